This is an optimization exercise on Yosys and OpenROAD, whose aim is small area, a short achievable clock period and few clock cycles per item, not a production implementation.
Only simulation tests tie the RTL to the original design; equivalence was not proved.
Order is by start time. A run may have started before the one above it ended, and the first run may already hold edits.
Some runs may be left out. An edit can pass the tests and still lose a function that they never use.

`design/flow/config.mk`:
```
export PLATFORM = sky130hd
export DESIGN_NAME = inverse
export DESIGN_NICKNAME = inverse
export VERILOG_FILES = /design/flow/design.v
export SDC_FILE = /design/flow/constraint.sdc
export NUM_CORES = 4
export LEC_CHECK = 0
export CAP_MARGIN = 20
export CORE_MARGIN = 2
export CORE_UTILIZATION = 40
export SLEW_MARGIN = 20
```
`design/flow/constraint.sdc`:
```
create_clock -name core_clock -period 16.0 [get_ports {i}]
set_input_delay 3.2000 -clock core_clock [delete_from_list [all_inputs] [get_ports {i}]]
set_output_delay 3.2000 -clock core_clock [all_outputs]
set_load 0.01 [all_outputs]
```
`design/flow/design.v`:
```
`timescale 1ns/1ns
`default_nettype none
module array_div #(
	parameter int WIDTH = 32,
	parameter int FRAC = 12
) (
	input logic i,
	input logic arst_n,
	input logic signed [WIDTH-1:0] dividend,
	input logic signed [WIDTH-1:0] divisor,
	input logic req_valid,
	output logic req_ready,
	output logic signed [WIDTH-1:0] quotient,
	output logic res_valid
);
	localparam int DIV_STEPS = WIDTH + FRAC;
	localparam int DIV_CNT_W = $clog2(DIV_STEPS + 1);
	logic busy_q;
	logic [DIV_CNT_W-1:0] cnt_q;
	logic neg_q;
	logic [WIDTH-1:0] dvs_q;
	logic [WIDTH-1:0] rem_q;
	logic [DIV_STEPS-1:0] quo_q;
	logic [WIDTH-1:0] dvd_mag;
	logic [WIDTH-1:0] dvs_mag;
	logic [WIDTH:0] rem_sh;
	logic fits;
	assign dvd_mag = dividend[WIDTH-1] ? -dividend : dividend;
	assign dvs_mag = divisor[WIDTH-1] ? -divisor : divisor;
	assign req_ready = !busy_q;
	assign rem_sh = {rem_q, quo_q[DIV_STEPS-1]};
	assign fits = rem_sh >= {1'b0, dvs_q};
	always_ff @(posedge i or negedge arst_n) begin
		if (!arst_n) begin
			busy_q <= 1'b0;
			cnt_q <= '0;
			res_valid <= 1'b0;
		end else begin
			res_valid <= 1'b0;
			if (req_valid && req_ready) begin
				busy_q <= 1'b1;
				cnt_q <= DIV_CNT_W'(DIV_STEPS);
			end else if (busy_q) begin
				if (cnt_q == '0) begin
					busy_q <= 1'b0;
					res_valid <= 1'b1;
				end else begin
					cnt_q <= cnt_q - 1'b1;
				end
			end
		end
	end
	always_ff @(posedge i) begin
		if (req_valid && req_ready) begin
			neg_q <= dividend[WIDTH-1] ^ divisor[WIDTH-1];
			dvs_q <= dvs_mag;
			rem_q <= '0;
			quo_q <= {dvd_mag, {FRAC{1'b0}}};
		end else if (busy_q && cnt_q != '0) begin
			rem_q <= fits ? WIDTH'(rem_sh - {1'b0, dvs_q}) : rem_sh[WIDTH-1:0];
			quo_q <= {quo_q[DIV_STEPS-2:0], fits};
		end else if (busy_q) begin
			quotient <= neg_q ? -quo_q[WIDTH-1:0] : quo_q[WIDTH-1:0];
		end
	end
endmodule
`default_nettype wire
`timescale 1ns/1ns
`default_nettype none
module cholesky_block #(
	parameter int N = 3,
	parameter int WIDTH = 32,
	parameter int FRAC = 12
) (
	input logic i,
	input logic arst_n,
	input logic start,
	input logic [N*N*WIDTH-1:0] a,
	output logic [N*N*WIDTH-1:0] l,
	output logic done,
	output logic signed [WIDTH-1:0] div_dividend,
	output logic signed [WIDTH-1:0] div_divisor,
	output logic div_valid,
	input logic div_ready,
	input logic signed [WIDTH-1:0] div_quotient,
	input logic div_done
);
	localparam int IDX_W = $clog2(N);
	localparam int ROOT_W = (WIDTH + FRAC) / 2;
	localparam int ROOT_BIT_W = $clog2(ROOT_W);
	function automatic logic signed [WIDTH-1:0] fx_mul(
		input logic signed [WIDTH-1:0] fa, input logic signed [WIDTH-1:0] fb);
		logic signed [2*WIDTH-1:0] full;
		full = fa * fb;
		fx_mul = full[FRAC +: WIDTH];
	endfunction
	function automatic logic signed [WIDTH-1:0] mat_get(
		input logic [N*N*WIDTH-1:0] m, input logic [IDX_W-1:0] r, input logic [IDX_W-1:0] c);
		mat_get = '0;
		for (int rr = 0; rr < N; rr++)
			for (int cc = 0; cc < N; cc++)
				if (r == IDX_W'(rr) && c == IDX_W'(cc))
					mat_get = m[(rr*N + cc)*WIDTH +: WIDTH];
	endfunction
	typedef enum logic [2:0] {C_IDLE, C_ACC, C_ROOT, C_DREQ, C_DWAIT} chol_state_t;
	chol_state_t state_q;
	logic [IDX_W-1:0] j_q;
	logic [IDX_W-1:0] r_q;
	logic [IDX_W-1:0] k_q;
	logic signed [WIDTH-1:0] acc_q;
	logic signed [WIDTH-1:0] prod;
	logic [2*ROOT_W-1:0] rad_q;
	logic [2*ROOT_W-1:0] root_sq;
	logic [ROOT_W-1:0] root_q;
	logic [ROOT_W-1:0] root_try;
	logic [ROOT_W-1:0] root_nxt;
	logic [ROOT_BIT_W-1:0] bit_q;
	logic diag;
	logic acc_end;
	logic [IDX_W-1:0] j_nxt;
	logic [IDX_W-1:0] r_nxt;
	assign prod = fx_mul(mat_get(l, r_q, k_q), mat_get(l, j_q, k_q));
	assign diag = r_q == j_q;
	assign acc_end = k_q == j_q;
	assign j_nxt = j_q + 1'b1;
	assign r_nxt = r_q + 1'b1;
	assign root_try = root_q | (ROOT_W'(1) << bit_q);
	assign root_sq = root_try * root_try;
	assign root_nxt = (root_sq <= rad_q) ? root_try : root_q;
	assign div_dividend = acc_q;
	assign div_divisor = mat_get(l, j_q, j_q);
	assign div_valid = state_q == C_DREQ;
	always_ff @(posedge i or negedge arst_n) begin
		if (!arst_n) begin
			state_q <= C_IDLE;
			j_q <= '0;
			r_q <= '0;
			k_q <= '0;
			bit_q <= '0;
			done <= 1'b0;
		end else begin
			done <= 1'b0;
			case (state_q)
				C_IDLE: if (start) begin
					state_q <= C_ACC;
					j_q <= '0;
					r_q <= '0;
					k_q <= '0;
				end
				C_ACC: begin
					if (!acc_end) begin
						k_q <= k_q + 1'b1;
					end else if (diag) begin
						state_q <= C_ROOT;
						bit_q <= ROOT_BIT_W'(ROOT_W - 1);
					end else begin
						state_q <= C_DREQ;
					end
				end
				C_ROOT: begin
					bit_q <= bit_q - 1'b1;
					if (bit_q == '0) begin
						if (j_q == IDX_W'(N - 1)) begin
							state_q <= C_IDLE;
							done <= 1'b1;
						end else begin
							state_q <= C_ACC;
							r_q <= j_nxt;
							k_q <= '0;
						end
					end
				end
				C_DREQ: if (div_ready) state_q <= C_DWAIT;
				C_DWAIT: if (div_done) begin
					state_q <= C_ACC;
					k_q <= '0;
					if (r_q == IDX_W'(N - 1)) begin
						j_q <= j_nxt;
						r_q <= j_nxt;
					end else begin
						r_q <= r_nxt;
					end
				end
				default: state_q <= C_IDLE;
			endcase
		end
	end
	always_ff @(posedge i) begin
		case (state_q)
			C_IDLE: if (start) begin
				l <= '0;
				acc_q <= mat_get(a, '0, '0);
			end
			C_ACC: begin
				if (!acc_end) begin
					acc_q <= acc_q - prod;
				end else if (diag) begin
					rad_q <= {acc_q, {FRAC{1'b0}}};
					root_q <= '0;
				end
			end
			C_ROOT: begin
				root_q <= root_nxt;
				if (bit_q == '0) begin
					for (int rr = 0; rr < N; rr++)
						if (j_q == IDX_W'(rr))
							l[(rr*N + rr)*WIDTH +: WIDTH] <= WIDTH'(root_nxt);
					if (j_q != IDX_W'(N - 1))
						acc_q <= mat_get(a, j_nxt, j_q);
				end
			end
			C_DWAIT: if (div_done) begin
				for (int rr = 0; rr < N; rr++)
					for (int cc = 0; cc < N; cc++)
						if (r_q == IDX_W'(rr) && j_q == IDX_W'(cc))
							l[(rr*N + cc)*WIDTH +: WIDTH] <= div_quotient;
				if (r_q == IDX_W'(N - 1))
					acc_q <= mat_get(a, j_nxt, j_nxt);
				else
					acc_q <= mat_get(a, r_nxt, j_q);
			end
			default: ;
		endcase
	end
endmodule
`default_nettype wire
`timescale 1ns/1ns
`default_nettype none
module lt_block #(
	parameter int N = 3,
	parameter int WIDTH = 32,
	parameter int FRAC = 12
) (
	input logic i,
	input logic arst_n,
	input logic start,
	input logic [N*N*WIDTH-1:0] l,
	output logic [N*N*WIDTH-1:0] x,
	output logic done,
	output logic signed [WIDTH-1:0] div_dividend,
	output logic signed [WIDTH-1:0] div_divisor,
	output logic div_valid,
	input logic div_ready,
	input logic signed [WIDTH-1:0] div_quotient,
	input logic div_done
);
	localparam int IDX_W = $clog2(N);
	function automatic logic signed [WIDTH-1:0] fx_mul(
		input logic signed [WIDTH-1:0] fa, input logic signed [WIDTH-1:0] fb);
		logic signed [2*WIDTH-1:0] full;
		full = fa * fb;
		fx_mul = full[FRAC +: WIDTH];
	endfunction
	function automatic logic signed [WIDTH-1:0] mat_get(
		input logic [N*N*WIDTH-1:0] m, input logic [IDX_W-1:0] r, input logic [IDX_W-1:0] c);
		mat_get = '0;
		for (int rr = 0; rr < N; rr++)
			for (int cc = 0; cc < N; cc++)
				if (r == IDX_W'(rr) && c == IDX_W'(cc))
					mat_get = m[(rr*N + cc)*WIDTH +: WIDTH];
	endfunction
	typedef enum logic [1:0] {T_IDLE, T_DREQ, T_DWAIT, T_ACC} lt_state_t;
	lt_state_t state_q;
	logic [IDX_W-1:0] r_q;
	logic [IDX_W-1:0] c_q;
	logic [IDX_W-1:0] k_q;
	logic signed [WIDTH-1:0] acc_q;
	logic signed [WIDTH-1:0] mul_a;
	logic signed [WIDTH-1:0] mul_b;
	logic signed [WIDTH-1:0] prod;
	logic acc_end;
	assign acc_end = k_q == r_q;
	assign mul_a = acc_end ? mat_get(x, r_q, r_q) : mat_get(l, r_q, k_q);
	assign mul_b = acc_end ? acc_q : mat_get(x, k_q, c_q);
	assign prod = fx_mul(mul_a, mul_b);
	assign div_dividend = WIDTH'(1 << FRAC);
	assign div_divisor = mat_get(l, r_q, r_q);
	assign div_valid = state_q == T_DREQ;
	always_ff @(posedge i or negedge arst_n) begin
		if (!arst_n) begin
			state_q <= T_IDLE;
			r_q <= '0;
			c_q <= '0;
			k_q <= '0;
			done <= 1'b0;
		end else begin
			done <= 1'b0;
			case (state_q)
				T_IDLE: if (start) begin
					state_q <= T_DREQ;
					r_q <= '0;
				end
				T_DREQ: if (div_ready) state_q <= T_DWAIT;
				T_DWAIT: if (div_done) begin
					if (r_q == '0) begin
						r_q <= r_q + 1'b1;
						state_q <= T_DREQ;
					end else begin
						state_q <= T_ACC;
						c_q <= '0;
						k_q <= '0;
					end
				end
				T_ACC: begin
					if (!acc_end) begin
						k_q <= k_q + 1'b1;
					end else if (c_q == r_q - 1'b1) begin
						if (r_q == IDX_W'(N - 1)) begin
							state_q <= T_IDLE;
							done <= 1'b1;
						end else begin
							r_q <= r_q + 1'b1;
							state_q <= T_DREQ;
						end
					end else begin
						c_q <= c_q + 1'b1;
						k_q <= c_q + 1'b1;
					end
				end
				default: state_q <= T_IDLE;
			endcase
		end
	end
	always_ff @(posedge i) begin
		case (state_q)
			T_IDLE: if (start) x <= '0;
			T_DWAIT: if (div_done) begin
				for (int rr = 0; rr < N; rr++)
					if (r_q == IDX_W'(rr))
						x[(rr*N + rr)*WIDTH +: WIDTH] <= div_quotient;
				acc_q <= '0;
			end
			T_ACC: begin
				if (!acc_end) begin
					acc_q <= acc_q - prod;
				end else begin
					for (int rr = 0; rr < N; rr++)
						for (int cc = 0; cc < N; cc++)
							if (r_q == IDX_W'(rr) && c_q == IDX_W'(cc))
								x[(rr*N + cc)*WIDTH +: WIDTH] <= prod;
					acc_q <= '0;
				end
			end
			default: ;
		endcase
	end
endmodule
`default_nettype wire
`timescale 1ns/1ns
`default_nettype none
module mat_mult #(
	parameter int N = 3,
	parameter int WIDTH = 32,
	parameter int FRAC = 12
) (
	input logic i,
	input logic arst_n,
	input logic start,
	input logic [N*N*WIDTH-1:0] x,
	output logic [N*N*WIDTH-1:0] p,
	output logic done
);
	localparam int IDX_W = $clog2(N);
	function automatic logic signed [WIDTH-1:0] fx_mul(
		input logic signed [WIDTH-1:0] fa, input logic signed [WIDTH-1:0] fb);
		logic signed [2*WIDTH-1:0] full;
		full = fa * fb;
		fx_mul = full[FRAC +: WIDTH];
	endfunction
	function automatic logic signed [WIDTH-1:0] mat_get(
		input logic [N*N*WIDTH-1:0] m, input logic [IDX_W-1:0] r, input logic [IDX_W-1:0] c);
		mat_get = '0;
		for (int rr = 0; rr < N; rr++)
			for (int cc = 0; cc < N; cc++)
				if (r == IDX_W'(rr) && c == IDX_W'(cc))
					mat_get = m[(rr*N + cc)*WIDTH +: WIDTH];
	endfunction
	typedef enum logic {M_IDLE, M_RUN} mm_state_t;
	mm_state_t state_q;
	logic [IDX_W-1:0] r_q;
	logic [IDX_W-1:0] c_q;
	logic [IDX_W-1:0] k_q;
	logic signed [WIDTH-1:0] acc_q;
	logic signed [WIDTH-1:0] sum;
	logic last_k;
	assign sum = acc_q + fx_mul(mat_get(x, k_q, r_q), mat_get(x, k_q, c_q));
	assign last_k = k_q == IDX_W'(N - 1);
	always_ff @(posedge i or negedge arst_n) begin
		if (!arst_n) begin
			state_q <= M_IDLE;
			r_q <= '0;
			c_q <= '0;
			k_q <= '0;
			done <= 1'b0;
		end else begin
			done <= 1'b0;
			case (state_q)
				M_IDLE: if (start) begin
					state_q <= M_RUN;
					r_q <= '0;
					c_q <= '0;
					k_q <= '0;
				end
				M_RUN: begin
					if (!last_k) begin
						k_q <= k_q + 1'b1;
					end else begin
						k_q <= '0;
						if (c_q == IDX_W'(N - 1)) begin
							c_q <= '0;
							if (r_q == IDX_W'(N - 1)) begin
								state_q <= M_IDLE;
								done <= 1'b1;
							end else begin
								r_q <= r_q + 1'b1;
							end
						end else begin
							c_q <= c_q + 1'b1;
						end
					end
				end
				default: state_q <= M_IDLE;
			endcase
		end
	end
	always_ff @(posedge i) begin
		if (state_q == M_IDLE) begin
			acc_q <= '0;
		end else if (last_k) begin
			for (int rr = 0; rr < N; rr++)
				for (int cc = 0; cc < N; cc++)
					if (r_q == IDX_W'(rr) && c_q == IDX_W'(cc))
						p[(rr*N + cc)*WIDTH +: WIDTH] <= sum;
			acc_q <= '0;
		end else begin
			acc_q <= sum;
		end
	end
endmodule
`default_nettype wire
`timescale 1ns/1ns
`default_nettype none
module inverse (
	input logic i,
	input logic arst_n,
	input logic [287:0] in_mat,
	input logic in_valid,
	output logic in_ready,
	output logic [287:0] out_mat,
	output logic out_valid,
	input logic out_ready
);
	localparam int N = 3;
	localparam int WIDTH = 32;
	localparam int FRAC = 12;
	typedef enum logic [2:0] {IDLE, FACTOR, TRI_INV, PRODUCT, HOLD} seq_state_t;
	seq_state_t state_q;
	logic [N*N*WIDTH-1:0] a_q;
	logic [N*N*WIDTH-1:0] l;
	logic [N*N*WIDTH-1:0] x;
	logic [N*N*WIDTH-1:0] p;
	logic chol_start;
	logic lt_start;
	logic mm_start;
	logic chol_done;
	logic lt_done;
	logic mm_done;
	logic signed [WIDTH-1:0] chol_dividend;
	logic signed [WIDTH-1:0] chol_divisor;
	logic signed [WIDTH-1:0] lt_dividend;
	logic signed [WIDTH-1:0] lt_divisor;
	logic signed [WIDTH-1:0] div_dividend;
	logic signed [WIDTH-1:0] div_divisor;
	logic chol_div_valid;
	logic lt_div_valid;
	logic div_valid;
	logic div_ready;
	logic chol_div_ready;
	logic lt_div_ready;
	logic div_done;
	logic chol_div_done;
	logic lt_div_done;
	logic signed [WIDTH-1:0] div_quotient;
	assign in_ready = state_q == IDLE;
	assign out_valid = state_q == HOLD;
	always_ff @(posedge i or negedge arst_n) begin
		if (!arst_n) begin
			state_q <= IDLE;
			chol_start <= 1'b0;
			lt_start <= 1'b0;
			mm_start <= 1'b0;
		end else begin
			chol_start <= 1'b0;
			lt_start <= 1'b0;
			mm_start <= 1'b0;
			case (state_q)
				IDLE: if (in_valid) begin
					state_q <= FACTOR;
					chol_start <= 1'b1;
				end
				FACTOR: if (chol_done) begin
					state_q <= TRI_INV;
					lt_start <= 1'b1;
				end
				TRI_INV: if (lt_done) begin
					state_q <= PRODUCT;
					mm_start <= 1'b1;
				end
				PRODUCT: if (mm_done) state_q <= HOLD;
				HOLD: if (out_ready) state_q <= IDLE;
				default: state_q <= IDLE;
			endcase
		end
	end
	always_ff @(posedge i) begin
		if (in_valid && in_ready)
			a_q <= in_mat;
		if (state_q == PRODUCT && mm_done)
			out_mat <= p;
	end
	always_comb begin
		div_dividend = '0;
		div_divisor = '0;
		div_valid = 1'b0;
		chol_div_ready = 1'b0;
		lt_div_ready = 1'b0;
		chol_div_done = 1'b0;
		lt_div_done = 1'b0;
		case (state_q)
			FACTOR: begin
				div_dividend = chol_dividend;
				div_divisor = chol_divisor;
				div_valid = chol_div_valid;
				chol_div_ready = div_ready;
				chol_div_done = div_done;
			end
			TRI_INV: begin
				div_dividend = lt_dividend;
				div_divisor = lt_divisor;
				div_valid = lt_div_valid;
				lt_div_ready = div_ready;
				lt_div_done = div_done;
			end
			default: ;
		endcase
	end
	cholesky_block #(.N(N), .WIDTH(WIDTH), .FRAC(FRAC)) u_cholesky_block (
		.i(i), .arst_n(arst_n), .start(chol_start), .a(a_q), .l(l), .done(chol_done),
		.div_dividend(chol_dividend), .div_divisor(chol_divisor), .div_valid(chol_div_valid),
		.div_ready(chol_div_ready), .div_quotient(div_quotient), .div_done(chol_div_done)
	);
	lt_block #(.N(N), .WIDTH(WIDTH), .FRAC(FRAC)) u_lt_block (
		.i(i), .arst_n(arst_n), .start(lt_start), .l(l), .x(x), .done(lt_done),
		.div_dividend(lt_dividend), .div_divisor(lt_divisor), .div_valid(lt_div_valid),
		.div_ready(lt_div_ready), .div_quotient(div_quotient), .div_done(lt_div_done)
	);
	array_div #(.WIDTH(WIDTH), .FRAC(FRAC)) u_array_div (
		.i(i), .arst_n(arst_n), .dividend(div_dividend), .divisor(div_divisor),
		.req_valid(div_valid), .req_ready(div_ready), .quotient(div_quotient),
		.res_valid(div_done)
	);
	mat_mult #(.N(N), .WIDTH(WIDTH), .FRAC(FRAC)) u_mat_mult (
		.i(i), .arst_n(arst_n), .start(mm_start), .x(x), .p(p), .done(mm_done)
	);
endmodule
`default_nettype wire
```
`design/flow/run.sh`:
```
#!/bin/bash
# synth_recipe.tcl (not shown) runs the flow's synth.tcl, then flattens the netlist and writes it again
# the make line also repeats each setting of config.mk as NAME=value (left out here)
make -C /OpenROAD-flow-scripts/flow DESIGN_CONFIG=/design/flow/config.mk WORK_HOME=/design/flow/orfs CLKGATE_MAP_FILE= SYNTH_SCRIPT=/design/flow/synth_recipe.tcl finish
```
==> parameters.txt, run 1 <==
Parameter                              Value

Global routing
  Pin count of the biggest net entering global routing    approximately 120
  Congestion Overflow GR    0
  Vias in the first global route    ~140k
  Global-route wire length before repair    between 1000 and 1500 mm
  Total global routing track utilization    31.72%
  Number of antenna violations at the first check in global routing    slightly below 90

Worst setup path
  Setup slack on the worst flop-to-flop path    roughly 1.5 ns
  Max stage delay cell, worst path    sky130_fd_sc_hd__and2_1
  Startpoint Class    flop
  Max Fanout on Critical Path    between 50 and 60
  Slowest cell delay on critical path    slightly below 1 ns
  Endpoint of the most critical register-to-register path    u_lt_block.acc_q[31]
  Worst-case reg-to-reg path depth    49
  Total buffers and inverters traversed by the critical path    7
  Worst path top cell family by delay    compound AO/OA/AOI/OAI gates
  Most repeated library cell on the critical path    sky130_fd_sc_hd__inv_1
  Required time of the critical path    roughly 17 ns
  Category of the critical setup timing path    flop to flop
  Critical path data arrival time    about 15 ns
  Startpoint of the worst-slack reg-to-reg timing path    u_lt_block.k_q[0]
  Category of the worst setup path capture point    flop

STA
  Highest clock rate    slightly below 70 MHz
  Post-route clock skew    roughly 0.09 ns
  Clock period minus final worst setup slack    approximately 14 ns
  Final setup violating endpoints    0
  Final worst slack    between 1.5 and 2 ns
  Worst slew slack as a fraction of its limit    between 10% and 20%
  Unrepaired setup endpoints after global routing    false
  Slew at the pin closest to its max-slew limit    around 1.3 ns
  Number of hold violations in the final report    0
  Ratio of final minimum period to clock period    90.59%
  Final-report max-slew violation count    0
  Total negative slack    0 ns

Synthesis
  Mapped Cells    17890
  Avg Inst Size Synth    9.971 µm²
  Register bit total from synthesis    1777
  Post-Synthesis Net Count    21586
  Cell type contributing the most total cell area after synthesis    sky130_fd_sc_hd__fa_1
  Synth Cell Area    around 180000 µm²
  Leading cell type by number of instances after synthesis    sky130_fd_sc_hd__inv_1
  Share of synthesized flip-flops with an asynchronous set or reset    about 2.6%
  Yosys warnings    5
  Main area contributors after synthesis    sky130_fd_sc_hd__fa_1 (29%), sky130_fd_sc_hd__edfxtp_1 (28%), sky130_fd_sc_hd__inv_1 (6.2%), sky130_fd_sc_hd__ha_1 (5.7%), sky130_fd_sc_hd__nand2_1 (4.6%)
  Most frequent cells after synthesis    sky130_fd_sc_hd__inv_1 (2959), sky130_fd_sc_hd__fa_1 (2587), sky130_fd_sc_hd__nand2_1 (2173)
  Share of synthesized area occupied by flip-flops and latches    29.36%
  Share of the synthesized area in the top cell type    between 20 and 30%
  Most frequently used flop master after synthesis    sky130_fd_sc_hd__edfxtp_1
  Count of flip-flops with a built-in enable after synthesis    ~1700
  Cell variety after synth    123

Clock network
  Buffers from clock root to sink, at most    4
  CTS HTree Levels    4
  Number of setup buffers added after CTS    0
  CTS tree    done
  Library cell used as clock root buffer    sky130_fd_sc_hd__clkbuf_16
  Post-cts hold buffer count    0
  PostCTS Resize Cnt    0
  Number of CTS-inserted buffers    190
  Number of clock sinks    between 1500 and 2000
  CTS clock-pin slew for the worst setup and hold paths    around 0.06 ns
  Insertion delay of the later-clocked pin in the worst-skew pair    a little over 0.9 ns

Layout
  Core Util, Final    ~45%
  Layout overhead on the synthesized area    11.83%
  Net total in the final layout    21931
  Share of cells above drive strength 1    about 7.3%
  Area of all placed cells without fillers    about 200000 µm²

Worst hold path
  Instance count along the most critical hold path    0
  Start point of the worst min-delay path    u_mat_mult.p[174]
  Terminating pin of the worst hold path    out_mat[174]
  Min-Delay Path Class    flop to flop

Flow run
  Count of max-cap constraint violations    0

Routing
  Total number of vias    approximately 140k
  Count of unresolved DRC violations after routing    0
  Ratio of routed vias to standard cells    5.782
  Total wire length after detailed routing    around 720 mm
  Final antenna-violating net count    0
  Starting DRT DRC Count    17157
  Number of optimization iterations in the first detailed-route pass    9
  WL per Instance    between 20 and 30 µm

Status
  Status    complete, no violations

Die
  # IOs    about 580
  Site Rows    roughly 250
  Effective utilization at floorplan    approximately two fifths
  Core box area    about 440000 µm²
  Die H    671.8 µm
  Die Width    671.8 µm
  Die Outline Area    around 450000 µm²

Place
  Post-detail-place hpwl    ~560 mm
  Dpl cell area    193100 µm²
  Count of input and output buffers    slightly below 600
  Worst setup timing slack at the placement stage    1.848 ns
  Global placer's final weighted congestion    around 1.1
[cells in the final DEF (no fill, tap or decap), types with 40 or more instances in the layout]
master,instances
sky130_fd_sc_hd__a211oi_1,104
sky130_fd_sc_hd__a21o_1,188
sky130_fd_sc_hd__a21oi_1,635
sky130_fd_sc_hd__a221oi_1,127
sky130_fd_sc_hd__a222oi_1,60
sky130_fd_sc_hd__a22o_1,42
sky130_fd_sc_hd__a22oi_1,272
sky130_fd_sc_hd__a31oi_1,72
sky130_fd_sc_hd__and2_1,265
sky130_fd_sc_hd__and3_1,143
sky130_fd_sc_hd__buf_4,596
sky130_fd_sc_hd__clkbuf_16,192
sky130_fd_sc_hd__clkdlybuf4s50_1,580
sky130_fd_sc_hd__dfrtp_1,43
sky130_fd_sc_hd__dfxtp_1,76
sky130_fd_sc_hd__diode_2,51
sky130_fd_sc_hd__edfxtp_1,1655
sky130_fd_sc_hd__fa_1,2587
sky130_fd_sc_hd__ha_1,800
sky130_fd_sc_hd__inv_1,2956
sky130_fd_sc_hd__mux2_2,40
sky130_fd_sc_hd__mux2i_1,83
sky130_fd_sc_hd__nand2_1,2171
sky130_fd_sc_hd__nand2b_1,171
sky130_fd_sc_hd__nand3_1,125
sky130_fd_sc_hd__nand3b_1,45
sky130_fd_sc_hd__nor2_1,1508
sky130_fd_sc_hd__nor2b_1,186
sky130_fd_sc_hd__nor3_1,100
sky130_fd_sc_hd__o211ai_1,206
sky130_fd_sc_hd__o21a_1,68
sky130_fd_sc_hd__o21ai_0,534
sky130_fd_sc_hd__o21bai_1,74
sky130_fd_sc_hd__o22ai_1,78
sky130_fd_sc_hd__o31ai_1,44
sky130_fd_sc_hd__or2_2,110
sky130_fd_sc_hd__or3_1,58
sky130_fd_sc_hd__xnor2_1,318
sky130_fd_sc_hd__xor2_1,127
[routing by layer]
layer  up-vias  wire length (µm)  share of wire [%]  global-route usage, %
met5         -               445              0.062                      0
met4        60             58530                8.1                  21.00
met3      2047             81570                 11                  9.209
met2      8425            311100                 43                  47.47
met1     71207            271700                 38                  40.00
li1      59096                 -                  -                      -
[cell type report]
type	count	area (µm²)
fillers	41952	245300
multi-input cells	12113	111800
flip-flops and latches	1777	52370
inverters	2966	11130
repair buffers	1187	10460
well taps	5928	7417
clock buffers	222	4957
clock inverters	115	1232
diodes	51	127.6
[kinds of logic after synthesis]
family	Yosys count	synth area share (%)
flops	1777	29.36
buf+inv	4000	8.660
compound gates	3022	11.44
xor+xnor	469	2.406
fa+ha+maj	3404	34.76
simple gates	5094	12.64
mux	124	0.7308
[metrics by stage]
stage          instances  hold WS [ns]
2_1_floorplan      17890        0.4003
3_3_place_gp       23966        0.4000
3_5_place_dp       23967        0.4045
4_1_cts            24304        0.3696
5_1_grt            24323        0.3583
6_report           24359        0.3755
[worst max-delay path by stage]
stage	end	slack, ns	from	cells past startpoint
final	u_lt_block.acc_q[31]	1.51	u_lt_block.k_q[0]	49
after detailed placement	u_lt_block.acc_q[31]	1.85	u_lt_block.k_q[1]	48
after floorplan	out_mat[0]	2.39	state_q[0]	3
after global routing	u_lt_block.acc_q[31]	0.83	u_lt_block.k_q[0]	49
after CTS	u_lt_block.acc_q[31]	1.74	u_lt_block.k_q[0]	49
after global placement	u_lt_block.acc_q[31]	1.99	u_lt_block.k_q[1]	48
Testbench counts, summed over its fixed seeds: cycles 51,200, matrices 128.
Power of run 1 is left out: the tool's default activity adds up to more than one toggle a clock period on the data nets, which glitch-free logic cannot reach.
==> run 2, diff against run 1 <==
==> design/flow/design.v (replaced) <==
`timescale 1ns/1ns
`default_nettype none
module array_div (
	input logic i,
	input logic arst_n,
	input logic pre_load,
	input logic [31:0] dividend,
	input logic load,
	input logic [21:0] d_in,
	output logic idle,
	output logic rdy,
	output logic [31:0] quotient
);
	localparam int K = 2;
	logic [3:0] cnt_q;
	logic rdy_q;
	logic neg_q;
	logic [21:0] r_q;
	logic [21:0] d_q;
	logic [23:0] d3_q;
	logic [39:0] n_q;
	logic [31:0] q_q;
	logic [31:0] qm_q;
	logic [31:0] mag;
	logic [5:0] nb;
	logic [31:0] mag_p;
	logic neg_p;
	logic [5:0] nb_p;
	logic [4:0] db;
	logic [6:0] need;
	logic [3:0] c_in;
	logic [61:0] win;
	logic [21:0] r_n [0:K];
	logic [31:0] q_n [0:K];
	logic [31:0] qm_n [0:K];
	function automatic logic [5:0] bitlen32(input logic [31:0] v);
		bitlen32 = '0;
		for (int b = 0; b < 32; b++)
			if (v[b]) bitlen32 = 6'(b + 1);
	endfunction
	function automatic logic [4:0] bitlen22(input logic [21:0] v);
		bitlen22 = '0;
		for (int b = 0; b < 22; b++)
			if (v[b]) bitlen22 = 5'(b + 1);
	endfunction
	assign mag = dividend[31] ? -dividend : dividend;
	assign nb = bitlen32(mag);
	always_comb begin
		db = bitlen22(d_in);
		need = 7'(nb_p) + 7'd16 - 7'(db);
		c_in = 4'(need >> 2);
		if (need[6] || need < 7'd8)
			c_in = 4'd1;
		else if (c_in > 4'd10)
			c_in = 4'd10;
		win = 62'({30'b0, mag_p} << (52 - 4 * c_in));
	end
	always_comb begin
		r_n[0] = r_q;
		q_n[0] = q_q;
		qm_n[0] = qm_q;
		for (int k = 0; k < K; k++) begin
			logic [23:0] rs;
			logic [24:0] e1, e2, e3;
			logic [1:0] dg;
			rs = {r_n[k], n_q[39-2*k -: 2]};
			e1 = {1'b0, rs} - {3'b0, d_q};
			e2 = {1'b0, rs} - {2'b0, d_q, 1'b0};
			e3 = {1'b0, rs} - {1'b0, d3_q};
			if (!e3[24]) begin
				dg = 2'd3;
				r_n[k+1] = e3[21:0];
			end else if (!e2[24]) begin
				dg = 2'd2;
				r_n[k+1] = e2[21:0];
			end else if (!e1[24]) begin
				dg = 2'd1;
				r_n[k+1] = e1[21:0];
			end else begin
				dg = 2'd0;
				r_n[k+1] = rs[21:0];
			end
			q_n[k+1] = {q_n[k][29:0], dg};
			qm_n[k+1] = (dg != 2'd0) ? {q_n[k][29:0], dg - 2'd1} : {qm_n[k][29:0], 2'b11};
		end
	end
	always_ff @(posedge i or negedge arst_n) begin
		if (!arst_n) begin
			cnt_q <= '0;
			rdy_q <= 1'b0;
		end else begin
			rdy_q <= 1'b0;
			if (load) begin
				cnt_q <= c_in;
			end else if (cnt_q != '0) begin
				cnt_q <= cnt_q - 4'd1;
				if (cnt_q == 4'd1)
					rdy_q <= 1'b1;
			end
		end
	end
	always_ff @(posedge i) begin
		if (pre_load) begin
			mag_p <= mag;
			neg_p <= dividend[31];
			nb_p <= nb;
		end
		if (load) begin
			d_q <= d_in;
			d3_q <= {2'b0, d_in} + {1'b0, d_in, 1'b0};
			q_q <= '0;
			qm_q <= '1;
			neg_q <= neg_p;
			r_q <= win[61:40];
			n_q <= win[39:0];
		end else if (cnt_q != '0) begin
			r_q <= r_n[K];
			q_q <= q_n[K];
			qm_q <= qm_n[K];
			n_q <= n_q << (2*K);
		end
	end
	assign quotient = neg_q ? ~qm_q : q_q;
	assign idle = cnt_q == '0;
	assign rdy = rdy_q;
endmodule
`default_nettype wire
`timescale 1ns/1ns
`default_nettype none
module sqrt_unit (
	input logic i,
	input logic arst_n,
	input logic load,
	input logic [31:0] s_in,
	output logic idle,
	output logic rdy,
	output logic [21:0] q_out
);
	localparam int K = 3;
	logic [3:0] cnt_q;
	logic norm_q;
	logic rdy_q;
	logic [23:0] r_q;
	logic [21:0] q_q;
	logic [47:0] x_q;
	logic [2:0] m_x;
	logic [5:0] g_x;
	logic [2:0] q_x;
	logic [23:0] r_n [0:K];
	logic [21:0] q_n [0:K];
	function automatic logic [2:0] lead_groups(input logic [47:0] v);
		lead_groups = 3'd0;
		if (v[47:42] == '0) lead_groups = 3'd1;
		if (v[47:36] == '0) lead_groups = 3'd2;
		if (v[47:30] == '0) lead_groups = 3'd3;
		if (v[47:24] == '0) lead_groups = 3'd4;
		if (v[47:18] == '0) lead_groups = 3'd5;
	endfunction
	function automatic logic [2:0] root6(input logic [5:0] g);
		root6 = 3'd7;
		if (g < 6'd49) root6 = 3'd6;
		if (g < 6'd36) root6 = 3'd5;
		if (g < 6'd25) root6 = 3'd4;
		if (g < 6'd16) root6 = 3'd3;
		if (g < 6'd9) root6 = 3'd2;
		if (g < 6'd4) root6 = 3'd1;
	endfunction
	assign m_x = lead_groups(x_q);
	assign g_x = x_q[47 - 6 * m_x -: 6];
	assign q_x = root6(g_x);
	always_comb begin
		r_n[0] = r_q;
		q_n[0] = q_q;
		for (int k = 0; k < K; k++) begin
			logic [25:0] rs;
			logic [26:0] df;
			rs = {r_n[k], x_q[47-2*k -: 2]};
			df = {1'b0, rs} - {3'b0, q_n[k], 2'b01};
			r_n[k+1] = df[26] ? rs[23:0] : df[23:0];
			q_n[k+1] = {q_n[k][20:0], !df[26]};
		end
	end
	always_ff @(posedge i or negedge arst_n) begin
		if (!arst_n) begin
			cnt_q <= '0;
			norm_q <= 1'b0;
			rdy_q <= 1'b0;
		end else begin
			rdy_q <= 1'b0;
			if (load) begin
				norm_q <= 1'b1;
			end else if (norm_q) begin
				norm_q <= 1'b0;
				cnt_q <= 4'd7 - 4'(m_x);
			end else if (cnt_q != '0) begin
				cnt_q <= cnt_q - 4'd1;
				if (cnt_q == 4'd1)
					rdy_q <= 1'b1;
			end
		end
	end
	always_ff @(posedge i) begin
		if (load) begin
			x_q <= {5'b0, s_in[30:0], 12'b0};
		end else if (norm_q) begin
			q_q <= 22'(q_x);
			r_q <= 24'(g_x) - 24'(q_x) * 24'(q_x);
			x_q <= x_q << (6 * m_x + 6);
		end else if (cnt_q != '0) begin
			r_q <= r_n[K];
			q_q <= q_n[K];
			x_q <= x_q << (2*K);
		end
	end
	assign idle = cnt_q == '0 && !norm_q;
	assign rdy = rdy_q;
	assign q_out = q_q;
endmodule
module rec_unit (
	input logic i,
	input logic arst_n,
	input logic load,
	input logic [21:0] d_in,
	output logic idle,
	output logic rdy,
	output logic [18:0] q_out
);
	localparam int K = 2;
	logic [3:0] cnt_q;
	logic rdy_q;
	logic [21:0] r_q;
	logic [21:0] d_q;
	logic [18:0] q_q;
	logic [3:0] c_in;
	logic [21:0] r_in;
	logic [21:0] r_n [0:K];
	logic [18:0] q_n [0:K];
	always_comb begin
		c_in = 4'd10;
		if (d_in[21:8] != '0) c_in = 4'd9;
		if (d_in[21:10] != '0) c_in = 4'd8;
		if (d_in[21:12] != '0) c_in = 4'd7;
		if (d_in[21:14] != '0) c_in = 4'd6;
		if (d_in[21:16] != '0) c_in = 4'd5;
		if (d_in[21:18] != '0) c_in = 4'd4;
		if (d_in[21:20] != '0) c_in = 4'd3;
		r_in = 22'd1 << (24 - 2 * c_in);
	end
	always_comb begin
		r_n[0] = r_q;
		q_n[0] = q_q;
		for (int k = 0; k < K; k++) begin
			logic [23:0] df;
			df = {1'b0, r_n[k], 1'b0} - {2'b0, d_q};
			r_n[k+1] = df[23] ? {r_n[k][20:0], 1'b0} : df[21:0];
			q_n[k+1] = {q_n[k][17:0], !df[23]};
		end
	end
	always_ff @(posedge i or negedge arst_n) begin
		if (!arst_n) begin
			cnt_q <= '0;
			rdy_q <= 1'b0;
		end else begin
			rdy_q <= 1'b0;
			if (load) begin
				cnt_q <= c_in;
			end else if (cnt_q != '0) begin
				cnt_q <= cnt_q - 4'd1;
				if (cnt_q == 4'd1)
					rdy_q <= 1'b1;
			end
		end
	end
	always_ff @(posedge i) begin
		if (load) begin
			r_q <= r_in;
			q_q <= '0;
			d_q <= d_in;
		end else if (cnt_q != '0) begin
			r_q <= r_n[K];
			q_q <= q_n[K];
		end
	end
	assign idle = cnt_q == '0;
	assign rdy = rdy_q;
	assign q_out = q_q;
endmodule
`default_nettype wire
`timescale 1ns/1ns
`default_nettype none
module mat_mult (
	input logic signed [32:0] a,
	input logic signed [31:0] b,
	input logic signed [43:0] base,
	output logic [31:0] y
);
	logic signed [43:0] acc;
	assign acc = base + a * b;
	assign y = acc[43:12];
endmodule
`default_nettype wire
`timescale 1ns/1ns
`default_nettype none
module inverse (
	input logic i,
	input logic arst_n,
	input logic [287:0] in_mat,
	input logic in_valid,
	output logic in_ready,
	output logic [287:0] out_mat,
	output logic out_valid,
	input logic out_ready
);
	localparam logic [4:0] P_M5 = 5'd0;    
	localparam logic [4:0] P_M7 = 5'd1;    
	localparam logic [4:0] P_M6 = 5'd2;    
	localparam logic [4:0] P_M9 = 5'd3;    
	localparam logic [4:0] P_M8 = 5'd4;    
	localparam logic [4:0] P_M12 = 5'd5;   
	localparam logic [4:0] P_M15 = 5'd6;   
	localparam logic [4:0] P_M13 = 5'd7;   
	localparam logic [4:0] P_M18 = 5'd8;   
	localparam logic [4:0] P_M10 = 5'd9;   
	localparam logic [4:0] P_M11 = 5'd10;  
	localparam logic [4:0] P_M21 = 5'd11;  
	localparam logic [4:0] P_M19 = 5'd12;  
	localparam logic [4:0] P_M20 = 5'd13;  
	localparam logic [4:0] P_M14 = 5'd14;  
	localparam logic [4:0] P_M16 = 5'd15;  
	localparam logic [4:0] P_M17 = 5'd16;  
	localparam logic [4:0] P_M1 = 5'd20;   
	localparam logic [4:0] P_M2 = 5'd21;   
	localparam logic [4:0] P_M3 = 5'd22;   
	localparam logic [4:0] P_M4 = 5'd23;   
	localparam logic [4:0] P_NONE = 5'd31;
	logic [31:0] a00, a10, a20, a11, a21, a22;
	logic [21:0] l00_q, l11_q, l22_q;
	logic [31:0] l10_q, l20_q, l21_q;
	logic [18:0] x00_q, x11_q, x22_q;
	logic [31:0] x10_q, x20_q, x21_q;
	logic [31:0] ta_q, tb_q, tc_reg, s21_q, s22_q;
	logic [31:0] p00_q, p01_q, p02_q, p11_q, p12_q, p22_q;
	logic s0_load, s0_idle, s0_rdy;
	logic [21:0] s0_q;
	logic started_q;
	logic sq_load, sq_idle, sq_rdy;
	logic [21:0] sq_q;
	logic sq_pc_q;    
	logic sq_tag_q;   
	logic rc_load, rc_idle, rc_rdy;
	logic [21:0] rc_d;
	logic [18:0] rc_q;
	logic [1:0] rc_tag_q;
	logic [1:0] rc_sel;
	logic [1:0] rc_pc_q;
	logic dv_pre, dv_load, dv_idle, dv_rdy;
	logic [31:0] dv_n;
	logic [21:0] dv_d;
	logic [31:0] dv_q;
	logic [1:0] dv_tag_q;
	logic pre_full_q;
	logic [1:0] pre_tag_q;
	logic [1:0] pre_seq_q;    
	logic need_a10_q;
	logic pre_a10, pre_a20, pre_ta;
	logic tk_l00_dv_q, tk_l00_rc_q, tk_l11_dv_q, tk_l11_rc_q, tk_l22_q;
	logic tk_l10_q, tk_l10b_q, tk_l20_q, tk_l20b_q, tk_l21_q, tk_l21b_q;
	logic tk_x00_q, tk_x11_q, tk_x22_q, tk_s21_q, tk_s22_q;
	logic tk_l00_dv, tk_l00_rc, tk_l11_dv, tk_l11_rc, tk_l22;
	logic tk_l10, tk_l20, tk_l21, tk_x22;
	logic l10busy_q, l20busy_q, l21busy_q, xpend_q, xpend22_q;
	logic sq_done1, sq_done2;
	logic dv_done0, dv_done1, dv_done2;
	logic rc_done0, rc_done1, rc_done2;
	logic [4:0] mpc_q;
	logic [4:0] op_q;
	logic [4:0] op_nx;
	logic issue;
	logic ready;
	logic pri1, pri2, pri3, pri4;
	logic [2:0] rd_q;
	logic tk_l20c_q;
	logic [2:0] rd_n;
	logic [31:0] pa, pb, pbase;
	logic psub;
	logic signed [32:0] opa_q;
	logic signed [31:0] opb_q;
	logic signed [43:0] base_q;
	logic [31:0] mac_y;
	logic in_ready_q;
	assign a00 = in_mat[0*32 +: 32];
	assign a10 = in_mat[3*32 +: 32];
	assign a11 = in_mat[4*32 +: 32];
	assign a20 = in_mat[6*32 +: 32];
	assign a21 = in_mat[7*32 +: 32];
	assign a22 = in_mat[8*32 +: 32];
	assign sq_done1 = sq_rdy && !sq_tag_q;
	assign sq_done2 = sq_rdy && sq_tag_q;
	assign dv_done0 = dv_rdy && dv_tag_q == 2'd0;
	assign dv_done1 = dv_rdy && dv_tag_q == 2'd1;
	assign dv_done2 = dv_rdy && dv_tag_q == 2'd2;
	assign rc_done0 = rc_rdy && rc_tag_q == 2'd0;
	assign rc_done1 = rc_rdy && rc_tag_q == 2'd1;
	assign rc_done2 = rc_rdy && rc_tag_q == 2'd2;
	assign tk_l00_dv = tk_l00_dv_q || s0_rdy;
	assign tk_l00_rc = tk_l00_rc_q || s0_rdy;
	assign tk_l11_dv = tk_l11_dv_q || sq_done1;
	assign tk_l11_rc = tk_l11_rc_q || sq_done1;
	assign tk_l22 = tk_l22_q || sq_done2;
	assign tk_l10 = tk_l10_q || dv_done0;
	assign tk_l20 = tk_l20_q || dv_done1;
	assign tk_l21 = tk_l21_q || dv_done2;
	assign tk_x22 = tk_x22_q || rc_done2;
	assign s0_load = in_valid && !started_q && s0_idle && !tk_l00_dv && !tk_l00_rc;
	sqrt_unit u_sqrt0 (
		.i(i), .arst_n(arst_n), .load(s0_load),
		.s_in(a00), .idle(s0_idle), .rdy(s0_rdy), .q_out(s0_q)
	);
	assign sq_load = op_q == P_M1 || op_q == P_M4;
	sqrt_unit u_sqrt (
		.i(i), .arst_n(arst_n), .load(sq_load),
		.s_in(mac_y), .idle(sq_idle), .rdy(sq_rdy), .q_out(sq_q)
	);
	always_comb begin
		dv_load = 1'b0;
		dv_d = s0_q;
		if (dv_idle && pre_full_q) begin
			case (pre_tag_q)
				2'd0: dv_load = tk_l00_dv && !l10busy_q;
				2'd1: begin
					dv_load = !l20busy_q;
					dv_d = l00_q;
				end
				default: begin
					dv_load = tk_l11_dv && !l21busy_q;
					dv_d = sq_done1 ? sq_q : l11_q;
				end
			endcase
		end
		pre_a10 = need_a10_q && pre_seq_q == 2'd0 && !pre_full_q;
		pre_a20 = dv_load && pre_tag_q == 2'd0;
		pre_ta = tk_s21_q && pre_seq_q == 2'd2 && (!pre_full_q || dv_load);
		dv_pre = pre_a10 || pre_a20 || pre_ta;
		dv_n = a10;
		if (pre_a20)
			dv_n = a20;
		else if (pre_ta)
			dv_n = s21_q;
	end
	array_div u_div (
		.i(i), .arst_n(arst_n), .pre_load(dv_pre), .dividend(dv_n), .load(dv_load),
		.d_in(dv_d), .idle(dv_idle), .rdy(dv_rdy), .quotient(dv_q)
	);
	always_comb begin
		rc_sel = rc_pc_q;
		case (rc_pc_q)
			2'd0: rc_load = rc_idle && tk_l00_rc && !xpend_q;
			2'd1: rc_load = rc_idle && tk_l11_rc;
			default: rc_load = rc_idle && tk_l22 && !xpend22_q;
		endcase
		case (rc_sel)
			2'd0: rc_d = s0_q;
			2'd1: rc_d = sq_done1 ? sq_q : l11_q;
			default: rc_d = sq_done2 ? sq_q : l22_q;
		endcase
	end
	rec_unit u_rec (
		.i(i), .arst_n(arst_n), .load(rc_load), .d_in(rc_d), .idle(rc_idle),
		.rdy(rc_rdy), .q_out(rc_q)
	);
	always_comb begin
		case (mpc_q)
			P_M5: ready = tk_x00_q && tk_l10b_q;
			P_M7: ready = tk_l20c_q;
			P_M6: ready = tk_x11_q;
			P_M9: ready = tk_l21b_q;
			P_M12: ready = !out_valid;
			P_M10: ready = tk_x22;
			default: ready = 1'b1;
		endcase
	end
	assign pri1 = tk_l10 && !sq_pc_q && sq_idle && !tk_l11_rc;
	assign pri4 = !pri1 && tk_l21 && tk_s22_q && sq_pc_q && sq_idle && !tk_l22;
	assign pri2 = !pri1 && !pri4 && tk_l20 && !tk_s21_q;
	assign pri3 = !pri1 && !pri4 && !pri2 && tk_l20b_q && !tk_s22_q && op_q != P_M3;
	assign issue = !pri1 && !pri4 && !pri2 && !pri3 && ready;
	assign op_nx = pri1 ? P_M1 : pri4 ? P_M4 : pri2 ? P_M2 : pri3 ? P_M3 : issue ? mpc_q : P_NONE;
	always_comb begin
		pa = '0;
		pb = '0;
		pbase = '0;
		psub = 1'b0;
		case (op_nx)
			P_M1: begin pa = dv_done0 ? dv_q : l10_q; pb = pa; pbase = a11; psub = 1'b1; end
			P_M2: begin pa = dv_done1 ? dv_q : l20_q; pb = l10_q; pbase = a21; psub = 1'b1; end
			P_M4: begin pa = dv_done2 ? dv_q : l21_q; pb = pa; pbase = s22_q; psub = 1'b1; end
			P_M3: begin pa = l20_q; pb = l20_q; pbase = a22; psub = 1'b1; end
			P_M5: begin pa = 32'(x00_q); pb = l10_q; psub = 1'b1; end
			P_M7: begin pa = 32'(x00_q); pb = l20_q; psub = 1'b1; end
			P_M6: begin pa = 32'(x11_q); pb = tc_reg; end
			P_M9: begin pa = 32'(x11_q); pb = l21_q; psub = 1'b1; end
			P_M8: begin pa = x10_q; pb = l21_q; pbase = ta_q; psub = 1'b1; end
			P_M12: begin pa = 32'(x00_q); pb = 32'(x00_q); end
			P_M15: begin pa = 32'(x11_q); pb = x10_q; end
			P_M13: begin pa = x10_q; pb = x10_q; pbase = p00_q; end
			P_M18: begin pa = 32'(x11_q); pb = 32'(x11_q); end
			P_M10: begin pa = rc_done2 ? 32'(rc_q) : 32'(x22_q); pb = tb_q; end
			P_M11: begin pa = 32'(x22_q); pb = ta_q; end
			P_M21: begin pa = 32'(x22_q); pb = 32'(x22_q); end
			P_M19: begin pa = x21_q; pb = x21_q; pbase = p11_q; end
			P_M20: begin pa = 32'(x22_q); pb = x21_q; end
			P_M14: begin pa = x20_q; pb = x20_q; pbase = p00_q; end
			P_M16: begin pa = x20_q; pb = x21_q; pbase = p01_q; end
			P_M17: begin pa = 32'(x22_q); pb = x20_q; end
			default: ;
		endcase
	end
	always_ff @(posedge i) begin
		opa_q <= psub ? -{pa[31], pa} : {pa[31], pa};
		opb_q <= pb;
		base_q <= {pbase, {12{psub}}};
	end
	mat_mult u_mac (
		.a(opa_q), .b(opb_q), .base(base_q), .y(mac_y)
	);
	assign in_ready = in_ready_q;
	assign rd_n = rd_q | {pri3, pri2, pri1};
	always_ff @(posedge i or negedge arst_n) begin
		if (!arst_n) begin
			started_q <= 1'b0;
			sq_pc_q <= 1'b0;
			sq_tag_q <= 1'b0;
			rc_tag_q <= '0;
			rc_pc_q <= '0;
			dv_tag_q <= '0;
			pre_full_q <= 1'b0;
			pre_tag_q <= '0;
			pre_seq_q <= '0;
			need_a10_q <= 1'b0;
			tk_l00_dv_q <= 1'b0;
			tk_l00_rc_q <= 1'b0;
			tk_l11_dv_q <= 1'b0;
			tk_l11_rc_q <= 1'b0;
			tk_l22_q <= 1'b0;
			tk_l10_q <= 1'b0;
			tk_l10b_q <= 1'b0;
			tk_l20_q <= 1'b0;
			tk_l20b_q <= 1'b0;
			tk_l21_q <= 1'b0;
			tk_l21b_q <= 1'b0;
			tk_x00_q <= 1'b0;
			tk_x11_q <= 1'b0;
			tk_x22_q <= 1'b0;
			tk_s21_q <= 1'b0;
			tk_s22_q <= 1'b0;
			rd_q <= '0;
			tk_l20c_q <= 1'b0;
			l10busy_q <= 1'b0;
			l20busy_q <= 1'b0;
			l21busy_q <= 1'b0;
			xpend_q <= 1'b0;
			xpend22_q <= 1'b0;
			mpc_q <= P_M5;
			op_q <= P_NONE;
			out_valid <= 1'b0;
			in_ready_q <= 1'b0;
		end else begin
			if (s0_load)
				started_q <= 1'b1;
			else if (in_ready_q)
				started_q <= 1'b0;
			if (sq_load) begin
				sq_pc_q <= !sq_pc_q;
				sq_tag_q <= sq_pc_q;
			end
			if (s0_load)
				need_a10_q <= 1'b1;
			else if (pre_a10)
				need_a10_q <= 1'b0;
			if (dv_pre) begin
				pre_full_q <= 1'b1;
				pre_tag_q <= pre_a10 ? 2'd0 : pre_a20 ? 2'd1 : 2'd2;
				pre_seq_q <= pre_a10 ? 2'd1 : pre_a20 ? 2'd2 : 2'd0;
			end else if (dv_load) begin
				pre_full_q <= 1'b0;
			end
			if (dv_load)
				dv_tag_q <= pre_tag_q;
			if (rc_load) begin
				rc_tag_q <= rc_sel;
				rc_pc_q <= rc_pc_q == 2'd2 ? 2'd0 : rc_pc_q + 2'd1;
			end
			tk_l00_dv_q <= tk_l00_dv && !(dv_load && pre_tag_q == 2'd0);
			tk_l00_rc_q <= tk_l00_rc && !(rc_load && rc_sel == 2'd0);
			tk_l11_dv_q <= tk_l11_dv && !(dv_load && pre_tag_q == 2'd2);
			tk_l11_rc_q <= tk_l11_rc && !(rc_load && rc_sel == 2'd1);
			tk_l22_q <= tk_l22 && !(rc_load && rc_sel == 2'd2);
			tk_l10_q <= tk_l10 && !pri1;
			tk_l10b_q <= (tk_l10b_q || dv_done0) && !(issue && mpc_q == P_M5);
			tk_l20_q <= tk_l20 && !pri2;
			tk_l20b_q <= (tk_l20b_q || dv_done1) && !pri3;
			tk_l20c_q <= (tk_l20c_q || dv_done1) && !(issue && mpc_q == P_M7);
			tk_l21_q <= tk_l21 && !pri4;
			tk_l21b_q <= (tk_l21b_q || dv_done2) && !(issue && mpc_q == P_M9);
			tk_x00_q <= (tk_x00_q || rc_done0) && !(issue && mpc_q == P_M5);
			tk_x11_q <= (tk_x11_q || rc_done1) && !(issue && mpc_q == P_M6);
			tk_x22_q <= tk_x22 && !(issue && mpc_q == P_M10);
			tk_s21_q <= (tk_s21_q || op_q == P_M2) && !pre_ta;
			tk_s22_q <= (tk_s22_q || op_q == P_M3) && !pri4;
			if (dv_load && pre_tag_q == 2'd0)
				l10busy_q <= 1'b1;
			else if (issue && mpc_q == P_M5)
				l10busy_q <= 1'b0;
			if (dv_load && pre_tag_q == 2'd1)
				l20busy_q <= 1'b1;
			else if (issue && mpc_q == P_M7)
				l20busy_q <= 1'b0;
			if (dv_load && pre_tag_q == 2'd2)
				l21busy_q <= 1'b1;
			else if (issue && mpc_q == P_M8)
				l21busy_q <= 1'b0;
			if (rc_load && rc_sel == 2'd0)
				xpend_q <= 1'b1;
			else if (issue && mpc_q == P_M18)
				xpend_q <= 1'b0;
			if (rc_load && rc_sel == 2'd2)
				xpend22_q <= 1'b1;
			else if (issue && mpc_q == P_M17)
				xpend22_q <= 1'b0;
			op_q <= op_nx;
			if (issue)
				mpc_q <= mpc_q == P_M17 ? P_M5 : mpc_q + 5'd1;
			in_ready_q <= rd_n == 3'b111;
			rd_q <= rd_n == 3'b111 ? 3'b000 : rd_n;
			if (out_valid && out_ready)
				out_valid <= 1'b0;
			if (op_q == P_M17)
				out_valid <= 1'b1;
		end
	end
	always_ff @(posedge i) begin
		if (dv_load && pre_tag_q == 2'd0) l00_q <= s0_q;
		if (sq_done1) l11_q <= sq_q;
		if (sq_done2) l22_q <= sq_q;
		if (dv_done0) l10_q <= dv_q;
		if (dv_done1) l20_q <= dv_q;
		if (dv_done2) l21_q <= dv_q;
		if (rc_done0) x00_q <= rc_q;
		if (rc_done1) x11_q <= rc_q;
		if (rc_done2) x22_q <= rc_q;
		case (op_q)
			P_M2: s21_q <= mac_y;
			P_M3: s22_q <= mac_y;
			P_M7, P_M8: ta_q <= mac_y;
			P_M9: tb_q <= mac_y;
			P_M5: tc_reg <= mac_y;
			P_M6: x10_q <= mac_y;
			P_M10: x21_q <= mac_y;
			P_M11: x20_q <= mac_y;
			P_M12, P_M13, P_M14: p00_q <= mac_y;
			P_M15, P_M16: p01_q <= mac_y;
			P_M17: p02_q <= mac_y;
			P_M18, P_M19: p11_q <= mac_y;
			P_M20: p12_q <= mac_y;
			P_M21: p22_q <= mac_y;
			default: ;
		endcase
	end
	assign out_mat = {p22_q, p12_q, p02_q, p12_q, p11_q, p01_q, p02_q, p01_q, p00_q};
endmodule
`default_nettype wire
==> run 2 against run 1 <==
  * Worst setup slack improved by 3.6 ns
  * Synthesized cell count decreased by 36%
  * Global-route usage decreased by 3.0 points
  * Critical endpoint is now u_div.qm_q[27]
  * Flip-flop and latch count decreased by 477
  * Clock skew decreased by 0.033 ns
  * Critical path type unchanged
  * Highest routed layer unchanged
  * Register-to-register slack improved by 3.6 ns
==> parameters.txt, run 2 <==
Parameter                              Value

Worst setup path
  Required time of the critical path    16.63 ns (was 16.58 ns)
  Startpoint Class    flop (unchanged)
  Slowest cell delay on critical path    0.63 ns (was 0.98 ns)
  Critical path data arrival time    11.52 ns (was 15.08 ns)
  Origin of the worst setup path    u_div.d3_q[0] (was u_lt_block.k_q[0])
  Category of the critical setup timing path    flop to flop (unchanged)
  Startpoint of the worst-slack reg-to-reg timing path    u_div.d3_q[0] (was u_lt_block.k_q[0])
  Max Fanout on Critical Path    35 (was 52)
  Category of the worst setup path capture point    flop (unchanged)
  Worst path top cell family by delay    compound AO/OA/AOI/OAI gates (unchanged)
  Total buffers and inverters traversed by the critical path    4 (was 7)
  Max stage delay cell, worst path    sky130_fd_sc_hd__a21oi_1 (was sky130_fd_sc_hd__and2_1)

Synthesis
  Cell type contributing the most total cell area after synthesis    sky130_fd_sc_hd__edfxtp_1 (was sky130_fd_sc_hd__fa_1)
  Post-Synthesis Net Count    13066 (was 21586)
  Yosys warnings    11 (was 5)
  Register bit total from synthesis    1300 (was 1777)
  Main area contributors after synthesis    sky130_fd_sc_hd__edfxtp_1 (24%), sky130_fd_sc_hd__fa_1 (15%), sky130_fd_sc_hd__ha_1 (6.7%), sky130_fd_sc_hd__dfxtp_1 (6.6%), sky130_fd_sc_hd__nand2_1 (5.9%) (was sky130_fd_sc_hd__fa_1 (29%), sky130_fd_sc_hd__edfxtp_1 (28%), sky130_fd_sc_hd__inv_1 (6.2%), sky130_fd_sc_hd__ha_1 (5.7%), sky130_fd_sc_hd__nand2_1 (4.6%))
  Mapped Cells    11388 (was 17890)
  Share of synthesized flip-flops with an asynchronous set or reset    5.615% (was 2.589%)
  Most frequent cells after synthesis    sky130_fd_sc_hd__nand2_1 (1682), sky130_fd_sc_hd__inv_1 (1169), sky130_fd_sc_hd__edfxtp_1 (872) (was sky130_fd_sc_hd__inv_1 (2959), sky130_fd_sc_hd__fa_1 (2587), sky130_fd_sc_hd__nand2_1 (2173))
  Leading cell type by number of instances after synthesis    sky130_fd_sc_hd__nand2_1 (was sky130_fd_sc_hd__inv_1)
  Synth Cell Area    107400 µm² (was 178400 µm²)
  Share of the synthesized area in the top cell type    24.39% (was 29.03%)
  Count of flip-flops with a built-in enable after synthesis    872 (was 1655)
  Avg Inst Size Synth    9.428 µm² (was 9.971 µm²)
  Most frequently used flop master after synthesis    sky130_fd_sc_hd__edfxtp_1 (unchanged)
  Share of synthesized area occupied by flip-flops and latches    32.71% (was 29.36%)
  Cell variety after synth    109 (was 123)

Routing
  Number of optimization iterations in the first detailed-route pass    6 (was 9)
  Ratio of routed vias to standard cells    5.948 (was 5.782)
  Count of unresolved DRC violations after routing    0 (unchanged)
  WL per Instance    26.19 µm (was 29.70 µm)
  Routed met1 length    159.8 mm (was 271.7 mm)
  Top Layer Used    met5 (unchanged)
  Final antenna-violating net count    0 (unchanged)
  DR WL met3    38.52 mm (was 81.57 mm)
  Total wire length after detailed routing    399.4 mm (was 723.4 mm)
  Met2 wire len    179.0 mm (was 311.1 mm)
  Starting DRT DRC Count    10077 (was 17157)
  Total number of vias    90695 (was 140835)

Layout
  Largest registers ranked by flip-flop count    u_sqrt.x_q (48), u_sqrt0.x_q (48), u_div.n_q (40)
  Most frequent cells in the layout    sky130_fd_sc_hd__nand2_1 (1680), sky130_fd_sc_hd__inv_1 (1166), sky130_fd_sc_hd__edfxtp_1 (872), sky130_fd_sc_hd__fa_1 (813), sky130_fd_sc_hd__nor2_1 (657) (was sky130_fd_sc_hd__inv_1 (2956), sky130_fd_sc_hd__fa_1 (2587), sky130_fd_sc_hd__nand2_1 (2171), sky130_fd_sc_hd__edfxtp_1 (1655), sky130_fd_sc_hd__nor2_1 (1508))
  Layout overhead on the synthesized area    12.78% (was 11.83%)
  Net total in the final layout    13248 (was 21931)
  Share of cells above drive strength 1    7.288% (was 7.296%)
  Commonest non-fill, non-tap cell in the layout    sky130_fd_sc_hd__nand2_1 (was sky130_fd_sc_hd__inv_1)

Global routing
  Congestion Overflow GR    0 (unchanged)
  Number of antenna violations at the first check in global routing    21 (was 88)
  Vias in the first global route    89801 (was 142117)
  Total global routing track utilization    28.75% (was 31.72%)
  Global-route wire length before repair    588.3 mm (was 1033 mm)
  Pin count of the biggest net entering global routing    94 (was 118)

Clock network
  Post-cts hold buffer count    0 (unchanged)
  Buffers from clock root to sink, at most    3 (was 4)
  CTS HTree Levels    4 (unchanged)
  Number of CTS-inserted buffers    142 (was 190)
  PostCTS Resize Cnt    0 (unchanged)
  CTS tree    done (unchanged)
  Number of setup buffers added after CTS    0 (unchanged)
  Insertion delay of the later-clocked pin in the worst-skew pair    0.83 ns (was 0.92 ns)
  Library cell used as clock root buffer    sky130_fd_sc_hd__clkbuf_16 (unchanged)
  Number of clock sinks    1300 (was 1777)
  CTS clock-pin slew for the worst setup and hold paths    0.06 ns (about the same)

Place
  Global placer's final weighted congestion    0.9502 (was 1.062)
  Post-detail-place hpwl    293.2 mm (was 558.4 mm)
  Count of input and output buffers    484 (was 581)

Die
  Die H    522.1 µm (was 671.8 µm)
  Die Outline Area    272600 µm² (was 451300 µm²)
  Site Rows    190 (was 245)
  # IOs    582 (unchanged)
  Effective utilization at floorplan    40.15% (was 40.11%)
  Core box area    267400 µm² (was 444800 µm²)
  Die Width    522.1 µm (was 671.8 µm)

STA
  Final-report max-slew violation count    0 (unchanged)
  Number of hold violations in the final report    0 (unchanged)
  Unrepaired setup endpoints after global routing    false (unchanged)
  Slew at the pin closest to its max-slew limit    1.270 ns (was 1.310 ns)
  Ratio of final minimum period to clock period    68.03% (was 90.59%)
  Highest clock rate    91.87 MHz (was 68.99 MHz)
  Total negative slack    0 ns (unchanged)
  Worst slew slack as a fraction of its limit    15.36% (was 12.65%)
  Post-route clock skew    0.05857 ns (was 0.09118 ns)
  Final setup violating endpoints    0 (unchanged)
  Clock period minus final worst setup slack    10.89 ns (was 14.49 ns)

Flow run
  Count of max-cap constraint violations    0 (unchanged)

Status
  Status    complete, no violations (unchanged)

Worst hold path
  Min-Delay Path Class    flop to flop (unchanged)
  Start point of the worst min-delay path    u_div.qm_q[9] (was u_mat_mult.p[174])
## run 2: cell count changes after synthesis, sizes merged, moves of 87 or more
cell,before,now
and2,269,140
clkbuf,806,498
dfxtp,76,355
edfxtp,1655,872
fa,2587,813
ha,817,573
inv,2961,1175
mux2i,83,271
mux4,1,88
nand2,2175,1683
nand2b,173,82
nor2,1549,687
nor2b,189,66
o211ai,210,65
## run 2: logic make-up (layout without fill, tap and decap cells)
logic type / after synthesis / in the layout / share of synthesized area [%]
other: 0 / 4 / 0
AOI/OAI and AO/OA: 2621 / 2621 / 16.03
adders and majority gates: 1386 / 1386 / 21.84
muxes: 437 / 437 / 5.190
buffers and inverters: 1860 / 2163 / 6.862
and+or+nand+nor: 3348 / 3348 / 13.81
xor gates and xnor gates: 436 / 436 / 3.556
DFF: 1300 / 1300 / 32.71
## run 2: layer usage
| layer | vias up | GRT usage (%) |
|---|---|---|
| li1 | 40063 | - |
| met3 | 865 | 6.219 |
| met5 | - | 0 |
| met2 | 4665 | 44.62 |
| met1 | 45092 | 38.00 |
| met4 | 10 | 14.02 |
## run 2: cell type report
class	instances	area, µm²
clock inverter	76	872.1
fill	25252	146300
tap	3552	4444
sequential	1300	35150
clock buffer	189	4015
timing repair buffer	713	6579
multi-input combinational	8228	65580
inverter	1185	4451
antenna	4	10.01
## run 2: stage by stage
| stage | instance area (µm²) | hold WS (ns) | std cells | utilization, % | worst slack (ns) |
|---|---|---|---|---|---|
| after floorplan | 107400 | 0.4003 | 11388 | - | 7.611 |
| after global placement | 116100 | 0.4428 | 14974 | 43.43 | 5.218 |
| after detailed placement | 116200 | 0.4476 | 14976 | 43.44 | 5.063 |
| after CTS | 121100 | 0.4559 | 15241 | 45.26 | 4.988 |
| after global routing | 121100 | 0.4775 | 15244 | 45.28 | 4.400 |
| final | 121100 | 0.4480 | 15247 | 45.28 | 5.115 |
## run 2: path summary, 6_finish.rpt
kind,cells after the start,slack [ns],end
max in group asynchronous,2,12.63,u_rec.cnt_q[0]
worst max-delay path,34,5.11,u_div.qm_q[27]
worst max register to register,34,5.11,u_div.qm_q[27]
worst min register to register,2,0.45,u_div.qm_q[13]
worst min-delay path,2,0.45,u_div.qm_q[13]
min in group asynchronous,1,2.32,u_sqrt0.norm_q
## run 2: worst min-delay path: cells and delay by family, from the launching register on
kind / cells / cell delay, ns
flip-flops: 1 / 0.32
AO/OA/AOI/OAI: 1 / 0.07
AND/OR/NAND/NOR: 1 / 0.06
Testbench counts for the RTL of run 2, summed over its fixed seeds: cycles 3,367, matrices 128.
Power of run 2 is not shown: the default activity estimate is doubtful for this run.
==> run 3, diff against run 2 <==
--- a/design/flow/design.v
+++ b/design/flow/design.v
@@ -127,7 +127,9 @@
 `default_nettype wire
 `timescale 1ns/1ns
 `default_nettype none
-module sqrt_unit (
+module sqrt_unit #(
+	parameter int K = 3
+) (
 	input logic i,
 	input logic arst_n,
 	input logic load,
@@ -136,38 +138,31 @@
 	output logic rdy,
 	output logic [21:0] q_out
 );
-	localparam int K = 3;
+	localparam int G = 2 * K;
+	localparam int NG = 48 / G;
+	localparam int MAXM = 35 / G;
 	logic [3:0] cnt_q;
 	logic norm_q;
 	logic rdy_q;
 	logic [23:0] r_q;
 	logic [21:0] q_q;
 	logic [47:0] x_q;
-	logic [2:0] m_x;
-	logic [5:0] g_x;
-	logic [2:0] q_x;
+	logic [3:0] m_x;
+	logic [G-1:0] g_x;
+	logic [K-1:0] q_x;
 	logic [23:0] r_n [0:K];
 	logic [21:0] q_n [0:K];
-	function automatic logic [2:0] lead_groups(input logic [47:0] v);
-		lead_groups = 3'd0;
-		if (v[47:42] == '0) lead_groups = 3'd1;
-		if (v[47:36] == '0) lead_groups = 3'd2;
-		if (v[47:30] == '0) lead_groups = 3'd3;
-		if (v[47:24] == '0) lead_groups = 3'd4;
-		if (v[47:18] == '0) lead_groups = 3'd5;
-	endfunction
-	function automatic logic [2:0] root6(input logic [5:0] g);
-		root6 = 3'd7;
-		if (g < 6'd49) root6 = 3'd6;
-		if (g < 6'd36) root6 = 3'd5;
-		if (g < 6'd25) root6 = 3'd4;
-		if (g < 6'd16) root6 = 3'd3;
-		if (g < 6'd9) root6 = 3'd2;
-		if (g < 6'd4) root6 = 3'd1;
-	endfunction
-	assign m_x = lead_groups(x_q);
-	assign g_x = x_q[47 - 6 * m_x -: 6];
-	assign q_x = root6(g_x);
+	always_comb begin
+		m_x = '0;
+		for (int j = 1; j <= MAXM; j++)
+			if ((x_q >> (48 - G * j)) == 48'd0)
+				m_x = 4'(j);
+		g_x = x_q[47 - G * m_x -: G];
+		q_x = '0;
+		for (int v = 1; v < (1 << K); v++)
+			if (G'(v * v) <= g_x)
+				q_x = K'(v);
+	end
 	always_comb begin
 		r_n[0] = r_q;
 		q_n[0] = q_q;
@@ -191,7 +186,7 @@
 				norm_q <= 1'b1;
 			end else if (norm_q) begin
 				norm_q <= 1'b0;
-				cnt_q <= 4'd7 - 4'(m_x);
+				cnt_q <= 4'(NG - 1) - m_x;
 			end else if (cnt_q != '0) begin
 				cnt_q <= cnt_q - 4'd1;
 				if (cnt_q == 4'd1)
@@ -205,7 +200,7 @@
 		end else if (norm_q) begin
 			q_q <= 22'(q_x);
 			r_q <= 24'(g_x) - 24'(q_x) * 24'(q_x);
-			x_q <= x_q << (6 * m_x + 6);
+			x_q <= x_q << (G * m_x + G);
 		end else if (cnt_q != '0) begin
 			r_q <= r_n[K];
 			q_q <= q_n[K];
@@ -225,7 +220,7 @@
 	output logic rdy,
 	output logic [18:0] q_out
 );
-	localparam int K = 2;
+	localparam int K = 3;
 	logic [3:0] cnt_q;
 	logic rdy_q;
 	logic [21:0] r_q;
@@ -236,15 +231,13 @@
 	logic [21:0] r_n [0:K];
 	logic [18:0] q_n [0:K];
 	always_comb begin
-		c_in = 4'd10;
-		if (d_in[21:8] != '0) c_in = 4'd9;
-		if (d_in[21:10] != '0) c_in = 4'd8;
-		if (d_in[21:12] != '0) c_in = 4'd7;
-		if (d_in[21:14] != '0) c_in = 4'd6;
-		if (d_in[21:16] != '0) c_in = 4'd5;
-		if (d_in[21:18] != '0) c_in = 4'd4;
-		if (d_in[21:20] != '0) c_in = 4'd3;
-		r_in = 22'd1 << (24 - 2 * c_in);
+		c_in = 4'd7;
+		if (d_in[21:7] != '0) c_in = 4'd6;
+		if (d_in[21:10] != '0) c_in = 4'd5;
+		if (d_in[21:13] != '0) c_in = 4'd4;
+		if (d_in[21:16] != '0) c_in = 4'd3;
+		if (d_in[21:19] != '0) c_in = 4'd2;
+		r_in = 22'd1 << (24 - 3 * c_in);
 	end
 	always_comb begin
 		r_n[0] = r_q;
@@ -294,8 +287,31 @@
 	input logic signed [43:0] base,
 	output logic [31:0] y
 );
-	logic signed [43:0] acc;
-	assign acc = base + a * b;
+	localparam int R = 16;
+	localparam logic [43:0] CK = 44'h556_0000_0000;
+	logic [43:0] rows [0:R-1];
+	logic [43:0] negs;
+	logic [43:0] acc;
+	always_comb begin
+		negs = '0;
+		for (int j = 0; j < R; j++) begin
+			logic b2, b1, b0, one, two, neg;
+			logic [33:0] mag, v;
+			b2 = b[2*j+1];
+			b1 = b[2*j];
+			b0 = (j == 0) ? 1'b0 : b[2*j-1];
+			one = b1 ^ b0;
+			two = (b2 & !b1 & !b0) | (!b2 & b1 & b0);
+			neg = b2 & !(b1 & b0);
+			mag = one ? {a[32], a} : two ? {a, 1'b0} : 34'd0;
+			v = neg ? ~mag : mag;
+			rows[j] = 44'({!v[33], v[32:0]}) << (2 * j);
+			negs[2*j] = neg;
+		end
+		acc = base + CK + negs;
+		for (int j = 0; j < R; j++)
+			acc = acc + rows[j];
+	end
 	assign y = acc[43:12];
 endmodule
 `default_nettype wire
@@ -313,13 +329,13 @@
 );
 	localparam logic [4:0] P_M5 = 5'd0;    
 	localparam logic [4:0] P_M7 = 5'd1;    
-	localparam logic [4:0] P_M6 = 5'd2;    
-	localparam logic [4:0] P_M9 = 5'd3;    
-	localparam logic [4:0] P_M8 = 5'd4;    
-	localparam logic [4:0] P_M12 = 5'd5;   
-	localparam logic [4:0] P_M15 = 5'd6;   
+	localparam logic [4:0] P_M12 = 5'd2;   
+	localparam logic [4:0] P_M6 = 5'd3;    
+	localparam logic [4:0] P_M18 = 5'd4;   
+	localparam logic [4:0] P_M15 = 5'd5;   
+	localparam logic [4:0] P_M9 = 5'd6;    
 	localparam logic [4:0] P_M13 = 5'd7;   
-	localparam logic [4:0] P_M18 = 5'd8;   
+	localparam logic [4:0] P_M8 = 5'd8;    
 	localparam logic [4:0] P_M10 = 5'd9;   
 	localparam logic [4:0] P_M11 = 5'd10;  
 	localparam logic [4:0] P_M21 = 5'd11;  
@@ -366,7 +382,7 @@
 	logic tk_l00_dv_q, tk_l00_rc_q, tk_l11_dv_q, tk_l11_rc_q, tk_l22_q;
 	logic tk_l10_q, tk_l10b_q, tk_l20_q, tk_l20b_q, tk_l21_q, tk_l21b_q;
 	logic tk_x00_q, tk_x11_q, tk_x22_q, tk_s21_q, tk_s22_q;
-	logic tk_l00_dv, tk_l00_rc, tk_l11_dv, tk_l11_rc, tk_l22;
+	logic tk_l00_dv, tk_l11_dv, tk_l11_rc, tk_l22;
 	logic tk_l10, tk_l20, tk_l21, tk_x22;
 	logic l10busy_q, l20busy_q, l21busy_q, xpend_q, xpend22_q;
 	logic sq_done1, sq_done2;
@@ -403,7 +419,6 @@
 	assign rc_done1 = rc_rdy && rc_tag_q == 2'd1;
 	assign rc_done2 = rc_rdy && rc_tag_q == 2'd2;
 	assign tk_l00_dv = tk_l00_dv_q || s0_rdy;
-	assign tk_l00_rc = tk_l00_rc_q || s0_rdy;
 	assign tk_l11_dv = tk_l11_dv_q || sq_done1;
 	assign tk_l11_rc = tk_l11_rc_q || sq_done1;
 	assign tk_l22 = tk_l22_q || sq_done2;
@@ -411,13 +426,13 @@
 	assign tk_l20 = tk_l20_q || dv_done1;
 	assign tk_l21 = tk_l21_q || dv_done2;
 	assign tk_x22 = tk_x22_q || rc_done2;
-	assign s0_load = in_valid && !started_q && s0_idle && !tk_l00_dv && !tk_l00_rc;
-	sqrt_unit u_sqrt0 (
+	assign s0_load = in_valid && !started_q && s0_idle && !tk_l00_dv;
+	sqrt_unit #(.K(2)) u_sqrt0 (
 		.i(i), .arst_n(arst_n), .load(s0_load),
 		.s_in(a00), .idle(s0_idle), .rdy(s0_rdy), .q_out(s0_q)
 	);
 	assign sq_load = op_q == P_M1 || op_q == P_M4;
-	sqrt_unit u_sqrt (
+	sqrt_unit #(.K(3)) u_sqrt (
 		.i(i), .arst_n(arst_n), .load(sq_load),
 		.s_in(mac_y), .idle(sq_idle), .rdy(sq_rdy), .q_out(sq_q)
 	);
@@ -426,7 +441,7 @@
 		dv_d = s0_q;
 		if (dv_idle && pre_full_q) begin
 			case (pre_tag_q)
-				2'd0: dv_load = tk_l00_dv && !l10busy_q;
+				2'd0: dv_load = tk_l00_dv && !l10busy_q && !tk_l00_rc_q;
 				2'd1: begin
 					dv_load = !l20busy_q;
 					dv_d = l00_q;
@@ -454,12 +469,12 @@
 	always_comb begin
 		rc_sel = rc_pc_q;
 		case (rc_pc_q)
-			2'd0: rc_load = rc_idle && tk_l00_rc && !xpend_q;
+			2'd0: rc_load = rc_idle && tk_l00_rc_q && !xpend_q;
 			2'd1: rc_load = rc_idle && tk_l11_rc;
 			default: rc_load = rc_idle && tk_l22 && !xpend22_q;
 		endcase
 		case (rc_sel)
-			2'd0: rc_d = s0_q;
+			2'd0: rc_d = l00_q;
 			2'd1: rc_d = sq_done1 ? sq_q : l11_q;
 			default: rc_d = sq_done2 ? sq_q : l22_q;
 		endcase
@@ -591,7 +606,7 @@
 				rc_pc_q <= rc_pc_q == 2'd2 ? 2'd0 : rc_pc_q + 2'd1;
 			end
 			tk_l00_dv_q <= tk_l00_dv && !(dv_load && pre_tag_q == 2'd0);
-			tk_l00_rc_q <= tk_l00_rc && !(rc_load && rc_sel == 2'd0);
+			tk_l00_rc_q <= (tk_l00_rc_q || (dv_load && pre_tag_q == 2'd0)) && !(rc_load && rc_sel == 2'd0);
 			tk_l11_dv_q <= tk_l11_dv && !(dv_load && pre_tag_q == 2'd2);
 			tk_l11_rc_q <= tk_l11_rc && !(rc_load && rc_sel == 2'd1);
 			tk_l22_q <= tk_l22 && !(rc_load && rc_sel == 2'd2);
@@ -621,7 +636,7 @@
 				l21busy_q <= 1'b0;
 			if (rc_load && rc_sel == 2'd0)
 				xpend_q <= 1'b1;
-			else if (issue && mpc_q == P_M18)
+			else if (issue && mpc_q == P_M9)
 				xpend_q <= 1'b0;
 			if (rc_load && rc_sel == 2'd2)
 				xpend22_q <= 1'b1;
==> run 3 against run 2 <==
  * Synthesized cell count is 4.8% lower
  * Clock skew fell by 0.0092 ns
  * Largest cell class unchanged
  * Clock-buffer cell count fell by 1
  * Final cell count down 5.3%
  * Wire length fell by 1.6%
  * Register-to-register slack got worse by 0.82 ns
  * Critical path type unchanged
  * Still clean on timing, DRC and antenna
  * Final area fell by 5.1%
  * Sequential share of layout area grew 1.6 points
  * Synthesized area is 5.6% lower
  * Worst setup slack worse by 0.82 ns
  * Maximum frequency is 7.0% lower
  * Worst hold slack better by 0.0055 ns
==> parameters.txt, run 3 <==
Parameter                              Value

Status
  Status    complete, no violations (unchanged)

Routing
  Total wire length after detailed routing    392.8 mm (was 399.4 mm)
  Final antenna-violating net count    0 (unchanged)
  WL per Instance    27.19 µm (was 26.19 µm)
  Starting DRT DRC Count    11389 (was 10077)
  Count of unresolved DRC violations after routing    0 (unchanged)
  Total number of vias    88727 (was 90695)
  Ratio of routed vias to standard cells    6.142 (was 5.948)
  Number of optimization iterations in the first detailed-route pass    11 (was 6)

Clock network
  PostCTS Resize Cnt    0 (unchanged)
  Number of setup buffers added after CTS    0 (unchanged)
  Buffers from clock root to sink, at most    3 (unchanged)
  Post-cts hold buffer count    0 (unchanged)
  CTS clock-pin slew for the worst setup and hold paths    0.06 ns (about the same)
  Library cell used as clock root buffer    sky130_fd_sc_hd__clkbuf_16 (unchanged)
  Number of clock sinks    1300 (unchanged)
  Number of CTS-inserted buffers    144 (was 142)
  CTS HTree Levels    4 (unchanged)
  CTS tree    done (unchanged)
  Insertion delay of the later-clocked pin in the worst-skew pair    0.84 ns (was 0.83 ns)

STA
  Final setup violating endpoints    0 (unchanged)
  Final worst slack    4.290 ns (was 5.115 ns)
  Number of hold violations in the final report    0 (unchanged)
  Slew at the pin closest to its max-slew limit    1.231 ns (was 1.270 ns)
  Worst slew slack as a fraction of its limit    17.08% (was 15.36%)
  Post-route clock skew    0.04935 ns (was 0.05857 ns)
  Final-report max-slew violation count    0 (unchanged)
  Ratio of final minimum period to clock period    73.19% (was 68.03%)
  Clock period minus final worst setup slack    11.71 ns (was 10.89 ns)
  Total negative slack    0 ns (unchanged)
  Highest clock rate    85.40 MHz (was 91.87 MHz)
  Unrepaired setup endpoints after global routing    false (unchanged)

Worst setup path
  CP Capture Point    u_sqrt.x_q[42] (was u_div.qm_q[27])
  Max Fanout on Critical Path    33 (was 35)
  Most repeated library cell on the critical path    sky130_fd_sc_hd__fa_1
  Category of the worst setup path capture point    flop (unchanged)
  Critical path data arrival time    12.38 ns (was 11.52 ns)
  Category of the critical setup timing path    flop to flop (unchanged)
  Max stage delay cell, worst path    sky130_fd_sc_hd__xor2_4 (was sky130_fd_sc_hd__a21oi_1)
  Origin of the worst setup path    opb_q[11] (was u_div.d3_q[0])
  Startpoint of the worst-slack reg-to-reg timing path    opb_q[11] (was u_div.d3_q[0])
  Required time of the critical path    16.67 ns (was 16.63 ns)
  Startpoint Class    flop (unchanged)
  Setup slack on the worst flop-to-flop path    4.29 ns (was 5.11 ns)
  Slowest cell delay on critical path    0.93 ns (was 0.63 ns)
  Worst-case reg-to-reg path depth    28 (was 34)
  Endpoint of the most critical register-to-register path    u_sqrt.x_q[42] (was u_div.qm_q[27])

Die
  Site Rows    184 (was 190)
  Die Width    507.3 µm (was 522.1 µm)
  Die Outline Area    257400 µm² (was 272600 µm²)
  Core box area    251600 µm² (was 267400 µm²)
  # IOs    582 (unchanged)
  Die H    507.3 µm (was 522.1 µm)
  Effective utilization at floorplan    40.27% (was 40.15%)

Global routing
  Vias in the first global route    85387 (was 89801)
  Pin count of the biggest net entering global routing    91 (was 94)
  Number of antenna violations at the first check in global routing    20 (was 21)
  Total global routing track utilization    29.36% (was 28.75%)
  Global-route wire length before repair    568.7 mm (was 588.3 mm)
  Congestion Overflow GR    0 (unchanged)

Worst hold path
  Min-Delay Path Class    flop to flop (unchanged)

Synthesis
  Main area contributors after synthesis    sky130_fd_sc_hd__edfxtp_1 (26%), sky130_fd_sc_hd__fa_1 (7.9%), sky130_fd_sc_hd__dfxtp_1 (7.0%), sky130_fd_sc_hd__ha_1 (6.5%), sky130_fd_sc_hd__xnor2_1 (4.4%) (was sky130_fd_sc_hd__edfxtp_1 (24%), sky130_fd_sc_hd__fa_1 (15%), sky130_fd_sc_hd__ha_1 (6.7%), sky130_fd_sc_hd__dfxtp_1 (6.6%), sky130_fd_sc_hd__nand2_1 (5.9%))
  Post-Synthesis Net Count    12060 (was 13066)
  Cell type contributing the most total cell area after synthesis    sky130_fd_sc_hd__edfxtp_1 (unchanged)
  Most frequent cells after synthesis    sky130_fd_sc_hd__nand2_1 (1071), sky130_fd_sc_hd__edfxtp_1 (872), sky130_fd_sc_hd__nor2_1 (799) (was sky130_fd_sc_hd__nand2_1 (1682), sky130_fd_sc_hd__inv_1 (1169), sky130_fd_sc_hd__edfxtp_1 (872))
  Mapped Cells    10843 (was 11388)
  Share of synthesized area occupied by flip-flops and latches    34.66% (was 32.71%)
  Share of the synthesized area in the top cell type    25.84% (was 24.39%)
  Share of synthesized flip-flops with an asynchronous set or reset    5.615% (unchanged)
  Register bit total from synthesis    1300 (unchanged)
  Count of flip-flops with a built-in enable after synthesis    872 (unchanged)
  Synth Cell Area    101300 µm² (was 107400 µm²)
  Leading cell type by number of instances after synthesis    sky130_fd_sc_hd__nand2_1 (unchanged)
  Cell variety after synth    121 (was 109)
  Avg Inst Size Synth    9.346 µm² (was 9.428 µm²)
  Most frequently used flop master after synthesis    sky130_fd_sc_hd__edfxtp_1 (unchanged)
  Yosys warnings    16 (was 11)

Place
  Count of input and output buffers    484 (unchanged)
  Global placer's final weighted congestion    0.9785 (was 0.9502)
  Post-detail-place hpwl    277.7 mm (was 293.2 mm)
  Worst setup timing slack at the placement stage    4.406 ns (was 5.063 ns)

Layout
  Commonest non-fill, non-tap cell in the layout    sky130_fd_sc_hd__nand2_1 (unchanged)
  Fillers    23670 (was 25252)
  Most frequent cells in the layout    sky130_fd_sc_hd__nand2_1 (1068), sky130_fd_sc_hd__edfxtp_1 (872), sky130_fd_sc_hd__nor2_1 (778), sky130_fd_sc_hd__inv_1 (719), sky130_fd_sc_hd__o21ai_0 (681) (was sky130_fd_sc_hd__nand2_1 (1680), sky130_fd_sc_hd__inv_1 (1166), sky130_fd_sc_hd__edfxtp_1 (872), sky130_fd_sc_hd__fa_1 (813), sky130_fd_sc_hd__nor2_1 (657))
  Footprint of the multi-input gates    60930 µm² (was 65580 µm²)
  Largest registers ranked by flip-flop count    u_sqrt.x_q (48), u_sqrt0.x_q (48), u_div.n_q (40) (unchanged)
  Layout overhead on the synthesized area    13.40% (was 12.78%)
  FF+latch area    35140 µm² (was 35150 µm²)
  Share of cells above drive strength 1    7.595% (was 7.288%)
  Net total in the final layout    12180 (was 13248)

Flow run
  Count of max-cap constraint violations    0 (unchanged)
## run 3: changes by cell type in the layout (fill, tap and decap cells not counted), sizes merged, moves of 128 or more
cell and change:
xor2 +137, nand2 -608, fa -412, a22oi +128
mux2i +130, xnor2 +215, inv -441
## run 3: final cells by class
type,count,share of cell area (%)
well taps,3348,3.645
repair buffers,731,5.853
inverters,744,2.432
diodes,12,0.02613
clock inverters,81,0.8841
clock buffers,188,3.561
multi-input cells,8042,53.02
flip-flops and latches,1300,30.58
## run 3: routing by layer
metal,share of wire (%),track usage [%]
met4,4.1,11.02
met2,44,44.91
met3,11,7.064
met1,41,40.14
met5,0.0046,0
## run 3: worst min-delay path by stage
stage | to | startpoint | cells past startpoint
detailed placement | u_div.q_q[30] | u_div.q_q[30] | 2
floorplan | u_div.neg_q | u_div.neg_p | 0
CTS | u_div.q_q[30] | u_div.q_q[30] | 2
global route | u_div.q_q[31] | u_div.q_q[31] | 2
global placement | l00_q[4] | u_sqrt0.q_q[4] | 0
finish | u_div.q_q[30] | u_div.q_q[30] | 2
## run 3: stage by stage
stage	instances	util (%)	hold slack [ns]	instance area, µm²
finish	14446	45.67	0.4535	114900
global placement	14160	43.60	0.4338	109700
detailed placement	14161	43.60	0.4474	109700
CTS	14430	45.63	0.4559	114800
floorplan	10843	-	0.4003	101300
global route	14438	45.66	0.4730	114900
## run 3: cells by family (layout without fill, tap and decap cells)
kind of cell / Yosys count / after routing / synth area share [%]
AOI/OAI and AO/OA: 2976 / 2976 / 19.89
and+or+nand+nor: 2871 / 2871 / 13.03
buffers and inverters: 1501 / 1744 / 6.029
DFF: 1300 / 1300 / 34.66
adders and majority gates: 925 / 925 / 14.39
xor gates and xnor gates: 788 / 788 / 6.810
muxes: 482 / 482 / 5.194
other: 0 / 12 / 0
## run 3: critical path: cells and delay by family, from the launching register on
| kind | cells | cell delay [ns] |
|---|---|---|
| flops | 1 | 0.47 |
| fa+ha+maj | 8 | 3.67 |
| compound gates | 12 | 4.19 |
| buf+inv | 4 | 0.89 |
| simple gates | 2 | 1.13 |
| xor+xnor | 2 | 1.13 |
Testbench counts for the RTL of run 3, summed over its fixed seeds: cycles 3,006, matrices 128.
Power of run 3 is not shown: the default activity estimate is doubtful for this run.
==> run 4, diff against run 3 <==
--- a/design/flow/design.v
+++ b/design/flow/design.v
@@ -20,7 +20,6 @@
 	logic [23:0] d3_q;
 	logic [39:0] n_q;
 	logic [31:0] q_q;
-	logic [31:0] qm_q;
 	logic [31:0] mag;
 	logic [5:0] nb;
 	logic [31:0] mag_p;
@@ -32,7 +31,6 @@
 	logic [61:0] win;
 	logic [21:0] r_n [0:K];
 	logic [31:0] q_n [0:K];
-	logic [31:0] qm_n [0:K];
 	function automatic logic [5:0] bitlen32(input logic [31:0] v);
 		bitlen32 = '0;
 		for (int b = 0; b < 32; b++)
@@ -58,7 +56,6 @@
 	always_comb begin
 		r_n[0] = r_q;
 		q_n[0] = q_q;
-		qm_n[0] = qm_q;
 		for (int k = 0; k < K; k++) begin
 			logic [23:0] rs;
 			logic [24:0] e1, e2, e3;
@@ -81,7 +78,6 @@
 				r_n[k+1] = rs[21:0];
 			end
 			q_n[k+1] = {q_n[k][29:0], dg};
-			qm_n[k+1] = (dg != 2'd0) ? {q_n[k][29:0], dg - 2'd1} : {qm_n[k][29:0], 2'b11};
 		end
 	end
 	always_ff @(posedge i or negedge arst_n) begin
@@ -109,18 +105,16 @@
 			d_q <= d_in;
 			d3_q <= {2'b0, d_in} + {1'b0, d_in, 1'b0};
 			q_q <= '0;
-			qm_q <= '1;
 			neg_q <= neg_p;
 			r_q <= win[61:40];
 			n_q <= win[39:0];
 		end else if (cnt_q != '0) begin
 			r_q <= r_n[K];
 			q_q <= q_n[K];
-			qm_q <= qm_n[K];
 			n_q <= n_q << (2*K);
 		end
 	end
-	assign quotient = neg_q ? ~qm_q : q_q;
+	assign quotient = neg_q ? -q_q : q_q;
 	assign idle = cnt_q == '0;
 	assign rdy = rdy_q;
 endmodule
@@ -220,33 +214,50 @@
 	output logic rdy,
 	output logic [18:0] q_out
 );
-	localparam int K = 3;
-	logic [3:0] cnt_q;
+	localparam int K = 2;
+	logic [2:0] cnt_q;
 	logic rdy_q;
 	logic [21:0] r_q;
 	logic [21:0] d_q;
+	logic [23:0] d3_q;
 	logic [18:0] q_q;
-	logic [3:0] c_in;
+	logic [2:0] c_in;
 	logic [21:0] r_in;
 	logic [21:0] r_n [0:K];
 	logic [18:0] q_n [0:K];
 	always_comb begin
-		c_in = 4'd7;
-		if (d_in[21:7] != '0) c_in = 4'd6;
-		if (d_in[21:10] != '0) c_in = 4'd5;
-		if (d_in[21:13] != '0) c_in = 4'd4;
-		if (d_in[21:16] != '0) c_in = 4'd3;
-		if (d_in[21:19] != '0) c_in = 4'd2;
-		r_in = 22'd1 << (24 - 3 * c_in);
+		c_in = 3'd5;
+		if (d_in[21:9] != '0) c_in = 3'd4;
+		if (d_in[21:13] != '0) c_in = 3'd3;
+		if (d_in[21:17] != '0) c_in = 3'd2;
+		if (d_in[21]) c_in = 3'd1;
+		r_in = 22'd1 << (24 - 4 * c_in);
 	end
 	always_comb begin
 		r_n[0] = r_q;
 		q_n[0] = q_q;
 		for (int k = 0; k < K; k++) begin
-			logic [23:0] df;
-			df = {1'b0, r_n[k], 1'b0} - {2'b0, d_q};
-			r_n[k+1] = df[23] ? {r_n[k][20:0], 1'b0} : df[21:0];
-			q_n[k+1] = {q_n[k][17:0], !df[23]};
+			logic [23:0] rs;
+			logic [24:0] e1, e2, e3;
+			logic [1:0] dg;
+			rs = {r_n[k], 2'b00};
+			e1 = {1'b0, rs} - {3'b0, d_q};
+			e2 = {1'b0, rs} - {2'b0, d_q, 1'b0};
+			e3 = {1'b0, rs} - {1'b0, d3_q};
+			if (!e3[24]) begin
+				dg = 2'd3;
+				r_n[k+1] = e3[21:0];
+			end else if (!e2[24]) begin
+				dg = 2'd2;
+				r_n[k+1] = e2[21:0];
+			end else if (!e1[24]) begin
+				dg = 2'd1;
+				r_n[k+1] = e1[21:0];
+			end else begin
+				dg = 2'd0;
+				r_n[k+1] = rs[21:0];
+			end
+			q_n[k+1] = {q_n[k][16:0], dg};
 		end
 	end
 	always_ff @(posedge i or negedge arst_n) begin
@@ -258,8 +269,8 @@
 			if (load) begin
 				cnt_q <= c_in;
 			end else if (cnt_q != '0) begin
-				cnt_q <= cnt_q - 4'd1;
-				if (cnt_q == 4'd1)
+				cnt_q <= cnt_q - 3'd1;
+				if (cnt_q == 3'd1)
 					rdy_q <= 1'b1;
 			end
 		end
@@ -269,6 +280,7 @@
 			r_q <= r_in;
 			q_q <= '0;
 			d_q <= d_in;
+			d3_q <= {2'b0, d_in} + {1'b0, d_in, 1'b0};
 		end else if (cnt_q != '0) begin
 			r_q <= r_n[K];
 			q_q <= q_n[K];
@@ -354,7 +366,7 @@
 	logic [31:0] l10_q, l20_q, l21_q;
 	logic [18:0] x00_q, x11_q, x22_q;
 	logic [31:0] x10_q, x20_q, x21_q;
-	logic [31:0] ta_q, tb_q, tc_reg, s21_q, s22_q;
+	logic [31:0] ta_q, tb_q, s21_q, s22_q;
 	logic [31:0] p00_q, p01_q, p02_q, p11_q, p12_q, p22_q;
 	logic s0_load, s0_idle, s0_rdy;
 	logic [21:0] s0_q;
@@ -512,7 +524,7 @@
 			P_M3: begin pa = l20_q; pb = l20_q; pbase = a22; psub = 1'b1; end
 			P_M5: begin pa = 32'(x00_q); pb = l10_q; psub = 1'b1; end
 			P_M7: begin pa = 32'(x00_q); pb = l20_q; psub = 1'b1; end
-			P_M6: begin pa = 32'(x11_q); pb = tc_reg; end
+			P_M6: begin pa = 32'(x11_q); pb = tb_q; end
 			P_M9: begin pa = 32'(x11_q); pb = l21_q; psub = 1'b1; end
 			P_M8: begin pa = x10_q; pb = l21_q; pbase = ta_q; psub = 1'b1; end
 			P_M12: begin pa = 32'(x00_q); pb = 32'(x00_q); end
@@ -667,8 +679,7 @@
 			P_M2: s21_q <= mac_y;
 			P_M3: s22_q <= mac_y;
 			P_M7, P_M8: ta_q <= mac_y;
-			P_M9: tb_q <= mac_y;
-			P_M5: tc_reg <= mac_y;
+			P_M5, P_M9: tb_q <= mac_y;
 			P_M6: x10_q <= mac_y;
 			P_M10: x21_q <= mac_y;
 			P_M11: x20_q <= mac_y;
==> run 4 against run 3 <==
  * Still clean
  * Clock skew grew 0.0052 ns
  * Die area grew 2.4%
  * First-iteration DRC count shrank 2.1%
  * Final cell count grew 3.4%
  * Sequential share of layout area shrank 1.4 points
  * Worst hold slack gained 0.0092 ns
  * Non-clock buffer count grew 10
  * Synthesized area grew 2.4%
  * Flip-flop and latch count shrank 42
  * Maximum frequency grew 13%
  * Critical path type unchanged
==> parameters.txt, run 4 <==
Parameter                              Value

Clock network
  CTS HTree Levels    4 (unchanged)
  Number of CTS-inserted buffers    138 (was 144)
  CTS tree    done (unchanged)
  Number of setup buffers added after CTS    0 (unchanged)
  Post-cts hold buffer count    0 (unchanged)
  CTS clock-pin slew for the worst setup and hold paths    0.06 ns (about the same)
  Number of clock sinks    1258 (was 1300)
  PostCTS Resize Cnt    0 (unchanged)
  Library cell used as clock root buffer    sky130_fd_sc_hd__clkbuf_16 (unchanged)
  Insertion delay of the later-clocked pin in the worst-skew pair    0.83 ns (was 0.84 ns)
  Buffers from clock root to sink, at most    3 (unchanged)

Worst setup path
  Max Fanout on Critical Path    64 (was 33)
  Category of the critical setup timing path    flop to flop (unchanged)
  Category of the worst setup path capture point    flop (unchanged)
  Slowest cell delay on critical path    0.65 ns (was 0.93 ns)
  Critical path data arrival time    10.94 ns (was 12.38 ns)
  Required time of the critical path    16.60 ns (was 16.67 ns)
  Startpoint Class    flop (unchanged)
  Max stage delay cell, worst path    sky130_fd_sc_hd__buf_4 (was sky130_fd_sc_hd__xor2_4)

Synthesis
  Post-Synthesis Net Count    12574 (was 12060)
  Register bit total from synthesis    1258 (was 1300)
  Area fraction in compound gates after synthesis    20.21% (was 19.89%)
  Share of synthesized cell area in and, or, nand and nor gates    12.93% (was 13.03%)
  Yosys warnings    15 (was 16)
  Share of synthesized flip-flops with an asynchronous set or reset    5.723% (was 5.615%)
  Most frequently used flop master after synthesis    sky130_fd_sc_hd__edfxtp_1 (unchanged)
  Most frequent cells after synthesis    sky130_fd_sc_hd__nand2_1 (972), sky130_fd_sc_hd__nor2_1 (908), sky130_fd_sc_hd__edfxtp_1 (863) (was sky130_fd_sc_hd__nand2_1 (1071), sky130_fd_sc_hd__edfxtp_1 (872), sky130_fd_sc_hd__nor2_1 (799))
  Share of synthesized area spent on multiplexers    5.060% (was 5.194%)
  Cell variety after synth    104 (was 121)
  Xor/xnor cell area share of the yosys netlist    7.597% (was 6.810%)
  Mapped Cells    11266 (was 10843)
  Synth Cell Area    103800 µm² (was 101300 µm²)
  Adder and majority cell fraction of the synthesized area    15.16% (was 14.39%)
  Share of the synthesized area in the top cell type    24.98% (was 25.84%)
  Cell type contributing the most total cell area after synthesis    sky130_fd_sc_hd__edfxtp_1 (unchanged)
  Count of flip-flops with a built-in enable after synthesis    863 (was 872)
  Avg Inst Size Synth    9.210 µm² (was 9.346 µm²)
  Leading cell type by number of instances after synthesis    sky130_fd_sc_hd__nand2_1 (unchanged)
  Combinational family with the most area after synthesis    compound AO/OA/AOI/OAI gates (unchanged)
  Share of synthesized area occupied by flip-flops and latches    32.95% (was 34.66%)
  Main area contributors after synthesis    sky130_fd_sc_hd__edfxtp_1 (25%), sky130_fd_sc_hd__fa_1 (7.8%), sky130_fd_sc_hd__ha_1 (7.4%), sky130_fd_sc_hd__dfxtp_1 (6.2%), sky130_fd_sc_hd__xnor2_1 (4.5%) (was sky130_fd_sc_hd__edfxtp_1 (26%), sky130_fd_sc_hd__fa_1 (7.9%), sky130_fd_sc_hd__dfxtp_1 (7.0%), sky130_fd_sc_hd__ha_1 (6.5%), sky130_fd_sc_hd__xnor2_1 (4.4%))

STA
  Worst-case hold slack    0.4626 ns (was 0.4535 ns)
  Highest clock rate    96.72 MHz (was 85.40 MHz)
  Total negative slack    0 ns (unchanged)
  Ratio of final minimum period to clock period    64.62% (was 73.19%)
  Clock period minus final worst setup slack    10.34 ns (was 11.71 ns)
  Unrepaired setup endpoints after global routing    false (unchanged)
  Number of hold violations in the final report    0 (unchanged)
  Post-route clock skew    0.05451 ns (was 0.04935 ns)
  Worst slew slack as a fraction of its limit    17.38% (was 17.08%)
  Slew at the pin closest to its max-slew limit    1.239 ns (was 1.231 ns)
  Final setup violating endpoints    0 (unchanged)
  Final-report max-slew violation count    0 (unchanged)

Flow run
  Count of max-cap constraint violations    0 (unchanged)

Layout
  Layout overhead on the synthesized area    13.03% (was 13.40%)
  Post-route insts no fill    14936 (was 14446)
  Net total in the final layout    12719 (was 12180)
  Fillers    24323 (was 23670)
  Largest registers ranked by flip-flop count    u_sqrt.x_q (48), u_sqrt0.x_q (48), u_div.n_q (40) (unchanged)
  Share of cells above drive strength 1    6.724% (was 7.595%)
  Core Util, Final    45.56% (was 45.67%)
  Most frequent cells in the layout    sky130_fd_sc_hd__nand2_1 (971), sky130_fd_sc_hd__nor2_1 (873), sky130_fd_sc_hd__edfxtp_1 (863), sky130_fd_sc_hd__inv_1 (828), sky130_fd_sc_hd__a21oi_1 (653) (was sky130_fd_sc_hd__nand2_1 (1068), sky130_fd_sc_hd__edfxtp_1 (872), sky130_fd_sc_hd__nor2_1 (778), sky130_fd_sc_hd__inv_1 (719), sky130_fd_sc_hd__o21ai_0 (681))
  Commonest non-fill, non-tap cell in the layout    sky130_fd_sc_hd__nand2_1 (unchanged)

Routing
  Final antenna-violating net count    0 (unchanged)
  Total wire length after detailed routing    405.6 mm (was 392.8 mm)
  Total number of vias    92268 (was 88727)
  Number of optimization iterations in the first detailed-route pass    9 (was 11)
  Ratio of routed vias to standard cells    6.178 (was 6.142)
  Count of unresolved DRC violations after routing    0 (unchanged)
  Starting DRT DRC Count    11146 (was 11389)
  WL per Instance    27.15 µm (was 27.19 µm)

Place
  Count of input and output buffers    484 (unchanged)
  Global placer's final weighted congestion    0.9673 (was 0.9785)
  Post-detail-place hpwl    295.0 mm (was 277.7 mm)
  Number of placed instances, taps included    14649 (was 14161)

Die
  # IOs    582 (unchanged)
  Effective utilization at floorplan    40.31% (was 40.27%)
  Die Width    513.3 µm (was 507.3 µm)
  Die H    513.3 µm (was 507.3 µm)
  Die Outline Area    263500 µm² (was 257400 µm²)
  Core box area    257400 µm² (was 251600 µm²)
  Site Rows    186 (was 184)

Status
  Status    complete, no violations (unchanged)

Worst hold path
  Min-Delay Path Class    flop to flop (unchanged)

Global routing
  Global-route wire length before repair    595.6 mm (was 568.7 mm)
  Vias in the first global route    90580 (was 85387)
  Congestion Overflow GR    0 (unchanged)
  Number of antenna violations at the first check in global routing    27 (was 20)
  Pin count of the biggest net entering global routing    87 (was 91)
  Total global routing track utilization    29.84% (was 29.36%)
[run 4: critical path, delay by kind of cell (launching register included)]
| kind | cells | cell delay (ns) |
|---|---|---|
| fa+ha+maj | 8 | 3.59 |
| compound gates | 13 | 3.24 |
| buf+inv | 7 | 2.05 |
| simple gates | 2 | 0.54 |
| xor+xnor | 2 | 0.34 |
| flops | 1 | 0.31 |
[run 4: cells by family after synthesis]
family,Yosys count
AND/OR/NAND/NOR,2917
buffers and inverters,1585
XOR/XNOR,900
flip-flops,1258
adder cells (fa/ha/maj),1016
multiplexers,480
AO/OA/AOI/OAI,3110
[run 4: area by class of cell]
| type | count | area, µm² | share of cell area (%) |
|---|---|---|---|
| multi-input combinational | 8423 | 64020 | 54.59 |
| sequential | 1258 | 34210 | 29.17 |
| timing repair buffer | 741 | 6839 | 5.831 |
| tap | 3384 | 4234 | 3.610 |
| clock buffer | 169 | 3737 | 3.187 |
| inverter | 849 | 3188 | 2.718 |
| clock inverter | 86 | 980.9 | 0.8364 |
| antenna | 26 | 65.06 | 0.05548 |
[run 4: worst paths after layout]
kind                                start         endpoint  slack (ns)  depth (start not counted)
max in group asynchronous          arst_n   u_div.cnt_q[0]       12.43                          2
worst min register to register  l22_q[13]        l22_q[13]        0.46                          2
worst min-delay path            l22_q[13]        l22_q[13]        0.46                          2
min in group asynchronous          arst_n  u_sqrt.cnt_q[2]        2.26                          1
worst max register to register   opb_q[1]        p12_q[31]        5.66                         32
worst max-delay path             opb_q[1]        p12_q[31]        5.66                         32
[run 4: layer usage]
metal	vias to the layer above	part of all wire (%)	track usage, %
met5	-	0.017	0
met4	10	5.5	14.40
met3	935	10	6.048
met2	5145	43	45.21
met1	45293	41	40.58
li1	40885	-	-
[run 4: metrics by stage]
stage	setup WS (ns)	cell area [µm²]
CTS	5.567	117100
global placement	5.664	112400
global route	5.172	117200
finish	5.661	117300
floorplan	7.589	103800
detailed placement	5.605	112400
Testbench counts for the RTL of run 4, summed over its fixed seeds: cycles 2,995, matrices 128.
Power of run 4 is not shown: the default activity estimate is doubtful for this run.
==> run 5, diff against run 4 <==
--- a/design/flow/design.v
+++ b/design/flow/design.v
@@ -22,9 +22,7 @@
 	logic [31:0] q_q;
 	logic [31:0] mag;
 	logic [5:0] nb;
-	logic [31:0] mag_p;
-	logic neg_p;
-	logic [5:0] nb_p;
+	logic [31:0] pre_q;
 	logic [4:0] db;
 	logic [6:0] need;
 	logic [3:0] c_in;
@@ -41,17 +39,17 @@
 		for (int b = 0; b < 22; b++)
 			if (v[b]) bitlen22 = 5'(b + 1);
 	endfunction
-	assign mag = dividend[31] ? -dividend : dividend;
+	assign mag = pre_q[31] ? -pre_q : pre_q;
 	assign nb = bitlen32(mag);
 	always_comb begin
 		db = bitlen22(d_in);
-		need = 7'(nb_p) + 7'd16 - 7'(db);
+		need = 7'(nb) + 7'd16 - 7'(db);
 		c_in = 4'(need >> 2);
 		if (need[6] || need < 7'd8)
 			c_in = 4'd1;
 		else if (c_in > 4'd10)
 			c_in = 4'd10;
-		win = 62'({30'b0, mag_p} << (52 - 4 * c_in));
+		win = 62'({30'b0, mag} << (52 - 4 * c_in));
 	end
 	always_comb begin
 		r_n[0] = r_q;
@@ -96,16 +94,13 @@
 		end
 	end
 	always_ff @(posedge i) begin
-		if (pre_load) begin
-			mag_p <= mag;
-			neg_p <= dividend[31];
-			nb_p <= nb;
-		end
+		if (pre_load)
+			pre_q <= dividend;
 		if (load) begin
 			d_q <= d_in;
 			d3_q <= {2'b0, d_in} + {1'b0, d_in, 1'b0};
 			q_q <= '0;
-			neg_q <= neg_p;
+			neg_q <= pre_q[31];
 			r_q <= win[61:40];
 			n_q <= win[39:0];
 		end else if (cnt_q != '0) begin
@@ -366,7 +361,7 @@
 	logic [31:0] l10_q, l20_q, l21_q;
 	logic [18:0] x00_q, x11_q, x22_q;
 	logic [31:0] x10_q, x20_q, x21_q;
-	logic [31:0] ta_q, tb_q, s21_q, s22_q;
+	logic [31:0] ta_q, tb_q, s22_q;
 	logic [31:0] p00_q, p01_q, p02_q, p11_q, p12_q, p22_q;
 	logic s0_load, s0_idle, s0_rdy;
 	logic [21:0] s0_q;
@@ -393,7 +388,7 @@
 	logic pre_a10, pre_a20, pre_ta;
 	logic tk_l00_dv_q, tk_l00_rc_q, tk_l11_dv_q, tk_l11_rc_q, tk_l22_q;
 	logic tk_l10_q, tk_l10b_q, tk_l20_q, tk_l20b_q, tk_l21_q, tk_l21b_q;
-	logic tk_x00_q, tk_x11_q, tk_x22_q, tk_s21_q, tk_s22_q;
+	logic tk_x00_q, tk_x11_q, tk_x22_q, tk_s22_q;
 	logic tk_l00_dv, tk_l11_dv, tk_l11_rc, tk_l22;
 	logic tk_l10, tk_l20, tk_l21, tk_x22;
 	logic l10busy_q, l20busy_q, l21busy_q, xpend_q, xpend22_q;
@@ -466,13 +461,13 @@
 		end
 		pre_a10 = need_a10_q && pre_seq_q == 2'd0 && !pre_full_q;
 		pre_a20 = dv_load && pre_tag_q == 2'd0;
-		pre_ta = tk_s21_q && pre_seq_q == 2'd2 && (!pre_full_q || dv_load);
+		pre_ta = op_q == P_M2;
 		dv_pre = pre_a10 || pre_a20 || pre_ta;
 		dv_n = a10;
 		if (pre_a20)
 			dv_n = a20;
 		else if (pre_ta)
-			dv_n = s21_q;
+			dv_n = mac_y;
 	end
 	array_div u_div (
 		.i(i), .arst_n(arst_n), .pre_load(dv_pre), .dividend(dv_n), .load(dv_load),
@@ -508,7 +503,7 @@
 	end
 	assign pri1 = tk_l10 && !sq_pc_q && sq_idle && !tk_l11_rc;
 	assign pri4 = !pri1 && tk_l21 && tk_s22_q && sq_pc_q && sq_idle && !tk_l22;
-	assign pri2 = !pri1 && !pri4 && tk_l20 && !tk_s21_q;
+	assign pri2 = !pri1 && !pri4 && tk_l20;
 	assign pri3 = !pri1 && !pri4 && !pri2 && tk_l20b_q && !tk_s22_q && op_q != P_M3;
 	assign issue = !pri1 && !pri4 && !pri2 && !pri3 && ready;
 	assign op_nx = pri1 ? P_M1 : pri4 ? P_M4 : pri2 ? P_M2 : pri3 ? P_M3 : issue ? mpc_q : P_NONE;
@@ -578,7 +573,6 @@
 			tk_x00_q <= 1'b0;
 			tk_x11_q <= 1'b0;
 			tk_x22_q <= 1'b0;
-			tk_s21_q <= 1'b0;
 			tk_s22_q <= 1'b0;
 			rd_q <= '0;
 			tk_l20c_q <= 1'b0;
@@ -632,7 +626,6 @@
 			tk_x00_q <= (tk_x00_q || rc_done0) && !(issue && mpc_q == P_M5);
 			tk_x11_q <= (tk_x11_q || rc_done1) && !(issue && mpc_q == P_M6);
 			tk_x22_q <= tk_x22 && !(issue && mpc_q == P_M10);
-			tk_s21_q <= (tk_s21_q || op_q == P_M2) && !pre_ta;
 			tk_s22_q <= (tk_s22_q || op_q == P_M3) && !pri4;
 			if (dv_load && pre_tag_q == 2'd0)
 				l10busy_q <= 1'b1;
@@ -676,7 +669,6 @@
 		if (rc_done1) x11_q <= rc_q;
 		if (rc_done2) x22_q <= rc_q;
 		case (op_q)
-			P_M2: s21_q <= mac_y;
 			P_M3: s22_q <= mac_y;
 			P_M7, P_M8: ta_q <= mac_y;
 			P_M5, P_M9: tb_q <= mac_y;
==> run 5 against run 4 <==
  * Critical path depth up 2
  * Highest routed layer unchanged
  * Utilization about the same
  * Global-route usage up 0.78 points
  * Worst hold slack worse by 0.0061 ns
  * Flip-flop and latch count down 40
  * Via count down 2.0%
  * Clock skew up 0.025 ns
  * Synthesized cell count down 2.4%
  * Critical path type unchanged
  * Worst setup slack worse by 0.47 ns
  * Wire length up 0.88%
  * Clock-buffer cell count up 32
==> parameters.txt, run 5 <==
Parameter                              Value

Routing
  DR WL met3    48.66 mm (was 42.17 mm)
  Total wire length after detailed routing    409.1 mm (was 405.6 mm)
  Count of unresolved DRC violations after routing    0 (unchanged)
  Routed met1 length    164.7 mm (was 165.1 mm)
  Ratio of routed vias to standard cells    6.189 (was 6.178)
  Number of optimization iterations in the first detailed-route pass    10 (was 9)
  WL per Instance    28.01 µm (was 27.15 µm)
  Total number of vias    90396 (was 92268)
  Met2 wire len    176.2 mm (was 176.0 mm)
  Final antenna-violating net count    0 (unchanged)
  Starting DRT DRC Count    12081 (was 11146)
  Top Layer Used    met5 (unchanged)

STA
  Post-route clock skew    0.07944 ns (was 0.05451 ns)
  Slew at the pin closest to its max-slew limit    1.298 ns (was 1.239 ns)
  Final-report max-slew violation count    0 (unchanged)
  Clock period minus final worst setup slack    10.81 ns (was 10.34 ns)
  Worst-case hold slack    0.4565 ns (was 0.4626 ns)
  Worst slew slack as a fraction of its limit    13.47% (was 17.38%)
  Final setup violating endpoints    0 (unchanged)
  Number of hold violations in the final report    0 (unchanged)
  Total negative slack    0 ns (unchanged)
  Ratio of final minimum period to clock period    67.57% (was 64.62%)
  Highest clock rate    92.49 MHz (was 96.72 MHz)
  Unrepaired setup endpoints after global routing    false (unchanged)

Layout
  Fillers    23798 (was 24323)
  Footprint of the multi-input gates    62670 µm² (was 64020 µm²)
  Most frequent cells in the layout    sky130_fd_sc_hd__nand2_1 (899), sky130_fd_sc_hd__nor2_1 (855), sky130_fd_sc_hd__edfxtp_1 (824), sky130_fd_sc_hd__inv_1 (804), sky130_fd_sc_hd__a21oi_1 (697) (was sky130_fd_sc_hd__nand2_1 (971), sky130_fd_sc_hd__nor2_1 (873), sky130_fd_sc_hd__edfxtp_1 (863), sky130_fd_sc_hd__inv_1 (828), sky130_fd_sc_hd__a21oi_1 (653))
  Core Util, Final    45.56% (about the same)
  Largest registers ranked by flip-flop count    u_sqrt.x_q (48), u_sqrt0.x_q (48), u_div.n_q (40) (unchanged)
  FF+latch area    33010 µm² (was 34210 µm²)
  Commonest non-fill, non-tap cell in the layout    sky130_fd_sc_hd__nand2_1 (unchanged)
  Share of cells above drive strength 1    6.860% (was 6.724%)
  Net total in the final layout    12440 (was 12719)
  Layout overhead on the synthesized area    13.25% (was 13.03%)

Worst setup path
  Critical path data arrival time    11.34 ns (was 10.94 ns)
  Max stage delay cell, worst path    sky130_fd_sc_hd__a211oi_1 (was sky130_fd_sc_hd__buf_4)
  Category of the worst setup path capture point    flop (unchanged)
  Required time of the critical path    16.53 ns (was 16.60 ns)
  Most repeated library cell on the critical path    sky130_fd_sc_hd__a21oi_1
  Slowest cell delay on critical path    0.74 ns (was 0.65 ns)
  Max Fanout on Critical Path    37 (was 64)
  Startpoint Class    flop (unchanged)
  Category of the critical setup timing path    flop to flop (unchanged)
  Worst-case reg-to-reg path depth    34 (was 32)

Die
  Die Width    506.9 µm (was 513.3 µm)
  Die Outline Area    256900 µm² (was 263500 µm²)
  Die H    506.9 µm (was 513.3 µm)
  Effective utilization at floorplan    40.23% (was 40.31%)
  Site Rows    184 (was 186)
  Core box area    251400 µm² (was 257400 µm²)
  # IOs    582 (unchanged)

Clock network
  CTS tree    done (unchanged)
  PostCTS Resize Cnt    0 (unchanged)
  Number of setup buffers added after CTS    0 (unchanged)
  CTS clock-pin slew for the worst setup and hold paths    0.07 ns (was 0.06 ns)
  Insertion delay of the later-clocked pin in the worst-skew pair    0.84 ns (was 0.83 ns)
  CTS HTree Levels    4 (unchanged)
  Number of clock sinks    1218 (was 1258)
  Library cell used as clock root buffer    sky130_fd_sc_hd__clkbuf_16 (unchanged)
  Number of CTS-inserted buffers    144 (was 138)
  Post-cts hold buffer count    0 (unchanged)
  Buffers from clock root to sink, at most    3 (unchanged)

Place
  Count of input and output buffers    484 (unchanged)
  Post-detail-place hpwl    295.5 mm (was 295.0 mm)
  Global placer's final weighted congestion    0.9779 (was 0.9673)

Global routing
  Number of antenna violations at the first check in global routing    38 (was 27)
  Global-route wire length before repair    589.3 mm (was 595.6 mm)
  Total global routing track utilization    30.63% (was 29.84%)
  Vias in the first global route    87898 (was 90580)
  Congestion Overflow GR    0 (unchanged)
  Pin count of the biggest net entering global routing    86 (was 87)

Synthesis
  Most frequently used flop master after synthesis    sky130_fd_sc_hd__edfxtp_1 (unchanged)
  Register bit total from synthesis    1218 (was 1258)
  Share of synthesized flip-flops with an asynchronous set or reset    5.829% (was 5.723%)
  Cell type contributing the most total cell area after synthesis    sky130_fd_sc_hd__edfxtp_1 (unchanged)
  Post-Synthesis Net Count    12303 (was 12574)
  Yosys warnings    15 (unchanged)
  Count of flip-flops with a built-in enable after synthesis    824 (was 863)
  Cell variety after synth    103 (was 104)
  Share of synthesized area occupied by flip-flops and latches    32.62% (was 32.95%)
  Most frequent cells after synthesis    sky130_fd_sc_hd__nand2_1 (902), sky130_fd_sc_hd__nor2_1 (881), sky130_fd_sc_hd__edfxtp_1 (824) (was sky130_fd_sc_hd__nand2_1 (972), sky130_fd_sc_hd__nor2_1 (908), sky130_fd_sc_hd__edfxtp_1 (863))
  Main area contributors after synthesis    sky130_fd_sc_hd__edfxtp_1 (24%), sky130_fd_sc_hd__fa_1 (8.0%), sky130_fd_sc_hd__ha_1 (7.6%), sky130_fd_sc_hd__dfxtp_1 (6.4%), sky130_fd_sc_hd__xnor2_1 (4.7%) (was sky130_fd_sc_hd__edfxtp_1 (25%), sky130_fd_sc_hd__fa_1 (7.8%), sky130_fd_sc_hd__ha_1 (7.4%), sky130_fd_sc_hd__dfxtp_1 (6.2%), sky130_fd_sc_hd__xnor2_1 (4.5%))
  Avg Inst Size Synth    9.200 µm² (was 9.210 µm²)
  Mapped Cells    10995 (was 11266)
  Leading cell type by number of instances after synthesis    sky130_fd_sc_hd__nand2_1 (unchanged)
  Synth Cell Area    101100 µm² (was 103800 µm²)
  Share of the synthesized area in the top cell type    24.46% (was 24.98%)

Status
  Status    complete, no violations (unchanged)

Flow run
  Count of max-cap constraint violations    0 (unchanged)

Worst hold path
  Instance count along the most critical hold path    2 (unchanged)
  Min-Delay Path Class    flop to flop (unchanged)
run 5: cell count changes in the layout (fill, tap and decap cells not counted), sizes merged, moves of 25 or more:
| cell | previous run | this run |
|---|---|---|
| o21ai | 660 | 627 |
| nor2 | 908 | 882 |
| a222oi | 48 | 127 |
| a21oi | 657 | 702 |
| mux2 | 16 | 43 |
| nand3 | 177 | 219 |
| o31ai | 55 | 80 |
| nand2 | 972 | 904 |
| a211oi | 146 | 104 |
| clkbuf | 169 | 202 |
| edfxtp | 863 | 824 |
| mux2i | 430 | 382 |
| and2 | 83 | 39 |
| a221o | 51 | 24 |
run 5: layout make-up:
cell class	instances	share of cell area, %
flip-flops and latches	1218	28.81
inverters	824	2.702
clock buffers	201	3.554
multi-input cells	8221	54.71
repair buffers	723	5.859
well taps	3348	3.657
clock inverters	66	0.6860
diodes	6	0.01311
run 5: stage by stage:
| stage | setup WS (ns) | instances | cell area (µm²) |
|---|---|---|---|
| 2_1_floorplan | 7.099 | 10995 | 101200 |
| 5_1_grt | 4.607 | 14602 | 114500 |
| 3_3_place_gp | 5.260 | 14326 | 109500 |
| 3_5_place_dp | 5.357 | 14327 | 109500 |
| 6_report | 5.188 | 14607 | 114500 |
| 4_1_cts | 5.269 | 14594 | 114400 |
run 5: kinds of logic after synthesis:
logic type	synth area share, %
AOI/OAI and AO/OA	20.35
and+or+nand+nor	12.52
buffers and inverters	6.177
DFF	32.62
adders and majority gates	15.55
xor gates and xnor gates	7.904
muxes	4.882
run 5: critical path, delay by kind of cell, from the launching register on:
| family | cells | cell delay (ns) |
|---|---|---|
| xor+xnor | 1 | 0.40 |
| buf+inv | 6 | 2.36 |
| simple gates | 8 | 1.99 |
| fa+ha+maj | 5 | 1.58 |
| flops | 1 | 0.41 |
| compound gates | 14 | 3.68 |
run 5: layer usage:
layer | GRT usage, % | up-vias
met5 | 0.09259 | -
met4 | 12.85 | 20
met3 | 8.980 | 1033
met2 | 46.09 | 5216
met1 | 40.91 | 44205
li1 | - | 39922
run 5: final timing paths:
| kind | endpoint | start | slack, ns |
|---|---|---|---|
| min in group asynchronous | u_sqrt0.norm_q | arst_n | 2.20 |
| setup reg to reg | u_div.r_q[11] | u_div.cnt_q[0] | 5.19 |
| hold / removal | l22_q[19] | l22_q[19] | 0.46 |
| max in group asynchronous | op_q[4] | arst_n | 12.81 |
| setup / recovery | u_div.r_q[11] | u_div.cnt_q[0] | 5.19 |
| hold reg to reg | l22_q[19] | l22_q[19] | 0.46 |
Testbench counts for the RTL of run 5, summed over its fixed seeds: cycles 2,990, matrices 128.
Power of run 5 is not shown: the default activity estimate is doubtful for this run.
==> run 6, diff against run 5 <==
--- a/design/flow/design.v
+++ b/design/flow/design.v
@@ -402,6 +402,8 @@
 	logic ready;
 	logic pri1, pri2, pri3, pri4;
 	logic [2:0] rd_q;
+	logic [31:0] b11_q, b21_q, b22_q;
+	logic bank_q, a20_q, accept;
 	logic tk_l20c_q;
 	logic [2:0] rd_n;
 	logic [31:0] pa, pb, pbase;
@@ -501,10 +503,10 @@
 			default: ready = 1'b1;
 		endcase
 	end
-	assign pri1 = tk_l10 && !sq_pc_q && sq_idle && !tk_l11_rc;
+	assign pri1 = tk_l10 && !sq_pc_q && sq_idle && !tk_l11_rc && bank_q && !rd_q[0];
 	assign pri4 = !pri1 && tk_l21 && tk_s22_q && sq_pc_q && sq_idle && !tk_l22;
-	assign pri2 = !pri1 && !pri4 && tk_l20;
-	assign pri3 = !pri1 && !pri4 && !pri2 && tk_l20b_q && !tk_s22_q && op_q != P_M3;
+	assign pri2 = !pri1 && !pri4 && tk_l20 && bank_q && !rd_q[1];
+	assign pri3 = !pri1 && !pri4 && !pri2 && tk_l20b_q && !tk_s22_q && op_q != P_M3 && bank_q && !rd_q[2];
 	assign issue = !pri1 && !pri4 && !pri2 && !pri3 && ready;
 	assign op_nx = pri1 ? P_M1 : pri4 ? P_M4 : pri2 ? P_M2 : pri3 ? P_M3 : issue ? mpc_q : P_NONE;
 	always_comb begin
@@ -513,10 +515,10 @@
 		pbase = '0;
 		psub = 1'b0;
 		case (op_nx)
-			P_M1: begin pa = dv_done0 ? dv_q : l10_q; pb = pa; pbase = a11; psub = 1'b1; end
-			P_M2: begin pa = dv_done1 ? dv_q : l20_q; pb = l10_q; pbase = a21; psub = 1'b1; end
+			P_M1: begin pa = dv_done0 ? dv_q : l10_q; pb = pa; pbase = b11_q; psub = 1'b1; end
+			P_M2: begin pa = dv_done1 ? dv_q : l20_q; pb = l10_q; pbase = b21_q; psub = 1'b1; end
 			P_M4: begin pa = dv_done2 ? dv_q : l21_q; pb = pa; pbase = s22_q; psub = 1'b1; end
-			P_M3: begin pa = l20_q; pb = l20_q; pbase = a22; psub = 1'b1; end
+			P_M3: begin pa = l20_q; pb = l20_q; pbase = b22_q; psub = 1'b1; end
 			P_M5: begin pa = 32'(x00_q); pb = l10_q; psub = 1'b1; end
 			P_M7: begin pa = 32'(x00_q); pb = l20_q; psub = 1'b1; end
 			P_M6: begin pa = 32'(x11_q); pb = tb_q; end
@@ -547,6 +549,7 @@
 	);
 	assign in_ready = in_ready_q;
 	assign rd_n = rd_q | {pri3, pri2, pri1};
+	assign accept = started_q && !need_a10_q && a20_q && !bank_q && !in_ready_q;
 	always_ff @(posedge i or negedge arst_n) begin
 		if (!arst_n) begin
 			started_q <= 1'b0;
@@ -575,6 +578,8 @@
 			tk_x22_q <= 1'b0;
 			tk_s22_q <= 1'b0;
 			rd_q <= '0;
+			bank_q <= 1'b0;
+			a20_q <= 1'b0;
 			tk_l20c_q <= 1'b0;
 			l10busy_q <= 1'b0;
 			l20busy_q <= 1'b0;
@@ -650,8 +655,20 @@
 			op_q <= op_nx;
 			if (issue)
 				mpc_q <= mpc_q == P_M17 ? P_M5 : mpc_q + 5'd1;
-			in_ready_q <= rd_n == 3'b111;
-			rd_q <= rd_n == 3'b111 ? 3'b000 : rd_n;
+			in_ready_q <= accept;
+			if (in_ready_q) begin
+				bank_q <= 1'b1;
+				rd_q <= '0;
+			end else if (rd_n == 3'b111) begin
+				bank_q <= 1'b0;
+				rd_q <= rd_n;
+			end else begin
+				rd_q <= rd_n;
+			end
+			if (pre_a20)
+				a20_q <= 1'b1;
+			else if (in_ready_q)
+				a20_q <= 1'b0;
 			if (out_valid && out_ready)
 				out_valid <= 1'b0;
 			if (op_q == P_M17)
@@ -659,6 +676,11 @@
 		end
 	end
 	always_ff @(posedge i) begin
+		if (in_ready_q) begin
+			b11_q <= a11;
+			b21_q <= a21;
+			b22_q <= a22;
+		end
 		if (dv_load && pre_tag_q == 2'd0) l00_q <= s0_q;
 		if (sq_done1) l11_q <= sq_q;
 		if (sq_done2) l22_q <= sq_q;
--- a/design/flow/config.mk
+++ b/design/flow/config.mk
@@ -8,4 +8,5 @@
 export CAP_MARGIN = 20
 export CORE_MARGIN = 2
 export CORE_UTILIZATION = 40
+export SETUP_SLACK_MARGIN = 5
 export SLEW_MARGIN = 20
==> run 6 against run 5 <==
  * Register-to-register slack improved by 0.29 ns
  * Maximum frequency rose by 2.7%
  * Synthesized cell count rose by 2.1%
  * Critical path depth fell by 2
  * Highest routed layer unchanged
  * Clock-buffer cell count rose by 15
  * Final cell count rose by 2.9%
  * Wire length fell by 2.0%
==> parameters.txt, run 6 <==
Parameter                              Value

STA
  Final-report max-slew violation count    0 (unchanged)
  Ratio of final minimum period to clock period    65.77% (was 67.57%)
  Unrepaired setup endpoints after global routing    false (unchanged)
  Post-route clock skew    0.1097 ns (was 0.07944 ns)
  Clock period minus final worst setup slack    10.52 ns (was 10.81 ns)
  Slew at the pin closest to its max-slew limit    1.245 ns (was 1.298 ns)
  Final setup violating endpoints    0 (unchanged)
  Worst slew slack as a fraction of its limit    16.62% (was 13.47%)
  Highest clock rate    95.03 MHz (was 92.49 MHz)
  Number of hold violations in the final report    0 (unchanged)
  Total negative slack    0 ns (unchanged)

Layout
  Share of cells above drive strength 1    7.294% (was 6.860%)
  Net total in the final layout    12684 (was 12440)
  Largest registers ranked by flip-flop count    u_sqrt.x_q (48), u_sqrt0.x_q (48), u_div.n_q (40) (unchanged)
  Layout overhead on the synthesized area    13.60% (was 13.25%)
  Commonest non-fill, non-tap cell in the layout    sky130_fd_sc_hd__nor2_1 (was sky130_fd_sc_hd__nand2_1)
  Most frequent cells in the layout    sky130_fd_sc_hd__nor2_1 (951), sky130_fd_sc_hd__nand2_1 (947), sky130_fd_sc_hd__edfxtp_1 (920), sky130_fd_sc_hd__inv_1 (778), sky130_fd_sc_hd__a21oi_1 (655) (was sky130_fd_sc_hd__nand2_1 (899), sky130_fd_sc_hd__nor2_1 (855), sky130_fd_sc_hd__edfxtp_1 (824), sky130_fd_sc_hd__inv_1 (804), sky130_fd_sc_hd__a21oi_1 (697))
  Fillers    24696 (was 23798)
  FF+latch area    35940 µm² (was 33010 µm²)
  Footprint of the multi-input gates    63930 µm² (was 62670 µm²)

Status
  Status    complete, no violations (unchanged)

Clock network
  Number of CTS-inserted buffers    162 (was 144)
  CTS clock-pin slew for the worst setup and hold paths    0.06 ns (was 0.07 ns)
  Number of setup buffers added after CTS    0 (unchanged)
  CTS tree    done (unchanged)
  Number of clock sinks    1316 (was 1218)
  Insertion delay of the later-clocked pin in the worst-skew pair    0.89 ns (was 0.84 ns)
  Library cell used as clock root buffer    sky130_fd_sc_hd__clkbuf_16 (unchanged)
  CTS HTree Levels    4 (unchanged)
  Buffers from clock root to sink, at most    4 (was 3)

Routing
  Final antenna-violating net count    0 (unchanged)
  Total number of vias    91327 (was 90396)
  Number of optimization iterations in the first detailed-route pass    10 (unchanged)
  Ratio of routed vias to standard cells    6.078 (was 6.189)
  Total wire length after detailed routing    401.0 mm (was 409.1 mm)
  WL per Instance    26.69 µm (was 28.01 µm)
  Starting DRT DRC Count    10384 (was 12081)
  Count of unresolved DRC violations after routing    0 (unchanged)

Synthesis
  Register bit total from synthesis    1316 (was 1218)
  Avg Inst Size Synth    9.366 µm² (was 9.200 µm²)
  Synth Cell Area    105100 µm² (was 101100 µm²)
  Leading cell type by number of instances after synthesis    sky130_fd_sc_hd__nor2_1 (was sky130_fd_sc_hd__nand2_1)
  Cell variety after synth    103 (unchanged)
  Yosys warnings    15 (unchanged)
  Count of flip-flops with a built-in enable after synthesis    920 (was 824)
  Mapped Cells    11223 (was 10995)
  Share of synthesized flip-flops with an asynchronous set or reset    5.547% (was 5.829%)
  Share of the synthesized area in the top cell type    26.28% (was 24.46%)
  Post-Synthesis Net Count    12530 (was 12303)
  Main area contributors after synthesis    sky130_fd_sc_hd__edfxtp_1 (26%), sky130_fd_sc_hd__fa_1 (7.7%), sky130_fd_sc_hd__ha_1 (7.3%), sky130_fd_sc_hd__dfxtp_1 (6.2%), sky130_fd_sc_hd__xnor2_1 (4.5%) (was sky130_fd_sc_hd__edfxtp_1 (24%), sky130_fd_sc_hd__fa_1 (8.0%), sky130_fd_sc_hd__ha_1 (7.6%), sky130_fd_sc_hd__dfxtp_1 (6.4%), sky130_fd_sc_hd__xnor2_1 (4.7%))
  Most frequent cells after synthesis    sky130_fd_sc_hd__nor2_1 (972), sky130_fd_sc_hd__nand2_1 (949), sky130_fd_sc_hd__edfxtp_1 (920) (was sky130_fd_sc_hd__nand2_1 (902), sky130_fd_sc_hd__nor2_1 (881), sky130_fd_sc_hd__edfxtp_1 (824))
  Most frequently used flop master after synthesis    sky130_fd_sc_hd__edfxtp_1 (unchanged)
  Cell type contributing the most total cell area after synthesis    sky130_fd_sc_hd__edfxtp_1 (unchanged)
  Share of synthesized area occupied by flip-flops and latches    34.18% (was 32.62%)

Worst setup path
  Required time of the critical path    16.43 ns (was 16.53 ns)
  Startpoint Class    flop (unchanged)
  Worst path top cell family by delay    compound AO/OA/AOI/OAI gates (unchanged)
  Total buffers and inverters traversed by the critical path    7 (was 6)
  Startpoint of the worst-slack reg-to-reg timing path    u_sqrt.x_q[44] (was u_div.cnt_q[0])
  Instance count on the critical path    32 (was 34)
  Max Fanout on Critical Path    33 (was 37)
  Origin of the worst setup path    u_sqrt.x_q[44] (was u_div.cnt_q[0])
  Setup slack on the worst flop-to-flop path    5.48 ns (was 5.19 ns)
  Category of the critical setup timing path    flop to flop (unchanged)
  Slowest cell delay on critical path    0.85 ns (was 0.74 ns)
  Critical path data arrival time    10.95 ns (was 11.34 ns)
  Endpoint of the most critical register-to-register path    u_sqrt.r_q[18] (was u_div.r_q[11])
  Worst-case reg-to-reg path depth    32 (was 34)
  Max stage delay cell, worst path    sky130_fd_sc_hd__a21boi_4 (was sky130_fd_sc_hd__a211oi_1)
  Category of the worst setup path capture point    flop (unchanged)
  CP Capture Point    u_sqrt.r_q[18] (was u_div.r_q[11])

Global routing
  Pin count of the biggest net entering global routing    70 (was 86)
  Total global routing track utilization    28.93% (was 30.63%)
  Congestion Overflow GR    0 (unchanged)
  Vias in the first global route    89144 (was 87898)
  Global-route wire length before repair    584.2 mm (was 589.3 mm)
  Number of antenna violations at the first check in global routing    15 (was 38)

Flow run
  Count of max-cap constraint violations    0 (unchanged)

Die
  Site Rows    188 (was 184)
  # IOs    582 (unchanged)
  Die Outline Area    266900 µm² (was 256900 µm²)
  Die H    516.6 µm (was 506.9 µm)
  Effective utilization at floorplan    40.15% (was 40.23%)
  Die Width    516.6 µm (was 506.9 µm)
  Core box area    261800 µm² (was 251400 µm²)

Place
  Post-detail-place hpwl    289.1 mm (was 295.5 mm)
  Count of input and output buffers    484 (unchanged)
  Global placer's final weighted congestion    0.9579 (was 0.9779)

Worst hold path
  Min-Delay Path Class    flop to flop (unchanged)
## run 6: changes by cell type in the layout (fill, tap and decap cells not counted), sizes merged, moves of 22 or more
cell / before / now
and3: 93 / 66
o21ai: 627 / 577
nand4: 43 / 80
inv: 830 / 800
nor2: 882 / 972
a222oi: 127 / 100
a22oi: 371 / 424
edfxtp: 824 / 920
a21oi: 702 / 659
mux2i: 382 / 420
nand2: 904 / 950
nand2b: 99 / 77
## run 6: worst min path at each step
stage | start | to | slack, ns | cells after the start
2_1_floorplan | tb_q[2] | opb_q[2] | 0.42 | 2
3_3_place_gp | u_sqrt0.q_q[8] | l00_q[8] | 0.43 | 0
3_5_place_dp | l22_q[16] | l22_q[16] | 0.44 | 2
4_1_cts | need_a10_q | in_ready_q | 0.43 | 1
5_1_grt | s22_q[25] | base_q[37] | 0.47 | 2
6_report | s22_q[14] | base_q[26] | 0.42 | 2
## run 6: area by class of cell
type / instances / share of cell area (%)
multi-input combinational: 8372 / 53.54
sequential: 1316 / 30.10
timing repair buffer: 728 / 5.606
clock buffer: 216 / 3.770
tap: 3515 / 3.683
inverter: 797 / 2.515
clock inverter: 73 / 0.7680
antenna: 10 / 0.02096
## run 6: cells by family (layout without fill, tap and decap cells)
kind of cell | count (synthesis) | after routing | synth area share [%]
AOI/OAI and AO/OA | 3014 | 3014 | 19.38
xor gates and xnor gates | 903 | 903 | 7.531
adders and majority gates | 1016 | 1016 | 14.96
buffers and inverters | 1535 | 1814 | 5.866
DFF | 1316 | 1316 | 34.18
muxes | 519 | 519 | 5.478
other | 0 | 10 | 0
and+or+nand+nor | 2920 | 2920 | 12.60
## run 6: through the flow
stage	cells	utilization (%)	cell area, µm²	worst slack (ns)	hold WS, ns
6_report	15027	45.61	119400	5.477	0.4248
5_1_grt	15018	45.60	119400	5.136	0.4722
4_1_cts	15015	45.58	119300	5.086	0.4344
3_5_place_dp	14726	43.51	113900	5.095	0.4411
3_3_place_gp	14726	43.50	113900	5.187	0.4288
2_1_floorplan	11223	-	105100	7.304	0.4182
## run 6: tightest hold or removal path: cells and delay by family, from the launching register on
family	cells	cell delay, ns
flip-flops	1	0.32
AND/OR/NAND/NOR	2	0.12
## run 6: repair_timing
item / 4_1_cts / 5_1_grt
setup endpoints to repair: 0 / 35
resized for setup: 0 / 3
hold buffers: 0 / 0
## run 6: routing by layer
metal  routed length [µm]  part of all wire (%)  vias to the layer above  GRT usage, %
met5                   47                 0.012                        -             0
met4                22150                   5.5                        6         14.14
met3                35880                   8.9                      883         5.706
met2               183500                    46                     4522         46.80
met1               159400                    40                    45077         36.88
li1                     -                     -                    40839             -
Testbench counts for the RTL of run 6, summed over its fixed seeds: cycles 2,894, matrices 128.
Power of run 6 is not shown: the default activity estimate is doubtful for this run.
==> run 7, diff against run 6 <==
--- a/design/flow/design.v
+++ b/design/flow/design.v
@@ -22,7 +22,9 @@
 	logic [31:0] q_q;
 	logic [31:0] mag;
 	logic [5:0] nb;
-	logic [31:0] pre_q;
+	logic [31:0] mag_p;
+	logic neg_p;
+	logic [5:0] nb_p;
 	logic [4:0] db;
 	logic [6:0] need;
 	logic [3:0] c_in;
@@ -39,17 +41,17 @@
 		for (int b = 0; b < 22; b++)
 			if (v[b]) bitlen22 = 5'(b + 1);
 	endfunction
-	assign mag = pre_q[31] ? -pre_q : pre_q;
+	assign mag = dividend[31] ? -dividend : dividend;
 	assign nb = bitlen32(mag);
 	always_comb begin
 		db = bitlen22(d_in);
-		need = 7'(nb) + 7'd16 - 7'(db);
+		need = 7'(nb_p) + 7'd16 - 7'(db);
 		c_in = 4'(need >> 2);
 		if (need[6] || need < 7'd8)
 			c_in = 4'd1;
 		else if (c_in > 4'd10)
 			c_in = 4'd10;
-		win = 62'({30'b0, mag} << (52 - 4 * c_in));
+		win = 62'({30'b0, mag_p} << (52 - 4 * c_in));
 	end
 	always_comb begin
 		r_n[0] = r_q;
@@ -94,13 +96,16 @@
 		end
 	end
 	always_ff @(posedge i) begin
-		if (pre_load)
-			pre_q <= dividend;
+		if (pre_load) begin
+			mag_p <= mag;
+			neg_p <= dividend[31];
+			nb_p <= nb;
+		end
 		if (load) begin
 			d_q <= d_in;
 			d3_q <= {2'b0, d_in} + {1'b0, d_in, 1'b0};
 			q_q <= '0;
-			neg_q <= pre_q[31];
+			neg_q <= neg_p;
 			r_q <= win[61:40];
 			n_q <= win[39:0];
 		end else if (cnt_q != '0) begin
@@ -361,7 +366,7 @@
 	logic [31:0] l10_q, l20_q, l21_q;
 	logic [18:0] x00_q, x11_q, x22_q;
 	logic [31:0] x10_q, x20_q, x21_q;
-	logic [31:0] ta_q, tb_q, s22_q;
+	logic [31:0] ta_q, tb_q, s21_q, s22_q;
 	logic [31:0] p00_q, p01_q, p02_q, p11_q, p12_q, p22_q;
 	logic s0_load, s0_idle, s0_rdy;
 	logic [21:0] s0_q;
@@ -388,7 +393,7 @@
 	logic pre_a10, pre_a20, pre_ta;
 	logic tk_l00_dv_q, tk_l00_rc_q, tk_l11_dv_q, tk_l11_rc_q, tk_l22_q;
 	logic tk_l10_q, tk_l10b_q, tk_l20_q, tk_l20b_q, tk_l21_q, tk_l21b_q;
-	logic tk_x00_q, tk_x11_q, tk_x22_q, tk_s22_q;
+	logic tk_x00_q, tk_x11_q, tk_x22_q, tk_s21_q, tk_s22_q;
 	logic tk_l00_dv, tk_l11_dv, tk_l11_rc, tk_l22;
 	logic tk_l10, tk_l20, tk_l21, tk_x22;
 	logic l10busy_q, l20busy_q, l21busy_q, xpend_q, xpend22_q;
@@ -402,8 +407,6 @@
 	logic ready;
 	logic pri1, pri2, pri3, pri4;
 	logic [2:0] rd_q;
-	logic [31:0] b11_q, b21_q, b22_q;
-	logic bank_q, a20_q, accept;
 	logic tk_l20c_q;
 	logic [2:0] rd_n;
 	logic [31:0] pa, pb, pbase;
@@ -436,7 +439,7 @@
 	assign tk_l21 = tk_l21_q || dv_done2;
 	assign tk_x22 = tk_x22_q || rc_done2;
 	assign s0_load = in_valid && !started_q && s0_idle && !tk_l00_dv;
-	sqrt_unit #(.K(2)) u_sqrt0 (
+	sqrt_unit #(.K(3)) u_sqrt0 (
 		.i(i), .arst_n(arst_n), .load(s0_load),
 		.s_in(a00), .idle(s0_idle), .rdy(s0_rdy), .q_out(s0_q)
 	);
@@ -463,13 +466,13 @@
 		end
 		pre_a10 = need_a10_q && pre_seq_q == 2'd0 && !pre_full_q;
 		pre_a20 = dv_load && pre_tag_q == 2'd0;
-		pre_ta = op_q == P_M2;
+		pre_ta = tk_s21_q && pre_seq_q == 2'd2 && (!pre_full_q || dv_load);
 		dv_pre = pre_a10 || pre_a20 || pre_ta;
 		dv_n = a10;
 		if (pre_a20)
 			dv_n = a20;
 		else if (pre_ta)
-			dv_n = mac_y;
+			dv_n = s21_q;
 	end
 	array_div u_div (
 		.i(i), .arst_n(arst_n), .pre_load(dv_pre), .dividend(dv_n), .load(dv_load),
@@ -503,10 +506,10 @@
 			default: ready = 1'b1;
 		endcase
 	end
-	assign pri1 = tk_l10 && !sq_pc_q && sq_idle && !tk_l11_rc && bank_q && !rd_q[0];
+	assign pri1 = tk_l10 && !sq_pc_q && sq_idle && !tk_l11_rc;
 	assign pri4 = !pri1 && tk_l21 && tk_s22_q && sq_pc_q && sq_idle && !tk_l22;
-	assign pri2 = !pri1 && !pri4 && tk_l20 && bank_q && !rd_q[1];
-	assign pri3 = !pri1 && !pri4 && !pri2 && tk_l20b_q && !tk_s22_q && op_q != P_M3 && bank_q && !rd_q[2];
+	assign pri2 = !pri1 && !pri4 && tk_l20 && !tk_s21_q;
+	assign pri3 = !pri1 && !pri4 && !pri2 && tk_l20b_q && !tk_s22_q && op_q != P_M3;
 	assign issue = !pri1 && !pri4 && !pri2 && !pri3 && ready;
 	assign op_nx = pri1 ? P_M1 : pri4 ? P_M4 : pri2 ? P_M2 : pri3 ? P_M3 : issue ? mpc_q : P_NONE;
 	always_comb begin
@@ -515,10 +518,10 @@
 		pbase = '0;
 		psub = 1'b0;
 		case (op_nx)
-			P_M1: begin pa = dv_done0 ? dv_q : l10_q; pb = pa; pbase = b11_q; psub = 1'b1; end
-			P_M2: begin pa = dv_done1 ? dv_q : l20_q; pb = l10_q; pbase = b21_q; psub = 1'b1; end
+			P_M1: begin pa = dv_done0 ? dv_q : l10_q; pb = pa; pbase = a11; psub = 1'b1; end
+			P_M2: begin pa = dv_done1 ? dv_q : l20_q; pb = l10_q; pbase = a21; psub = 1'b1; end
 			P_M4: begin pa = dv_done2 ? dv_q : l21_q; pb = pa; pbase = s22_q; psub = 1'b1; end
-			P_M3: begin pa = l20_q; pb = l20_q; pbase = b22_q; psub = 1'b1; end
+			P_M3: begin pa = l20_q; pb = l20_q; pbase = a22; psub = 1'b1; end
 			P_M5: begin pa = 32'(x00_q); pb = l10_q; psub = 1'b1; end
 			P_M7: begin pa = 32'(x00_q); pb = l20_q; psub = 1'b1; end
 			P_M6: begin pa = 32'(x11_q); pb = tb_q; end
@@ -549,7 +552,6 @@
 	);
 	assign in_ready = in_ready_q;
 	assign rd_n = rd_q | {pri3, pri2, pri1};
-	assign accept = started_q && !need_a10_q && a20_q && !bank_q && !in_ready_q;
 	always_ff @(posedge i or negedge arst_n) begin
 		if (!arst_n) begin
 			started_q <= 1'b0;
@@ -576,10 +578,9 @@
 			tk_x00_q <= 1'b0;
 			tk_x11_q <= 1'b0;
 			tk_x22_q <= 1'b0;
+			tk_s21_q <= 1'b0;
 			tk_s22_q <= 1'b0;
 			rd_q <= '0;
-			bank_q <= 1'b0;
-			a20_q <= 1'b0;
 			tk_l20c_q <= 1'b0;
 			l10busy_q <= 1'b0;
 			l20busy_q <= 1'b0;
@@ -631,6 +632,7 @@
 			tk_x00_q <= (tk_x00_q || rc_done0) && !(issue && mpc_q == P_M5);
 			tk_x11_q <= (tk_x11_q || rc_done1) && !(issue && mpc_q == P_M6);
 			tk_x22_q <= tk_x22 && !(issue && mpc_q == P_M10);
+			tk_s21_q <= (tk_s21_q || op_q == P_M2) && !pre_ta;
 			tk_s22_q <= (tk_s22_q || op_q == P_M3) && !pri4;
 			if (dv_load && pre_tag_q == 2'd0)
 				l10busy_q <= 1'b1;
@@ -655,20 +657,8 @@
 			op_q <= op_nx;
 			if (issue)
 				mpc_q <= mpc_q == P_M17 ? P_M5 : mpc_q + 5'd1;
-			in_ready_q <= accept;
-			if (in_ready_q) begin
-				bank_q <= 1'b1;
-				rd_q <= '0;
-			end else if (rd_n == 3'b111) begin
-				bank_q <= 1'b0;
-				rd_q <= rd_n;
-			end else begin
-				rd_q <= rd_n;
-			end
-			if (pre_a20)
-				a20_q <= 1'b1;
-			else if (in_ready_q)
-				a20_q <= 1'b0;
+			in_ready_q <= rd_n == 3'b111;
+			rd_q <= rd_n == 3'b111 ? 3'b000 : rd_n;
 			if (out_valid && out_ready)
 				out_valid <= 1'b0;
 			if (op_q == P_M17)
@@ -676,11 +666,6 @@
 		end
 	end
 	always_ff @(posedge i) begin
-		if (in_ready_q) begin
-			b11_q <= a11;
-			b21_q <= a21;
-			b22_q <= a22;
-		end
 		if (dv_load && pre_tag_q == 2'd0) l00_q <= s0_q;
 		if (sq_done1) l11_q <= sq_q;
 		if (sq_done2) l22_q <= sq_q;
@@ -691,6 +676,7 @@
 		if (rc_done1) x11_q <= rc_q;
 		if (rc_done2) x22_q <= rc_q;
 		case (op_q)
+			P_M2: s21_q <= mac_y;
 			P_M3: s22_q <= mac_y;
 			P_M7, P_M8: ta_q <= mac_y;
 			P_M5, P_M9: tb_q <= mac_y;
--- a/design/flow/config.mk
+++ b/design/flow/config.mk
@@ -8,5 +8,4 @@
 export CAP_MARGIN = 20
 export CORE_MARGIN = 2
 export CORE_UTILIZATION = 40
-export SETUP_SLACK_MARGIN = 5
 export SLEW_MARGIN = 20
==> run 7 against run 6 <==
  * Register-to-register slack worse by 0.35 ns
  * Synthesized area increased by 1.8%
  * Sequential share of layout area shrank 1.7 points
  * Non-clock buffer count fell by 5
  * Worst hold slack improved by 0.028 ns
  * Synthesized cell count is 3.3% higher
  * Clock-buffer cell count down 31
  * Flip-flop and latch count decreased by 58
  * Highest routed layer unchanged
==> parameters.txt, run 7 <==
Parameter                              Value

Status
  Status    complete, no violations (unchanged)

Clock network
  Library cell used as clock root buffer    sky130_fd_sc_hd__clkbuf_16 (unchanged)
  Number of CTS-inserted buffers    140 (was 162)
  CTS clock-pin slew for the worst setup and hold paths    0.06 ns (about the same)
  Number of clock sinks    1258 (was 1316)
  CTS HTree Levels    4 (unchanged)
  CTS tree    done (unchanged)
  Insertion delay of the later-clocked pin in the worst-skew pair    0.84 ns (was 0.89 ns)
  Number of setup buffers added after CTS    0 (unchanged)
  Post-cts hold buffer count    0 (unchanged)
  Buffers from clock root to sink, at most    3 (was 4)
  PostCTS Resize Cnt    0 (unchanged)

Synthesis
  Count of flip-flops with a built-in enable after synthesis    863 (was 920)
  Mapped Cells    11588 (was 11223)
  Post-Synthesis Net Count    12927 (was 12530)
  Main area contributors after synthesis    sky130_fd_sc_hd__edfxtp_1 (24%), sky130_fd_sc_hd__fa_1 (7.5%), sky130_fd_sc_hd__ha_1 (7.5%), sky130_fd_sc_hd__dfxtp_1 (6.0%), sky130_fd_sc_hd__xnor2_1 (4.7%) (was sky130_fd_sc_hd__edfxtp_1 (26%), sky130_fd_sc_hd__fa_1 (7.7%), sky130_fd_sc_hd__ha_1 (7.3%), sky130_fd_sc_hd__dfxtp_1 (6.2%), sky130_fd_sc_hd__xnor2_1 (4.5%))
  Most frequently used flop master after synthesis    sky130_fd_sc_hd__edfxtp_1 (unchanged)
  Cell type contributing the most total cell area after synthesis    sky130_fd_sc_hd__edfxtp_1 (unchanged)
  Most frequent cells after synthesis    sky130_fd_sc_hd__nor2_1 (999), sky130_fd_sc_hd__nand2_1 (907), sky130_fd_sc_hd__edfxtp_1 (863) (was sky130_fd_sc_hd__nor2_1 (972), sky130_fd_sc_hd__nand2_1 (949), sky130_fd_sc_hd__edfxtp_1 (920))
  Synth Cell Area    107000 µm² (was 105100 µm²)
  Leading cell type by number of instances after synthesis    sky130_fd_sc_hd__nor2_1 (unchanged)
  Avg Inst Size Synth    9.232 µm² (was 9.366 µm²)
  Cell variety after synth    125 (was 103)
  Yosys warnings    12 (was 15)
  Share of synthesized flip-flops with an asynchronous set or reset    5.723% (was 5.547%)
  Register bit total from synthesis    1258 (was 1316)
  Share of synthesized area occupied by flip-flops and latches    31.96% (was 34.18%)
  Share of the synthesized area in the top cell type    24.22% (was 26.28%)

Global routing
  Congestion Overflow GR    0 (unchanged)
  Vias in the first global route    92828 (was 89144)
  Total global routing track utilization    30.25% (was 28.93%)
  Global-route wire length before repair    619.8 mm (was 584.2 mm)
  Pin count of the biggest net entering global routing    70 (unchanged)
  Number of antenna violations at the first check in global routing    19 (was 15)

Routing
  Ratio of routed vias to standard cells    6.217 (was 6.078)
  Starting DRT DRC Count    11399 (was 10384)
  Total wire length after detailed routing    425.0 mm (was 401.0 mm)
  Final antenna-violating net count    0 (unchanged)
  Count of unresolved DRC violations after routing    0 (unchanged)
  Number of optimization iterations in the first detailed-route pass    10 (unchanged)
  WL per Instance    27.69 µm (was 26.69 µm)
  Total number of vias    95414 (was 91327)

Worst setup path
  Most repeated library cell on the critical path    sky130_fd_sc_hd__fa_1
  Startpoint Class    flop (unchanged)
  Max stage delay cell, worst path    sky130_fd_sc_hd__o21ai_0 (was sky130_fd_sc_hd__a21boi_4)
  Slowest cell delay on critical path    0.92 ns (was 0.85 ns)
  Required time of the critical path    16.49 ns (was 16.43 ns)
  Category of the worst setup path capture point    flop (unchanged)
  Category of the critical setup timing path    flop to flop (unchanged)
  Max Fanout on Critical Path    69 (was 33)
  Critical path data arrival time    11.36 ns (was 10.95 ns)

Worst hold path
  Min-Delay Path Class    flop to flop (unchanged)

Place
  Worst setup timing slack at the placement stage    5.167 ns (was 5.095 ns)
  Count of input and output buffers    484 (unchanged)
  Global placer's final weighted congestion    0.9698 (was 0.9579)
  Dpl cell area    115500 µm² (was 113900 µm²)
  Post-detail-place hpwl    310.5 mm (was 289.1 mm)

Layout
  Largest registers ranked by flip-flop count    u_sqrt.x_q (48), u_sqrt0.x_q (48), u_div.n_q (40) (unchanged)
  Net total in the final layout    13039 (was 12684)
  Commonest non-fill, non-tap cell in the layout    sky130_fd_sc_hd__nor2_1 (unchanged)
  Share of cells above drive strength 1    7.390% (was 7.294%)
  Area of all placed cells without fillers    120500 µm² (was 119400 µm²)
  Most frequent cells in the layout    sky130_fd_sc_hd__nor2_1 (977), sky130_fd_sc_hd__nand2_1 (906), sky130_fd_sc_hd__edfxtp_1 (863), sky130_fd_sc_hd__inv_1 (842), sky130_fd_sc_hd__a21oi_1 (695) (was sky130_fd_sc_hd__nor2_1 (951), sky130_fd_sc_hd__nand2_1 (947), sky130_fd_sc_hd__edfxtp_1 (920), sky130_fd_sc_hd__inv_1 (778), sky130_fd_sc_hd__a21oi_1 (655))
  Fillers    24992 (was 24696)
  Layout overhead on the synthesized area    12.60% (was 13.60%)

STA
  Total negative slack    0 ns (unchanged)
  Clock period minus final worst setup slack    10.87 ns (was 10.52 ns)
  Final setup violating endpoints    0 (unchanged)
  Worst slew slack as a fraction of its limit    20.52% (was 16.62%)
  Final worst slack    5.132 ns (was 5.477 ns)
  Ratio of final minimum period to clock period    67.93% (was 65.77%)
  Number of hold violations in the final report    0 (unchanged)
  Final-report max-slew violation count    0 (unchanged)
  Unrepaired setup endpoints after global routing    false (unchanged)
  Slew at the pin closest to its max-slew limit    1.180 ns (was 1.245 ns)
  Post-route clock skew    0.05139 ns (was 0.1097 ns)
  Highest clock rate    92.01 MHz (was 95.03 MHz)

Die
  Core box area    265600 µm² (was 261800 µm²)
  Site Rows    189 (was 188)
  Die H    521.2 µm (was 516.6 µm)
  Die Width    521.2 µm (was 516.6 µm)
  Die Outline Area    271600 µm² (was 266900 µm²)
  # IOs    582 (unchanged)
  Effective utilization at floorplan    40.28% (was 40.15%)

Flow run
  Count of max-cap constraint violations    0 (unchanged)
run 7: final timing paths:
path / cells after the start / to / slack, ns / startpoint
max: 29 / p02_q[30] / 5.13 / opb_q[1]
min: 0 / l00_q[9] / 0.45 / u_sqrt0.q_q[9]
max reg2reg: 29 / p02_q[30] / 5.13 / opb_q[1]
min reg2reg: 0 / l00_q[9] / 0.45 / u_sqrt0.q_q[9]
max in group asynchronous: 2 / u_sqrt0.norm_q / 12.48 / arst_n
min in group asynchronous: 1 / out_valid / 2.20 / arst_n
run 7: metrics by stage:
step | std cells | hold slack, ns | utilization [%]
6_report | 15348 | 0.4526 | 45.36
5_1_grt | 15347 | 0.4663 | 45.36
4_1_cts | 15344 | 0.4518 | 45.33
3_5_place_dp | 15089 | 0.4317 | 43.51
3_3_place_gp | 15088 | 0.4351 | 43.49
2_1_floorplan | 11588 | 0.4003 | -
run 7: critical path, delay by kind of cell (launching register included):
family | cells | cell delay (ns)
AND/OR/NAND/NOR | 6 | 1.56
XOR/XNOR | 1 | 0.17
AO/OA/AOI/OAI | 7 | 2.82
buffers and inverters | 7 | 1.84
adder cells (fa/ha/maj) | 8 | 3.76
flip-flops | 1 | 0.32
run 7: final cells by class:
type,instances,area (µm²),share of cell area [%]
sequential,1258,34210,28.40
timing repair buffer,723,6673,5.540
clock inverter,70,963.4,0.7998
clock buffer,185,3889,3.228
tap,3533,4420,3.670
antenna,2,5.005,0.004155
inverter,863,3244,2.693
multi-input combinational,8714,67050,55.67
run 7: cell families (layout without fill, tap and decap cells):
family	Yosys count	after routing	synth area share, %
mux	543	543	6.014
fa+ha+maj	1047	1047	15.07
xor+xnor	935	935	7.675
other cells	0	2	0
buf+inv	1616	1841	6.135
compound gates	3223	3223	20.35
simple gates	2966	2966	12.79
flops	1258	1258	31.96
run 7: per-layer routing:
metal / routed length [µm] / vias to the layer above / track usage, %
li1: - / 42189 / -
met1: 172600 / 47043 / 40.35
met2: 187300 / 5256 / 46.66
met3: 43740 / 918 / 7.054
met4: 21230 / 8 / 13.36
met5: 50 / - / 0
Testbench counts for the RTL of run 7, summed over its fixed seeds: cycles 2,889, matrices 128.
Power of run 7 is not shown: the default activity estimate is doubtful for this run.

==> re-timing with driven ports <==
Ports are ideal in the flow. The routed layouts listed here were re-timed in OpenROAD.
Step 1 (the two cells are an assumption about what drives the block):
set clk [get_ports {i}]
set_driving_cell -lib_cell sky130_fd_sc_hd__clkbuf_16 $clk
set_driving_cell -lib_cell sky130_fd_sc_hd__buf_2 [delete_from_list [all_inputs] $clk]
Step 2 times the ports against the registers' clock, not the clock port: input delays grow and output delays shrink by t, the midpoint of the rising clock arrivals with the driver on.
Three values: ideal ports, drivers, drivers and shift; two values: the first two.
| run | t, ns | slack for setup (ns) | worst setup path at the end |
|---|---|---|---|
| run 1 | 0.987 | 1.506 / 1.506 / 1.506 | register to register |
| run 2 | 0.897 | 5.115 / 5.115 / 5.115 | register to register |
| run 3 | 0.902 | 4.290 / 4.290 / 4.290 | register to register |
| run 4 | 0.901 | 5.661 / 5.661 / 5.661 | register to register |
| run 5 | 0.894 | 5.188 / 5.188 / 5.188 | register to register |
| run 6 | 0.926 | 5.477 / 5.477 / 5.477 | register to register |
| run 7 | 0.907 | 5.132 / 5.132 / 5.132 | register to register |
After both steps setup and hold are still met in every run listed.
